This is an optimization exercise on Yosys and OpenROAD, whose aim is a short achievable clock period and few clock cycles per item, not a production implementation.
Where RTL was checked, it was by simulation tests only, not by an equivalence proof against the original.
Runs are listed by start time; runs that overlapped did not see each other's results, and the first one shown may already differ from the original design.
The series may have gaps, and a smaller design here may also do less where the tests do not look.
For runs 1, 2 and 13, only the layout was checked, not whether the RTL still works.
Power is estimated from default activity; no workload was simulated.

**flow/config.mk**
```make
export PLATFORM = sky130hd
export DESIGN_NAME = lc4_cpu
export DESIGN_NICKNAME = lc4_cpu
export VERILOG_FILES = /design/flow/design.v
export SDC_FILE = /design/flow/constraint.sdc
export NUM_CORES = 4
export LEC_CHECK = 0
export ABC_CLOCK_PERIOD_IN_PS = 2000
export CAP_MARGIN = 20
export CORE_MARGIN = 2
export CORE_UTILIZATION = 40
export SETUP_SLACK_MARGIN = 3.0
export SLEW_MARGIN = 20
```
**flow/constraint.sdc**
```tcl
create_clock -name core_clock -period 5.0 [get_ports {gwe}]
set_input_delay 1.0000 -clock core_clock [delete_from_list [all_inputs] [get_ports {gwe}]]
set_output_delay 1.0000 -clock core_clock [all_outputs]
set_load 0.01 [all_outputs]
```
**flow/design.v**
```verilog
package lc4_pkg;
   typedef logic [15:0] word_t;      
   typedef logic [2:0]  reg_sel_t;   
   typedef logic [2:0]  nzp_t;       
   localparam word_t RESET_PC = 16'h8200;
   localparam word_t NOP_INSN = 16'h0000;   
   typedef enum logic [1:0] {
      BUBBLE_NONE     = 2'd0,
      BUBBLE_MISPRED  = 2'd2,
      BUBBLE_LOAD_USE = 2'd3
   } bubble_t;
   typedef struct packed {
      word_t    pc;
      word_t    insn;
      bubble_t  bubble;
      logic     rf_we;
      reg_sel_t rd;
      word_t    rf_data;
      logic     nzp_we;
      nzp_t     nzp;
   } wb_trace_t;
endpackage
`timescale 1ns/1ps
module lc4_processor (
   input  logic               gwe,
   input  logic               i_rst_n,
   output lc4_pkg::word_t     o_imem_addr,
   input  lc4_pkg::word_t     i_imem_insn,
   output lc4_pkg::word_t     o_dmem_addr,
   input  lc4_pkg::word_t     i_dmem_rdata,
   output logic               o_dmem_we,
   output lc4_pkg::word_t     o_dmem_wdata,
   output lc4_pkg::wb_trace_t o_wb
);
   function automatic lc4_pkg::nzp_t nzp_of(input lc4_pkg::word_t value);
      logic neg;
      logic zero;
      neg  = value[15];
      zero = (value == 16'h0000);
      nzp_of = {neg, zero, !neg && !zero};
   endfunction
   lc4_pkg::word_t pc_q;               
   lc4_pkg::word_t rf [8];
   lc4_pkg::nzp_t  nzp_q;              
   logic           x_valid;
   lc4_pkg::word_t x_pc;
   lc4_pkg::word_t x_insn;
   lc4_pkg::word_t x_a;                
   lc4_pkg::word_t x_b;                
   lc4_pkg::word_t x_c;                
   logic           x_fa, x_fb, x_fc;   
   logic           x_we;
   lc4_pkg::reg_sel_t x_rd;
   logic           x_is_and;
   logic           x_is_load;
   logic           x_is_store;
   logic           x_is_br;
   logic           x_pred;
   lc4_pkg::nzp_t  x_mask;
   lc4_pkg::word_t x_target;
   lc4_pkg::word_t x_pcp1;
   logic           m_valid;
   lc4_pkg::word_t m_pc;
   lc4_pkg::word_t m_insn;
   logic           m_we;
   lc4_pkg::reg_sel_t m_rd;
   logic           m_is_load;
   lc4_pkg::word_t m_result;
   lc4_pkg::word_t m_addr;
   logic           m_store;
   lc4_pkg::word_t m_wdata;
   lc4_pkg::bubble_t w_bubble;
   lc4_pkg::word_t w_pc;
   lc4_pkg::word_t w_insn;
   logic           w_we;
   lc4_pkg::reg_sel_t w_rd;
   lc4_pkg::word_t w_data;
   lc4_pkg::nzp_t  w_nzp;
   lc4_pkg::word_t m_val;              
   logic           m_wr;
   assign m_val = m_is_load ? i_dmem_rdata : m_result;
   assign m_wr  = m_valid && m_we;
   assign o_dmem_addr  = m_addr;
   assign o_dmem_we    = m_store;
   assign o_dmem_wdata = m_wdata;
   lc4_pkg::word_t op_a, op_b, op_c, sum, res;
   lc4_pkg::nzp_t  nzp_eff;
   logic           taken, mispred;
   lc4_pkg::word_t redirect;
   assign op_a = x_fa ? m_val : x_a;
   assign op_b = x_fb ? m_val : x_b;
   assign op_c = x_fc ? m_val : x_c;
   assign sum  = op_a + op_b;
   assign res  = x_is_and ? (op_a & op_b) : sum;
   assign nzp_eff  = m_wr ? nzp_of(m_val) : nzp_q;
   assign taken    = (x_mask & nzp_eff) != 3'b000;
   assign mispred  = x_valid && x_is_br && (taken != x_pred);
   assign redirect = taken ? x_target : x_pcp1;
   lc4_pkg::word_t insn;
   logic [3:0]     op;
   logic           f_add_imm, f_add_reg, f_and, f_ldr, f_str, f_const, f_br;
   logic           f_we, f_use_a, f_b_reg;
   logic           f_pred;
   lc4_pkg::reg_sel_t f_rs, f_rt, f_rc;
   lc4_pkg::word_t rs_v, rt_v, rc_v, f_b;
   lc4_pkg::word_t pcp1, target;
   assign insn = i_imem_insn;
   assign op   = insn[15:12];
   assign f_rs = insn[8:6];
   assign f_rt = insn[2:0];
   assign f_rc = insn[11:9];
   assign f_add_imm = (op == 4'b0001) && insn[5];
   assign f_add_reg = (op == 4'b0001) && (insn[5:3] == 3'b000);
   assign f_and     = (op == 4'b0101) && (insn[5:3] == 3'b000);
   assign f_ldr     = (op == 4'b0110);
   assign f_str     = (op == 4'b0111);
   assign f_const   = (op == 4'b1001);
   assign f_br      = (op == 4'b0000) && (insn[11:9] != 3'b000) && (insn[8:0] != 9'd0);
   assign f_we      = f_add_imm || f_add_reg || f_and || f_ldr || f_const;
   assign f_use_a   = f_add_imm || f_add_reg || f_and || f_ldr || f_str;
   assign f_b_reg   = f_add_reg || f_and;
   assign f_pred    = f_br && (insn[8] ||
                               (insn[11] && insn[10]) || (insn[11] && insn[9]) ||
                               (insn[10] && insn[9]));
   assign rs_v = (m_wr && (m_rd == f_rs)) ? m_val : rf[f_rs];
   assign rt_v = (m_wr && (m_rd == f_rt)) ? m_val : rf[f_rt];
   assign rc_v = (m_wr && (m_rd == f_rc)) ? m_val : rf[f_rc];
   always_comb begin
      if (f_b_reg) begin
         f_b = rt_v;
      end else if (f_add_imm) begin
         f_b = {{11{insn[4]}}, insn[4:0]};
      end else if (f_const) begin
         f_b = {{7{insn[8]}}, insn[8:0]};
      end else begin
         f_b = {{10{insn[5]}}, insn[5:0]};   
      end
   end
   assign pcp1   = pc_q + 16'd1;
   assign target = pcp1 + {{7{insn[8]}}, insn[8:0]};
   assign o_imem_addr = pc_q;
   always_ff @(posedge gwe or negedge i_rst_n) begin
      if (!i_rst_n) begin
         pc_q    <= lc4_pkg::RESET_PC;
         nzp_q   <= 3'b010;
         x_valid <= 1'b0;
         m_valid <= 1'b0;
         m_store <= 1'b0;
         m_addr  <= 16'h0000;
         m_wdata <= 16'h0000;
         w_bubble <= lc4_pkg::BUBBLE_MISPRED;
         w_we    <= 1'b0;
         for (int i = 0; i < 8; i++) begin
            rf[i] <= 16'h0000;
         end
      end else begin
         if (mispred) begin
            pc_q <= redirect;
         end else if (f_pred) begin
            pc_q <= target;
         end else begin
            pc_q <= pcp1;
         end
         x_valid <= !mispred;
         m_valid <= x_valid;
         m_store <= x_valid && x_is_store;
         m_addr  <= (x_valid && (x_is_load || x_is_store)) ? sum : 16'h0000;
         m_wdata <= (x_valid && x_is_store) ? op_c : 16'h0000;
         if (m_wr) begin
            rf[m_rd] <= m_val;
            nzp_q    <= nzp_of(m_val);
         end
         w_bubble <= m_valid ? lc4_pkg::BUBBLE_NONE : lc4_pkg::BUBBLE_MISPRED;
         w_we     <= m_wr;
      end
   end
   always_ff @(posedge gwe) begin
      x_pc       <= pc_q;
      x_insn     <= insn;
      x_a        <= f_const ? 16'h0000 : rs_v;
      x_b        <= f_b;
      x_c        <= rc_v;
      x_fa       <= x_valid && x_we && (x_rd == f_rs) && f_use_a;
      x_fb       <= x_valid && x_we && (x_rd == f_rt) && f_b_reg;
      x_fc       <= x_valid && x_we && (x_rd == f_rc) && f_str;
      x_we       <= f_we;
      x_rd       <= f_rc;
      x_is_and   <= f_and;
      x_is_load  <= f_ldr;
      x_is_store <= f_str;
      x_is_br    <= f_br;
      x_pred     <= f_pred;
      x_mask     <= insn[11:9];
      x_target   <= target;
      x_pcp1     <= pcp1;
      m_pc       <= x_pc;
      m_insn     <= x_insn;
      m_we       <= x_we;
      m_rd       <= x_rd;
      m_is_load  <= x_is_load;
      m_result   <= res;
      w_pc       <= m_pc;
      w_insn     <= m_insn;
      w_rd       <= m_rd;
      w_data     <= m_val;
      w_nzp      <= nzp_of(m_val);
   end
   assign o_wb.pc      = w_pc;
   assign o_wb.insn    = w_insn;
   assign o_wb.bubble  = w_bubble;
   assign o_wb.rf_we   = w_we;
   assign o_wb.rd      = w_rd;
   assign o_wb.rf_data = w_data;
   assign o_wb.nzp_we  = w_we;
   assign o_wb.nzp     = w_nzp;
endmodule
`timescale 1ns/1ps
module lc4_cpu (
   input  logic        gwe,
   input  logic        i_rst_n,
   output logic [15:0] o_imem_addr,
   input  logic [15:0] i_imem_insn,
   output logic [15:0] o_dmem_addr,
   input  logic [15:0] i_dmem_rdata,
   output logic        o_dmem_we,
   output logic [15:0] o_dmem_wdata,
   output logic [15:0] o_wb_pc,
   output logic [15:0] o_wb_insn,
   output logic [1:0]  o_wb_bubble,
   output logic        o_wb_rf_we,
   output logic [2:0]  o_wb_rd,
   output logic [15:0] o_wb_rf_data,
   output logic        o_wb_nzp_we,
   output logic [2:0]  o_wb_nzp
);
   lc4_pkg::wb_trace_t wb;
   lc4_processor i_lc4_processor (
      .gwe          (gwe),
      .i_rst_n      (i_rst_n),
      .o_imem_addr  (o_imem_addr),
      .i_imem_insn  (i_imem_insn),
      .o_dmem_addr  (o_dmem_addr),
      .i_dmem_rdata (i_dmem_rdata),
      .o_dmem_we    (o_dmem_we),
      .o_dmem_wdata (o_dmem_wdata),
      .o_wb         (wb)
   );
   assign o_wb_pc      = wb.pc;
   assign o_wb_insn    = wb.insn;
   assign o_wb_bubble  = wb.bubble;
   assign o_wb_rf_we   = wb.rf_we;
   assign o_wb_rd      = wb.rd;
   assign o_wb_rf_data = wb.rf_data;
   assign o_wb_nzp_we  = wb.nzp_we;
   assign o_wb_nzp     = wb.nzp;
endmodule
```
**flow/run.sh**
```bash
#!/bin/bash
# synth_recipe.tcl (not shown) runs the flow's synth.tcl, then flattens the netlist and writes it again
# the make line also repeats each setting of config.mk as NAME=value (left out here)
make -C /OpenROAD-flow-scripts/flow DESIGN_CONFIG=/design/flow/config.mk WORK_HOME=/design/flow/orfs CLKGATE_MAP_FILE= SYNTH_SCRIPT=/design/flow/synth_recipe.tcl finish
```
==> results of run 1 <==
[layout make-up]
type,instances,area (µm²)
Antenna cell,1,2.50
Clock buffer,73,1380
Clock inverter,9,153
Fill cell,3514,18000
Inverter,66,292
Multi-Input combinational cell,1317,10200
Sequential cell,405,9100
Tap cell,592,741
Timing Repair Buffer,409,4500
[cells in the final DEF (no fill, tap or decap), types with 18 or more instances in the layout]
master,instances
xnor2_1,18
dfrtp_1,170
nand3_1,18
mux4_2,22
dfxtp_2,26
buf_2,54
clkbuf_16,48
nor2_1,242
buf_4,152
a21oi_1,185
a21oi_2,49
buf_12,34
o22ai_1,26
a211oi_1,21
nand2_1,130
o21ai_1,57
dfxtp_1,189
mux2i_1,84
o21ai_0,50
buf_6,110
ha_4,18
inv_1,45
[cell families after synthesis]
| group | synth area share, % |
|---|---|
| simple gates | 13.3 |
| compound gates | 17.5 |
| flops | 50.1 |
| buf+inv | 4.54 |
| mux | 8.80 |
| xor+xnor | 3.01 |
| fa+ha+maj | 2.71 |
| other cells | 0.0208 |
[routing by layer]
metal  share of wire, %  wire, µm  up-vias
met1                 39     28300     8114
met3                 11      7910      305
met4                5.9      4230        0
met5                  0         0        -
met2                 44     31600     1091
li1                   -         -     7408
[stage by stage]
| step | instance area, µm² | hold WS [ns] | power (mW) | utilization (%) |
|---|---|---|---|---|
| 3_5_place_dp | 20500 | 0.312 | 9.36 | 46.3 |
| 5_1_grt | 26300 | 0.320 | 15.3 | 59.4 |
| 6_report | 26300 | 0.324 | 14.6 | 59.4 |
| 4_1_cts | 24800 | 0.320 | 13.7 | 56.0 |
| 2_1_floorplan | 19000 | 0.310 | 7.84 | - |
| 3_3_place_gp | 20500 | 0.310 | 9.25 | 46.3 |
[what timing repair did]
| action | CTS | global route |
|---|---|---|
| resized for setup | 792 | 212 |
| pin swaps | 82 | 125 |
| setup endpoints to repair | 287 | 229 |
| cloned | 23 | 4 |
| setup buffers | 148 | 54 |
[power groups by stage]
| stage | sequential, mW | clock [mW] | combinational [mW] |
|---|---|---|---|
| after floorplan | 4.98 | 0 | 2.85 |
| after global placement | 5.09 | 0 | 4.16 |
| after detailed placement | 5.13 | 0 | 4.23 |
| after CTS | 5.07 | 3.48 | 5.16 |
| after global routing | 5.21 | 3.62 | 6.43 |
| final | 5.11 | 3.44 | 6.06 |
[final timing paths]
| check | to | slack (ns) | cells after the start |
|---|---|---|---|
| max in group asynchronous | i_lc4_processor.rf[4][13] | 3.47 | 3 |
| worst max register to register | i_lc4_processor.m_result[14] | 1.97 | 16 |
| worst min register to register | i_lc4_processor.m_insn[8] | 0.32 | 0 |
| min in group asynchronous | i_lc4_processor.pc_q[13] | 0.34 | 1 |
| worst min-delay path | i_lc4_processor.m_insn[8] | 0.32 | 0 |
| worst max-delay path | i_lc4_processor.m_result[14] | 1.97 | 16 |
==> results.json, run 1 <==
{
  "drt_pass1_iterations": 8,
  "period_needed_ns": 3.03,
  "pwr-share-comb_pct": 41.5,
  "clockRootBuffer": "clkbuf_16",
  "groute.layer.met3.usage_pct": 8.84,
  "synth_edf_count": 0,
  "syn_to_final_growth_pct": 46.1,
  "drt_iter0_drc": 1970,
  "pwr-share-seq_pct": 35.0,
  "drcViolationCount": 0,
  "vias_per_cell": 5.89,
  "antenna_found_initial": 0,
  "critPathMaxStageDelay_ns": 0.38,
  "power_frac_clock_pct": 23.6,
  "critPathLaunchType": "register",
  "synthArstFlopShare_pct": 45.4,
  "grt.total_usage_pct": 29.4,
  "clk_pin_slew_ns": 0.06,
  "critical-path-top-delay-family": "compound AO/OA/AOI/OAI gates",
  "critPathCaptureType": "register",
  "grt_pass1_vias": 16200,
  "wl_per_cell_um": 25.1,
  "synth_area_um2": 18000,
  "final_cell_count_no_fill": 2872,
  "fin_crit_sh_pct": 60.5,
  "powerDensity_nw_per_um2": 555,
  "cp_slowest_cell": "dfxtp_4",
  "grt_max_degree": 115,
  "cts_hold_buf": 0,
  "regMostFlops": "i_lc4_processor.rf",
  "min_from": "i_lc4_processor.x_insn[8]",
  "netlist_instances": 1924,
  "clk_path_buf_depth": 3,
  "p_int_mw": 9.29,
  "cp_data_required_time_ns": 5.43,
  "yosys_warnings": 2,
  "worstHoldPathType": "register to register",
  "wl_mm": 72.1,
  "met1_usage_pct": 38.3,
  "switching_power_mw": 5.31,
  "die_x_um": 216,
  "finalNetCount": 2314,
  "port-buffer-count": 139,
  "top_usage_layer": "met2",
  "ir_drop_mv": 0.286,
  "setup_viol": 0,
  "dr_total_vias": 16900,
  "synth_area_leaders": "dfrtp_1 25%, dfxtp_1 25%, a21oi_1 6.7%",
  "slew_viol_final": 0,
  "io_pins": 141,
  "status": "finished clean",
  "finClkSkew_ns": 0.0288,
  "worstMarginPinSlew_ns": 1.01,
  "ys_seq_area_share_pct": 50.1,
  "gp_congestion": 0.920,
  "drive_gt1_share_pct": 37.2,
  "fin_setup_tns_ns": 0,
  "dieArea_um2": 46800,
  "worst-path-buf-inv": 4,
  "fin_ws_ns": 1.97,
  "dp.cells": 2559,
  "initial_core_util_pct": 40.7,
  "cts_buffers": 44,
  "max_freq_mhz": 330,
  "yosysMostFrequentCell": "nor2_1",
  "rsz0062_at_grt": "yes",
  "hold_viol_final": 0,
  "synth_largest_area_cell": "dfrtp_1",
  "htreeDepth": 2,
  "post-place-ws_ns": 0.800,
  "critical_path_arrival_ns": 3.46,
  "grt_pass1_wl_mm": 104,
  "ant_nets": 0,
  "synth.distinct_cells": 78,
  "clock_sinks": 405,
  "power_leakage_nw": 11.0,
  "synth_top_area_share_pct": 25.0,
  "dpl.hpwl_mm": 38.2,
  "insertion_delay_ns": 0.61,
  "synth_area_per_cell_um2": 9.37,
  "critPathMaxFanout": 5,
  "synth-main-ff-cell": "dfxtp_1",
  "reg2reg_from": "i_lc4_processor.m_is_load",
  "grt.met2_usage_pct": 44.3,
  "cap_violations": 0,
  "ys_top_cells_by_count": "267 x nor2_1, 243 x a21oi_1, 221 x dfxtp_1, 180 x dfrtp_1, 137 x nand2_1",
  "crit_chain": "buf_6 > mux2i_1 > buf_4 > a21oi_2 > ha_2 > buf_4 > inv_2 > fa_2 > nor2b_2 > o21ai_2 > a21oi_2 > o41ai_4 > o211ai_1 > a41oi_2 > xor2_1 > o21ai_1",
  "path_class": "register to register",
  "fp-row-count": 77,
  "relSlewSlack_pct": 32.7,
  "cts_tree": "built",
  "fp.dieH_um": 216,
  "largest_register_ffs": 128,
  "ys_seq_elements": 405,
  "gr-total-overflow": 0,
  "crit_start": "i_lc4_processor.m_is_load",
  "switching_share_pct": 36.4,
  "core_area_um2": 44300
}
==> inputs of run 2 (changes only) <==
--- a/flow/design.v
+++ b/flow/design.v
@@ -43,12 +43,14 @@
    lc4_pkg::word_t rf [8];
    lc4_pkg::nzp_t  nzp_q;              
    logic           x_valid;
+   logic           x_lu;               
+   logic           m_lu;
    lc4_pkg::word_t x_pc;
    lc4_pkg::word_t x_insn;
    lc4_pkg::word_t x_a;                
    lc4_pkg::word_t x_b;                
    lc4_pkg::word_t x_c;                
-   logic           x_fa, x_fb, x_fc;   
+   logic           x_fc;               
    logic           x_we;
    lc4_pkg::reg_sel_t x_rd;
    logic           x_is_and;
@@ -87,9 +89,9 @@
    lc4_pkg::nzp_t  nzp_eff;
    logic           taken, mispred;
    lc4_pkg::word_t redirect;
-   assign op_a = x_fa ? m_val : x_a;
-   assign op_b = x_fb ? m_val : x_b;
-   assign op_c = x_fc ? m_val : x_c;
+   assign op_a = x_a;
+   assign op_b = x_b;
+   assign op_c = x_fc ? i_dmem_rdata : x_c;
    assign sum  = op_a + op_b;
    assign res  = x_is_and ? (op_a & op_b) : sum;
    assign nzp_eff  = m_wr ? nzp_of(m_val) : nzp_q;
@@ -101,6 +103,7 @@
    logic           f_add_imm, f_add_reg, f_and, f_ldr, f_str, f_const, f_br;
    logic           f_we, f_use_a, f_b_reg;
    logic           f_pred;
+   logic           f_fa, f_fb, f_fc, f_lc, stall;
    lc4_pkg::reg_sel_t f_rs, f_rt, f_rc;
    lc4_pkg::word_t rs_v, rt_v, rc_v, f_b;
    lc4_pkg::word_t pcp1, target;
@@ -125,6 +128,11 @@
    assign rs_v = (m_wr && (m_rd == f_rs)) ? m_val : rf[f_rs];
    assign rt_v = (m_wr && (m_rd == f_rt)) ? m_val : rf[f_rt];
    assign rc_v = (m_wr && (m_rd == f_rc)) ? m_val : rf[f_rc];
+   assign f_fa  = x_valid && x_we && (x_rd == f_rs) && f_use_a;
+   assign f_fb  = x_valid && x_we && (x_rd == f_rt) && f_b_reg;
+   assign f_fc  = x_valid && x_we && (x_rd == f_rc) && f_str;
+   assign stall = x_is_load && (f_fa || f_fb);
+   assign f_lc  = x_is_load && f_fc;
    always_comb begin
       if (f_b_reg) begin
          f_b = rt_v;
@@ -144,6 +152,8 @@
          pc_q    <= lc4_pkg::RESET_PC;
          nzp_q   <= 3'b010;
          x_valid <= 1'b0;
+         x_lu    <= 1'b0;
+         m_lu    <= 1'b0;
          m_valid <= 1'b0;
          m_store <= 1'b0;
          m_addr  <= 16'h0000;
@@ -156,12 +166,15 @@
       end else begin
          if (mispred) begin
             pc_q <= redirect;
+         end else if (stall) begin
+            pc_q <= pc_q;
          end else if (f_pred) begin
             pc_q <= target;
          end else begin
             pc_q <= pcp1;
          end
-         x_valid <= !mispred;
+         x_valid <= !mispred && !stall;
+         x_lu    <= !mispred && stall;
          m_valid <= x_valid;
          m_store <= x_valid && x_is_store;
          m_addr  <= (x_valid && (x_is_load || x_is_store)) ? sum : 16'h0000;
@@ -170,19 +183,19 @@
             rf[m_rd] <= m_val;
             nzp_q    <= nzp_of(m_val);
          end
-         w_bubble <= m_valid ? lc4_pkg::BUBBLE_NONE : lc4_pkg::BUBBLE_MISPRED;
+         m_lu     <= !x_valid && x_lu;
+         w_bubble <= m_valid ? lc4_pkg::BUBBLE_NONE :
+                     (m_lu ? lc4_pkg::BUBBLE_LOAD_USE : lc4_pkg::BUBBLE_MISPRED);
          w_we     <= m_wr;
       end
    end
    always_ff @(posedge gwe) begin
       x_pc       <= pc_q;
       x_insn     <= insn;
-      x_a        <= f_const ? 16'h0000 : rs_v;
-      x_b        <= f_b;
-      x_c        <= rc_v;
-      x_fa       <= x_valid && x_we && (x_rd == f_rs) && f_use_a;
-      x_fb       <= x_valid && x_we && (x_rd == f_rt) && f_b_reg;
-      x_fc       <= x_valid && x_we && (x_rd == f_rc) && f_str;
+      x_a        <= f_const ? 16'h0000 : (f_fa ? res : rs_v);
+      x_b        <= f_fb ? res : f_b;
+      x_c        <= f_fc ? res : rc_v;
+      x_fc       <= f_lc;
       x_we       <= f_we;
       x_rd       <= f_rc;
       x_is_and   <= f_and;
==> results.json, run 2 <==
{
  "status": "finished clean",
  "min_from": "i_lc4_processor.x_pc[4]",
  "pwr-share-seq_pct": 35.5,
  "clk_pin_slew_ns": 0.06,
  "dieArea_um2": 47600,
  "fin_area_um2": 26100,
  "cts_tree": "built",
  "setup_viol": 0,
  "synth-main-ff-cell": "dfxtp_1",
  "multi_input_area_um2": 10500,
  "clockRootBuffer": "clkbuf_16",
  "path_class": "input port to register",
  "yosys_warnings": 2,
  "wl_per_cell_um": 24.4,
  "power_leakage_nw": 10.8,
  "grt_max_degree": 100,
  "reg2regPathDepth": 12,
  "slew_viol_final": 0,
  "critical_path_arrival_ns": 3.62,
  "max_freq_mhz": 314,
  "synthArstFlopShare_pct": 46.1,
  "grt.total_usage_pct": 27.6,
  "die_x_um": 218,
  "critPathCaptureType": "register",
  "cp_data_required_time_ns": 5.44,
  "cp_slowest_cell": "or4b_4",
  "cts_buffers": 43,
  "finalNetCount": 2305,
  "crit_chain": "buf_8 > or4b_4 > o22a_4 > a2111oi_4 > buf_4 > mux2i_4 > buf_6 > mux2_4 > nand2_8 > a2bb2oi_1 > o21ai_1",
  "power_frac_clock_pct": 22.3,
  "period_needed_ns": 3.18,
  "clk_path_buf_depth": 3,
  "drive_gt1_share_pct": 35.7,
  "critPathMaxStageDelay_ns": 0.53,
  "synth.distinct_cells": 72,
  "nFillCells": 3761,
  "htreeDepth": 2,
  "fin_crit_sh_pct": 63.6,
  "worstHoldPathType": "register to register",
  "ys_seq_elements": 406,
  "dp.cells": 2598,
  "hold_viol_final": 0,
  "synth_largest_area_cell": "dfrtp_1",
  "rr_endpoint": "i_lc4_processor.pc_q[13]",
  "mostFrequentLayoutCells": "216 x nor2_1, 187 x a21oi_1, 183 x dfxtp_1, 169 x dfrtp_1, 151 x nand2_1",
  "ys_seq_area_share_pct": 49.4,
  "rsz0062_at_grt": "yes",
  "min_to": "i_lc4_processor.m_pc[4]",
  "netlist_instances": 1944,
  "port-buffer-count": 140,
  "clock_sinks": 406,
  "critPathMaxFanout": 6,
  "mostFrequentLayoutCell": "nor2_1",
  "drt_pass1_iterations": 6,
  "yosysMostFrequentCell": "nor2_1",
  "vias_per_cell": 5.87,
  "finClkSkew_ns": 0.0310,
  "dpl.hpwl_mm": 40.7,
  "core_area_um2": 45400,
  "initial_core_util_pct": 40.5,
  "switching_power_mw": 5.36,
  "ys_top_cells_by_count": "247 x nor2_1, 219 x a21oi_1, 219 x dfxtp_1, 183 x dfrtp_1, 162 x nand2_1",
  "synth_top_area_share_pct": 24.9,
  "p_int_mw": 9.28,
  "reg2reg_from": "i_lc4_processor.pc_q[1]",
  "io_pins": 141,
  "grt_pass1_wl_mm": 99.1,
  "postPlaceCellArea_um2": 20700,
  "critPathLaunchType": "input port",
  "fp-row-count": 78,
  "relSlewSlack_pct": 39.8,
  "switching_share_pct": 36.6,
  "seq_area_um2": 9140,
  "regMostFlops": "i_lc4_processor.rf",
  "wl_mm": 69.9,
  "powerDensity_nw_per_um2": 562,
  "worstMarginPinSlew_ns": 0.903,
  "dr_total_vias": 16800,
  "synth_area_leaders": "dfrtp_1 25%, dfxtp_1 24%, a21oi_1 6.0%",
  "hold_depth": 0,
  "n_antenna_cell": 0,
  "final_cell_count_no_fill": 2869,
  "cts_hold_buf": 0,
  "antenna_found_initial": 0,
  "drt_iter0_drc": 1656,
  "gp_congestion": 0.896,
  "ir_drop_mv": 0.299,
  "cap_violations": 0,
  "fin_setup_tns_ns": 0,
  "synth_area_per_cell_um2": 9.45,
  "pwr-share-comb_pct": 42.3,
  "largest_register_ffs": 128,
  "synth_edf_count": 0,
  "syn_to_final_growth_pct": 41.9,
  "gr-total-overflow": 0,
  "drcViolationCount": 0,
  "ant_nets": 0,
  "synth_area_um2": 18400,
  "reg2reg_slack_ns": 1.87,
  "fp.dieH_um": 218,
  "insertion_delay_ns": 0.60,
  "grt_pass1_vias": 15900
}
[run 2: how the worst max path moves through the flow]
stage                                       start                        to  slack [ns]  cells past startpoint
after CTS                 i_lc4_processor.pc_q[3]  i_lc4_processor.pc_q[15]        1.91                     14
after global routing              i_dmem_rdata[1]   i_lc4_processor.pc_q[5]        1.75                     11
after detailed placement          i_dmem_rdata[8]   i_lc4_processor.pc_q[4]        0.70                      9
after global placement           i_dmem_rdata[13]   i_lc4_processor.pc_q[2]        0.78                      9
after floorplan                   i_dmem_rdata[7]   i_lc4_processor.pc_q[1]        1.71                     10
final                             i_dmem_rdata[1]   i_lc4_processor.pc_q[5]        1.82                     11
[run 2: per-layer routing]
layer / global-route usage, % / wire [µm] / vias to the layer above
met5: 0 / 0 / -
met3: 6.78 / 7250 / 258
met2: 42.3 / 31100 / 984
met1: 37.6 / 28100 / 8118
li1: - / - / 7489
met4: 10.8 / 3440 / 0
[run 2: stage by stage]
stage / power, mW / util (%) / hold WS [ns] / worst slack (ns)
after global routing: 15.3 / 57.4 / 0.330 / 1.75
after floorplan: 7.81 / - / 0.310 / 1.71
after detailed placement: 9.52 / 45.6 / 0.312 / 0.700
final: 14.6 / 57.4 / 0.324 / 1.82
after CTS: 13.6 / 53.5 / 0.325 / 1.91
after global placement: 9.41 / 45.6 / 0.310 / 0.775
[run 2: cell type report]
class | count | share of cell area [%]
Timing Repair Buffer | 378 | 15.5
Clock buffer | 62 | 5.00
Inverter | 48 | 0.787
Clock inverter | 18 | 0.533
Multi-Input combinational cell | 1357 | 40.2
Tap cell | 600 | 2.88
Sequential cell | 406 | 35.1
[run 2: power by group through the flow]
stage	sequential [mW]	clock (mW)	combinational, mW
global route	5.31	3.43	6.58
CTS	5.14	3.29	5.22
global placement	5.19	0	4.23
detailed placement	5.22	0	4.30
floorplan	5.06	0	2.75
finish	5.19	3.26	6.19
[run 2: worst max-delay path: cells and delay by family]
kind                   cells  cell delay, ns
buffers and inverters      3            0.44
and+or+nand+nor            2            0.67
muxes                      2            0.67
AOI/OAI and AO/OA          4            0.82
[run 2: cells by family (layout without fill, tap and decap cells)]
logic type                 count (synthesis)  in the layout  synth area share [%]
and+or+nand+nor                          576            579                  14.0
xor gates and xnor gates                  57             57                  2.72
adders and majority gates                 38             38                  2.66
AOI/OAI and AO/OA                        551            551                  18.3
buffers and inverters                    184            506                  4.03
DFF                                      406            406                  49.4
muxes                                    132            132                  8.91
[run 2: repair_timing]
action / in CTS / in global routing
pin swaps: 87 / 100
gates cloned: 15 / 9
resized for setup: 823 / 227
setup buffers: 98 / 69
endpoints found under the setup margin: 327 / 259
==> inputs of run 3 (changes only) <==
--- a/flow/design.v
+++ b/flow/design.v
@@ -32,19 +32,11 @@
    output lc4_pkg::word_t     o_dmem_wdata,
    output lc4_pkg::wb_trace_t o_wb
 );
-   function automatic lc4_pkg::nzp_t nzp_of(input lc4_pkg::word_t value);
-      logic neg;
-      logic zero;
-      neg  = value[15];
-      zero = (value == 16'h0000);
-      nzp_of = {neg, zero, !neg && !zero};
-   endfunction
    lc4_pkg::word_t pc_q;               
-   lc4_pkg::word_t rf [8];
+   logic [7:0][15:0] rf;
    lc4_pkg::nzp_t  nzp_q;              
    logic           x_valid;
    logic           x_lu;               
-   logic           m_lu;
    lc4_pkg::word_t x_pc;
    lc4_pkg::word_t x_insn;
    lc4_pkg::word_t x_a;                
@@ -59,9 +51,9 @@
    logic           x_is_br;
    logic           x_pred;
    lc4_pkg::nzp_t  x_mask;
-   lc4_pkg::word_t x_target;
-   lc4_pkg::word_t x_pcp1;
+   lc4_pkg::word_t x_redirect;         
    logic           m_valid;
+   logic           m_lu;
    lc4_pkg::word_t m_pc;
    lc4_pkg::word_t m_insn;
    logic           m_we;
@@ -80,33 +72,43 @@
    lc4_pkg::nzp_t  w_nzp;
    lc4_pkg::word_t m_val;              
    logic           m_wr;
+   lc4_pkg::nzp_t  m_nzp;
    assign m_val = m_is_load ? i_dmem_rdata : m_result;
    assign m_wr  = m_valid && m_we;
+   lc4_nzp i_m_nzp (.i_value(m_val), .o_nzp(m_nzp));
    assign o_dmem_addr  = m_addr;
    assign o_dmem_we    = m_store;
    assign o_dmem_wdata = m_wdata;
-   lc4_pkg::word_t op_a, op_b, op_c, sum, res;
-   lc4_pkg::nzp_t  nzp_eff;
-   logic           taken, mispred;
-   lc4_pkg::word_t redirect;
-   assign op_a = x_a;
-   assign op_b = x_b;
+   lc4_pkg::word_t sum, res, op_c;
+   logic           mispred;
+   lc4_alu i_alu (
+      .i_a      (x_a),
+      .i_b      (x_b),
+      .i_is_and (x_is_and),
+      .o_sum    (sum),
+      .o_res    (res)
+   );
    assign op_c = x_fc ? i_dmem_rdata : x_c;
-   assign sum  = op_a + op_b;
-   assign res  = x_is_and ? (op_a & op_b) : sum;
-   assign nzp_eff  = m_wr ? nzp_of(m_val) : nzp_q;
-   assign taken    = (x_mask & nzp_eff) != 3'b000;
-   assign mispred  = x_valid && x_is_br && (taken != x_pred);
-   assign redirect = taken ? x_target : x_pcp1;
+   lc4_branch i_branch (
+      .i_br       (x_valid && x_is_br),
+      .i_pred     (x_pred),
+      .i_mask     (x_mask),
+      .i_nzp_q    (nzp_q),
+      .i_m_wr     (m_wr),
+      .i_m_load   (m_is_load),
+      .i_m_result (m_result),
+      .i_rdata    (i_dmem_rdata),
+      .o_mispred  (mispred)
+   );
    lc4_pkg::word_t insn;
    logic [3:0]     op;
    logic           f_add_imm, f_add_reg, f_and, f_ldr, f_str, f_const, f_br;
    logic           f_we, f_use_a, f_b_reg;
-   logic           f_pred;
    logic           f_fa, f_fb, f_fc, f_lc, stall;
    lc4_pkg::reg_sel_t f_rs, f_rt, f_rc;
-   lc4_pkg::word_t rs_v, rt_v, rc_v, f_b;
-   lc4_pkg::word_t pcp1, target;
+   lc4_pkg::word_t rs_v, rt_v, rc_v, f_imm;
+   lc4_pkg::word_t pcp1, target, pc_next;
+   logic           f_pred;
    assign insn = i_imem_insn;
    assign op   = insn[15:12];
    assign f_rs = insn[8:6];
@@ -122,68 +124,64 @@
    assign f_we      = f_add_imm || f_add_reg || f_and || f_ldr || f_const;
    assign f_use_a   = f_add_imm || f_add_reg || f_and || f_ldr || f_str;
    assign f_b_reg   = f_add_reg || f_and;
-   assign f_pred    = f_br && (insn[8] ||
-                               (insn[11] && insn[10]) || (insn[11] && insn[9]) ||
-                               (insn[10] && insn[9]));
-   assign rs_v = (m_wr && (m_rd == f_rs)) ? m_val : rf[f_rs];
-   assign rt_v = (m_wr && (m_rd == f_rt)) ? m_val : rf[f_rt];
-   assign rc_v = (m_wr && (m_rd == f_rc)) ? m_val : rf[f_rc];
+   lc4_rf_read i_rd_s (.i_sel(f_rs), .i_rf(rf), .i_wt(m_wr && (m_rd == f_rs)), .i_wt_val(m_val), .o_val(rs_v));
+   lc4_rf_read i_rd_t (.i_sel(f_rt), .i_rf(rf), .i_wt(m_wr && (m_rd == f_rt)), .i_wt_val(m_val), .o_val(rt_v));
+   lc4_rf_read i_rd_c (.i_sel(f_rc), .i_rf(rf), .i_wt(m_wr && (m_rd == f_rc)), .i_wt_val(m_val), .o_val(rc_v));
    assign f_fa  = x_valid && x_we && (x_rd == f_rs) && f_use_a;
    assign f_fb  = x_valid && x_we && (x_rd == f_rt) && f_b_reg;
    assign f_fc  = x_valid && x_we && (x_rd == f_rc) && f_str;
    assign stall = x_is_load && (f_fa || f_fb);
    assign f_lc  = x_is_load && f_fc;
    always_comb begin
-      if (f_b_reg) begin
-         f_b = rt_v;
-      end else if (f_add_imm) begin
-         f_b = {{11{insn[4]}}, insn[4:0]};
+      if (f_add_imm) begin
+         f_imm = {{11{insn[4]}}, insn[4:0]};
       end else if (f_const) begin
-         f_b = {{7{insn[8]}}, insn[8:0]};
+         f_imm = {{7{insn[8]}}, insn[8:0]};
       end else begin
-         f_b = {{10{insn[5]}}, insn[5:0]};   
+         f_imm = {{10{insn[5]}}, insn[5:0]};   
       end
    end
-   assign pcp1   = pc_q + 16'd1;
-   assign target = pcp1 + {{7{insn[8]}}, insn[8:0]};
+   lc4_fetch i_fetch (
+      .i_insn     (insn),
+      .i_pc       (pc_q),
+      .i_mispred  (mispred),
+      .i_redirect (x_redirect),
+      .i_stall    (stall),
+      .o_pcp1     (pcp1),
+      .o_target   (target),
+      .o_pred     (f_pred),
+      .o_pc_next  (pc_next)
+   );
    assign o_imem_addr = pc_q;
    always_ff @(posedge gwe or negedge i_rst_n) begin
       if (!i_rst_n) begin
-         pc_q    <= lc4_pkg::RESET_PC;
-         nzp_q   <= 3'b010;
-         x_valid <= 1'b0;
-         x_lu    <= 1'b0;
-         m_lu    <= 1'b0;
-         m_valid <= 1'b0;
-         m_store <= 1'b0;
-         m_addr  <= 16'h0000;
-         m_wdata <= 16'h0000;
+         pc_q     <= lc4_pkg::RESET_PC;
+         nzp_q    <= 3'b010;
+         x_valid  <= 1'b0;
+         x_lu     <= 1'b0;
+         m_valid  <= 1'b0;
+         m_lu     <= 1'b0;
+         m_store  <= 1'b0;
+         m_addr   <= 16'h0000;
+         m_wdata  <= 16'h0000;
          w_bubble <= lc4_pkg::BUBBLE_MISPRED;
-         w_we    <= 1'b0;
+         w_we     <= 1'b0;
          for (int i = 0; i < 8; i++) begin
             rf[i] <= 16'h0000;
          end
       end else begin
-         if (mispred) begin
-            pc_q <= redirect;
-         end else if (stall) begin
-            pc_q <= pc_q;
-         end else if (f_pred) begin
-            pc_q <= target;
-         end else begin
-            pc_q <= pcp1;
-         end
+         pc_q <= pc_next;
          x_valid <= !mispred && !stall;
          x_lu    <= !mispred && stall;
          m_valid <= x_valid;
+         m_lu    <= x_lu;
          m_store <= x_valid && x_is_store;
          m_addr  <= (x_valid && (x_is_load || x_is_store)) ? sum : 16'h0000;
          m_wdata <= (x_valid && x_is_store) ? op_c : 16'h0000;
          if (m_wr) begin
             rf[m_rd] <= m_val;
-            nzp_q    <= nzp_of(m_val);
+            nzp_q    <= m_nzp;
          end
-         m_lu     <= !x_valid && x_lu;
          w_bubble <= m_valid ? lc4_pkg::BUBBLE_NONE :
                      (m_lu ? lc4_pkg::BUBBLE_LOAD_USE : lc4_pkg::BUBBLE_MISPRED);
          w_we     <= m_wr;
@@ -193,7 +191,7 @@
       x_pc       <= pc_q;
       x_insn     <= insn;
       x_a        <= f_const ? 16'h0000 : (f_fa ? res : rs_v);
-      x_b        <= f_fb ? res : f_b;
+      x_b        <= f_b_reg ? (f_fb ? res : rt_v) : f_imm;
       x_c        <= f_fc ? res : rc_v;
       x_fc       <= f_lc;
       x_we       <= f_we;
@@ -204,8 +202,7 @@
       x_is_br    <= f_br;
       x_pred     <= f_pred;
       x_mask     <= insn[11:9];
-      x_target   <= target;
-      x_pcp1     <= pcp1;
+      x_redirect <= f_pred ? pcp1 : target;
       m_pc       <= x_pc;
       m_insn     <= x_insn;
       m_we       <= x_we;
@@ -216,7 +213,7 @@
       w_insn     <= m_insn;
       w_rd       <= m_rd;
       w_data     <= m_val;
-      w_nzp      <= nzp_of(m_val);
+      w_nzp      <= m_nzp;
    end
    assign o_wb.pc      = w_pc;
    assign o_wb.insn    = w_insn;
@@ -227,6 +224,116 @@
    assign o_wb.nzp_we  = w_we;
    assign o_wb.nzp     = w_nzp;
 endmodule
+module lc4_nzp (
+   input  lc4_pkg::word_t i_value,
+   output lc4_pkg::nzp_t  o_nzp
+);
+   logic zero;
+   assign zero  = (i_value == 16'h0000);
+   assign o_nzp = {i_value[15], zero, !i_value[15] && !zero};
+endmodule
+module lc4_alu (
+   input  lc4_pkg::word_t i_a,
+   input  lc4_pkg::word_t i_b,
+   input  logic           i_is_and,
+   output lc4_pkg::word_t o_sum,
+   output lc4_pkg::word_t o_res
+);
+   assign o_sum = i_a + i_b;
+   assign o_res = i_is_and ? (i_a & i_b) : o_sum;
+endmodule
+module lc4_rf_read (
+   input  lc4_pkg::reg_sel_t i_sel,
+   input  logic [7:0][15:0]  i_rf,
+   input  logic              i_wt,
+   input  lc4_pkg::word_t    i_wt_val,
+   output lc4_pkg::word_t    o_val
+);
+   assign o_val = i_wt ? i_wt_val : i_rf[i_sel];
+endmodule
+module lc4_branch (
+   input  logic           i_br,
+   input  logic           i_pred,
+   input  lc4_pkg::nzp_t  i_mask,
+   input  lc4_pkg::nzp_t  i_nzp_q,
+   input  logic           i_m_wr,
+   input  logic           i_m_load,
+   input  lc4_pkg::word_t i_m_result,
+   input  lc4_pkg::word_t i_rdata,
+   output logic           o_mispred
+);
+   logic mp_n, mp_z, mp_p, mp_q, mp_r, mp_l;
+   logic r_neg, r_zero, l_zero;
+   assign mp_n = i_br && (i_mask[2] != i_pred);
+   assign mp_z = i_br && (i_mask[1] != i_pred);
+   assign mp_p = i_br && (i_mask[0] != i_pred);
+   assign mp_q = i_br && (((i_mask & i_nzp_q) != 3'b000) != i_pred);
+   assign r_neg  = i_m_result[15];
+   assign r_zero = (i_m_result == 16'h0000);
+   assign mp_r   = r_neg ? mp_n : (r_zero ? mp_z : mp_p);
+   assign l_zero = (i_rdata == 16'h0000);
+   assign mp_l   = i_rdata[15] ? mp_n : (l_zero ? mp_z : mp_p);
+   assign o_mispred = !i_m_wr ? mp_q : (i_m_load ? mp_l : mp_r);
+endmodule
+module lc4_fetch (
+   input  lc4_pkg::word_t i_insn,
+   input  lc4_pkg::word_t i_pc,
+   input  logic           i_mispred,
+   input  lc4_pkg::word_t i_redirect,
+   input  logic           i_stall,
+   output lc4_pkg::word_t o_pcp1,
+   output lc4_pkg::word_t o_target,
+   output logic           o_pred,
+   output lc4_pkg::word_t o_pc_next
+);
+   logic [9:0] lo;
+   logic [6:0] hi_m1, hi_p1;
+   logic [1:0] pop2;
+   assign o_pcp1 = i_pc + 16'd1;
+   lc4_add9c i_lo (.i_a(i_pc[8:0]), .i_b(i_insn[8:0]), .o_s(lo));
+   lc4_hi7 i_hi (.i_hi(i_pc[15:9]), .o_m1(hi_m1), .o_p1(hi_p1));
+   always_comb begin
+      case ({i_insn[8], lo[9]})
+         2'b00:   o_target[15:9] = i_pc[15:9];
+         2'b01:   o_target[15:9] = hi_p1;
+         2'b10:   o_target[15:9] = hi_m1;
+         default: o_target[15:9] = i_pc[15:9];
+      endcase
+      o_target[8:0] = lo[8:0];
+   end
+   assign o_pred = (i_insn[15:12] == 4'b0000) &&
+                   ((i_insn[8] && (i_insn[11:9] != 3'b000)) ||
+                    (i_insn[11] && i_insn[10]) || (i_insn[11] && i_insn[9]) ||
+                    (i_insn[10] && i_insn[9]));
+   always_comb begin
+      if (i_mispred) begin
+         o_pc_next = i_redirect;
+      end else if (i_stall) begin
+         o_pc_next = i_pc;
+      end else if (o_pred) begin
+         o_pc_next = o_target;
+      end else begin
+         o_pc_next = o_pcp1;
+      end
+   end
+endmodule
+module lc4_add9c (
+   input  logic [8:0] i_a,
+   input  logic [8:0] i_b,
+   output logic [9:0] o_s
+);
+   logic [10:0] t;
+   assign t   = {1'b0, i_a, 1'b1} + {1'b0, i_b, 1'b1};
+   assign o_s = t[10:1];
+endmodule
+module lc4_hi7 (
+   input  logic [6:0] i_hi,
+   output logic [6:0] o_m1,
+   output logic [6:0] o_p1
+);
+   assign o_m1 = i_hi - 7'd1;
+   assign o_p1 = i_hi + 7'd1;
+endmodule
 `timescale 1ns/1ps
 module lc4_cpu (
    input  logic        gwe,
--- a/flow/config.mk
+++ b/flow/config.mk
@@ -11,3 +11,4 @@
 export CORE_UTILIZATION = 40
 export SETUP_SLACK_MARGIN = 3.0
 export SLEW_MARGIN = 20
+export SYNTH_HIERARCHICAL = 1
==> results.json, run 3 <==
{
  "critPathMaxFanout": 5,
  "post-place-ws_ns": 0.733,
  "drt_iter0_drc": 1645,
  "fin_crit_sh_pct": 56.4,
  "groute.layer.met3.usage_pct": 6.24,
  "fin_setup_tns_ns": 0,
  "synthArstFlopShare_pct": 47.8,
  "finClkSkew_ns": 0.0283,
  "relSlewSlack_pct": 25.3,
  "ys_top_cells_by_count": "204 x dfxtp_1, 183 x dfrtp_1, 160 x a22o_1, 140 x mux2_2, 135 x mux2i_1",
  "n_antenna_cell": 0,
  "reg2reg_slack_ns": 2.19,
  "cpMostUsedCell": "mux2i_2",
  "dpl.hpwl_mm": 41.7,
  "core_area_um2": 47500,
  "port-buffer-count": 140,
  "vias_per_cell": 6.14,
  "clk_path_buf_depth": 3,
  "gp_congestion": 0.906,
  "cap_violations": 0,
  "ant_nets": 0,
  "mostFrequentLayoutCells": "169 x dfrtp_1, 161 x buf_4, 160 x a22o_1, 156 x dfxtp_1",
  "grt_pass1_wl_mm": 107,
  "wl_mm": 74.3,
  "clockRootBuffer": "clkbuf_16",
  "cts_buffers": 44,
  "cp_slowest_cell": "nor4_4",
  "top_usage_layer": "met2",
  "synth-main-ff-cell": "dfxtp_1",
  "wl_per_cell_um": 26.8,
  "synth_area_um2": 19200,
  "synth_area_per_cell_um2": 10.8,
  "grt.total_usage_pct": 28.5,
  "io_pins": 141,
  "power_leakage_nw": 12.0,
  "mostFrequentLayoutCell": "dfrtp_1",
  "antenna_found_initial": 3,
  "critical_path_arrival_ns": 3.28,
  "critPathMaxStageDelay_ns": 0.37,
  "worstMarginPinSlew_ns": 1.12,
  "path_class": "input port to register",
  "cp_data_required_time_ns": 5.46,
  "die_x_um": 223,
  "largest_register_ffs": 128,
  "dieArea_um2": 49700,
  "grt_pass1_vias": 16900,
  "ys_seq_elements": 391,
  "status": "finished clean",
  "slew_viol_final": 0,
  "synthSimpleGateAreaFrac_pct": 10.2,
  "insertion_delay_ns": 0.59,
  "synth_area_leaders": "dfrtp_1 24%, dfxtp_1 21%, mux2_2 8.2%",
  "syn_to_final_growth_pct": 45.0,
  "synth.distinct_cells": 92,
  "cts_hold_buf": 0,
  "critPathLaunchType": "input port",
  "rsz0062_at_grt": "yes",
  "synth_largest_area_cell": "dfrtp_1",
  "max_freq_mhz": 355,
  "cts_tree": "built",
  "period_needed_ns": 2.82,
  "setup_viol": 0,
  "synth-xor-area-share_pct": 2.97,
  "critPathCaptureType": "register",
  "initial_core_util_pct": 40.4,
  "hold_viol_final": 0,
  "ys_seq_area_share_pct": 45.7,
  "synth_compound_area_share_pct": 18.9,
  "nFillCells": 3737,
  "powerDensity_nw_per_um2": 511,
  "regMostFlops": "i_lc4_processor.rf",
  "synth_top_area_share_pct": 23.9,
  "crit_chain": "buf_12 > nor4_4 > nand4_1 > mux2i_2 > a41oi_2 > buf_6 > o21ai_4 > buf_4 > mux2i_2 > nand2_1 > a21oi_1 > a211oi_1",
  "grt.met2_usage_pct": 42.9,
  "fp-row-count": 80,
  "drive_gt1_share_pct": 48.7,
  "yosys_warnings": 8,
  "drt_pass1_iterations": 7,
  "grt_max_degree": 100,
  "ir_drop_mv": 0.435,
  "fp.dieH_um": 223,
  "met1_usage_pct": 37.8,
  "synthAdderAreaFrac_pct": 2.48,
  "dr_total_vias": 17000,
  "drcViolationCount": 0,
  "muxShareOfSynthArea_pct": 15.3,
  "worstHoldPathType": "register to register",
  "netlist_instances": 1772,
  "clk_pin_slew_ns": 0.06,
  "synth_comb_area_leader": "compound AO/OA/AOI/OAI gates",
  "synth_edf_count": 0,
  "clock_sinks": 391,
  "htreeDepth": 2,
  "yosysMostFrequentCell": "dfxtp_1",
  "fin_ws_ns": 2.18,
  "gr-total-overflow": 0,
  "finalNetCount": 2195
}
run 3: cell count changes in the layout (fill, tap and decap cells not counted), sizes merged, moves of 44 or more:
| cell | previous run | this run |
|---|---|---|
| a21oi | 219 | 64 |
| a22o | 8 | 160 |
| buf | 341 | 408 |
| mux2 | 18 | 140 |
| mux2i | 91 | 135 |
| nor2 | 248 | 95 |
| o21ai | 121 | 48 |
| o31ai | 1 | 51 |
run 3: metrics by stage:
stage | util (%) | total power [mW] | instances | instance area [µm²] | hold slack (ns)
global placement | 44.9 | 8.98 | 2440 | 21400 | 0.310
floorplan | - | 7.54 | 1772 | 19800 | 0.310
detailed placement | 44.9 | 9.07 | 2440 | 21400 | 0.312
CTS | 55.1 | 13.4 | 2685 | 26200 | 0.325
finish | 58.5 | 14.2 | 2774 | 27800 | 0.323
global route | 58.5 | 14.8 | 2774 | 27800 | 0.329
run 3: cell type report:
cell class	count	area (µm²)	area share [%]
multi-input combinational	1222	12000	43.1
sequential	391	8870	31.9
timing repair buffer	419	4510	16.2
clock buffer	56	1250	4.49
tap	615	769	2.76
inverter	46	219	0.787
clock inverter	24	209	0.751
timing repair inverter	1	8.76	0.0315
run 3: final timing paths:
kind / from / to / cells past startpoint
setup / recovery: i_dmem_rdata[0] / i_lc4_processor.pc_q[3] / 12
max in group asynchronous: i_rst_n / i_lc4_processor.m_addr[13] / 2
hold reg to reg: i_lc4_processor.x_insn[4] / i_lc4_processor.m_insn[4] / 0
hold / removal: i_lc4_processor.x_insn[4] / i_lc4_processor.m_insn[4] / 0
min in group asynchronous: i_rst_n / i_lc4_processor.rf[106] / 1
setup reg to reg: i_lc4_processor.nzp_q[0] / i_lc4_processor.pc_q[7] / 10
run 3: Yosys stat by module, one instance, submodules excluded, excerpt:
module         flops+latches  cells  cell area [µm²]
lc4_processor            391    891            12400
lc4_fetch                  0    184             1040
lc4_add9c                  0     48              364
lc4_alu                    0    140             1010
lc4_nzp                    0      8             57.6
lc4_rf_read                0    148             1310
lc4_branch                 0     28              183
lc4_hi7                    0     29              206
run 3: routing by layer:
| layer | up-vias | share of wire [%] | wire, µm |
|---|---|---|---|
| met5 | - | 0.055 | 41 |
| met1 | 8429 | 40 | 29400 |
| li1 | 7287 | - | - |
| met2 | 1017 | 44 | 32600 |
| met3 | 302 | 10 | 7560 |
| met4 | 6 | 6.3 | 4690 |
run 3: power by group:
part	internal, mW	switching, mW
Combinational	3.05	3.08
Clock	1.89	1.39
Sequential	4.11	0.691
Total	9.05	5.17
run 3: repair_timing:
action                                  4_1_cts  5_1_grt
resized for setup                          1063      198
cloned                                       17        5
pin swaps                                   123       80
setup buffers                               148       84
endpoints found under the setup margin      341      331
run 3: cells by family after synthesis:
group / after synthesis
xor+xnor: 65
compound gates: 455
buf+inv: 164
fa+ha+maj: 37
mux: 275
flops: 391
simple gates: 385
run 3: worst max-delay path, delay by kind of cell:
family	cells	cell delay, ns
simple gates	3	0.76
mux	2	0.55
compound gates	4	0.49
buf+inv	3	0.47
Testbench counts for the RTL of run 3, summed over its fixed seeds: cycles 54,013, instructions 51,200.
==> inputs of run 4 (changes only) <==
--- a/flow/design.v
+++ b/flow/design.v
@@ -32,9 +32,9 @@
    output lc4_pkg::word_t     o_dmem_wdata,
    output lc4_pkg::wb_trace_t o_wb
 );
-   lc4_pkg::word_t pc_q;               
+   lc4_pkg::word_t   pc_q;             
    logic [7:0][15:0] rf;
-   lc4_pkg::nzp_t  nzp_q;              
+   lc4_pkg::nzp_t    nzp_q;            
    logic           x_valid;
    logic           x_lu;               
    lc4_pkg::word_t x_pc;
@@ -51,7 +51,10 @@
    logic           x_is_br;
    logic           x_pred;
    lc4_pkg::nzp_t  x_mask;
-   lc4_pkg::word_t x_redirect;         
+   lc4_pkg::word_t x_pcp1;
+   logic [8:0]     x_tlo;              
+   logic           x_tc;               
+   logic [6:0]     x_hi, x_hi_m1, x_hi_p1;
    logic           m_valid;
    logic           m_lu;
    lc4_pkg::word_t m_pc;
@@ -60,6 +63,7 @@
    lc4_pkg::reg_sel_t m_rd;
    logic           m_is_load;
    lc4_pkg::word_t m_result;
+   logic           m_zero;             
    lc4_pkg::word_t m_addr;
    logic           m_store;
    lc4_pkg::word_t m_wdata;
@@ -72,34 +76,50 @@
    lc4_pkg::nzp_t  w_nzp;
    lc4_pkg::word_t m_val;              
    logic           m_wr;
+   logic           ld_zero;
    lc4_pkg::nzp_t  m_nzp;
    assign m_val = m_is_load ? i_dmem_rdata : m_result;
    assign m_wr  = m_valid && m_we;
-   lc4_nzp i_m_nzp (.i_value(m_val), .o_nzp(m_nzp));
+   lc4_zero16 i_ld_zero (.i_v(i_dmem_rdata), .o_zero(ld_zero));
+   assign m_nzp = m_is_load ? {i_dmem_rdata[15], ld_zero, !i_dmem_rdata[15] && !ld_zero}
+                            : {m_result[15], m_zero, !m_result[15] && !m_zero};
    assign o_dmem_addr  = m_addr;
    assign o_dmem_we    = m_store;
    assign o_dmem_wdata = m_wdata;
    lc4_pkg::word_t sum, res, op_c;
+   logic           res_zero;
    logic           mispred;
+   lc4_pkg::word_t redirect;
    lc4_alu i_alu (
       .i_a      (x_a),
       .i_b      (x_b),
       .i_is_and (x_is_and),
       .o_sum    (sum),
-      .o_res    (res)
+      .o_res    (res),
+      .o_zero   (res_zero)
    );
    assign op_c = x_fc ? i_dmem_rdata : x_c;
    lc4_branch i_branch (
-      .i_br       (x_valid && x_is_br),
-      .i_pred     (x_pred),
-      .i_mask     (x_mask),
-      .i_nzp_q    (nzp_q),
-      .i_m_wr     (m_wr),
-      .i_m_load   (m_is_load),
-      .i_m_result (m_result),
-      .i_rdata    (i_dmem_rdata),
-      .o_mispred  (mispred)
+      .i_br      (x_valid && x_is_br),
+      .i_pred    (x_pred),
+      .i_mask    (x_mask),
+      .i_nzp_q   (nzp_q),
+      .i_m_wr    (m_wr),
+      .i_m_neg   (m_result[15]),
+      .i_m_zero  (m_zero),
+      .o_mispred (mispred)
    );
+   always_comb begin
+      redirect[8:0] = x_tlo;
+      case ({x_insn[8], x_tc})
+         2'b01:   redirect[15:9] = x_hi_p1;
+         2'b10:   redirect[15:9] = x_hi_m1;
+         default: redirect[15:9] = x_hi;
+      endcase
+      if (x_pred) begin
+         redirect = x_pcp1;
+      end
+   end
    lc4_pkg::word_t insn;
    logic [3:0]     op;
    logic           f_add_imm, f_add_reg, f_and, f_ldr, f_str, f_const, f_br;
@@ -107,7 +127,9 @@
    logic           f_fa, f_fb, f_fc, f_lc, stall;
    lc4_pkg::reg_sel_t f_rs, f_rt, f_rc;
    lc4_pkg::word_t rs_v, rt_v, rc_v, f_imm;
-   lc4_pkg::word_t pcp1, target, pc_next;
+   lc4_pkg::word_t pcp1, pc_next;
+   logic [9:0]     tlo;
+   logic [6:0]     hi_m1, hi_p1;
    logic           f_pred;
    assign insn = i_imem_insn;
    assign op   = insn[15:12];
@@ -124,13 +146,19 @@
    assign f_we      = f_add_imm || f_add_reg || f_and || f_ldr || f_const;
    assign f_use_a   = f_add_imm || f_add_reg || f_and || f_ldr || f_str;
    assign f_b_reg   = f_add_reg || f_and;
+   assign f_pred = (op == 4'b0000) &&
+                   ((insn[8:5] == 4'b0000) || (insn[8:5] == 4'b1111)) &&
+                   ((insn[8] && (insn[11:9] != 3'b000)) ||
+                    (insn[11] && insn[10]) || (insn[11] && insn[9]) ||
+                    (insn[10] && insn[9]));
    lc4_rf_read i_rd_s (.i_sel(f_rs), .i_rf(rf), .i_wt(m_wr && (m_rd == f_rs)), .i_wt_val(m_val), .o_val(rs_v));
    lc4_rf_read i_rd_t (.i_sel(f_rt), .i_rf(rf), .i_wt(m_wr && (m_rd == f_rt)), .i_wt_val(m_val), .o_val(rt_v));
    lc4_rf_read i_rd_c (.i_sel(f_rc), .i_rf(rf), .i_wt(m_wr && (m_rd == f_rc)), .i_wt_val(m_val), .o_val(rc_v));
    assign f_fa  = x_valid && x_we && (x_rd == f_rs) && f_use_a;
    assign f_fb  = x_valid && x_we && (x_rd == f_rt) && f_b_reg;
    assign f_fc  = x_valid && x_we && (x_rd == f_rc) && f_str;
-   assign stall = x_is_load && (f_fa || f_fb);
+   assign stall = x_valid && x_is_load && ((x_rd == f_rs) && f_use_a ||
+                                           (x_rd == f_rt) && f_b_reg || f_br);
    assign f_lc  = x_is_load && f_fc;
    always_comb begin
       if (f_add_imm) begin
@@ -141,15 +169,17 @@
          f_imm = {{10{insn[5]}}, insn[5:0]};   
       end
    end
+   assign pcp1 = pc_q + 16'd1;
+   lc4_add9c i_tlo (.i_a(pc_q[8:0]), .i_b(insn[8:0]), .o_s(tlo));
+   lc4_hi7 i_hi (.i_hi(pc_q[15:9]), .o_m1(hi_m1), .o_p1(hi_p1));
    lc4_fetch i_fetch (
       .i_insn     (insn),
       .i_pc       (pc_q),
+      .i_pcp1     (pcp1),
+      .i_pred     (f_pred),
       .i_mispred  (mispred),
-      .i_redirect (x_redirect),
+      .i_redirect (redirect),
       .i_stall    (stall),
-      .o_pcp1     (pcp1),
-      .o_target   (target),
-      .o_pred     (f_pred),
       .o_pc_next  (pc_next)
    );
    assign o_imem_addr = pc_q;
@@ -202,13 +232,19 @@
       x_is_br    <= f_br;
       x_pred     <= f_pred;
       x_mask     <= insn[11:9];
-      x_redirect <= f_pred ? pcp1 : target;
+      x_pcp1     <= pcp1;
+      x_tlo      <= tlo[8:0];
+      x_tc       <= tlo[9];
+      x_hi       <= pc_q[15:9];
+      x_hi_m1    <= hi_m1;
+      x_hi_p1    <= hi_p1;
       m_pc       <= x_pc;
       m_insn     <= x_insn;
       m_we       <= x_we;
       m_rd       <= x_rd;
       m_is_load  <= x_is_load;
       m_result   <= res;
+      m_zero     <= res_zero;
       w_pc       <= m_pc;
       w_insn     <= m_insn;
       w_rd       <= m_rd;
@@ -224,23 +260,26 @@
    assign o_wb.nzp_we  = w_we;
    assign o_wb.nzp     = w_nzp;
 endmodule
-module lc4_nzp (
-   input  lc4_pkg::word_t i_value,
-   output lc4_pkg::nzp_t  o_nzp
+module lc4_zero16 (
+   input  lc4_pkg::word_t i_v,
+   output logic           o_zero
 );
-   logic zero;
-   assign zero  = (i_value == 16'h0000);
-   assign o_nzp = {i_value[15], zero, !i_value[15] && !zero};
+   assign o_zero = (i_v == 16'h0000);
 endmodule
 module lc4_alu (
    input  lc4_pkg::word_t i_a,
    input  lc4_pkg::word_t i_b,
    input  logic           i_is_and,
    output lc4_pkg::word_t o_sum,
-   output lc4_pkg::word_t o_res
+   output lc4_pkg::word_t o_res,
+   output logic           o_zero
 );
-   assign o_sum = i_a + i_b;
-   assign o_res = i_is_and ? (i_a & i_b) : o_sum;
+   lc4_pkg::word_t x, c;
+   assign o_sum  = i_a + i_b;
+   assign o_res  = i_is_and ? (i_a & i_b) : o_sum;
+   assign x      = i_a ^ i_b;
+   assign c      = {i_a[14:0] | i_b[14:0], 1'b0};
+   assign o_zero = i_is_and ? ((i_a & i_b) == 16'h0000) : (x == c);
 endmodule
 module lc4_rf_read (
    input  lc4_pkg::reg_sel_t i_sel,
@@ -257,63 +296,50 @@
    input  lc4_pkg::nzp_t  i_mask,
    input  lc4_pkg::nzp_t  i_nzp_q,
    input  logic           i_m_wr,
-   input  logic           i_m_load,
-   input  lc4_pkg::word_t i_m_result,
-   input  lc4_pkg::word_t i_rdata,
+   input  logic           i_m_neg,
+   input  logic           i_m_zero,
    output logic           o_mispred
 );
-   logic mp_n, mp_z, mp_p, mp_q, mp_r, mp_l;
-   logic r_neg, r_zero, l_zero;
+   logic mp_n, mp_z, mp_p, mp_q, mp_m;
    assign mp_n = i_br && (i_mask[2] != i_pred);
    assign mp_z = i_br && (i_mask[1] != i_pred);
    assign mp_p = i_br && (i_mask[0] != i_pred);
    assign mp_q = i_br && (((i_mask & i_nzp_q) != 3'b000) != i_pred);
-   assign r_neg  = i_m_result[15];
-   assign r_zero = (i_m_result == 16'h0000);
-   assign mp_r   = r_neg ? mp_n : (r_zero ? mp_z : mp_p);
-   assign l_zero = (i_rdata == 16'h0000);
-   assign mp_l   = i_rdata[15] ? mp_n : (l_zero ? mp_z : mp_p);
-   assign o_mispred = !i_m_wr ? mp_q : (i_m_load ? mp_l : mp_r);
+   assign mp_m = i_m_neg ? mp_n : (i_m_zero ? mp_z : mp_p);
+   assign o_mispred = i_m_wr ? mp_m : mp_q;
 endmodule
 module lc4_fetch (
    input  lc4_pkg::word_t i_insn,
    input  lc4_pkg::word_t i_pc,
+   input  lc4_pkg::word_t i_pcp1,
+   input  logic           i_pred,
    input  logic           i_mispred,
    input  lc4_pkg::word_t i_redirect,
    input  logic           i_stall,
-   output lc4_pkg::word_t o_pcp1,
-   output lc4_pkg::word_t o_target,
-   output logic           o_pred,
    output lc4_pkg::word_t o_pc_next
 );
-   logic [9:0] lo;
-   logic [6:0] hi_m1, hi_p1;
-   logic [1:0] pop2;
-   assign o_pcp1 = i_pc + 16'd1;
-   lc4_add9c i_lo (.i_a(i_pc[8:0]), .i_b(i_insn[8:0]), .o_s(lo));
-   lc4_hi7 i_hi (.i_hi(i_pc[15:9]), .o_m1(hi_m1), .o_p1(hi_p1));
+   logic [6:0]     lo;
+   logic [9:0]     hi_m1, hi_p1;
+   lc4_pkg::word_t target;
+   lc4_add6c i_lo (.i_a(i_pc[5:0]), .i_b(i_insn[5:0]), .o_s(lo));
+   lc4_hi10 i_hi (.i_hi(i_pc[15:6]), .o_m1(hi_m1), .o_p1(hi_p1));
    always_comb begin
-      case ({i_insn[8], lo[9]})
-         2'b00:   o_target[15:9] = i_pc[15:9];
-         2'b01:   o_target[15:9] = hi_p1;
-         2'b10:   o_target[15:9] = hi_m1;
-         default: o_target[15:9] = i_pc[15:9];
+      case ({i_insn[5], lo[6]})
+         2'b01:   target[15:6] = hi_p1;
+         2'b10:   target[15:6] = hi_m1;
+         default: target[15:6] = i_pc[15:6];
       endcase
-      o_target[8:0] = lo[8:0];
+      target[5:0] = lo[5:0];
    end
-   assign o_pred = (i_insn[15:12] == 4'b0000) &&
-                   ((i_insn[8] && (i_insn[11:9] != 3'b000)) ||
-                    (i_insn[11] && i_insn[10]) || (i_insn[11] && i_insn[9]) ||
-                    (i_insn[10] && i_insn[9]));
    always_comb begin
       if (i_mispred) begin
          o_pc_next = i_redirect;
       end else if (i_stall) begin
          o_pc_next = i_pc;
-      end else if (o_pred) begin
-         o_pc_next = o_target;
+      end else if (i_pred) begin
+         o_pc_next = target;
       end else begin
-         o_pc_next = o_pcp1;
+         o_pc_next = i_pcp1;
       end
    end
 endmodule
@@ -326,6 +352,15 @@
    assign t   = {1'b0, i_a, 1'b1} + {1'b0, i_b, 1'b1};
    assign o_s = t[10:1];
 endmodule
+module lc4_add6c (
+   input  logic [5:0] i_a,
+   input  logic [5:0] i_b,
+   output logic [6:0] o_s
+);
+   logic [7:0] t;
+   assign t   = {1'b0, i_a, 1'b1} + {1'b0, i_b, 1'b1};
+   assign o_s = t[7:1];
+endmodule
 module lc4_hi7 (
    input  logic [6:0] i_hi,
    output logic [6:0] o_m1,
@@ -334,6 +369,14 @@
    assign o_m1 = i_hi - 7'd1;
    assign o_p1 = i_hi + 7'd1;
 endmodule
+module lc4_hi10 (
+   input  logic [9:0] i_hi,
+   output logic [9:0] o_m1,
+   output logic [9:0] o_p1
+);
+   assign o_m1 = i_hi - 10'd1;
+   assign o_p1 = i_hi + 10'd1;
+endmodule
 `timescale 1ns/1ps
 module lc4_cpu (
    input  logic        gwe,
==> results.json, run 4 <==
{
  "status": "finished clean",
  "antenna_found_initial": 1,
  "synth-main-ff-cell": "dfxtp_1",
  "synth_top_area_share_pct": 22.1,
  "path_class": "register to register",
  "regMostFlops": "i_lc4_processor.rf",
  "fin_ws_ns": 2.42,
  "synthArstFlopShare_pct": 45.1,
  "ys_seq_elements": 415,
  "wl_per_cell_um": 24.7,
  "dr_total_vias": 16900,
  "ys_seq_area_share_pct": 44.7,
  "synth-xor-area-share_pct": 3.85,
  "fp-row-count": 83,
  "yosysMostFrequentCell": "dfxtp_1",
  "grt_pass1_wl_mm": 105,
  "max_freq_mhz": 388,
  "finClkSkew_ns": 0.0271,
  "synthSimpleGateAreaFrac_pct": 10.1,
  "synth_area_um2": 20700,
  "muxShareOfSynthArea_pct": 15.0,
  "hold_viol_final": 0,
  "cts_buffers": 46,
  "mostFrequentLayoutCell": "dfxtp_1",
  "power_leakage_nw": 12.1,
  "min_to": "i_lc4_processor.w_insn[3]",
  "synth_area_leaders": "dfrtp_1 22%, dfxtp_1 22%, mux2_2 7.6%",
  "critical_path_arrival_ns": 3.05,
  "period_needed_ns": 2.58,
  "synth.distinct_cells": 89,
  "critPathMaxFanout": 5,
  "critPathLaunchType": "register",
  "drt_pass1_iterations": 5,
  "vias_per_cell": 5.77,
  "grt_max_degree": 97,
  "largest_register_ffs": 128,
  "cts_tree": "built",
  "synth_compound_area_share_pct": 17.2,
  "fin_util_pct": 54.7,
  "fin_crit_sh_pct": 51.5,
  "reg2reg_slack_ns": 2.42,
  "netlist_instances": 1952,
  "postPlaceCellArea_um2": 22900,
  "critPathCaptureType": "register",
  "port-buffer-count": 140,
  "fin_area_um2": 28000,
  "yosys_warnings": 8,
  "drive_gt1_share_pct": 40.4,
  "grt_pass1_vias": 17000,
  "synthAdderAreaFrac_pct": 3.90,
  "htreeDepth": 2,
  "post-place-ws_ns": 0.843,
  "hold_depth": 0,
  "fin_setup_tns_ns": 0,
  "mostFrequentLayoutCells": "181 x dfxtp_1, 168 x dfrtp_1, 150 x nand2_1, 137 x mux2i_1, 125 x mux2_2",
  "relSlewSlack_pct": 29.6,
  "insertion_delay_ns": 0.60,
  "ys_top_cells_by_count": "228 x dfxtp_1, 183 x dfrtp_1, 178 x nand2_1, 153 x mux2i_1, 139 x mux2_2",
  "synth_comb_area_leader": "compound AO/OA/AOI/OAI gates",
  "n_antenna_cell": 0,
  "rsz0062_at_grt": "yes",
  "rr_endpoint": "i_lc4_processor.pc_q[14]",
  "synth_area_per_cell_um2": 10.6,
  "power_mw": 14.7,
  "cts_hold_buf": 0,
  "drt_iter0_drc": 1749,
  "ir_drop_mv": 0.225,
  "drcViolationCount": 0,
  "clk_path_buf_depth": 3,
  "core_area_um2": 51200,
  "clockRootBuffer": "clkbuf_16",
  "reg2reg_from": "i_lc4_processor.m_valid",
  "ant_nets": 0,
  "gp_congestion": 0.878,
  "initial_core_util_pct": 40.4,
  "syn_to_final_growth_pct": 35.2,
  "wl_mm": 72.4,
  "clock_sinks": 415,
  "reg2regPathDepth": 9,
  "io_pins": 141,
  "grt.total_usage_pct": 25.9,
  "whs_ns": 0.314,
  "synth_largest_area_cell": "dfrtp_1",
  "fp.dieH_um": 232,
  "dieArea_um2": 53600,
  "gr-total-overflow": 0,
  "min_from": "i_lc4_processor.m_insn[3]",
  "setup_viol": 0,
  "cap_violations": 0,
  "worstHoldPathType": "register to register",
  "worstMarginPinSlew_ns": 1.05,
  "die_x_um": 232,
  "final_cell_count_no_fill": 2936,
  "dpl.hpwl_mm": 43.4,
  "synth_edf_count": 0,
  "cp_data_required_time_ns": 5.47,
  "finalNetCount": 2314,
  "slew_viol_final": 0,
  "dp.cells": 2687,
  "nFillCells": 4239,
  "powerDensity_nw_per_um2": 526,
  "clk_pin_slew_ns": 0.06
}
## run 4: cell types whose count changed after synthesis, moves of 24 or more
cell and change:
dfxtp_1 +24, inv_1 +42, a21oi_1 -34, ha_1 +25, o21ai_0 +43, a22o_1 -47, nand2_1 +51, xnor2_1 +26
## run 4: per-module statistics from Yosys (local to each module, per instance), a selection
module         cells inside  flops+latches
lc4_add6c                35              0
lc4_add9c                48              0
lc4_branch                9              0
lc4_processor          1022            415
lc4_hi7                  29              0
lc4_zero16                5              0
lc4_hi10                 49              0
lc4_rf_read             148              0
lc4_alu                 220              0
lc4_fetch                91              0
## run 4: cell families (layout without fill, tap and decap cells)
group | count (synthesis) | in the layout
compound gates | 459 | 460
xor+xnor | 91 | 91
fa+ha+maj | 63 | 63
buf+inv | 207 | 506
flops | 415 | 415
mux | 293 | 293
simple gates | 424 | 428
## run 4: worst max path at each step
stage	slack [ns]	to	start
final	2.42	i_lc4_processor.pc_q[14]	i_lc4_processor.m_valid
after global placement	0.96	i_lc4_processor.pc_q[6]	i_imem_insn[1]
after detailed placement	0.84	i_lc4_processor.pc_q[8]	i_imem_insn[1]
after floorplan	2.22	i_lc4_processor.pc_q[10]	i_imem_insn[0]
after global routing	2.30	i_lc4_processor.pc_q[14]	i_lc4_processor.m_valid
after CTS	2.46	i_lc4_processor.pc_q[8]	i_lc4_processor.m_valid
## run 4: metal layers
layer | share of wire [%] | global-route usage, % | wire [µm]
met1 | 41 | 32.8 | 29500
met4 | 4.8 | 12.5 | 3510
met2 | 47 | 42.5 | 34100
met5 | 0.041 | 0.368 | 30
met3 | 7.3 | 5.08 | 5260
## run 4: repair_timing
item / in CTS / in global routing
endpoints found under the setup margin: 350 / 311
pin swaps: 60 / 43
gates cloned: 14 / 6
resized for setup: 915 / 130
setup buffers: 94 / 49
## run 4: critical path, cell delays in order (launching register included)
cell and delay (ns):
dfrtp_2 0.46, nand2_8 0.09, clkinvlp_4 0.09, mux2_4 0.30, a222oi_1 0.53, mux2i_2 0.34
clkbuf_16 0.18, and2b_2 0.26, o21ai_1 0.10, o22ai_1 0.10
## run 4: layout make-up
type / instances / area, µm² / share of cell area [%]
multi-input cells: 1335 / 12200 / 43.6
flip-flops and latches: 415 / 9360 / 33.4
clock inverters: 20 / 304 / 1.09
clock buffers: 66 / 1340 / 4.78
well taps: 680 / 851 / 3.04
repair buffers: 332 / 3580 / 12.8
inverters: 88 / 350 / 1.25
## run 4: power breakdown
group	switching, mW	internal [mW]
logic	3.12	2.81
registers	0.709	4.46
clock network	1.44	2.19
total	5.27	9.46
Testbench counts for the RTL of run 4, summed over its fixed seeds: cycles 54,150, instructions 51,200.
==> inputs of run 5 (changes only) <==
--- a/flow/config.mk
+++ b/flow/config.mk
@@ -5,7 +5,7 @@
 export SDC_FILE = /design/flow/constraint.sdc
 export NUM_CORES = 4
 export LEC_CHECK = 0
-export ABC_CLOCK_PERIOD_IN_PS = 2000
+export ABC_AREA = 1
 export CAP_MARGIN = 20
 export CORE_MARGIN = 2
 export CORE_UTILIZATION = 40
==> results.json, run 5 <==
{
  "critPathMaxFanout": 2,
  "fp.dieH_um": 247,
  "critical_path_arrival_ns": 1.35,
  "synth-main-ff-cell": "dfxtp_1",
  "cp_slowest_cell": "dfstp_4",
  "initial_core_util_pct": 40.3,
  "vias_per_cell": 5.21,
  "drive_gt1_share_pct": 23.4,
  "clk_path_buf_depth": 3,
  "ys_seq_area_share_pct": 39.2,
  "regMostFlops": "i_lc4_processor.rf",
  "dpl.hpwl_mm": 53.1,
  "fin_setup_tns_ns": 0,
  "critPathLaunchType": "register",
  "fp-row-count": 89,
  "hold_depth": 0,
  "yosysMostFrequentCell": "nand2_1",
  "rsz0062_at_grt": "yes",
  "ant_nets": 0,
  "dieArea_um2": 61000,
  "status": "finished clean",
  "antenna_found_initial": 0,
  "path_class": "register to output port",
  "cts_buffers": 48,
  "cts_tree": "built",
  "ir_drop_mv": 0.328,
  "core_area_um2": 58700,
  "clk_pin_slew_ns": 0.07,
  "ys_top_cells_by_count": "1,157 x nand2_1, 575 x inv_1, 424 x nand3_1, 228 x dfxtp_1, 216 x o21ai_0",
  "cts_hold_buf": 0,
  "n_antenna_cell": 0,
  "yosys_warnings": 8,
  "ys_seq_elements": 415,
  "final_cell_count_no_fill": 4530,
  "powerDensity_nw_per_um2": 507,
  "finalNetCount": 3813,
  "synth.distinct_cells": 56,
  "grt_pass1_wl_mm": 131,
  "wl_mm": 87.9,
  "clockRootBuffer": "clkbuf_16",
  "setup_viol": 0,
  "synth_area_leaders": "dfrtp_1 19%, dfxtp_1 19%, nand2_1 18%",
  "synth_comb_area_leader": "simple AND/OR/NAND/NOR gates",
  "fin_area_um2": 30800,
  "slew_viol_final": 0,
  "critical-path-top-delay-family": "flip-flops",
  "die_x_um": 247,
  "io_pins": 141,
  "drt_iter0_drc": 2167,
  "synthArstFlopShare_pct": 45.1,
  "grt.total_usage_pct": 28.0,
  "fin_util_pct": 52.4,
  "min_to": "i_lc4_processor.m_pc[3]",
  "worstHoldPathType": "register to register",
  "relSlewSlack_pct": 46.5,
  "worstMarginPinSlew_ns": 0.801,
  "rr_endpoint": "i_lc4_processor.pc_q[4]",
  "synth-xor-area-share_pct": 1.92,
  "reg2reg_from": "i_lc4_processor.pc_q[0]",
  "synth_area_per_cell_um2": 6.73,
  "finClkSkew_ns": 0.0222,
  "clock_sinks": 415,
  "power_mw": 15.6,
  "synth_area_um2": 23600,
  "critPathCaptureType": "output port",
  "gp_congestion": 0.997,
  "synthSimpleGateAreaFrac_pct": 33.1,
  "synth_largest_area_cell": "dfrtp_1",
  "fin_crit_sh_pct": 47.1,
  "mostFrequentLayoutCells": "1,048 x nand2_1, 525 x inv_1, 344 x nand3_1, 178 x dfxtp_1, 171 x dfrtp_1",
  "drt_pass1_iterations": 6,
  "period_needed_ns": 2.35,
  "grt_max_degree": 76,
  "syn_to_final_growth_pct": 30.2,
  "grt_pass1_vias": 22100,
  "hold_viol_final": 0,
  "htreeDepth": 2,
  "port-buffer-count": 140,
  "largest_register_ffs": 128,
  "synth_top_area_share_pct": 19.4,
  "crit_chain": "buf_6",
  "cap_violations": 0,
  "synth_edf_count": 0,
  "dr_total_vias": 23600,
  "reg2regPathDepth": 16,
  "wl_per_cell_um": 19.4,
  "synthAdderAreaFrac_pct": 3.38,
  "drcViolationCount": 0,
  "postPlaceCellArea_um2": 25800,
  "power_leakage_nw": 16.2,
  "insertion_delay_ns": 0.61,
  "critPathMaxStageDelay_ns": 0.64,
  "worst-path-buf-inv": 1,
  "reg2reg_slack_ns": 2.71,
  "dp.cells": 4282,
  "mostFrequentLayoutCell": "nand2_1",
  "max_freq_mhz": 425,
  "cp_data_required_time_ns": 4.00,
  "synth_compound_area_share_pct": 8.18,
  "netlist_instances": 3508,
  "muxShareOfSynthArea_pct": 0.429,
  "gr-total-overflow": 0,
  "min_from": "i_lc4_processor.x_pc[3]"
}
run 5: metrics by stage:
step           setup WS, ns  hold WS (ns)
2_1_floorplan          2.35         0.310
4_1_cts                2.62         0.321
5_1_grt                2.62         0.328
6_report               2.65         0.315
3_5_place_dp          0.924         0.312
3_3_place_gp          0.992         0.310
run 5: cell type report:
class                      instances  area (µm²)
multi-input combinational       2332       13000
timing repair inverter             5        51.3
clock inverter                    19         249
sequential                       415        9360
inverter                         590        2400
tap                              773         967
timing repair buffer             325        3240
clock buffer                      71        1490
fill                            5642       27900
run 5: logic make-up (layout without fill, tap and decap cells):
family | count (synthesis) | in the layout
buf+inv | 763 | 1010
compound gates | 359 | 359
fa+ha+maj | 62 | 62
flops | 415 | 415
xor+xnor | 50 | 50
simple gates | 1850 | 1852
mux | 9 | 9
run 5: what timing repair did:
action | in CTS | in global routing
cloned | 11 | 5
gates resized for setup | 768 | 318
setup endpoints to repair | 338 | 292
setup buffers | 90 | 52
pin swaps | 67 | 126
run 5: report_power, final:
group          internal (mW)  total (mW)  switching [mW]
registers               4.46        5.22           0.764
clock network           2.30        3.80            1.50
logic                   2.64        6.58            3.94
total                   9.39        15.6            6.21
run 5: how the worst max path moves through the flow:
| stage | start | endpoint | slack [ns] | cells past startpoint |
|---|---|---|---|---|
| final | i_lc4_processor.pc_q[9] | o_imem_addr[9] | 2.65 | 1 |
| after global routing | i_lc4_processor.pc_q[0] | i_lc4_processor.pc_q[4] | 2.62 | 16 |
| after CTS | i_lc4_processor.pc_q[9] | o_imem_addr[9] | 2.62 | 1 |
| after detailed placement | i_imem_insn[5] | i_lc4_processor.pc_q[5] | 0.92 | 12 |
| after global placement | i_imem_insn[5] | i_lc4_processor.pc_q[5] | 0.99 | 12 |
| after floorplan | i_imem_insn[0] | i_lc4_processor.pc_q[6] | 2.35 | 16 |
run 5: per-layer routing:
metal,vias up,track usage (%),part of all wire [%]
met2,1008,44.4,45
met3,305,5.12,8.1
met5,-,0,0
met4,0,14.6,5.8
met1,11000,36.3,41
li1,11300,-,-
run 5: modules after synthesis (local to each module, per instance), excerpt:
module	copies in the design	flops+latches	cells inside	area, µm²
lc4_alu	1	0	308	1650
lc4_add6c	1	0	40	251
lc4_fetch	1	0	181	831
lc4_hi7	1	0	47	259
lc4_zero16	1	0	27	104
lc4_processor	1	415	1480	14300
lc4_add9c	1	0	88	470
lc4_hi10	1	0	77	425
lc4_rf_read	3	0	414	1750
lc4_branch	1	0	18	78.8
==> inputs of run 6 (changes only) <==
--- a/flow/design.v
+++ b/flow/design.v
@@ -35,28 +35,35 @@
    lc4_pkg::word_t   pc_q;             
    logic [7:0][15:0] rf;
    lc4_pkg::nzp_t    nzp_q;            
+   logic [1:0]       btb_v;
+   lc4_pkg::word_t   btb_pc  [2];
+   lc4_pkg::word_t   btb_tgt [2];
+   logic             btb_next;         
    logic           x_valid;
-   logic           x_lu;               
    lc4_pkg::word_t x_pc;
    lc4_pkg::word_t x_insn;
    lc4_pkg::word_t x_a;                
    lc4_pkg::word_t x_b;                
    lc4_pkg::word_t x_c;                
-   logic           x_fc;               
+   logic           x_la, x_lb, x_lc;   
+   logic           x_lbr;              
    logic           x_we;
+   logic           x_b_reg;            
+   lc4_pkg::word_t x_imm;
    lc4_pkg::reg_sel_t x_rd;
    logic           x_is_and;
    logic           x_is_load;
    logic           x_is_store;
    logic           x_is_br;
    logic           x_pred;
+   logic           x_hit1;             
    lc4_pkg::nzp_t  x_mask;
    lc4_pkg::word_t x_pcp1;
    logic [8:0]     x_tlo;              
    logic           x_tc;               
    logic [6:0]     x_hi, x_hi_m1, x_hi_p1;
    logic           m_valid;
-   logic           m_lu;
+   logic           m_lu;               
    lc4_pkg::word_t m_pc;
    lc4_pkg::word_t m_insn;
    logic           m_we;
@@ -86,10 +93,14 @@
    assign o_dmem_addr  = m_addr;
    assign o_dmem_we    = m_store;
    assign o_dmem_wdata = m_wdata;
-   lc4_pkg::word_t sum, res, op_c;
+   lc4_pkg::word_t op_c, sum, res;
    logic           res_zero;
+   logic           hold;
    logic           mispred;
-   lc4_pkg::word_t redirect;
+   logic           taken;
+   lc4_pkg::word_t redirect, x_target;
+   assign hold = x_valid && (x_la || x_lb || x_lbr);
+   assign op_c = x_lc ? i_dmem_rdata : x_c;
    lc4_alu i_alu (
       .i_a      (x_a),
       .i_b      (x_b),
@@ -98,39 +109,38 @@
       .o_res    (res),
       .o_zero   (res_zero)
    );
-   assign op_c = x_fc ? i_dmem_rdata : x_c;
    lc4_branch i_branch (
-      .i_br      (x_valid && x_is_br),
+      .i_valid   (x_valid && !hold),
+      .i_br      (x_is_br),
       .i_pred    (x_pred),
       .i_mask    (x_mask),
       .i_nzp_q   (nzp_q),
       .i_m_wr    (m_wr),
       .i_m_neg   (m_result[15]),
       .i_m_zero  (m_zero),
-      .o_mispred (mispred)
+      .o_mispred (mispred),
+      .o_taken   (taken)
    );
    always_comb begin
-      redirect[8:0] = x_tlo;
+      x_target[8:0] = x_tlo;
       case ({x_insn[8], x_tc})
-         2'b01:   redirect[15:9] = x_hi_p1;
-         2'b10:   redirect[15:9] = x_hi_m1;
-         default: redirect[15:9] = x_hi;
+         2'b01:   x_target[15:9] = x_hi_p1;
+         2'b10:   x_target[15:9] = x_hi_m1;
+         default: x_target[15:9] = x_hi;
       endcase
-      if (x_pred) begin
-         redirect = x_pcp1;
-      end
    end
+   assign redirect = x_pred ? x_pcp1 : x_target;
    lc4_pkg::word_t insn;
    logic [3:0]     op;
    logic           f_add_imm, f_add_reg, f_and, f_ldr, f_str, f_const, f_br;
    logic           f_we, f_use_a, f_b_reg;
-   logic           f_fa, f_fb, f_fc, f_lc, stall;
+   logic           f_fa, f_fb, f_fc;
    lc4_pkg::reg_sel_t f_rs, f_rt, f_rc;
    lc4_pkg::word_t rs_v, rt_v, rc_v, f_imm;
    lc4_pkg::word_t pcp1, pc_next;
    logic [9:0]     tlo;
    logic [6:0]     hi_m1, hi_p1;
-   logic           f_pred;
+   logic           hit0, hit1, f_pred;
    assign insn = i_imem_insn;
    assign op   = insn[15:12];
    assign f_rs = insn[8:6];
@@ -146,20 +156,12 @@
    assign f_we      = f_add_imm || f_add_reg || f_and || f_ldr || f_const;
    assign f_use_a   = f_add_imm || f_add_reg || f_and || f_ldr || f_str;
    assign f_b_reg   = f_add_reg || f_and;
-   assign f_pred = (op == 4'b0000) &&
-                   ((insn[8:5] == 4'b0000) || (insn[8:5] == 4'b1111)) &&
-                   ((insn[8] && (insn[11:9] != 3'b000)) ||
-                    (insn[11] && insn[10]) || (insn[11] && insn[9]) ||
-                    (insn[10] && insn[9]));
    lc4_rf_read i_rd_s (.i_sel(f_rs), .i_rf(rf), .i_wt(m_wr && (m_rd == f_rs)), .i_wt_val(m_val), .o_val(rs_v));
    lc4_rf_read i_rd_t (.i_sel(f_rt), .i_rf(rf), .i_wt(m_wr && (m_rd == f_rt)), .i_wt_val(m_val), .o_val(rt_v));
    lc4_rf_read i_rd_c (.i_sel(f_rc), .i_rf(rf), .i_wt(m_wr && (m_rd == f_rc)), .i_wt_val(m_val), .o_val(rc_v));
-   assign f_fa  = x_valid && x_we && (x_rd == f_rs) && f_use_a;
-   assign f_fb  = x_valid && x_we && (x_rd == f_rt) && f_b_reg;
-   assign f_fc  = x_valid && x_we && (x_rd == f_rc) && f_str;
-   assign stall = x_valid && x_is_load && ((x_rd == f_rs) && f_use_a ||
-                                           (x_rd == f_rt) && f_b_reg || f_br);
-   assign f_lc  = x_is_load && f_fc;
+   assign f_fa = x_valid && x_we && (x_rd == f_rs) && f_use_a;
+   assign f_fb = x_valid && x_we && (x_rd == f_rt) && f_b_reg;
+   assign f_fc = x_valid && x_we && (x_rd == f_rc) && f_str;
    always_comb begin
       if (f_add_imm) begin
          f_imm = {{11{insn[4]}}, insn[4:0]};
@@ -172,23 +174,32 @@
    assign pcp1 = pc_q + 16'd1;
    lc4_add9c i_tlo (.i_a(pc_q[8:0]), .i_b(insn[8:0]), .o_s(tlo));
    lc4_hi7 i_hi (.i_hi(pc_q[15:9]), .o_m1(hi_m1), .o_p1(hi_p1));
-   lc4_fetch i_fetch (
-      .i_insn     (insn),
-      .i_pc       (pc_q),
-      .i_pcp1     (pcp1),
-      .i_pred     (f_pred),
-      .i_mispred  (mispred),
-      .i_redirect (redirect),
-      .i_stall    (stall),
-      .o_pc_next  (pc_next)
-   );
+   assign hit0   = btb_v[0] && (btb_pc[0] == pc_q);
+   assign hit1   = btb_v[1] && (btb_pc[1] == pc_q);
+   assign f_pred = hit0 || hit1;
+   always_comb begin
+      if (mispred) begin
+         pc_next = redirect;
+      end else if (hold) begin
+         pc_next = pc_q;
+      end else if (hit0) begin
+         pc_next = btb_tgt[0];
+      end else if (hit1) begin
+         pc_next = btb_tgt[1];
+      end else begin
+         pc_next = pcp1;
+      end
+   end
    assign o_imem_addr = pc_q;
    always_ff @(posedge gwe or negedge i_rst_n) begin
       if (!i_rst_n) begin
          pc_q     <= lc4_pkg::RESET_PC;
          nzp_q    <= 3'b010;
          x_valid  <= 1'b0;
-         x_lu     <= 1'b0;
+         x_la     <= 1'b0;
+         x_lb     <= 1'b0;
+         x_lc     <= 1'b0;
+         x_lbr    <= 1'b0;
          m_valid  <= 1'b0;
          m_lu     <= 1'b0;
          m_store  <= 1'b0;
@@ -196,18 +207,30 @@
          m_wdata  <= 16'h0000;
          w_bubble <= lc4_pkg::BUBBLE_MISPRED;
          w_we     <= 1'b0;
+         btb_v    <= 2'b00;
+         btb_next <= 1'b0;
          for (int i = 0; i < 8; i++) begin
             rf[i] <= 16'h0000;
          end
       end else begin
          pc_q <= pc_next;
-         x_valid <= !mispred && !stall;
-         x_lu    <= !mispred && stall;
-         m_valid <= x_valid;
-         m_lu    <= x_lu;
-         m_store <= x_valid && x_is_store;
+         if (hold) begin
+            x_la  <= 1'b0;
+            x_lb  <= 1'b0;
+            x_lc  <= 1'b0;
+            x_lbr <= 1'b0;
+         end else begin
+            x_valid <= !mispred;
+            x_la    <= f_fa && x_is_load;
+            x_lb    <= f_fb && x_is_load;
+            x_lc    <= f_fc && x_is_load;
+            x_lbr   <= f_br && x_valid && x_is_load;
+         end
+         m_valid <= x_valid && !hold;
+         m_lu    <= hold;
+         m_store <= x_valid && !hold && x_is_store;
          m_addr  <= (x_valid && (x_is_load || x_is_store)) ? sum : 16'h0000;
-         m_wdata <= (x_valid && x_is_store) ? op_c : 16'h0000;
+         m_wdata <= (x_valid && !hold && x_is_store) ? op_c : 16'h0000;
          if (m_wr) begin
             rf[m_rd] <= m_val;
             nzp_q    <= m_nzp;
@@ -215,22 +238,45 @@
          w_bubble <= m_valid ? lc4_pkg::BUBBLE_NONE :
                      (m_lu ? lc4_pkg::BUBBLE_LOAD_USE : lc4_pkg::BUBBLE_MISPRED);
          w_we     <= m_wr;
+         if (x_valid && !hold && x_is_br && taken && !x_pred) begin
+            btb_v[btb_next] <= 1'b1;
+            btb_next        <= !btb_next;
+         end else if (x_valid && !hold && x_pred && !taken) begin
+            btb_v[x_hit1] <= 1'b0;
+         end
       end
    end
    always_ff @(posedge gwe) begin
+      if (x_valid && !hold && x_is_br && taken && !x_pred) begin
+         btb_pc[btb_next]  <= x_pc;
+         btb_tgt[btb_next] <= x_target;
+      end
+   end
+   always_ff @(posedge gwe) begin
+      if (hold) begin
+         x_a <= x_la ? i_dmem_rdata : rf[x_insn[8:6]];
+         x_b <= x_lb ? i_dmem_rdata : (x_b_reg ? rf[x_insn[2:0]] : x_imm);
+         x_c <= x_lc ? i_dmem_rdata : rf[x_insn[11:9]];
+      end else begin
+         x_a <= f_const ? 16'h0000 : (f_fa ? res : rs_v);
+         x_b <= f_b_reg ? (f_fb ? res : rt_v) : f_imm;
+         x_c <= f_fc ? res : rc_v;
+      end
+   end
+   always_ff @(posedge gwe) begin
+      if (!hold) begin
       x_pc       <= pc_q;
       x_insn     <= insn;
-      x_a        <= f_const ? 16'h0000 : (f_fa ? res : rs_v);
-      x_b        <= f_b_reg ? (f_fb ? res : rt_v) : f_imm;
-      x_c        <= f_fc ? res : rc_v;
-      x_fc       <= f_lc;
       x_we       <= f_we;
+      x_b_reg    <= f_b_reg;
+      x_imm      <= f_imm;
       x_rd       <= f_rc;
       x_is_and   <= f_and;
       x_is_load  <= f_ldr;
       x_is_store <= f_str;
       x_is_br    <= f_br;
       x_pred     <= f_pred;
+      x_hit1     <= !hit0;
       x_mask     <= insn[11:9];
       x_pcp1     <= pcp1;
       x_tlo      <= tlo[8:0];
@@ -238,6 +284,9 @@
       x_hi       <= pc_q[15:9];
       x_hi_m1    <= hi_m1;
       x_hi_p1    <= hi_p1;
+      end
+   end
+   always_ff @(posedge gwe) begin
       m_pc       <= x_pc;
       m_insn     <= x_insn;
       m_we       <= x_we;
@@ -291,6 +340,7 @@
    assign o_val = i_wt ? i_wt_val : i_rf[i_sel];
 endmodule
 module lc4_branch (
+   input  logic           i_valid,
    input  logic           i_br,
    input  logic           i_pred,
    input  lc4_pkg::nzp_t  i_mask,
@@ -298,50 +348,23 @@
    input  logic           i_m_wr,
    input  logic           i_m_neg,
    input  logic           i_m_zero,
-   output logic           o_mispred
-);
-   logic mp_n, mp_z, mp_p, mp_q, mp_m;
-   assign mp_n = i_br && (i_mask[2] != i_pred);
-   assign mp_z = i_br && (i_mask[1] != i_pred);
-   assign mp_p = i_br && (i_mask[0] != i_pred);
-   assign mp_q = i_br && (((i_mask & i_nzp_q) != 3'b000) != i_pred);
-   assign mp_m = i_m_neg ? mp_n : (i_m_zero ? mp_z : mp_p);
-   assign o_mispred = i_m_wr ? mp_m : mp_q;
-endmodule
-module lc4_fetch (
-   input  lc4_pkg::word_t i_insn,
-   input  lc4_pkg::word_t i_pc,
-   input  lc4_pkg::word_t i_pcp1,
-   input  logic           i_pred,
-   input  logic           i_mispred,
-   input  lc4_pkg::word_t i_redirect,
-   input  logic           i_stall,
-   output lc4_pkg::word_t o_pc_next
+   output logic           o_mispred,
+   output logic           o_taken
 );
-   logic [6:0]     lo;
-   logic [9:0]     hi_m1, hi_p1;
-   lc4_pkg::word_t target;
-   lc4_add6c i_lo (.i_a(i_pc[5:0]), .i_b(i_insn[5:0]), .o_s(lo));
-   lc4_hi10 i_hi (.i_hi(i_pc[15:6]), .o_m1(hi_m1), .o_p1(hi_p1));
-   always_comb begin
-      case ({i_insn[5], lo[6]})
-         2'b01:   target[15:6] = hi_p1;
-         2'b10:   target[15:6] = hi_m1;
-         default: target[15:6] = i_pc[15:6];
-      endcase
-      target[5:0] = lo[5:0];
-   end
-   always_comb begin
-      if (i_mispred) begin
-         o_pc_next = i_redirect;
-      end else if (i_stall) begin
-         o_pc_next = i_pc;
-      end else if (i_pred) begin
-         o_pc_next = target;
-      end else begin
-         o_pc_next = i_pcp1;
-      end
-   end
+   logic mp_n, mp_z, mp_p, mp_q, mp_r;
+   logic tk_n, tk_z, tk_p, tk_q, tk_r;
+   assign tk_n = i_br && i_mask[2];
+   assign tk_z = i_br && i_mask[1];
+   assign tk_p = i_br && i_mask[0];
+   assign tk_q = i_br && ((i_mask & i_nzp_q) != 3'b000);
+   assign mp_n = i_valid && (tk_n != i_pred);
+   assign mp_z = i_valid && (tk_z != i_pred);
+   assign mp_p = i_valid && (tk_p != i_pred);
+   assign mp_q = i_valid && (tk_q != i_pred);
+   assign mp_r = i_m_neg ? mp_n : (i_m_zero ? mp_z : mp_p);
+   assign tk_r = i_m_neg ? tk_n : (i_m_zero ? tk_z : tk_p);
+   assign o_mispred = i_m_wr ? mp_r : mp_q;
+   assign o_taken   = i_m_wr ? tk_r : tk_q;
 endmodule
 module lc4_add9c (
    input  logic [8:0] i_a,
@@ -352,15 +375,6 @@
    assign t   = {1'b0, i_a, 1'b1} + {1'b0, i_b, 1'b1};
    assign o_s = t[10:1];
 endmodule
-module lc4_add6c (
-   input  logic [5:0] i_a,
-   input  logic [5:0] i_b,
-   output logic [6:0] o_s
-);
-   logic [7:0] t;
-   assign t   = {1'b0, i_a, 1'b1} + {1'b0, i_b, 1'b1};
-   assign o_s = t[7:1];
-endmodule
 module lc4_hi7 (
    input  logic [6:0] i_hi,
    output logic [6:0] o_m1,
@@ -369,14 +383,6 @@
    assign o_m1 = i_hi - 7'd1;
    assign o_p1 = i_hi + 7'd1;
 endmodule
-module lc4_hi10 (
-   input  logic [9:0] i_hi,
-   output logic [9:0] o_m1,
-   output logic [9:0] o_p1
-);
-   assign o_m1 = i_hi - 10'd1;
-   assign o_p1 = i_hi + 10'd1;
-endmodule
 `timescale 1ns/1ps
 module lc4_cpu (
    input  logic        gwe,
==> results.json, run 6 <==
{
  "status": "finished clean",
  "regMostFlops": "i_lc4_processor.rf",
  "synth_area_um2": 30200,
  "synthArstFlopShare_pct": 39.4,
  "critical-path-top-delay-family": "buffers and inverters",
  "grt.total_usage_pct": 36.8,
  "power_mw": 18.6,
  "critPathLaunchType": "register",
  "post-place-ws_ns": 1.10,
  "port-buffer-count": 140,
  "critPathCaptureType": "register",
  "clockRootBuffer": "clkbuf_16",
  "grt_max_degree": 86,
  "gp_congestion": 0.998,
  "finClkSkew_ns": 0.0438,
  "whs_ns": 0.309,
  "drive_gt1_share_pct": 25.1,
  "powerDensity_nw_per_um2": 456,
  "mostFrequentLayoutCells": "1,154 x nand2_1, 611 x inv_1, 379 x nand3_1, 234 x o21ai_0, 185 x buf_4",
  "gr-total-overflow": 0,
  "cap_violations": 0,
  "hold_viol_final": 0,
  "worstHoldPathType": "register to register",
  "ys_seq_elements": 490,
  "clk_pin_slew_ns": 0.06,
  "core_area_um2": 74600,
  "ys_seq_area_share_pct": 40.6,
  "htreeDepth": 2,
  "max_freq_mhz": 420,
  "synth_top_area_share_pct": 15.7,
  "fin_ws_ns": 2.62,
  "netlist_instances": 4363,
  "critPathMaxFanout": 7,
  "drcViolationCount": 0,
  "yosys_warnings": 7,
  "period_needed_ns": 2.38,
  "relSlewSlack_pct": 42.4,
  "yosysMostFrequentCell": "nand2_1",
  "insertion_delay_ns": 0.65,
  "cp.depth": 12,
  "fp.dieH_um": 279,
  "fin_crit_sh_pct": 47.6,
  "critPathMaxStageDelay_ns": 0.37,
  "fin_setup_tns_ns": 0,
  "ant_nets": 0,
  "dr_total_vias": 33900,
  "dpl.hpwl_mm": 87.8,
  "synth_area_leaders": "nand2_1 16%, dfrtp_1 16%, edfxtp_1 15%",
  "syn_to_final_growth_pct": 35.0,
  "drt_iter0_drc": 5451,
  "clk_path_buf_depth": 3,
  "reg2regPathDepth": 12,
  "worstMarginPinSlew_ns": 0.864,
  "path_class": "register to register",
  "wl_mm": 148,
  "grt_pass1_wl_mm": 211,
  "fp-row-count": 100,
  "antenna_found_initial": 5,
  "ys_top_cells_by_count": "1,262 x nand2_1, 677 x inv_1, 465 x nand3_1, 278 x o21ai_0, 227 x nor2_1",
  "synth.distinct_cells": 56,
  "finalNetCount": 4770,
  "dieArea_um2": 77700,
  "grt_pass1_vias": 30800,
  "cp_slowest_cell": "dfxtp_4",
  "cts_buffers": 56,
  "drt_pass1_iterations": 12,
  "wl_per_cell_um": 26.0,
  "io_pins": 141,
  "die_x_um": 279,
  "mostFrequentLayoutCell": "nand2_1",
  "largest_register_ffs": 128,
  "hold_depth": 0,
  "synth-main-ff-cell": "dfrtp_1",
  "initial_core_util_pct": 40.5,
  "clock_sinks": 490,
  "critical_path_arrival_ns": 2.87,
  "setup_viol": 0,
  "reg_top3": "i_lc4_processor.rf: 128 flops, i_lc4_processor.btb_pc: 32 flops, i_lc4_processor.btb_tgt: 32 flops",
  "cp_data_required_time_ns": 5.49,
  "synth_largest_area_cell": "nand2_1",
  "vias_per_cell": 5.94,
  "slew_viol_final": 0,
  "cts_tree": "built",
  "cts_hold_buf": 0,
  "worst-path-buf-inv": 7,
  "power_leakage_nw": 20.1,
  "rsz0062_at_grt": "yes",
  "ir_drop_mv": 0.327,
  "synth_area_per_cell_um2": 6.92,
  "synth_edf_count": 148,
  "crit_chain": "clkinvlp_4 > ha_4 > ha_4 > inv_4 > nor3_4 > bufinv_16 > buf_6 > buf_8 > nor2_4 > buf_6 > buf_12 > o22ai_2"
}
==> run 6: logic make-up after synthesis <==
| family | after synthesis | share of synthesized area, % |
|---|---|---|
| AND/OR/NAND/NOR | 2055 | 28.7 |
| buffers and inverters | 958 | 13.2 |
| AO/OA/AOI/OAI | 767 | 14.1 |
| flip-flops | 490 | 40.6 |
| adder cells (fa/ha/maj) | 51 | 2.16 |
| XOR/XNOR | 42 | 1.24 |
==> run 6: layer usage <==
layer | vias up | part of all wire, % | wire length [µm] | GRT usage (%)
li1 | 14700 | - | - | -
met3 | 701 | 15 | 22600 | 13.3
met4 | 6 | 8.2 | 12100 | 23.9
met2 | 2676 | 39 | 58500 | 50.7
met1 | 15800 | 37 | 55000 | 48.2
met5 | - | 0.13 | 192 | 0.125
==> run 6: per-stage QoR <==
step	utilization, %	instances	area, µm²
5_1_grt	54.7	5702	40800
3_5_place_dp	43.9	5303	32700
2_1_floorplan	-	4363	31000
4_1_cts	52.1	5638	38800
3_3_place_gp	43.9	5303	32700
6_report	54.7	5703	40800
==> run 6: worst register-to-register path, cell delays in order, from the launching register on <==
cell and delay [ns]:
dfxtp_4 0.37, clkinvlp_4 0.15, ha_4 0.20, ha_4 0.29
inv_4 0.05, nor3_4 0.19, bufinv_16 0.21, buf_6 0.11
buf_8 0.12, nor2_4 0.13, buf_6 0.15, buf_12 0.16
o22ai_2 0.11
==> run 6: modules after synthesis (local to each module, per instance), excerpt <==
module | cell area (µm²) | times used | flip-flops and latches | cells
lc4_add9c | 470 | 1 | 0 | 88
lc4_alu | 1660 | 1 | 0 | 312
lc4_branch | 95.1 | 1 | 0 | 24
lc4_hi7 | 259 | 1 | 0 | 47
lc4_processor | 22400 | 1 | 490 | 2623
lc4_rf_read | 1750 | 3 | 0 | 414
lc4_zero16 | 104 | 1 | 0 | 27
==> run 6: worst paths after layout <==
check                                              to  slack (ns)                 startpoint
min in group asynchronous  i_lc4_processor.m_addr[11]        0.36                    i_rst_n
setup reg to reg               i_lc4_processor.rf[23]        2.62    i_lc4_processor.m_rd[1]
hold reg to reg             i_lc4_processor.w_insn[6]        0.31  i_lc4_processor.m_insn[6]
setup / recovery               i_lc4_processor.rf[23]        2.62    i_lc4_processor.m_rd[1]
hold / removal              i_lc4_processor.w_insn[6]        0.31  i_lc4_processor.m_insn[6]
max in group asynchronous      i_lc4_processor.rf[42]        3.49                    i_rst_n
==> run 6: report_power, final <==
part | internal [mW] | leakage, nW | switching, mW
clock | 2.44 | 0.929 | 1.84
sequential | 5.40 | 4.98 | 1.19
combinational | 2.92 | 14.2 | 4.81
==> run 6: what timing repair did <==
| action | 4_1_cts | 5_1_grt |
|---|---|---|
| endpoints found under the hold margin | 0 | 0 |
| setup buffers | 199 | 58 |
| pin swaps | 131 | 112 |
| cloned | 30 | 6 |
| setup endpoints to repair | 535 | 383 |
| resized for setup | 1064 | 328 |
==> run 6: area by class of cell <==
type,count,area (µm²)
Timing Repair Buffer,486,5290
Inverter,712,2950
Timing Repair inverter,11,158
Antenna cell,1,2.50
Clock inverter,25,251
Fill cell,6955,33800
Sequential cell,490,12400
Multi-Input combinational cell,2928,16900
Clock buffer,81,1640
Tap cell,969,1210
Testbench counts for the RTL of run 6, summed over its fixed seeds: cycles 55,528, instructions 51,200.
==> inputs of run 7 (changes only) <==
--- a/flow/design.v
+++ b/flow/design.v
@@ -38,6 +38,7 @@
    logic [1:0]       btb_v;
    lc4_pkg::word_t   btb_pc  [2];
    lc4_pkg::word_t   btb_tgt [2];
+   lc4_pkg::nzp_t    btb_mask [2];
    logic             btb_next;         
    logic           x_valid;
    lc4_pkg::word_t x_pc;
@@ -56,7 +57,7 @@
    logic           x_is_store;
    logic           x_is_br;
    logic           x_pred;
-   logic           x_hit1;             
+   logic           x_hit;              
    lc4_pkg::nzp_t  x_mask;
    lc4_pkg::word_t x_pcp1;
    logic [8:0]     x_tlo;              
@@ -174,17 +175,31 @@
    assign pcp1 = pc_q + 16'd1;
    lc4_add9c i_tlo (.i_a(pc_q[8:0]), .i_b(insn[8:0]), .o_s(tlo));
    lc4_hi7 i_hi (.i_hi(pc_q[15:9]), .o_m1(hi_m1), .o_p1(hi_p1));
+   lc4_pkg::nzp_t x_nzp_est, nzp_est;
+   logic          tk0, tk1;
+   lc4_nzp_est i_nzp_est (.i_a(x_a), .i_b(x_b), .i_is_and(x_is_and), .o_nzp(x_nzp_est));
+   always_comb begin
+      if (x_valid && x_we) begin
+         nzp_est = x_is_load ? 3'b111 : x_nzp_est;
+      end else if (m_wr) begin
+         nzp_est = m_is_load ? 3'b111 : {m_result[15], m_zero, !m_result[15] && !m_zero};
+      end else begin
+         nzp_est = nzp_q;
+      end
+   end
    assign hit0   = btb_v[0] && (btb_pc[0] == pc_q);
    assign hit1   = btb_v[1] && (btb_pc[1] == pc_q);
-   assign f_pred = hit0 || hit1;
+   assign tk0    = hit0 && ((btb_mask[0] & nzp_est) != 3'b000);
+   assign tk1    = hit1 && ((btb_mask[1] & nzp_est) != 3'b000);
+   assign f_pred = tk0 || tk1;
    always_comb begin
       if (mispred) begin
          pc_next = redirect;
       end else if (hold) begin
          pc_next = pc_q;
-      end else if (hit0) begin
+      end else if (tk0) begin
          pc_next = btb_tgt[0];
-      end else if (hit1) begin
+      end else if (tk1) begin
          pc_next = btb_tgt[1];
       end else begin
          pc_next = pcp1;
@@ -238,18 +253,17 @@
          w_bubble <= m_valid ? lc4_pkg::BUBBLE_NONE :
                      (m_lu ? lc4_pkg::BUBBLE_LOAD_USE : lc4_pkg::BUBBLE_MISPRED);
          w_we     <= m_wr;
-         if (x_valid && !hold && x_is_br && taken && !x_pred) begin
+         if (x_valid && !hold && x_is_br && taken && !x_hit) begin
             btb_v[btb_next] <= 1'b1;
             btb_next        <= !btb_next;
-         end else if (x_valid && !hold && x_pred && !taken) begin
-            btb_v[x_hit1] <= 1'b0;
          end
       end
    end
    always_ff @(posedge gwe) begin
-      if (x_valid && !hold && x_is_br && taken && !x_pred) begin
-         btb_pc[btb_next]  <= x_pc;
-         btb_tgt[btb_next] <= x_target;
+      if (x_valid && !hold && x_is_br && taken && !x_hit) begin
+         btb_pc[btb_next]   <= x_pc;
+         btb_tgt[btb_next]  <= x_target;
+         btb_mask[btb_next] <= x_mask;
       end
    end
    always_ff @(posedge gwe) begin
@@ -276,7 +290,7 @@
       x_is_store <= f_str;
       x_is_br    <= f_br;
       x_pred     <= f_pred;
-      x_hit1     <= !hit0;
+      x_hit      <= hit0 || hit1;
       x_mask     <= insn[11:9];
       x_pcp1     <= pcp1;
       x_tlo      <= tlo[8:0];
@@ -383,6 +397,22 @@
    assign o_m1 = i_hi - 7'd1;
    assign o_p1 = i_hi + 7'd1;
 endmodule
+module lc4_nzp_est (
+   input  lc4_pkg::word_t i_a,
+   input  lc4_pkg::word_t i_b,
+   input  logic           i_is_and,
+   output lc4_pkg::nzp_t  o_nzp
+);
+   lc4_pkg::word_t x, c;
+   logic [3:0]     top;
+   logic           z, n;
+   assign x   = i_a ^ i_b;
+   assign c   = {i_a[14:0] | i_b[14:0], 1'b0};
+   assign top = i_a[15:12] + i_b[15:12];
+   assign z   = i_is_and ? ((i_a & i_b) == 16'h0000) : (x == c);
+   assign n   = !z && (i_is_and ? (i_a[15] && i_b[15]) : top[3]);
+   assign o_nzp = {n, z, !n && !z};
+endmodule
 `timescale 1ns/1ps
 module lc4_cpu (
    input  logic        gwe,
==> results.json, run 7 <==
{
  "yosys_warnings": 7,
  "grt_max_degree": 106,
  "grt.total_usage_pct": 33.3,
  "insertion_delay_ns": 0.64,
  "ant_nets": 0,
  "fin_setup_tns_ns": 0,
  "met3_length_mm": 20.2,
  "cap_violations": 0,
  "netlist_instances": 4598,
  "mostFrequentLayoutCell": "nand2_1",
  "ys_seq_elements": 496,
  "wl_met1_mm": 57.0,
  "synth_area_per_cell_um2": 6.90,
  "drt_pass1_iterations": 8,
  "port-buffer-count": 140,
  "hold_depth": 0,
  "setup_viol": 0,
  "power_leakage_nw": 20.7,
  "finClkSkew_ns": 0.0268,
  "wl_per_cell_um": 24.3,
  "synth_edf_count": 154,
  "gr-total-overflow": 0,
  "grt_pass1_vias": 30100,
  "synth_top_area_share_pct": 15.3,
  "synth.distinct_cells": 59,
  "drcViolationCount": 0,
  "max_freq_mhz": 383,
  "crit_chain": "inv_1 > ha_1 > inv_1 > nand2_1 > nand2_1 > nor2_2 > nand2_1 > nor2_1 > nand2_1 > nand2_2 > nor2_2 > nor2_1 > nand2_1 > nand3_2 > nand3_4 > buf_12 > nand2_8 > nand3_2 > nand2_1 > nand2_1",
  "relSlewSlack_pct": 36.9,
  "drive_gt1_share_pct": 26.3,
  "worstHoldPathType": "register to register",
  "clk_path_buf_depth": 3,
  "yosysMostFrequentCell": "nand2_1",
  "fin_crit_sh_pct": 52.3,
  "ys_top_cells_by_count": "1,293 x nand2_1, 753 x inv_1, 483 x nand3_1, 328 x o21ai_0, 278 x nor2_1",
  "vias_per_cell": 5.70,
  "synth-main-ff-cell": "dfrtp_1",
  "synthArstFlopShare_pct": 38.9,
  "worstMarginPinSlew_ns": 0.946,
  "critPathMaxStageDelay_ns": 0.36,
  "io_pins": 141,
  "wl_mm": 145,
  "synth_largest_area_cell": "nand2_1",
  "initial_core_util_pct": 40.3,
  "power_mw": 19.3,
  "drt_iter0_drc": 5081,
  "ir_drop_mv": 0.310,
  "antenna_found_initial": 5,
  "cp_slowest_cell": "dfxtp_4",
  "finalNetCount": 5004,
  "syn_to_final_growth_pct": 33.9,
  "status": "finished clean",
  "synth_area_leaders": "nand2_1 15%, dfrtp_1 15%, edfxtp_1 15%",
  "clockRootBuffer": "clkbuf_16",
  "cp_data_required_time_ns": 5.52,
  "critPathLaunchType": "register",
  "critPathMaxFanout": 10,
  "dr_total_vias": 34100,
  "dieArea_um2": 81600,
  "fp.dieH_um": 286,
  "ys_seq_area_share_pct": 39.2,
  "powerDensity_nw_per_um2": 455,
  "gp_congestion": 1.02,
  "cts_hold_buf": 0,
  "cts_buffers": 55,
  "grt_pass1_wl_mm": 203,
  "core_area_um2": 78700,
  "critical_path_arrival_ns": 3.13,
  "htreeDepth": 2,
  "met2_length_mm": 60.3,
  "slew_viol_final": 0,
  "reg2regPathDepth": 20,
  "period_needed_ns": 2.61,
  "reg_top3": "i_lc4_processor.rf: 128 flops, i_lc4_processor.btb_pc: 32 flops, i_lc4_processor.btb_tgt: 32 flops",
  "synth_area_um2": 31700,
  "largest_register_ffs": 128,
  "fp-row-count": 103,
  "rsz0062_at_grt": "yes",
  "cts_tree": "built",
  "mostFrequentLayoutCells": "1,165 x nand2_1, 665 x inv_1, 373 x nand3_1, 250 x o21ai_0, 212 x nor2_1",
  "top_layer_used": "met5",
  "die_x_um": 286,
  "critPathCaptureType": "register",
  "path_class": "register to register",
  "regMostFlops": "i_lc4_processor.rf",
  "dpl.hpwl_mm": 87.9,
  "hold_viol_final": 0,
  "cpMostUsedCell": "nand2_1",
  "clk_pin_slew_ns": 0.06,
  "clock_sinks": 496
}
==> run 7: where the power goes <==
| part | leakage, nW | internal (mW) | switching, mW |
|---|---|---|---|
| logic | 14.8 | 3.29 | 5.08 |
| clock network | 0.928 | 2.46 | 1.85 |
| registers | 5.05 | 5.47 | 1.17 |
| total | 20.7 | 11.2 | 8.11 |
==> run 7: per-stage QoR <==
| step | setup slack, ns | std cells | utilization [%] | instance area [µm²] | hold slack (ns) |
|---|---|---|---|---|---|
| after floorplan | 2.60 | 4598 | - | 32600 | 0.310 |
| after global placement | 1.56 | 5604 | 43.5 | 34300 | 0.310 |
| after detailed placement | 1.57 | 5605 | 43.6 | 34300 | 0.312 |
| after CTS | 2.49 | 5873 | 49.8 | 39200 | 0.325 |
| after global routing | 2.20 | 5984 | 53.9 | 42500 | 0.330 |
| final | 2.39 | 5988 | 53.9 | 42500 | 0.322 |
==> run 7: per-module statistics from Yosys, one instance, submodules excluded, a selection <==
| module | cells | copies in the design |
|---|---|---|
| lc4_add9c | 88 | 1 |
| lc4_alu | 306 | 1 |
| lc4_branch | 24 | 1 |
| lc4_hi7 | 47 | 1 |
| lc4_nzp_est | 199 | 1 |
| lc4_processor | 2665 | 1 |
| lc4_rf_read | 414 | 3 |
| lc4_zero16 | 27 | 1 |
==> run 7: worst paths after layout <==
path	from	slack (ns)	to
min	i_lc4_processor.m_insn[1]	0.32	i_lc4_processor.w_insn[1]
min in group asynchronous	i_rst_n	0.37	i_lc4_processor.rf[96]
max	i_lc4_processor.x_b[2]	2.39	i_lc4_processor.pc_q[10]
min reg2reg	i_lc4_processor.m_insn[1]	0.32	i_lc4_processor.w_insn[1]
max in group asynchronous	i_rst_n	3.64	i_lc4_processor.pc_q[10]
max reg2reg	i_lc4_processor.x_b[2]	2.39	i_lc4_processor.pc_q[10]
==> run 7: area by class of cell <==
class                           count  area, µm²
Fill cell                        7230      36300
Multi-Input combinational cell   3085      18300
Sequential cell                   496      12600
Timing Repair Buffer              468       5030
Inverter                          777       3140
Clock buffer                       72       1580
Tap cell                         1050       1310
Clock inverter                     31        348
Timing Repair inverter              5       62.6
Antenna cell                        4       10.0
==> run 7: timing repair <==
item,in CTS,in global routing
cloned,17,16
setup buffers,148,95
endpoints found under the setup margin,495,400
pin swaps,90,187
resized for setup,960,551
==> run 7: critical path: cells and delay by family, from the launching register on <==
family | cells | cell delay (ns)
and+or+nand+nor | 16 | 1.54
buffers and inverters | 3 | 0.31
DFF | 1 | 0.36
adders and majority gates | 1 | 0.30
==> run 7: cells by family (layout without fill, tap and decap cells) <==
| group | Yosys count | in the layout | synth area share [%] |
|---|---|---|---|
| xor gates and xnor gates | 45 | 45 | 1.29 |
| adders and majority gates | 82 | 82 | 3.28 |
| AOI/OAI and AO/OA | 782 | 782 | 13.7 |
| DFF | 496 | 496 | 39.2 |
| buffers and inverters | 1023 | 1353 | 13.5 |
| other | 0 | 4 | 0 |
| and+or+nand+nor | 2170 | 2176 | 29.0 |
==> run 7: routing by layer <==
layer  vias up  global-route usage, %
li1      15400                      -
met5         -                      0
met2      2386                   48.3
met1     15900                   45.2
met4         2                   13.5
met3       462                   11.4
Testbench counts for the RTL of run 7, summed over its fixed seeds: cycles 54,266, instructions 51,200.
==> inputs of run 8 (changes only) <==
==> flow/design.v (replaced) <==
package lc4_pkg;
   typedef logic [15:0] word_t;      
   typedef logic [2:0]  reg_sel_t;   
   typedef logic [2:0]  nzp_t;       
   localparam word_t RESET_PC = 16'h8200;
   localparam word_t NOP_INSN = 16'h0000;   
   typedef enum logic [1:0] {
      BUBBLE_NONE     = 2'd0,
      BUBBLE_MISPRED  = 2'd2,
      BUBBLE_LOAD_USE = 2'd3
   } bubble_t;
   typedef struct packed {
      word_t    pc;
      word_t    insn;
      bubble_t  bubble;
      logic     rf_we;
      reg_sel_t rd;
      word_t    rf_data;
      logic     nzp_we;
      nzp_t     nzp;
   } wb_trace_t;
endpackage
`timescale 1ns/1ps
module lc4_processor (
   input  logic               gwe,
   input  logic               i_rst_n,
   output lc4_pkg::word_t     o_imem_addr,
   input  lc4_pkg::word_t     i_imem_insn,
   output lc4_pkg::word_t     o_dmem_addr,
   input  lc4_pkg::word_t     i_dmem_rdata,
   output logic               o_dmem_we,
   output lc4_pkg::word_t     o_dmem_wdata,
   output lc4_pkg::wb_trace_t o_wb
);
   lc4_pkg::word_t   pc_q;             
   lc4_pkg::word_t   pc_r;             
   logic [7:0][15:0] rf;
   lc4_pkg::nzp_t    nzp_q;            
   logic           x_valid;
   logic           x_lu;               
   lc4_pkg::word_t x_pc;
   lc4_pkg::word_t x_insn;
   lc4_pkg::word_t x_a;                
   lc4_pkg::word_t x_b;                
   lc4_pkg::word_t x_c;                
   logic           x_fc;               
   logic           x_we;
   lc4_pkg::reg_sel_t x_rd;
   logic           x_is_and;
   logic           x_is_load;
   logic           x_is_store;
   logic           x_is_br;
   logic           x_pred;
   lc4_pkg::nzp_t  x_mask;
   lc4_pkg::word_t x_pcp1;
   logic [8:0]     x_tlo;              
   logic           x_tc;               
   logic [6:0]     x_hi, x_hi_m1, x_hi_p1;
   logic           m_valid;
   logic           m_lu;
   lc4_pkg::word_t m_pc;
   lc4_pkg::word_t m_insn;
   logic           m_we;
   logic [7:0]     m_wsel;             
   lc4_pkg::reg_sel_t m_rd;
   logic           m_is_load;
   lc4_pkg::word_t m_result;
   logic           m_zero;             
   lc4_pkg::word_t m_addr;
   logic           m_store;
   lc4_pkg::word_t m_wdata;
   logic [1:0]     w_bx;               
   lc4_pkg::word_t w_pc;
   lc4_pkg::word_t w_insn;
   logic           w_we;
   lc4_pkg::reg_sel_t w_rd;
   lc4_pkg::word_t w_data;
   lc4_pkg::nzp_t  w_nzp;
   lc4_pkg::word_t m_val;              
   logic           m_wr;
   logic           ld_zero;
   lc4_pkg::nzp_t  m_nzp;
   assign m_val = m_is_load ? i_dmem_rdata : m_result;
   assign m_wr  = m_valid && m_we;
   lc4_zero16 i_ld_zero (.i_v(i_dmem_rdata), .o_zero(ld_zero));
   assign m_nzp = m_is_load ? {i_dmem_rdata[15], ld_zero, !i_dmem_rdata[15] && !ld_zero}
                            : {m_result[15], m_zero, !m_result[15] && !m_zero};
   assign o_dmem_addr  = m_addr;
   assign o_dmem_we    = m_store;
   assign o_dmem_wdata = m_wdata;
   lc4_pkg::word_t sum, res, op_c;
   logic           res_zero;
   logic           mispred;
   lc4_pkg::word_t redirect;
   lc4_alu i_alu (
      .i_a      (x_a),
      .i_b      (x_b),
      .i_is_and (x_is_and),
      .o_sum    (sum),
      .o_res    (res),
      .o_zero   (res_zero)
   );
   assign op_c = x_fc ? i_dmem_rdata : x_c;
   lc4_branch i_branch (
      .i_br      (x_valid && x_is_br),
      .i_pred    (x_pred),
      .i_mask    (x_mask),
      .i_nzp_q   (nzp_q),
      .i_m_wr    (m_wr),
      .i_m_neg   (m_result[15]),
      .i_m_zero  (m_zero),
      .o_mispred (mispred)
   );
   always_comb begin
      redirect[8:0] = x_tlo;
      case ({x_insn[8], x_tc})
         2'b01:   redirect[15:9] = x_hi_p1;
         2'b10:   redirect[15:9] = x_hi_m1;
         default: redirect[15:9] = x_hi;
      endcase
      if (x_pred) begin
         redirect = x_pcp1;
      end
   end
   lc4_pkg::word_t insn;
   logic [3:0]     op;
   logic           f_add_imm, f_add_reg, f_and, f_ldr, f_str, f_const, f_br;
   logic           f_we, f_use_a, f_b_reg;
   logic           f_fa, f_fb, f_fc, f_lc, stall;
   lc4_pkg::reg_sel_t f_rs, f_rt, f_rc;
   lc4_pkg::word_t rs_v, rt_v, rc_v, f_imm;
   lc4_pkg::word_t pcp1, pc_next;
   logic [9:0]     tlo;
   logic [6:0]     hi_m1, hi_p1;
   logic           f_pred;
   assign insn = i_imem_insn;
   assign op   = insn[15:12];
   assign f_rs = insn[8:6];
   assign f_rt = insn[2:0];
   assign f_rc = insn[11:9];
   assign f_add_imm = (op == 4'b0001) && insn[5];
   assign f_add_reg = (op == 4'b0001) && (insn[5:3] == 3'b000);
   assign f_and     = (op == 4'b0101) && (insn[5:3] == 3'b000);
   assign f_ldr     = (op == 4'b0110);
   assign f_str     = (op == 4'b0111);
   assign f_const   = (op == 4'b1001);
   assign f_br      = (op == 4'b0000) && (insn[11:9] != 3'b000) && (insn[8:0] != 9'd0);
   assign f_we      = f_add_imm || f_add_reg || f_and || f_ldr || f_const;
   assign f_use_a   = f_add_imm || f_add_reg || f_and || f_ldr || f_str;
   assign f_b_reg   = f_add_reg || f_and;
   assign f_pred = (op == 4'b0000) &&
                   ((insn[8:5] == 4'b0000) || (insn[8:5] == 4'b1111)) &&
                   ((insn[8] && (insn[11:9] != 3'b000)) ||
                    (insn[11] && insn[10]) || (insn[11] && insn[9]) ||
                    (insn[10] && insn[9]));
   lc4_rf_read i_rd_s (.i_sel(f_rs), .i_rf(rf), .i_wt(m_wr && (m_rd == f_rs)), .i_wt_val(m_val), .o_val(rs_v));
   lc4_rf_read i_rd_t (.i_sel(f_rt), .i_rf(rf), .i_wt(m_wr && (m_rd == f_rt)), .i_wt_val(m_val), .o_val(rt_v));
   lc4_rf_read i_rd_c (.i_sel(f_rc), .i_rf(rf), .i_wt(m_wr && (m_rd == f_rc)), .i_wt_val(m_val), .o_val(rc_v));
   assign f_fa  = x_valid && x_we && (x_rd == f_rs) && f_use_a;
   assign f_fb  = x_valid && x_we && (x_rd == f_rt) && f_b_reg;
   assign f_fc  = x_valid && x_we && (x_rd == f_rc) && f_str;
   assign stall = x_valid && x_is_load && ((x_rd == f_rs) && f_use_a ||
                                           (x_rd == f_rt) && f_b_reg || f_br);
   assign f_lc  = x_is_load && f_fc;
   always_comb begin
      if (f_add_imm) begin
         f_imm = {{11{insn[4]}}, insn[4:0]};
      end else if (f_const) begin
         f_imm = {{7{insn[8]}}, insn[8:0]};
      end else begin
         f_imm = {{10{insn[5]}}, insn[5:0]};   
      end
   end
   assign pcp1 = pc_q + 16'd1;
   lc4_add9c i_tlo (.i_a(pc_q[8:0]), .i_b(insn[8:0]), .o_s(tlo));
   lc4_hi7 i_hi (.i_hi(pc_q[15:9]), .o_m1(hi_m1), .o_p1(hi_p1));
   lc4_fetch i_fetch (
      .i_insn     (insn),
      .i_pc       (pc_q),
      .i_pcp1     (pcp1),
      .i_pred     (f_pred),
      .i_mispred  (mispred),
      .i_redirect (redirect),
      .i_stall    (stall),
      .o_pc_next  (pc_next)
   );
   assign pc_q        = pc_r ^ lc4_pkg::RESET_PC;
   assign o_imem_addr = pc_q;
   always_ff @(posedge gwe or negedge i_rst_n) begin
      if (!i_rst_n) begin
         pc_r     <= 16'h0000;
         nzp_q    <= 3'b010;
         x_valid  <= 1'b0;
         x_lu     <= 1'b0;
         m_valid  <= 1'b0;
         m_lu     <= 1'b0;
         m_store  <= 1'b0;
         m_addr   <= 16'h0000;
         m_wdata  <= 16'h0000;
         w_bx     <= 2'b00;
         m_wsel   <= 8'h00;
         w_we     <= 1'b0;
         for (int i = 0; i < 8; i++) begin
            rf[i] <= 16'h0000;
         end
      end else begin
         pc_r <= pc_next ^ lc4_pkg::RESET_PC;
         x_valid <= !mispred && !stall;
         x_lu    <= !mispred && stall;
         m_valid <= x_valid;
         m_lu    <= x_lu;
         m_store <= x_valid && x_is_store;
         m_addr  <= (x_valid && (x_is_load || x_is_store)) ? sum : 16'h0000;
         m_wdata <= (x_valid && x_is_store) ? op_c : 16'h0000;
         for (int i = 0; i < 8; i++) begin
            m_wsel[i] <= x_valid && x_we && (x_rd == i[2:0]);
         end
         for (int i = 0; i < 8; i++) begin
            if (m_wsel[i]) begin
               rf[i] <= m_val;
            end
         end
         if (m_wr) begin
            nzp_q    <= m_nzp;
         end
         w_bx     <= 2'b10 ^ (m_valid ? lc4_pkg::BUBBLE_NONE :
                     (m_lu ? lc4_pkg::BUBBLE_LOAD_USE : lc4_pkg::BUBBLE_MISPRED));
         w_we     <= m_wr;
      end
   end
   always_ff @(posedge gwe) begin
      x_pc       <= pc_q;
      x_insn     <= insn;
      x_a        <= f_const ? 16'h0000 : (f_fa ? res : rs_v);
      x_b        <= f_b_reg ? (f_fb ? res : rt_v) : f_imm;
      x_c        <= f_fc ? res : rc_v;
      x_fc       <= f_lc;
      x_we       <= f_we;
      x_rd       <= f_rc;
      x_is_and   <= f_and;
      x_is_load  <= f_ldr;
      x_is_store <= f_str;
      x_is_br    <= f_br;
      x_pred     <= f_pred;
      x_mask     <= insn[11:9];
      x_pcp1     <= pcp1;
      x_tlo      <= tlo[8:0];
      x_tc       <= tlo[9];
      x_hi       <= pc_q[15:9];
      x_hi_m1    <= hi_m1;
      x_hi_p1    <= hi_p1;
      m_pc       <= x_pc;
      m_insn     <= x_insn;
      m_we       <= x_we;
      m_rd       <= x_rd;
      m_is_load  <= x_is_load;
      m_result   <= res;
      m_zero     <= res_zero;
      w_pc       <= m_pc;
      w_insn     <= m_insn;
      w_rd       <= m_rd;
      w_data     <= m_val;
      w_nzp      <= m_nzp;
   end
   assign o_wb.pc      = w_pc;
   assign o_wb.insn    = w_insn;
   assign o_wb.bubble  = lc4_pkg::bubble_t'(w_bx ^ 2'b10);
   assign o_wb.rf_we   = w_we;
   assign o_wb.rd      = w_rd;
   assign o_wb.rf_data = w_data;
   assign o_wb.nzp_we  = w_we;
   assign o_wb.nzp     = w_nzp;
endmodule
module lc4_zero16 (
   input  lc4_pkg::word_t i_v,
   output logic           o_zero
);
   assign o_zero = (i_v == 16'h0000);
endmodule
module lc4_alu (
   input  lc4_pkg::word_t i_a,
   input  lc4_pkg::word_t i_b,
   input  logic           i_is_and,
   output lc4_pkg::word_t o_sum,
   output lc4_pkg::word_t o_res,
   output logic           o_zero
);
   lc4_pkg::word_t x, c;
   assign o_sum  = i_a + i_b;
   assign o_res  = i_is_and ? (i_a & i_b) : o_sum;
   assign x      = i_a ^ i_b;
   assign c      = {i_a[14:0] | i_b[14:0], 1'b0};
   assign o_zero = i_is_and ? ((i_a & i_b) == 16'h0000) : (x == c);
endmodule
module lc4_rf_read (
   input  lc4_pkg::reg_sel_t i_sel,
   input  logic [7:0][15:0]  i_rf,
   input  logic              i_wt,
   input  lc4_pkg::word_t    i_wt_val,
   output lc4_pkg::word_t    o_val
);
   assign o_val = i_wt ? i_wt_val : i_rf[i_sel];
endmodule
module lc4_branch (
   input  logic           i_br,
   input  logic           i_pred,
   input  lc4_pkg::nzp_t  i_mask,
   input  lc4_pkg::nzp_t  i_nzp_q,
   input  logic           i_m_wr,
   input  logic           i_m_neg,
   input  logic           i_m_zero,
   output logic           o_mispred
);
   logic mp_n, mp_z, mp_p, mp_q, mp_m;
   assign mp_n = i_br && (i_mask[2] != i_pred);
   assign mp_z = i_br && (i_mask[1] != i_pred);
   assign mp_p = i_br && (i_mask[0] != i_pred);
   assign mp_q = i_br && (((i_mask & i_nzp_q) != 3'b000) != i_pred);
   assign mp_m = i_m_neg ? mp_n : (i_m_zero ? mp_z : mp_p);
   assign o_mispred = i_m_wr ? mp_m : mp_q;
endmodule
module lc4_fetch (
   input  lc4_pkg::word_t i_insn,
   input  lc4_pkg::word_t i_pc,
   input  lc4_pkg::word_t i_pcp1,
   input  logic           i_pred,
   input  logic           i_mispred,
   input  lc4_pkg::word_t i_redirect,
   input  logic           i_stall,
   output lc4_pkg::word_t o_pc_next
);
   logic [6:0]     lo;
   logic [9:0]     hi_m1, hi_p1;
   lc4_pkg::word_t target;
   lc4_add6c i_lo (.i_a(i_pc[5:0]), .i_b(i_insn[5:0]), .o_s(lo));
   lc4_hi10 i_hi (.i_hi(i_pc[15:6]), .o_m1(hi_m1), .o_p1(hi_p1));
   always_comb begin
      case ({i_insn[5], lo[6]})
         2'b01:   target[15:6] = hi_p1;
         2'b10:   target[15:6] = hi_m1;
         default: target[15:6] = i_pc[15:6];
      endcase
      target[5:0] = lo[5:0];
   end
   always_comb begin
      if (i_mispred) begin
         o_pc_next = i_redirect;
      end else if (i_stall) begin
         o_pc_next = i_pc;
      end else if (i_pred) begin
         o_pc_next = target;
      end else begin
         o_pc_next = i_pcp1;
      end
   end
endmodule
module lc4_add9c (
   input  logic [8:0] i_a,
   input  logic [8:0] i_b,
   output logic [9:0] o_s
);
   logic [10:0] t;
   assign t   = {1'b0, i_a, 1'b1} + {1'b0, i_b, 1'b1};
   assign o_s = t[10:1];
endmodule
module lc4_add6c (
   input  logic [5:0] i_a,
   input  logic [5:0] i_b,
   output logic [6:0] o_s
);
   logic [7:0] t;
   assign t   = {1'b0, i_a, 1'b1} + {1'b0, i_b, 1'b1};
   assign o_s = t[7:1];
endmodule
module lc4_hi7 (
   input  logic [6:0] i_hi,
   output logic [6:0] o_m1,
   output logic [6:0] o_p1
);
   assign o_m1 = i_hi - 7'd1;
   assign o_p1 = i_hi + 7'd1;
endmodule
module lc4_hi10 (
   input  logic [9:0] i_hi,
   output logic [9:0] o_m1,
   output logic [9:0] o_p1
);
   assign o_m1 = i_hi - 10'd1;
   assign o_p1 = i_hi + 10'd1;
endmodule
`timescale 1ns/1ps
module lc4_cpu (
   input  logic        gwe,
   input  logic        i_rst_n,
   output logic [15:0] o_imem_addr,
   input  logic [15:0] i_imem_insn,
   output logic [15:0] o_dmem_addr,
   input  logic [15:0] i_dmem_rdata,
   output logic        o_dmem_we,
   output logic [15:0] o_dmem_wdata,
   output logic [15:0] o_wb_pc,
   output logic [15:0] o_wb_insn,
   output logic [1:0]  o_wb_bubble,
   output logic        o_wb_rf_we,
   output logic [2:0]  o_wb_rd,
   output logic [15:0] o_wb_rf_data,
   output logic        o_wb_nzp_we,
   output logic [2:0]  o_wb_nzp
);
   lc4_pkg::wb_trace_t wb;
   lc4_processor i_lc4_processor (
      .gwe          (gwe),
      .i_rst_n      (i_rst_n),
      .o_imem_addr  (o_imem_addr),
      .i_imem_insn  (i_imem_insn),
      .o_dmem_addr  (o_dmem_addr),
      .i_dmem_rdata (i_dmem_rdata),
      .o_dmem_we    (o_dmem_we),
      .o_dmem_wdata (o_dmem_wdata),
      .o_wb         (wb)
   );
   assign o_wb_pc      = wb.pc;
   assign o_wb_insn    = wb.insn;
   assign o_wb_bubble  = wb.bubble;
   assign o_wb_rf_we   = wb.rf_we;
   assign o_wb_rd      = wb.rd;
   assign o_wb_rf_data = wb.rf_data;
   assign o_wb_nzp_we  = wb.nzp_we;
   assign o_wb_nzp     = wb.nzp;
endmodule
==> results.json, run 8 <==
{
  "status": "finished clean",
  "reg2regPathDepth": 16,
  "hold_viol_final": 0,
  "reg2reg_from": "i_lc4_processor.pc_r[0]",
  "cts_tree": "built",
  "mostFrequentLayoutCell": "nand2_1",
  "gr-total-overflow": 0,
  "power_leakage_nw": 15.6,
  "worstSetupEndpoint": "o_imem_addr[9]",
  "insertion_delay_ns": 0.60,
  "grt_max_degree": 119,
  "ys_top_cells_by_count": "1,149 x nand2_1, 607 x inv_1, 387 x nand3_1, 228 x dfxtp_1, 194 x dfrtp_1",
  "setup_viol": 0,
  "n_antenna_cell": 0,
  "reg2reg_slack_ns": 2.73,
  "netlist_instances": 3423,
  "regMostFlops": "i_lc4_processor.rf",
  "yosys_warnings": 8,
  "drt_iter0_drc": 2124,
  "initial_core_util_pct": 40.5,
  "fp.dieH_um": 246,
  "crit_start": "i_lc4_processor.pc_r[9]",
  "fin_util_pct": 50.2,
  "grt_pass1_vias": 20600,
  "clk_path_buf_depth": 3,
  "path_class": "register to output port",
  "synth_area_per_cell_um2": 6.82,
  "die_x_um": 246,
  "finClkSkew_ns": 0.0166,
  "finalNetCount": 3667,
  "critPathMaxFanout": 2,
  "core_area_um2": 57700,
  "power_mw": 15.1,
  "powerDensity_nw_per_um2": 520,
  "ant_nets": 0,
  "synth_top_area_share_pct": 20.8,
  "rsz0062_at_grt": "yes",
  "whs_ns": 0.240,
  "critical_path_arrival_ns": 1.31,
  "mostFrequentLayoutCells": "1,111 x nand2_1, 557 x inv_1, 328 x nand3_1, 181 x dfrtp_1, 163 x dfxtp_1",
  "drt_pass1_iterations": 6,
  "syn_to_final_growth_pct": 24.1,
  "met2_length_mm": 36.0,
  "worst-path-buf-inv": 2,
  "worstMarginPinSlew_ns": 0.978,
  "critical-path-top-delay-family": "flip-flops",
  "worstHoldPathType": "input port to async pin",
  "slew_viol_final": 0,
  "cp_slowest_cell": "dfrtp_1",
  "port-buffer-count": 140,
  "crit_chain": "clkinvlp_4 > buf_6",
  "grt_pass1_wl_mm": 120,
  "cp.depth": 2,
  "relSlewSlack_pct": 34.8,
  "cts_buffers": 48,
  "wl_per_cell_um": 18.3,
  "gp_congestion": 0.893,
  "antenna_found_initial": 2,
  "fin_setup_tns_ns": 0,
  "rr_endpoint": "i_lc4_processor.pc_r[9]",
  "synthArstFlopShare_pct": 46.1,
  "synth.distinct_cells": 56,
  "fin_crit_sh_pct": 46.2,
  "drive_gt1_share_pct": 20.7,
  "max_freq_mhz": 432,
  "critPathLaunchType": "register",
  "ys_seq_elements": 423,
  "dieArea_um2": 60300,
  "grt.total_usage_pct": 25.7,
  "critPathCaptureType": "output port",
  "cap_violations": 0,
  "dr_total_vias": 22200,
  "dp.cells": 4183,
  "fp-row-count": 88,
  "io_pins": 141,
  "drcViolationCount": 0,
  "synth_area_leaders": "dfrtp_1 21%, dfxtp_1 20%, nand2_1 18%",
  "critPathMaxStageDelay_ns": 0.41,
  "wl_mm": 80.0,
  "ys_seq_area_share_pct": 40.4,
  "synth-main-ff-cell": "dfxtp_1",
  "period_needed_ns": 2.31,
  "final_cell_count_no_fill": 4379,
  "synth_area_um2": 23400,
  "dpl.hpwl_mm": 49.8,
  "yosysMostFrequentCell": "nand2_1",
  "clk_pin_slew_ns": 0.06,
  "clockRootBuffer": "clkbuf_16",
  "ir_drop_mv": 0.382,
  "wl_met1_mm": 34.1,
  "top_layer_used": "met5",
  "clock_sinks": 423,
  "htreeDepth": 2,
  "cp_data_required_time_ns": 4.00,
  "vias_per_cell": 5.06,
  "largest_register_ffs": 128,
  "synth_largest_area_cell": "dfrtp_1",
  "met3_length_mm": 6.18,
  "synth_edf_count": 0
}
## run 8: kinds of logic after synthesis
| family | after synthesis | share of synthesized area [%] |
|---|---|---|
| adder cells (fa/ha/maj) | 58 | 3.20 |
| AO/OA/AOI/OAI | 319 | 7.26 |
| flip-flops | 423 | 40.4 |
| XOR/XNOR | 43 | 1.71 |
| multiplexers | 9 | 0.434 |
| AND/OR/NAND/NOR | 1780 | 32.4 |
| buffers and inverters | 791 | 14.6 |
## run 8: worst min-delay path by stage
stage | end | slack, ns | cells after the start
detailed placement | i_lc4_processor.m_insn[14] | 0.31 | 0
global route | i_lc4_processor.rf[32] | 0.23 | 1
floorplan | i_lc4_processor.m_insn[0] | 0.31 | 0
finish | i_lc4_processor.rf[32] | 0.24 | 1
CTS | i_lc4_processor.rf[32] | 0.22 | 1
global placement | i_lc4_processor.m_pc[3] | 0.31 | 0
## run 8: power breakdown
part	leakage [nW]	internal, mW	switching [mW]
Clock	0.832	2.21	1.52
Combinational	10.5	2.44	3.58
Sequential	4.27	4.54	0.788
Total	15.6	9.19	5.88
## run 8: worst reg2reg max path, cell delays in order (launching register included)
cell      delay, ns
dfrtp_2        0.36
buf_6          0.11
inv_2          0.04
ha_4           0.16
fa_2           0.34
nand3b_1       0.18
nand2_2        0.08
nand3_2        0.07
nand2_2        0.09
ha_4           0.24
buf_12         0.14
a21oi_2        0.10
nand2_1        0.06
nand2_1        0.05
nand2_1        0.05
nand2_1        0.05
inv_1          0.03
## run 8: metrics by stage
stage	setup WS (ns)	instance area, µm²
final	2.69	29000
after global routing	2.61	29000
after CTS	2.70	27900
after detailed placement	1.05	25100
after global placement	1.10	25100
after floorplan	2.31	23700
## run 8: what timing repair did
item                       4_1_cts  5_1_grt
setup endpoints to repair      208      180
cloned                           5        5
setup buffers                   54       43
resized for setup              754      193
pin swaps                       38       58
hold buffers                     0        0
## run 8: final cells by class
type / instances / area, µm²
clock buffers: 63 / 1380
multi-input cells: 2211 / 11700
repair buffers: 269 / 2610
well taps: 765 / 957
clock inverters: 26 / 294
repair inverters: 3 / 20.0
flip-flops and latches: 423 / 9570
fillers: 5687 / 28700
inverters: 619 / 2420
## run 8: per-layer routing
metal,track usage (%),vias up
met5,0,-
met4,11.4,4
met3,3.54,192
met2,41.2,921
met1,34.4,10300
li1,-,10800
## run 8: modules after synthesis, one instance, submodules excluded, a selection
module,cell area [µm²],cells,flops+latches,times used
lc4_processor,14000,1398,423,1
lc4_rf_read,1750,414,0,3
lc4_alu,1690,305,0,1
lc4_fetch,831,181,0,1
lc4_add9c,470,88,0,1
lc4_hi10,425,77,0,1
lc4_hi7,259,47,0,1
lc4_add6c,251,40,0,1
lc4_zero16,104,27,0,1
lc4_branch,78.8,18,0,1
Testbench counts for the RTL of run 8, summed over its fixed seeds: cycles 54,150, instructions 51,200.
==> inputs of run 9 (changes only) <==
==> flow/design.v (replaced) <==
package lc4_pkg;
   typedef logic [15:0] word_t;      
   typedef logic [2:0]  reg_sel_t;   
   typedef logic [2:0]  nzp_t;       
   localparam word_t RESET_PC = 16'h8200;
   localparam word_t NOP_INSN = 16'h0000;   
   typedef enum logic [1:0] {
      BUBBLE_NONE     = 2'd0,
      BUBBLE_MISPRED  = 2'd2,
      BUBBLE_LOAD_USE = 2'd3
   } bubble_t;
   typedef struct packed {
      word_t    pc;
      word_t    insn;
      bubble_t  bubble;
      logic     rf_we;
      reg_sel_t rd;
      word_t    rf_data;
      logic     nzp_we;
      nzp_t     nzp;
   } wb_trace_t;
endpackage
`timescale 1ns/1ps
module lc4_processor (
   input  logic               gwe,
   input  logic               i_rst_n,
   output lc4_pkg::word_t     o_imem_addr,
   input  lc4_pkg::word_t     i_imem_insn,
   output lc4_pkg::word_t     o_dmem_addr,
   input  lc4_pkg::word_t     i_dmem_rdata,
   output logic               o_dmem_we,
   output lc4_pkg::word_t     o_dmem_wdata,
   output lc4_pkg::wb_trace_t o_wb
);
   lc4_pkg::word_t   pc_q;             
   lc4_pkg::word_t   pc_r;             
   logic [7:0][15:0] rf;
   lc4_pkg::nzp_t    nzp_q;            
   logic [1:0]       btb_v;
   lc4_pkg::word_t   btb_pc  [2];
   lc4_pkg::word_t   btb_tgt [2];
   logic             btb_next;         
   logic [1:0]       hit_q;            
   logic           x_valid;
   lc4_pkg::word_t x_pc;
   lc4_pkg::word_t x_insn;
   lc4_pkg::word_t x_a;                
   lc4_pkg::word_t x_b;                
   lc4_pkg::word_t x_c;                
   logic           x_la, x_lb, x_lc;   
   logic           x_lbr;              
   logic           x_we;
   lc4_pkg::reg_sel_t x_rd;
   logic           x_is_and;
   logic           x_is_load;
   logic           x_is_store;
   logic           x_is_br;
   logic           x_pred;
   logic           x_hit;              
   logic           x_hit1;             
   lc4_pkg::nzp_t  x_mask;
   lc4_pkg::word_t x_pcp1;
   logic [8:0]     x_tlo;              
   logic           x_tc;               
   logic [6:0]     x_hi, x_hi_m1, x_hi_p1;
   logic           m_valid;
   logic           m_lu;               
   lc4_pkg::word_t m_pc;
   lc4_pkg::word_t m_insn;
   logic           m_we;
   logic [7:0]     m_wsel;             
   lc4_pkg::reg_sel_t m_rd;
   logic           m_is_load;
   lc4_pkg::word_t m_result;
   logic           m_zero;             
   lc4_pkg::word_t m_addr;
   logic           m_store;
   lc4_pkg::word_t m_wdata;
   logic [1:0]     w_bx;               
   lc4_pkg::word_t w_pc;
   lc4_pkg::word_t w_insn;
   logic           w_we;
   lc4_pkg::reg_sel_t w_rd;
   lc4_pkg::word_t w_data;
   lc4_pkg::nzp_t  w_nzp;
   lc4_pkg::word_t m_val;              
   logic           m_wr;
   logic           ld_zero;
   lc4_pkg::nzp_t  m_nzp;
   assign m_val = m_is_load ? i_dmem_rdata : m_result;
   assign m_wr  = m_valid && m_we;
   lc4_zero16 i_ld_zero (.i_v(i_dmem_rdata), .o_zero(ld_zero));
   assign m_nzp = m_is_load ? {i_dmem_rdata[15], ld_zero, !i_dmem_rdata[15] && !ld_zero}
                            : {m_result[15], m_zero, !m_result[15] && !m_zero};
   assign o_dmem_addr  = m_addr;
   assign o_dmem_we    = m_store;
   assign o_dmem_wdata = m_wdata;
   lc4_pkg::word_t op_c, sum, res;
   logic           res_zero;
   logic           hold;
   logic           mispred;
   logic           taken;
   lc4_pkg::word_t redirect, x_target;
   assign hold = x_valid && (x_la || x_lb || x_lbr);
   assign op_c = x_lc ? i_dmem_rdata : x_c;
   lc4_pkg::word_t andv;
   lc4_add16 i_add (.i_a(x_a), .i_b(x_b), .o_s(sum));
   assign andv = x_a & x_b;
   assign res  = x_is_and ? andv : sum;
   lc4_zero_ab i_zero (.i_a(x_a), .i_b(x_b), .i_is_and(x_is_and), .o_zero(res_zero));
   lc4_branch i_branch (
      .i_valid   (x_valid && !hold),
      .i_br      (x_is_br),
      .i_pred    (x_pred),
      .i_mask    (x_mask),
      .i_nzp_q   (nzp_q),
      .i_m_wr    (m_wr),
      .i_m_neg   (m_result[15]),
      .i_m_zero  (m_zero),
      .o_mispred (mispred),
      .o_taken   (taken)
   );
   always_comb begin
      x_target[8:0] = x_tlo;
      case ({x_insn[8], x_tc})
         2'b01:   x_target[15:9] = x_hi_p1;
         2'b10:   x_target[15:9] = x_hi_m1;
         default: x_target[15:9] = x_hi;
      endcase
   end
   assign redirect = x_pred ? x_pcp1 : x_target;
   lc4_pkg::word_t insn;
   logic [3:0]     op;
   logic           f_and, f_ldr, f_str, f_const, f_br;
   logic           f_we, f_use_a, f_b_reg;
   logic           f_fa, f_fb, f_fc;
   lc4_pkg::reg_sel_t f_rs, f_rt, f_rc;
   lc4_pkg::word_t rs_v, rt_v, rc_v, f_imm;
   lc4_pkg::word_t pcp1, pc_next;
   logic [9:0]     tlo;
   logic [6:0]     hi_m1, hi_p1;
   logic           hit0, hit1, f_pred;
   assign insn = i_imem_insn;
   assign op   = insn[15:12];
   assign f_rs = insn[8:6];
   assign f_rt = insn[2:0];
   assign f_rc = insn[11:9];
   lc4_dec i_dec_f (
      .i_insn   (insn),
      .o_we     (f_we),
      .o_use_a  (f_use_a),
      .o_b_reg  (f_b_reg),
      .o_and    (f_and),
      .o_ldr    (f_ldr),
      .o_str    (f_str),
      .o_const  (f_const),
      .o_br     (f_br),
      .o_imm    (f_imm)
   );
   logic           d_we, d_b_reg, d_and, d_ldr, d_str, d_br;
   lc4_pkg::word_t d_imm;
   lc4_dec i_dec_x (
      .i_insn   (x_insn),
      .o_we     (d_we),
      .o_use_a  (),
      .o_b_reg  (d_b_reg),
      .o_and    (d_and),
      .o_ldr    (d_ldr),
      .o_str    (d_str),
      .o_const  (),
      .o_br     (d_br),
      .o_imm    (d_imm)
   );
   lc4_rf_read i_rd_s (.i_sel(f_rs), .i_rf(rf), .i_wt(m_wr && (m_rd == f_rs)), .i_wt_val(m_val), .o_val(rs_v));
   lc4_rf_read i_rd_t (.i_sel(f_rt), .i_rf(rf), .i_wt(m_wr && (m_rd == f_rt)), .i_wt_val(m_val), .o_val(rt_v));
   lc4_rf_read i_rd_c (.i_sel(f_rc), .i_rf(rf), .i_wt(m_wr && (m_rd == f_rc)), .i_wt_val(m_val), .o_val(rc_v));
   assign f_fa = x_valid && x_we && (x_rd == f_rs) && f_use_a;
   assign f_fb = x_valid && x_we && (x_rd == f_rt) && f_b_reg;
   assign f_fc = x_valid && x_we && (x_rd == f_rc) && f_str;
   assign pcp1 = pc_q + 16'd1;
   lc4_add9c i_tlo (.i_a(pc_q[8:0]), .i_b(insn[8:0]), .o_s(tlo));
   lc4_hi7 i_hi (.i_hi(pc_q[15:9]), .o_m1(hi_m1), .o_p1(hi_p1));
   logic          tk_sel;
   lc4_pkg::word_t pc_other, tgt_hit;
   assign hit0   = hit_q[0];
   assign hit1   = hit_q[1];
   assign f_pred = hit0 || hit1;
   assign tk_sel = f_pred && !mispred && !hold;
   assign tgt_hit  = hit0 ? btb_tgt[0] : btb_tgt[1];
   assign pc_other = mispred ? redirect : (hold ? pc_q : pcp1);
   assign pc_next  = tk_sel ? tgt_hit : pc_other;
   logic       btb_ins, btb_inv;
   logic [1:0] h_tgt, h_red, h_p1, h_kill, hit_next;
   assign btb_ins = x_valid && !hold && x_is_br && taken && !x_hit;
   assign btb_inv = x_valid && !hold && x_pred && !taken;
   always_comb begin
      for (int e = 0; e < 2; e++) begin
         h_kill[e] = (btb_ins && (btb_next == e[0])) || (btb_inv && (x_hit1 == e[0]));
         h_tgt[e]  = btb_v[e] && (btb_pc[e] == tgt_hit) && !h_kill[e];
         h_red[e]  = btb_v[e] && (btb_pc[e] == redirect) && !h_kill[e];
         h_p1[e]   = btb_v[e] && (btb_pc[e] == pcp1) && !h_kill[e];
         hit_next[e] = tk_sel ? h_tgt[e] : (mispred ? h_red[e] : (hold ? (hit_q[e] && !h_kill[e]) : h_p1[e]));
      end
   end
   assign pc_q        = pc_r ^ lc4_pkg::RESET_PC;
   assign o_imem_addr = pc_q;
   always_ff @(posedge gwe or negedge i_rst_n) begin
      if (!i_rst_n) begin
         pc_r     <= 16'h0000;
         hit_q    <= 2'b00;
         nzp_q    <= 3'b010;
         x_valid  <= 1'b0;
         x_la     <= 1'b0;
         x_lb     <= 1'b0;
         x_lc     <= 1'b0;
         x_lbr    <= 1'b0;
         m_valid  <= 1'b0;
         m_wsel   <= 8'h00;
         m_lu     <= 1'b0;
         m_store  <= 1'b0;
         m_addr   <= 16'h0000;
         m_wdata  <= 16'h0000;
         w_bx     <= 2'b00;
         w_we     <= 1'b0;
         btb_v    <= 2'b00;
         btb_next <= 1'b0;
         for (int i = 0; i < 8; i++) begin
            rf[i] <= 16'h0000;
         end
      end else begin
         pc_r  <= pc_next ^ lc4_pkg::RESET_PC;
         hit_q <= hit_next;
         x_valid <= hold || !mispred;
         if (hold) begin
            x_la  <= 1'b0;
            x_lb  <= 1'b0;
            x_lc  <= 1'b0;
            x_lbr <= 1'b0;
         end else begin
            x_la    <= f_fa && x_is_load;
            x_lb    <= f_fb && x_is_load;
            x_lc    <= f_fc && x_is_load;
            x_lbr   <= f_br && x_valid && x_is_load;
         end
         m_valid <= x_valid && !hold;
         m_lu    <= hold;
         m_store <= x_valid && !hold && x_is_store;
         m_addr  <= (x_valid && (x_is_load || x_is_store)) ? sum : 16'h0000;
         m_wdata <= (x_valid && !hold && x_is_store) ? op_c : 16'h0000;
         for (int i = 0; i < 8; i++) begin
            m_wsel[i] <= x_valid && !hold && x_we && (x_rd == i[2:0]);
         end
         for (int i = 0; i < 8; i++) begin
            if (m_wsel[i]) begin
               rf[i] <= m_val;
            end
         end
         if (m_wr) begin
            nzp_q    <= m_nzp;
         end
         w_bx     <= 2'b10 ^ (m_valid ? lc4_pkg::BUBBLE_NONE :
                     (m_lu ? lc4_pkg::BUBBLE_LOAD_USE : lc4_pkg::BUBBLE_MISPRED));
         w_we     <= m_wr;
         if (btb_ins) begin
            btb_v[btb_next] <= 1'b1;
            btb_next        <= !btb_next;
         end else if (btb_inv) begin
            btb_v[x_hit1] <= 1'b0;
         end
      end
   end
   always_ff @(posedge gwe) begin
      if (btb_ins) begin
         btb_pc[btb_next]   <= x_pc;
         btb_tgt[btb_next]  <= x_target;
      end
   end
   always_ff @(posedge gwe) begin
      x_a <= a_next;
      x_b <= b_next;
      x_c <= c_next;
   end
   lc4_pkg::word_t a_alt, b_alt, c_alt, a_next, b_next, c_next;
   logic           a_res, b_res, c_res;
   always_comb begin
      if (hold) begin
         a_alt = x_la ? i_dmem_rdata : rf[x_insn[8:6]];
         b_alt = x_lb ? i_dmem_rdata : (d_b_reg ? rf[x_insn[2:0]] : d_imm);
         c_alt = x_lc ? i_dmem_rdata : rf[x_insn[11:9]];
      end else begin
         a_alt = f_const ? 16'h0000 : rs_v;
         b_alt = f_b_reg ? rt_v : f_imm;
         c_alt = rc_v;
      end
      a_res = !hold && !f_const && f_fa;
      b_res = !hold && f_b_reg && f_fb;
      c_res = !hold && f_fc;
   end
   lc4_fwd_mux i_fwd_a (.i_sum(sum), .i_and(andv), .i_is_and(x_is_and), .i_res(a_res), .i_alt(a_alt), .o_v(a_next));
   lc4_fwd_mux i_fwd_b (.i_sum(sum), .i_and(andv), .i_is_and(x_is_and), .i_res(b_res), .i_alt(b_alt), .o_v(b_next));
   lc4_fwd_mux i_fwd_c (.i_sum(sum), .i_and(andv), .i_is_and(x_is_and), .i_res(c_res), .i_alt(c_alt), .o_v(c_next));
   always_ff @(posedge gwe) begin
      x_we       <= hold ? d_we  : f_we;
      x_rd       <= hold ? x_insn[11:9] : f_rc;
      x_mask     <= hold ? x_insn[11:9] : insn[11:9];
      x_is_and   <= hold ? d_and : f_and;
      x_is_load  <= hold ? d_ldr : f_ldr;
      x_is_store <= hold ? d_str : f_str;
      x_is_br    <= hold ? d_br  : f_br;
   end
   always_ff @(posedge gwe) begin
      if (!hold) begin
      x_pc       <= pc_q;
      x_insn     <= insn;
      x_pred     <= f_pred;
      x_hit      <= hit0 || hit1;
      x_hit1     <= !hit0;
      x_pcp1     <= pcp1;
      x_tlo      <= tlo[8:0];
      x_tc       <= tlo[9];
      x_hi       <= pc_q[15:9];
      x_hi_m1    <= hi_m1;
      x_hi_p1    <= hi_p1;
      end
   end
   always_ff @(posedge gwe) begin
      m_pc       <= x_pc;
      m_insn     <= x_insn;
      m_we       <= x_we;
      m_rd       <= x_rd;
      m_is_load  <= x_is_load;
      m_result   <= res;
      m_zero     <= res_zero;
      w_pc       <= m_pc;
      w_insn     <= m_insn;
      w_rd       <= m_rd;
      w_data     <= m_val;
      w_nzp      <= m_nzp;
   end
   assign o_wb.pc      = w_pc;
   assign o_wb.insn    = w_insn;
   assign o_wb.bubble  = lc4_pkg::bubble_t'(w_bx ^ 2'b10);
   assign o_wb.rf_we   = w_we;
   assign o_wb.rd      = w_rd;
   assign o_wb.rf_data = w_data;
   assign o_wb.nzp_we  = w_we;
   assign o_wb.nzp     = w_nzp;
endmodule
module lc4_zero16 (
   input  lc4_pkg::word_t i_v,
   output logic           o_zero
);
   assign o_zero = (i_v == 16'h0000);
endmodule
module lc4_add16 (
   input  lc4_pkg::word_t i_a,
   input  lc4_pkg::word_t i_b,
   output lc4_pkg::word_t o_s
);
   assign o_s = i_a + i_b;
endmodule
module lc4_zero_ab (
   input  lc4_pkg::word_t i_a,
   input  lc4_pkg::word_t i_b,
   input  logic           i_is_and,
   output logic           o_zero
);
   lc4_pkg::word_t x, c;
   assign x      = i_a ^ i_b;
   assign c      = {i_a[14:0] | i_b[14:0], 1'b0};
   assign o_zero = i_is_and ? ((i_a & i_b) == 16'h0000) : (x == c);
endmodule
module lc4_fwd_mux (
   input  lc4_pkg::word_t i_sum,
   input  lc4_pkg::word_t i_and,
   input  logic           i_is_and,
   input  logic           i_res,
   input  lc4_pkg::word_t i_alt,
   output lc4_pkg::word_t o_v
);
   lc4_pkg::word_t early;
   assign early = (i_res && i_is_and) ? i_and : i_alt;
   assign o_v   = (i_res && !i_is_and) ? i_sum : early;
endmodule
module lc4_rf_read (
   input  lc4_pkg::reg_sel_t i_sel,
   input  logic [7:0][15:0]  i_rf,
   input  logic              i_wt,
   input  lc4_pkg::word_t    i_wt_val,
   output lc4_pkg::word_t    o_val
);
   assign o_val = i_wt ? i_wt_val : i_rf[i_sel];
endmodule
module lc4_branch (
   input  logic           i_valid,
   input  logic           i_br,
   input  logic           i_pred,
   input  lc4_pkg::nzp_t  i_mask,
   input  lc4_pkg::nzp_t  i_nzp_q,
   input  logic           i_m_wr,
   input  logic           i_m_neg,
   input  logic           i_m_zero,
   output logic           o_mispred,
   output logic           o_taken
);
   logic mp_n, mp_z, mp_p, mp_q, mp_r;
   logic tk_n, tk_z, tk_p, tk_q, tk_r;
   assign tk_n = i_br && i_mask[2];
   assign tk_z = i_br && i_mask[1];
   assign tk_p = i_br && i_mask[0];
   assign tk_q = i_br && ((i_mask & i_nzp_q) != 3'b000);
   assign mp_n = i_valid && (tk_n != i_pred);
   assign mp_z = i_valid && (tk_z != i_pred);
   assign mp_p = i_valid && (tk_p != i_pred);
   assign mp_q = i_valid && (tk_q != i_pred);
   assign mp_r = i_m_neg ? mp_n : (i_m_zero ? mp_z : mp_p);
   assign tk_r = i_m_neg ? tk_n : (i_m_zero ? tk_z : tk_p);
   assign o_mispred = i_m_wr ? mp_r : mp_q;
   assign o_taken   = i_m_wr ? tk_r : tk_q;
endmodule
module lc4_add9c (
   input  logic [8:0] i_a,
   input  logic [8:0] i_b,
   output logic [9:0] o_s
);
   logic [10:0] t;
   assign t   = {1'b0, i_a, 1'b1} + {1'b0, i_b, 1'b1};
   assign o_s = t[10:1];
endmodule
module lc4_hi7 (
   input  logic [6:0] i_hi,
   output logic [6:0] o_m1,
   output logic [6:0] o_p1
);
   assign o_m1 = i_hi - 7'd1;
   assign o_p1 = i_hi + 7'd1;
endmodule
module lc4_dec (
   input  lc4_pkg::word_t i_insn,
   output logic           o_we,
   output logic           o_use_a,
   output logic           o_b_reg,
   output logic           o_and,
   output logic           o_ldr,
   output logic           o_str,
   output logic           o_const,
   output logic           o_br,
   output lc4_pkg::word_t o_imm
);
   logic [3:0] op;
   logic       add_imm, add_reg;
   assign op      = i_insn[15:12];
   assign add_imm = (op == 4'b0001) && i_insn[5];
   assign add_reg = (op == 4'b0001) && (i_insn[5:3] == 3'b000);
   assign o_and   = (op == 4'b0101) && (i_insn[5:3] == 3'b000);
   assign o_ldr   = (op == 4'b0110);
   assign o_str   = (op == 4'b0111);
   assign o_const = (op == 4'b1001);
   assign o_br    = (op == 4'b0000) && (i_insn[11:9] != 3'b000) && (i_insn[8:0] != 9'd0);
   assign o_we    = add_imm || add_reg || o_and || o_ldr || o_const;
   assign o_use_a = add_imm || add_reg || o_and || o_ldr || o_str;
   assign o_b_reg = add_reg || o_and;
   always_comb begin
      if (add_imm) begin
         o_imm = {{11{i_insn[4]}}, i_insn[4:0]};
      end else if (o_const) begin
         o_imm = {{7{i_insn[8]}}, i_insn[8:0]};
      end else begin
         o_imm = {{10{i_insn[5]}}, i_insn[5:0]};   
      end
   end
endmodule
`timescale 1ns/1ps
module lc4_cpu (
   input  logic        gwe,
   input  logic        i_rst_n,
   output logic [15:0] o_imem_addr,
   input  logic [15:0] i_imem_insn,
   output logic [15:0] o_dmem_addr,
   input  logic [15:0] i_dmem_rdata,
   output logic        o_dmem_we,
   output logic [15:0] o_dmem_wdata,
   output logic [15:0] o_wb_pc,
   output logic [15:0] o_wb_insn,
   output logic [1:0]  o_wb_bubble,
   output logic        o_wb_rf_we,
   output logic [2:0]  o_wb_rd,
   output logic [15:0] o_wb_rf_data,
   output logic        o_wb_nzp_we,
   output logic [2:0]  o_wb_nzp
);
   lc4_pkg::wb_trace_t wb;
   lc4_processor i_lc4_processor (
      .gwe          (gwe),
      .i_rst_n      (i_rst_n),
      .o_imem_addr  (o_imem_addr),
      .i_imem_insn  (i_imem_insn),
      .o_dmem_addr  (o_dmem_addr),
      .i_dmem_rdata (i_dmem_rdata),
      .o_dmem_we    (o_dmem_we),
      .o_dmem_wdata (o_dmem_wdata),
      .o_wb         (wb)
   );
   assign o_wb_pc      = wb.pc;
   assign o_wb_insn    = wb.insn;
   assign o_wb_bubble  = wb.bubble;
   assign o_wb_rf_we   = wb.rf_we;
   assign o_wb_rd      = wb.rd;
   assign o_wb_rf_data = wb.rf_data;
   assign o_wb_nzp_we  = wb.nzp_we;
   assign o_wb_nzp     = wb.nzp;
endmodule
==> results.json, run 9 <==
{
  "critPathMaxStageDelay_ns": 0.40,
  "io_pins": 141,
  "cap_violations": 0,
  "worst-path-buf-inv": 2,
  "clockRootBuffer": "clkbuf_16",
  "synth_area_um2": 32500,
  "ant_nets": 0,
  "max_freq_mhz": 414,
  "drt_iter0_drc": 4313,
  "relSlewSlack_pct": 41.0,
  "drcViolationCount": 0,
  "rsz0062_at_grt": "yes",
  "mostFrequentLayoutCell": "nand2_1",
  "slew_viol_final": 0,
  "critical-path-top-delay-family": "flip-flops",
  "initial_core_util_pct": 40.4,
  "insertion_delay_ns": 0.67,
  "fin_util_pct": 51.7,
  "switching_share_pct": 41.6,
  "cts_tree": "built",
  "clk_path_buf_depth": 3,
  "power_frac_clock_pct": 24.3,
  "grt_pass1_wl_mm": 198,
  "power_leakage_nw": 20.3,
  "powerDensity_nw_per_um2": 447,
  "fp-row-count": 104,
  "fin_crit_sh_pct": 48.3,
  "cts_buffers": 58,
  "core_area_um2": 80500,
  "finClkSkew_ns": 0.0576,
  "reg2reg_from": "i_lc4_processor.hit_q[0]",
  "fp.dieH_um": 289,
  "critPathCaptureType": "output port",
  "status": "finished clean",
  "dieArea_um2": 83600,
  "nFillCells": 7655,
  "gp_congestion": 0.965,
  "fin_area_um2": 41600,
  "pwr-share-comb_pct": 38.8,
  "crit_chain": "clkinvlp_4 > buf_6",
  "antenna_found_initial": 3,
  "vias_per_cell": 5.64,
  "path_class": "register to output port",
  "clock_sinks": 504,
  "p_int_mw": 10.8,
  "grt.total_usage_pct": 31.6,
  "wl_mm": 139,
  "regMostFlops": "i_lc4_processor.rf",
  "port-buffer-count": 140,
  "finalNetCount": 5067,
  "critPathMaxFanout": 2,
  "hold_viol_final": 0,
  "dr_total_vias": 34300,
  "critPathLaunchType": "register",
  "reg2reg_slack_ns": 2.70,
  "clk_pin_slew_ns": 0.07,
  "switching_power_mw": 7.74,
  "yosys_warnings": 8,
  "grt_pass1_vias": 31000,
  "drive_gt1_share_pct": 21.1,
  "postPlaceCellArea_um2": 34500,
  "dpl.hpwl_mm": 83.3,
  "reg_top3": "i_lc4_processor.rf: 128 flops, i_lc4_processor.btb_pc: 32 flops, i_lc4_processor.btb_tgt: 32 flops",
  "critical_path_arrival_ns": 1.41,
  "mostFrequentLayoutCells": "1,327 x nand2_1, 657 x inv_1, 454 x nand3_1, 317 x o21ai_0, 250 x nor2_1",
  "ir_drop_mv": 0.310,
  "fin_setup_tns_ns": 0,
  "reg2regPathDepth": 9,
  "pwr-share-seq_pct": 36.9,
  "syn_to_final_growth_pct": 28.0,
  "gr-total-overflow": 0,
  "cp_slowest_cell": "dfrtp_1",
  "setup_viol": 0,
  "drt_pass1_iterations": 7,
  "worstMarginPinSlew_ns": 0.885,
  "worstHoldPathType": "input port to async pin",
  "grt_max_degree": 126,
  "wl_per_cell_um": 22.8,
  "htreeDepth": 2,
  "synth_area_per_cell_um2": 6.82,
  "period_needed_ns": 2.41,
  "netlist_instances": 4767,
  "die_x_um": 289,
  "n_antenna_cell": 0,
  "largest_register_ffs": 128,
  "rr_endpoint": "i_lc4_processor.hit_q[1]",
  "cp_data_required_time_ns": 4.00
}
## run 9: worst max-delay path by stage
| stage | start | endpoint | slack [ns] | depth (start not counted) |
|---|---|---|---|---|
| 6_report | register | o_imem_addr[9] | 2.59 | 2 |
| 5_1_grt | register | o_imem_addr[9] | 2.58 | 2 |
| 4_1_cts | register | o_imem_addr[9] | 2.60 | 2 |
| 3_5_place_dp | i_imem_insn[12] | i_lc4_processor.x_b[12] | 1.21 | 14 |
| 3_3_place_gp | i_imem_insn[12] | i_lc4_processor.x_b[12] | 1.24 | 14 |
| 2_1_floorplan | i_imem_insn[2] | i_lc4_processor.x_b[7] | 2.62 | 11 |
## run 9: area by class of cell
cell class / count / area (µm²) / share of cell area (%)
Clock buffer: 72 / 1610 / 3.86
Clock inverter: 38 / 414 / 0.995
Inverter: 731 / 2990 / 7.20
Multi-Input combinational cell: 3241 / 17800 / 42.7
Sequential cell: 504 / 12600 / 30.2
Tap cell: 1060 / 1330 / 3.19
Timing Repair Buffer: 430 / 4860 / 11.7
Timing Repair inverter: 5 / 42.5 / 0.102
## run 9: per-layer routing
layer / vias up / routed length, µm / share of wire, % / GRT usage (%)
met5: - / 30 / 0.022 / 0
met4: 4 / 9510 / 6.9 / 19.0
met3: 528 / 16700 / 12 / 5.72
met2: 2189 / 57900 / 42 / 46.2
met1: 15900 / 54500 / 39 / 43.3
li1: 15700 / - / - / -
## run 9: through the flow
step / hold slack, ns / total power [mW] / cells / setup WS [ns]
after CTS: 0.139 / 17.8 / 6020 / 2.60
final: 0.157 / 18.6 / 6081 / 2.59
after global placement: 0.310 / 12.6 / 5745 / 1.24
after floorplan: 0.310 / 10.4 / 4767 / 2.62
after detailed placement: 0.312 / 12.6 / 5745 / 1.21
after global routing: 0.154 / 19.7 / 6081 / 2.58
## run 9: repair_timing
item / CTS / global route
hold buffers: 0 / 0
setup buffers: 142 / 49
pin swaps: 69 / 120
cloned: 23 / 12
setup endpoints to repair: 340 / 285
gates resized for setup: 941 / 390
## run 9: worst reg2reg max path, delay by kind of cell, from the launching register on
kind | cells | cell delay (ns)
compound gates | 3 | 0.67
xor+xnor | 1 | 0.19
buf+inv | 1 | 0.17
flops | 1 | 0.55
simple gates | 4 | 0.67
## run 9: power groups by stage
stage / registers [mW] / logic, mW / clock network [mW]
floorplan: 6.38 / 4.00 / 0
global placement: 6.91 / 5.65 / 0
detailed placement: 6.92 / 5.71 / 0
CTS: 6.77 / 6.50 / 4.56
global route: 6.98 / 7.95 / 4.72
finish: 6.86 / 7.21 / 4.51
Testbench counts for the RTL of run 9, summed over its fixed seeds: cycles 55,528, instructions 51,200.
==> inputs of run 10 (changes only) <==
--- a/flow/design.v
+++ b/flow/design.v
@@ -36,11 +36,6 @@
    lc4_pkg::word_t   pc_r;             
    logic [7:0][15:0] rf;
    lc4_pkg::nzp_t    nzp_q;            
-   logic [1:0]       btb_v;
-   lc4_pkg::word_t   btb_pc  [2];
-   lc4_pkg::word_t   btb_tgt [2];
-   logic             btb_next;         
-   logic [1:0]       hit_q;            
    logic           x_valid;
    lc4_pkg::word_t x_pc;
    lc4_pkg::word_t x_insn;
@@ -56,8 +51,6 @@
    logic           x_is_store;
    logic           x_is_br;
    logic           x_pred;
-   logic           x_hit;              
-   logic           x_hit1;             
    lc4_pkg::nzp_t  x_mask;
    lc4_pkg::word_t x_pcp1;
    logic [8:0]     x_tlo;              
@@ -139,7 +132,7 @@
    lc4_pkg::word_t pcp1, pc_next;
    logic [9:0]     tlo;
    logic [6:0]     hi_m1, hi_p1;
-   logic           hit0, hit1, f_pred;
+   logic           f_pred;
    assign insn = i_imem_insn;
    assign op   = insn[15:12];
    assign f_rs = insn[8:6];
@@ -180,34 +173,43 @@
    assign pcp1 = pc_q + 16'd1;
    lc4_add9c i_tlo (.i_a(pc_q[8:0]), .i_b(insn[8:0]), .o_s(tlo));
    lc4_hi7 i_hi (.i_hi(pc_q[15:9]), .o_m1(hi_m1), .o_p1(hi_p1));
-   logic          tk_sel;
-   lc4_pkg::word_t pc_other, tgt_hit;
-   assign hit0   = hit_q[0];
-   assign hit1   = hit_q[1];
-   assign f_pred = hit0 || hit1;
-   assign tk_sel = f_pred && !mispred && !hold;
-   assign tgt_hit  = hit0 ? btb_tgt[0] : btb_tgt[1];
-   assign pc_other = mispred ? redirect : (hold ? pc_q : pcp1);
-   assign pc_next  = tk_sel ? tgt_hit : pc_other;
-   logic       btb_ins, btb_inv;
-   logic [1:0] h_tgt, h_red, h_p1, h_kill, hit_next;
-   assign btb_ins = x_valid && !hold && x_is_br && taken && !x_hit;
-   assign btb_inv = x_valid && !hold && x_pred && !taken;
+   logic          n_top, use_x, known;
+   lc4_pkg::nzp_t nzp_other;
+   lc4_neg_top i_neg_top (.i_a(x_a[15:12]), .i_b(x_b[15:12]), .i_is_and(x_is_and), .o_n(n_top));
    always_comb begin
-      for (int e = 0; e < 2; e++) begin
-         h_kill[e] = (btb_ins && (btb_next == e[0])) || (btb_inv && (x_hit1 == e[0]));
-         h_tgt[e]  = btb_v[e] && (btb_pc[e] == tgt_hit) && !h_kill[e];
-         h_red[e]  = btb_v[e] && (btb_pc[e] == redirect) && !h_kill[e];
-         h_p1[e]   = btb_v[e] && (btb_pc[e] == pcp1) && !h_kill[e];
-         hit_next[e] = tk_sel ? h_tgt[e] : (mispred ? h_red[e] : (hold ? (hit_q[e] && !h_kill[e]) : h_p1[e]));
+      use_x     = x_valid && x_we && !x_is_load;
+      known     = 1'b1;
+      nzp_other = nzp_q;
+      if (x_valid && x_we) begin
+         known = !x_is_load;
+      end else if (m_wr) begin
+         known     = !m_is_load;
+         nzp_other = {m_result[15], m_zero, !m_result[15] && !m_zero};
       end
    end
+   lc4_fpredict i_fpredict (
+      .i_insn   (insn),
+      .i_known  (known),
+      .i_use_x  (use_x),
+      .i_zero_x (res_zero),
+      .i_neg_x  (n_top),
+      .i_nzp    (nzp_other),
+      .o_pred   (f_pred)
+   );
+   lc4_fetch i_fetch (
+      .i_insn     (insn),
+      .i_pc       (pc_q),
+      .i_pcp1     (pcp1),
+      .i_pred     (f_pred),
+      .i_block    (mispred || hold),
+      .i_other    (mispred ? redirect : (hold ? pc_q : pcp1)),
+      .o_pc_next  (pc_next)
+   );
    assign pc_q        = pc_r ^ lc4_pkg::RESET_PC;
    assign o_imem_addr = pc_q;
    always_ff @(posedge gwe or negedge i_rst_n) begin
       if (!i_rst_n) begin
          pc_r     <= 16'h0000;
-         hit_q    <= 2'b00;
          nzp_q    <= 3'b010;
          x_valid  <= 1'b0;
          x_la     <= 1'b0;
@@ -222,14 +224,11 @@
          m_wdata  <= 16'h0000;
          w_bx     <= 2'b00;
          w_we     <= 1'b0;
-         btb_v    <= 2'b00;
-         btb_next <= 1'b0;
          for (int i = 0; i < 8; i++) begin
             rf[i] <= 16'h0000;
          end
       end else begin
          pc_r  <= pc_next ^ lc4_pkg::RESET_PC;
-         hit_q <= hit_next;
          x_valid <= hold || !mispred;
          if (hold) begin
             x_la  <= 1'b0;
@@ -261,18 +260,6 @@
          w_bx     <= 2'b10 ^ (m_valid ? lc4_pkg::BUBBLE_NONE :
                      (m_lu ? lc4_pkg::BUBBLE_LOAD_USE : lc4_pkg::BUBBLE_MISPRED));
          w_we     <= m_wr;
-         if (btb_ins) begin
-            btb_v[btb_next] <= 1'b1;
-            btb_next        <= !btb_next;
-         end else if (btb_inv) begin
-            btb_v[x_hit1] <= 1'b0;
-         end
-      end
-   end
-   always_ff @(posedge gwe) begin
-      if (btb_ins) begin
-         btb_pc[btb_next]   <= x_pc;
-         btb_tgt[btb_next]  <= x_target;
       end
    end
    always_ff @(posedge gwe) begin
@@ -312,9 +299,7 @@
       if (!hold) begin
       x_pc       <= pc_q;
       x_insn     <= insn;
-      x_pred     <= f_pred;
-      x_hit      <= hit0 || hit1;
-      x_hit1     <= !hit0;
+      x_pred     <= f_pred && f_br;
       x_pcp1     <= pcp1;
       x_tlo      <= tlo[8:0];
       x_tc       <= tlo[9];
@@ -470,6 +455,77 @@
       end
    end
 endmodule
+module lc4_fetch (
+   input  lc4_pkg::word_t i_insn,
+   input  lc4_pkg::word_t i_pc,
+   input  lc4_pkg::word_t i_pcp1,
+   input  logic           i_pred,
+   input  logic           i_block,
+   input  lc4_pkg::word_t i_other,
+   output lc4_pkg::word_t o_pc_next
+);
+   logic [6:0]     lo;
+   logic [9:0]     hi_m1, hi_p1;
+   lc4_pkg::word_t target;
+   lc4_add6c i_lo (.i_a(i_pc[5:0]), .i_b(i_insn[5:0]), .o_s(lo));
+   lc4_hi10 i_hi (.i_hi(i_pc[15:6]), .o_m1(hi_m1), .o_p1(hi_p1));
+   always_comb begin
+      case ({i_insn[5], lo[6]})
+         2'b01:   target[15:6] = hi_p1;
+         2'b10:   target[15:6] = hi_m1;
+         default: target[15:6] = i_pc[15:6];
+      endcase
+      target[5:0] = lo[5:0];
+   end
+   assign o_pc_next = (i_pred && !i_block) ? target : (i_block ? i_other : i_pcp1);
+endmodule
+module lc4_add6c (
+   input  logic [5:0] i_a,
+   input  logic [5:0] i_b,
+   output logic [6:0] o_s
+);
+   logic [7:0] t;
+   assign t   = {1'b0, i_a, 1'b1} + {1'b0, i_b, 1'b1};
+   assign o_s = t[7:1];
+endmodule
+module lc4_hi10 (
+   input  logic [9:0] i_hi,
+   output logic [9:0] o_m1,
+   output logic [9:0] o_p1
+);
+   assign o_m1 = i_hi - 10'd1;
+   assign o_p1 = i_hi + 10'd1;
+endmodule
+module lc4_neg_top (
+   input  logic [3:0] i_a,
+   input  logic [3:0] i_b,
+   input  logic       i_is_and,
+   output logic       o_n
+);
+   logic [3:0] top;
+   assign top = i_a + i_b;
+   assign o_n = i_is_and ? (i_a[3] && i_b[3]) : top[3];
+endmodule
+module lc4_fpredict (
+   input  lc4_pkg::word_t i_insn,
+   input  logic           i_known,
+   input  logic           i_use_x,
+   input  logic           i_zero_x,
+   input  logic           i_neg_x,
+   input  lc4_pkg::nzp_t  i_nzp,
+   output logic           o_pred
+);
+   lc4_pkg::nzp_t m;
+   logic          br, t_z0, t_o, t_s;
+   assign m    = i_insn[11:9];
+   assign br   = (i_insn[15:12] == 4'b0000) &&
+                 ((i_insn[8:5] == 4'b0000) || (i_insn[8:5] == 4'b1111));
+   assign t_z0 = i_neg_x ? m[2] : m[0];
+   assign t_o  = (m & i_nzp) != 3'b000;
+   assign t_s  = (i_insn[8] && (m != 3'b000)) ||
+                 (m[2] && m[1]) || (m[2] && m[0]) || (m[1] && m[0]);
+   assign o_pred = br && (i_use_x ? (i_zero_x ? m[1] : t_z0) : (i_known ? t_o : t_s));
+endmodule
 `timescale 1ns/1ps
 module lc4_cpu (
    input  logic        gwe,
==> results.json, run 10 <==
{
  "period_needed_ns": 2.38,
  "pwr-share-comb_pct": 42.0,
  "yosys_warnings": 9,
  "hold_viol_final": 0,
  "setup_viol": 0,
  "mostFrequentLayoutCell": "nand2_1",
  "syn_to_final_growth_pct": 24.1,
  "gr-total-overflow": 0,
  "n_antenna_cell": 0,
  "cp_data_required_time_ns": 5.53,
  "htreeDepth": 2,
  "power_frac_clock_pct": 24.2,
  "synth_area_um2": 30900,
  "finalNetCount": 5096,
  "cts_tree": "built",
  "slew_viol_final": 0,
  "largest_register_ffs": 128,
  "reg2reg_slack_ns": 2.62,
  "drt_pass1_iterations": 6,
  "grt.met2_usage_pct": 49.6,
  "fin_setup_tns_ns": 0,
  "gp_congestion": 0.929,
  "clock_sinks": 434,
  "cpMostUsedCell": "nand2_1",
  "fp.dieH_um": 282,
  "top_usage_layer": "met2",
  "crit_chain": "inv_2 > ha_4 > inv_2 > nand2_2 > nand2_2 > nor2_2 > nand2_1 > nor2_1 > nand2_1 > nand2_2 > inv_2 > a21oi_4 > nor2_1 > nand2_1 > inv_4 > nor2_4 > clkbuf_16 > a21oi_2 > nand2_1 > inv_1",
  "port-buffer-count": 140,
  "io_pins": 141,
  "switching_power_mw": 7.35,
  "mostFrequentLayoutCells": "1,626 x nand2_1, 694 x inv_1, 634 x nand3_1, 204 x nor2_1, 186 x dfrtp_1",
  "clk_pin_slew_ns": 0.07,
  "synth_area_per_cell_um2": 6.39,
  "drive_gt1_share_pct": 18.9,
  "p_int_mw": 10.1,
  "critical-path-top-delay-family": "simple AND/OR/NAND/NOR gates",
  "whs_ns": 0.196,
  "rsz0062_at_grt": "yes",
  "critPathMaxFanout": 7,
  "fin_util_pct": 50.3,
  "regMostFlops": "i_lc4_processor.rf",
  "switching_share_pct": 42.1,
  "critPathMaxStageDelay_ns": 0.37,
  "netlist_instances": 4843,
  "cp_slowest_cell": "dfxtp_2",
  "fp-row-count": 101,
  "critPathLaunchType": "register",
  "grt_max_degree": 130,
  "grt_pass1_vias": 30600,
  "groute.layer.met3.usage_pct": 5.48,
  "path_class": "register to register",
  "wl_per_cell_um": 21.4,
  "ant_nets": 0,
  "insertion_delay_ns": 0.64,
  "antenna_found_initial": 4,
  "dr_total_vias": 32700,
  "clockRootBuffer": "clkbuf_16",
  "vias_per_cell": 5.39,
  "worst-path-buf-inv": 6,
  "max_freq_mhz": 420,
  "core_area_um2": 76300,
  "powerDensity_nw_per_um2": 455,
  "drt_iter0_drc": 3638,
  "relSlewSlack_pct": 40.1,
  "met1_usage_pct": 40.7,
  "cts_buffers": 51,
  "wl_mm": 129,
  "worstHoldPathType": "input port to async pin",
  "grt_pass1_wl_mm": 190,
  "fin_area_um2": 38400,
  "clk_path_buf_depth": 3,
  "grt.total_usage_pct": 31.6,
  "critPathCaptureType": "register",
  "worstMarginPinSlew_ns": 0.899,
  "status": "finished clean",
  "power_leakage_nw": 20.2,
  "postPlaceCellArea_um2": 32600,
  "pwr-share-seq_pct": 33.8,
  "die_x_um": 282,
  "critical_path_arrival_ns": 2.91,
  "ir_drop_mv": 0.462,
  "initial_core_util_pct": 40.5,
  "fin_crit_sh_pct": 47.7,
  "drcViolationCount": 0,
  "dpl.hpwl_mm": 78.7,
  "dieArea_um2": 79600,
  "finClkSkew_ns": 0.0290,
  "cap_violations": 0
}
==> run 10: metrics by stage <==
stage / total power [mW] / instances / setup WS [ns]
finish: 17.5 / 6059 / 2.62
global route: 18.6 / 6059 / 2.47
CTS: 17.0 / 6014 / 2.62
detailed placement: 12.1 / 5777 / 0.704
floorplan: 9.93 / 4843 / 2.37
global placement: 12.0 / 5777 / 0.773
==> run 10: path summary, 6_finish.rpt <==
path,startpoint,cells past startpoint,end
worst min register to register,i_lc4_processor.m_insn[3],0,i_lc4_processor.w_insn[3]
worst max register to register,i_lc4_processor.x_b[11],20,i_lc4_processor.pc_r[15]
worst min-delay path,i_rst_n,1,i_lc4_processor.pc_r[0]
min in group core_clock,i_lc4_processor.m_insn[3],0,i_lc4_processor.w_insn[3]
max in group asynchronous,i_rst_n,2,i_lc4_processor.m_wdata[14]
worst max-delay path,i_lc4_processor.x_b[11],20,i_lc4_processor.pc_r[15]
==> run 10: power by group through the flow <==
stage | Sequential, mW | Clock, mW | Combinational (mW)
2_1_floorplan | 5.58 | 0 | 4.35
3_3_place_gp | 5.95 | 0 | 6.04
3_5_place_dp | 5.94 | 0 | 6.12
4_1_cts | 5.85 | 4.26 | 6.86
5_1_grt | 6.03 | 4.40 | 8.20
6_report | 5.91 | 4.22 | 7.34
==> run 10: layout make-up <==
| type | instances | area, µm² |
|---|---|---|
| clock buffers | 73 | 1510 |
| clock inverters | 23 | 379 |
| fillers | 7580 | 37900 |
| inverters | 782 | 3210 |
| multi-input cells | 3328 | 17200 |
| flip-flops and latches | 434 | 10600 |
| well taps | 1030 | 1290 |
| repair buffers | 382 | 4110 |
| repair inverters | 7 | 62.6 |
==> run 10: routing by layer <==
layer / vias to the layer above / wire length, µm
li1: 15400 / -
met1: 15000 / 50200
met2: 1795 / 56600
met3: 464 / 12900
met4: 4 / 9620
met5: - / 22
==> run 10: timing repair <==
item	4_1_cts	5_1_grt
hold buffers	0	0
setup buffers	123	37
resized for setup	945	236
pin swaps	65	96
endpoints found under the setup margin	253	209
gates cloned	18	8
Testbench counts for the RTL of run 10, summed over its fixed seeds: cycles 52,398, instructions 51,200.
==> inputs of run 11 (changes only) <==
--- a/flow/config.mk
+++ b/flow/config.mk
@@ -8,7 +8,8 @@
 export ABC_AREA = 1
 export CAP_MARGIN = 20
 export CORE_MARGIN = 2
-export CORE_UTILIZATION = 40
+export CORE_UTILIZATION = 50
+export PLACE_DENSITY = 0.75
 export SETUP_SLACK_MARGIN = 3.0
 export SLEW_MARGIN = 20
 export SYNTH_HIERARCHICAL = 1
==> results.json, run 11 <==
{
  "syn_to_final_growth_pct": 24.4,
  "wl_mm": 128,
  "gp_congestion": 0.979,
  "min_from": "i_lc4_processor.m_insn[2]",
  "yosys_warnings": 9,
  "insertion_delay_ns": 0.63,
  "cts_buffers": 48,
  "min_to": "i_lc4_processor.w_insn[2]",
  "antenna_found_initial": 6,
  "clk_path_buf_depth": 3,
  "core_area_um2": 61500,
  "reg2regPathDepth": 19,
  "fp.dieH_um": 253,
  "power_leakage_nw": 20.2,
  "initial_core_util_pct": 50.3,
  "fp-row-count": 91,
  "status": "finished clean",
  "finClkSkew_ns": 0.0375,
  "mostFrequentLayoutCell": "nand2_1",
  "path_class": "register to register",
  "clock_sinks": 434,
  "drt_iter0_drc": 5038,
  "netlist_instances": 4843,
  "drcViolationCount": 0,
  "ir_drop_mv": 0.399,
  "reg2reg_slack_ns": 2.47,
  "nFillCells": 5172,
  "worstMarginPinSlew_ns": 1.13,
  "cts_tree": "built",
  "powerDensity_nw_per_um2": 443,
  "critPathLaunchType": "register",
  "io_pins": 141,
  "synth_area_um2": 30900,
  "cp_slowest_cell": "dfxtp_4",
  "mostFrequentLayoutCells": "1,606 x nand2_1, 694 x inv_1, 588 x nand3_1, 205 x nor2_1, 184 x dfrtp_1",
  "rsz0062_at_grt": "yes",
  "grt_pass1_wl_mm": 180,
  "hold_depth": 0,
  "period_needed_ns": 2.53,
  "grt_max_degree": 126,
  "synth_area_per_cell_um2": 6.39,
  "drt_pass1_iterations": 10,
  "dpl.hpwl_mm": 74.1,
  "critPathCaptureType": "register",
  "gr-total-overflow": 0,
  "dr_total_vias": 34400,
  "ant_nets": 0,
  "finalNetCount": 5085,
  "largest_register_ffs": 128,
  "reg2reg_from": "i_lc4_processor.x_a[4]",
  "critPathMaxStageDelay_ns": 0.38,
  "fin_ws_ns": 2.47,
  "port-buffer-count": 140,
  "drive_gt1_share_pct": 20.0,
  "critical_path_arrival_ns": 3.05,
  "worstHoldPathType": "register to register",
  "grt_pass1_vias": 30800,
  "slew_viol_final": 0,
  "cts_hold_buf": 0,
  "rr_endpoint": "i_lc4_processor.pc_r[13]",
  "relSlewSlack_pct": 24.2,
  "crit_chain": "inv_1 > ha_4 > nand2_1 > inv_1 > nor2_1 > nand3_1 > nor2_1 > nand2_1 > nand2_4 > nand2_2 > nand2_2 > a21oi_4 > nor2_1 > nand2_1 > inv_4 > nor2_4 > clkbuf_16 > a21oi_2 > nand2_1",
  "clk_pin_slew_ns": 0.06,
  "max_freq_mhz": 396,
  "vias_per_cell": 5.92,
  "whs_ns": 0.325,
  "clockRootBuffer": "clkbuf_16",
  "critPathMaxFanout": 8,
  "regMostFlops": "i_lc4_processor.rf",
  "hold_viol_final": 0,
  "grt.total_usage_pct": 36.8,
  "fin_setup_tns_ns": 0,
  "cap_violations": 0,
  "cp_data_required_time_ns": 5.52,
  "wl_per_cell_um": 22.1,
  "setup_viol": 0,
  "cpMostUsedCell": "nand2_1",
  "post-place-ws_ns": 0.985,
  "fin_crit_sh_pct": 50.5,
  "htreeDepth": 2,
  "die_x_um": 253,
  "dieArea_um2": 63900
}
==> run 11: repair_timing <==
item / in CTS / in global routing
setup buffers: 89 / 60
endpoints found under the setup margin: 252 / 202
gates cloned: 14 / 15
pin swaps: 47 / 134
gates resized for setup: 915 / 365
==> run 11: final cells by class <==
cell class | count | area, µm² | share of cell area, %
tap | 790 | 988 | 2.57
clock buffer | 65 | 1380 | 3.58
timing repair buffer | 376 | 4220 | 11.0
multi-input combinational | 3329 | 17700 | 46.0
clock inverter | 25 | 289 | 0.751
sequential | 434 | 10600 | 27.5
antenna | 5 | 12.5 | 0.0325
inverter | 782 | 3240 | 8.43
timing repair inverter | 4 | 50.0 | 0.130
==> run 11: how the worst max path moves through the flow <==
| stage | start | end | slack, ns | depth (start not counted) |
|---|---|---|---|---|
| finish | i_lc4_processor.x_a[4] | i_lc4_processor.pc_r[13] | 2.47 | 19 |
| global route | i_lc4_processor.x_b[9] | i_lc4_processor.pc_r[15] | 2.42 | 21 |
| CTS | i_lc4_processor.x_a[11] | i_lc4_processor.pc_r[8] | 2.67 | 20 |
| detailed placement | i_imem_insn[12] | i_lc4_processor.x_b[11] | 0.98 | 14 |
| global placement | i_imem_insn[12] | i_lc4_processor.x_b[12] | 1.11 | 14 |
| floorplan | i_imem_insn[0] | i_lc4_processor.pc_r[15] | 2.37 | 15 |
==> run 11: per-stage QoR <==
step	instances	utilization (%)	cell area [µm²]	total power, mW
2_1_floorplan	4843	-	31400	9.93
3_3_place_gp	5536	52.5	32300	11.8
3_5_place_dp	5537	52.5	32300	11.9
4_1_cts	5730	58.7	36100	16.2
5_1_grt	5805	62.6	38500	18.1
6_report	5810	62.6	38500	17.0
==> run 11: power breakdown <==
| part | internal [mW] | switching (mW) |
|---|---|---|
| sequential | 4.75 | 1.13 |
| clock | 2.16 | 1.62 |
| combinational | 2.76 | 4.63 |
| total | 9.67 | 7.38 |
==> run 11: critical path, delay by kind of cell, from the launching register on <==
family                   cells  cell delay (ns)
AND/OR/NAND/NOR             12             1.17
buffers and inverters        4             0.45
flip-flops                   1             0.38
adder cells (fa/ha/maj)      1             0.25
AO/OA/AOI/OAI                2             0.17
==> run 11: routing by layer <==
layer	global-route usage, %	up-vias	wire length, µm
met4	27.2	8	11800
met1	45.1	15500	44800
met3	10.4	782	18400
li1	-	15400	-
met2	55.4	2679	53300
met5	0	-	120
==> inputs of run 12 (changes only) <==
--- a/flow/design.v
+++ b/flow/design.v
@@ -129,7 +129,7 @@
    logic           f_fa, f_fb, f_fc;
    lc4_pkg::reg_sel_t f_rs, f_rt, f_rc;
    lc4_pkg::word_t rs_v, rt_v, rc_v, f_imm;
-   lc4_pkg::word_t pcp1, pc_next;
+   lc4_pkg::word_t pcp1, pc_next_r;      
    logic [9:0]     tlo;
    logic [6:0]     hi_m1, hi_p1;
    logic           f_pred;
@@ -187,24 +187,26 @@
          nzp_other = {m_result[15], m_zero, !m_result[15] && !m_zero};
       end
    end
+   logic [1:0] sel_z, pred_z;
+   logic       f_sel;
+   lc4_pkg::word_t target, pc_other;
    lc4_fpredict i_fpredict (
       .i_insn   (insn),
       .i_known  (known),
       .i_use_x  (use_x),
-      .i_zero_x (res_zero),
       .i_neg_x  (n_top),
       .i_nzp    (nzp_other),
-      .o_pred   (f_pred)
-   );
-   lc4_fetch i_fetch (
-      .i_insn     (insn),
-      .i_pc       (pc_q),
-      .i_pcp1     (pcp1),
-      .i_pred     (f_pred),
-      .i_block    (mispred || hold),
-      .i_other    (mispred ? redirect : (hold ? pc_q : pcp1)),
-      .o_pc_next  (pc_next)
+      .i_block  (mispred || hold),
+      .i_br     (f_br),
+      .o_sel    (sel_z),
+      .o_pred   (pred_z)
    );
+   lc4_mux1 i_sel_mux  (.i_s(res_zero), .i_1(sel_z[1]),  .i_0(sel_z[0]),  .o_y(f_sel));
+   lc4_mux1 i_pred_mux (.i_s(res_zero), .i_1(pred_z[1]), .i_0(pred_z[0]), .o_y(f_pred));
+   lc4_target i_target (.i_insn(insn), .i_pc(pc_q), .o_target(target));
+   assign pc_other = mispred ? redirect : (hold ? pc_q : pcp1);
+   lc4_mux16 i_pc_mux (.i_s(f_sel), .i_1(target ^ lc4_pkg::RESET_PC), .i_0(pc_other ^ lc4_pkg::RESET_PC),
+                       .o_y(pc_next_r));
    assign pc_q        = pc_r ^ lc4_pkg::RESET_PC;
    assign o_imem_addr = pc_q;
    always_ff @(posedge gwe or negedge i_rst_n) begin
@@ -228,7 +230,7 @@
             rf[i] <= 16'h0000;
          end
       end else begin
-         pc_r  <= pc_next ^ lc4_pkg::RESET_PC;
+         pc_r  <= pc_next_r;
          x_valid <= hold || !mispred;
          if (hold) begin
             x_la  <= 1'b0;
@@ -299,7 +301,7 @@
       if (!hold) begin
       x_pc       <= pc_q;
       x_insn     <= insn;
-      x_pred     <= f_pred && f_br;
+      x_pred     <= f_pred;
       x_pcp1     <= pcp1;
       x_tlo      <= tlo[8:0];
       x_tc       <= tlo[9];
@@ -455,29 +457,20 @@
       end
    end
 endmodule
-module lc4_fetch (
+module lc4_target (
    input  lc4_pkg::word_t i_insn,
    input  lc4_pkg::word_t i_pc,
-   input  lc4_pkg::word_t i_pcp1,
-   input  logic           i_pred,
-   input  logic           i_block,
-   input  lc4_pkg::word_t i_other,
-   output lc4_pkg::word_t o_pc_next
+   output lc4_pkg::word_t o_target
 );
-   logic [6:0]     lo;
-   logic [9:0]     hi_m1, hi_p1;
-   lc4_pkg::word_t target;
+   logic [6:0] lo;
+   logic [9:0] hi_m1, hi_p1;
    lc4_add6c i_lo (.i_a(i_pc[5:0]), .i_b(i_insn[5:0]), .o_s(lo));
    lc4_hi10 i_hi (.i_hi(i_pc[15:6]), .o_m1(hi_m1), .o_p1(hi_p1));
-   always_comb begin
-      case ({i_insn[5], lo[6]})
-         2'b01:   target[15:6] = hi_p1;
-         2'b10:   target[15:6] = hi_m1;
-         default: target[15:6] = i_pc[15:6];
-      endcase
-      target[5:0] = lo[5:0];
-   end
-   assign o_pc_next = (i_pred && !i_block) ? target : (i_block ? i_other : i_pcp1);
+   logic [9:0] hi_c1, hi_c0;
+   assign hi_c1 = i_insn[5] ? i_pc[15:6] : hi_p1;
+   assign hi_c0 = i_insn[5] ? hi_m1 : i_pc[15:6];
+   lc4_mux10 i_hi_mux (.i_s(lo[6]), .i_1(hi_c1), .i_0(hi_c0), .o_y(o_target[15:6]));
+   assign o_target[5:0] = lo[5:0];
 endmodule
 module lc4_add6c (
    input  logic [5:0] i_a,
@@ -510,13 +503,15 @@
    input  lc4_pkg::word_t i_insn,
    input  logic           i_known,
    input  logic           i_use_x,
-   input  logic           i_zero_x,
    input  logic           i_neg_x,
    input  lc4_pkg::nzp_t  i_nzp,
-   output logic           o_pred
+   input  logic           i_block,
+   input  logic           i_br,
+   output logic [1:0]     o_sel,
+   output logic [1:0]     o_pred
 );
    lc4_pkg::nzp_t m;
-   logic          br, t_z0, t_o, t_s;
+   logic          br, t_z0, t_o, t_s, p1, p0;
    assign m    = i_insn[11:9];
    assign br   = (i_insn[15:12] == 4'b0000) &&
                  ((i_insn[8:5] == 4'b0000) || (i_insn[8:5] == 4'b1111));
@@ -524,7 +519,34 @@
    assign t_o  = (m & i_nzp) != 3'b000;
    assign t_s  = (i_insn[8] && (m != 3'b000)) ||
                  (m[2] && m[1]) || (m[2] && m[0]) || (m[1] && m[0]);
-   assign o_pred = br && (i_use_x ? (i_zero_x ? m[1] : t_z0) : (i_known ? t_o : t_s));
+   assign p1   = br && (i_use_x ? m[1] : (i_known ? t_o : t_s));
+   assign p0   = br && (i_use_x ? t_z0 : (i_known ? t_o : t_s));
+   assign o_sel  = {p1 && !i_block, p0 && !i_block};
+   assign o_pred = {p1 && i_br, p0 && i_br};
+endmodule
+module lc4_mux1 (
+   input  logic i_s,
+   input  logic i_1,
+   input  logic i_0,
+   output logic o_y
+);
+   assign o_y = i_s ? i_1 : i_0;
+endmodule
+module lc4_mux16 (
+   input  logic           i_s,
+   input  lc4_pkg::word_t i_1,
+   input  lc4_pkg::word_t i_0,
+   output lc4_pkg::word_t o_y
+);
+   assign o_y = i_s ? i_1 : i_0;
+endmodule
+module lc4_mux10 (
+   input  logic       i_s,
+   input  logic [9:0] i_1,
+   input  logic [9:0] i_0,
+   output logic [9:0] o_y
+);
+   assign o_y = i_s ? i_1 : i_0;
 endmodule
 `timescale 1ns/1ps
 module lc4_cpu (
--- a/flow/config.mk
+++ b/flow/config.mk
@@ -8,8 +8,7 @@
 export ABC_AREA = 1
 export CAP_MARGIN = 20
 export CORE_MARGIN = 2
-export CORE_UTILIZATION = 50
-export PLACE_DENSITY = 0.75
+export CORE_UTILIZATION = 40
 export SETUP_SLACK_MARGIN = 3.0
 export SLEW_MARGIN = 20
 export SYNTH_HIERARCHICAL = 1
==> results.json, run 12 <==
{
  "netlist_instances": 4829,
  "cap_violations": 0,
  "critPathCaptureType": "output port",
  "synth_area_per_cell_um2": 6.41,
  "nFillCells": 7667,
  "dr_total_vias": 32500,
  "critPathMaxStageDelay_ns": 0.39,
  "dpl.hpwl_mm": 78.1,
  "critical-path-top-delay-family": "flip-flops",
  "gp_congestion": 0.918,
  "whs_ns": 0.206,
  "fin_area_um2": 38300,
  "critPathMaxFanout": 2,
  "drt_pass1_iterations": 9,
  "wl_met1_mm": 50.5,
  "clk_pin_slew_ns": 0.06,
  "relSlewSlack_pct": 45.8,
  "grt_pass1_wl_mm": 184,
  "initial_core_util_pct": 40.5,
  "top_layer_used": "met4",
  "period_needed_ns": 2.32,
  "clockRootBuffer": "clkbuf_16",
  "postPlaceCellArea_um2": 32500,
  "die_x_um": 282,
  "fp.dieH_um": 282,
  "critPathLaunchType": "register",
  "finClkSkew_ns": 0.0662,
  "drt_iter0_drc": 3861,
  "clock_sinks": 434,
  "cts_buffers": 52,
  "cp_data_required_time_ns": 4.00,
  "port-buffer-count": 140,
  "cts_hold_buf": 0,
  "mostFrequentLayoutCells": "1,595 x nand2_1, 701 x inv_1, 605 x nand3_1, 203 x nor2_1, 185 x dfrtp_1",
  "critical_path_arrival_ns": 1.32,
  "path_class": "register to output port",
  "met2_length_mm": 54.8,
  "wl_mm": 126,
  "fp-row-count": 101,
  "io_pins": 141,
  "fin_util_pct": 50.2,
  "final_cell_count_no_fill": 6021,
  "power_leakage_nw": 20.1,
  "mostFrequentLayoutCell": "nand2_1",
  "cts_tree": "built",
  "powerDensity_nw_per_um2": 452,
  "synth_area_um2": 30900,
  "drcViolationCount": 0,
  "finalNetCount": 5052,
  "fin_ws_ns": 2.68,
  "rsz0062_at_grt": "yes",
  "wl_per_cell_um": 20.9,
  "max_freq_mhz": 431,
  "htreeDepth": 2,
  "status": "finished clean",
  "yosys_warnings": 8,
  "drive_gt1_share_pct": 18.9,
  "cp_slowest_cell": "dfrtp_1",
  "slew_viol_final": 0,
  "worstMarginPinSlew_ns": 0.813,
  "worst-path-buf-inv": 2,
  "insertion_delay_ns": 0.67,
  "vias_per_cell": 5.40,
  "crit_chain": "clkinvlp_4 > buf_6",
  "ir_drop_mv": 0.393,
  "worstHoldPathType": "input port to async pin",
  "regMostFlops": "i_lc4_processor.rf",
  "hold_viol_final": 0,
  "fin_setup_tns_ns": 0,
  "syn_to_final_growth_pct": 23.8,
  "power_mw": 17.3,
  "grt.total_usage_pct": 30.4,
  "largest_register_ffs": 128,
  "ant_nets": 0,
  "met3_length_mm": 12.4,
  "grt_max_degree": 115,
  "dieArea_um2": 79600,
  "gr-total-overflow": 0,
  "core_area_um2": 76300,
  "setup_viol": 0,
  "post-place-ws_ns": 1.10,
  "dp.cells": 5764,
  "antenna_found_initial": 0,
  "clk_path_buf_depth": 3,
  "fin_crit_sh_pct": 46.4,
  "grt_pass1_vias": 29900
}
[run 12: timing repair]
action / CTS / global route
pin swaps: 39 / 137
endpoints found under the setup margin: 295 / 197
setup buffers: 97 / 30
hold endpoints to repair: 0 / 0
gates resized for setup: 884 / 360
cloned: 14 / 15
[run 12: path summary, 6_finish.rpt]
| kind | start | end | slack [ns] | cells past startpoint |
|---|---|---|---|---|
| max | i_lc4_processor.pc_r[15] | o_imem_addr[15] | 2.68 | 2 |
| min | i_rst_n | i_lc4_processor.pc_r[12] | 0.21 | 1 |
| max reg2reg | i_lc4_processor.x_a[14] | i_lc4_processor.pc_r[13] | 2.82 | 18 |
| min reg2reg | i_lc4_processor.m_pc[11] | i_lc4_processor.w_pc[11] | 0.32 | 0 |
| max in group asynchronous | i_rst_n | i_lc4_processor.rf[27] | 3.68 | 2 |
| min in group core_clock | i_lc4_processor.m_pc[11] | i_lc4_processor.w_pc[11] | 0.32 | 0 |
[run 12: layer usage]
| layer | vias up | global-route usage [%] |
|---|---|---|
| met5 | - | 0 |
| met4 | 0 | 17.5 |
| met3 | 375 | 5.33 |
| met2 | 1766 | 47.3 |
| met1 | 15000 | 39.8 |
| li1 | 15300 | - |
[run 12: cell type report]
| cell class | instances | area, µm² | area share (%) |
|---|---|---|---|
| Multi-Input combinational cell | 3328 | 17400 | 45.5 |
| Clock inverter | 26 | 318 | 0.829 |
| Antenna cell | 3 | 7.51 | 0.0196 |
| Inverter | 769 | 3170 | 8.28 |
| Clock buffer | 72 | 1510 | 3.94 |
| Sequential cell | 434 | 10600 | 27.6 |
| Timing Repair inverter | 6 | 75.1 | 0.196 |
| Tap cell | 1030 | 1290 | 3.36 |
| Timing Repair Buffer | 353 | 3940 | 10.3 |
[run 12: power by group]
part	internal, mW	switching [mW]
clock	2.34	1.71
sequential	4.77	1.20
combinational	2.78	4.50
Testbench counts for the RTL of run 12, summed over its fixed seeds: cycles 52,398, instructions 51,200.
==> inputs of run 13 (changes only) <==
--- a/flow/design.v
+++ b/flow/design.v
@@ -167,9 +167,12 @@
    lc4_rf_read i_rd_s (.i_sel(f_rs), .i_rf(rf), .i_wt(m_wr && (m_rd == f_rs)), .i_wt_val(m_val), .o_val(rs_v));
    lc4_rf_read i_rd_t (.i_sel(f_rt), .i_rf(rf), .i_wt(m_wr && (m_rd == f_rt)), .i_wt_val(m_val), .o_val(rt_v));
    lc4_rf_read i_rd_c (.i_sel(f_rc), .i_rf(rf), .i_wt(m_wr && (m_rd == f_rc)), .i_wt_val(m_val), .o_val(rc_v));
-   assign f_fa = x_valid && x_we && (x_rd == f_rs) && f_use_a;
-   assign f_fb = x_valid && x_we && (x_rd == f_rt) && f_b_reg;
-   assign f_fc = x_valid && x_we && (x_rd == f_rc) && f_str;
+   logic f_ra, f_rt_eq;
+   assign f_ra    = x_valid && x_we && (x_rd == f_rs);
+   assign f_rt_eq = x_valid && x_we && (x_rd == f_rt);
+   assign f_fa = f_ra && f_use_a;
+   assign f_fb = f_rt_eq && f_b_reg;
+   assign f_fc = x_valid && x_we && (x_rd == f_rc);
    assign pcp1 = pc_q + 16'd1;
    lc4_add9c i_tlo (.i_a(pc_q[8:0]), .i_b(insn[8:0]), .o_s(tlo));
    lc4_hi7 i_hi (.i_hi(pc_q[15:9]), .o_m1(hi_m1), .o_p1(hi_p1));
@@ -281,7 +284,7 @@
          b_alt = f_b_reg ? rt_v : f_imm;
          c_alt = rc_v;
       end
-      a_res = !hold && !f_const && f_fa;
+      a_res = !hold && !f_const && f_ra;
       b_res = !hold && f_b_reg && f_fb;
       c_res = !hold && f_fc;
    end
--- a/flow/config.mk
+++ b/flow/config.mk
@@ -9,6 +9,6 @@
 export CAP_MARGIN = 20
 export CORE_MARGIN = 2
 export CORE_UTILIZATION = 40
-export SETUP_SLACK_MARGIN = 3.0
+export SETUP_SLACK_MARGIN = 2.75
 export SLEW_MARGIN = 20
 export SYNTH_HIERARCHICAL = 1
==> results.json, run 13 <==
{
  "status": "finished clean",
  "finClkSkew_ns": 0.0205,
  "critical_path_arrival_ns": 1.31,
  "multi_input_area_um2": 16400,
  "cts_hold_buf": 0,
  "critPathCaptureType": "output port",
  "power_leakage_nw": 19.2,
  "worstHoldPathType": "register to register",
  "dieArea_um2": 79800,
  "regMostFlops": "i_lc4_processor.rf",
  "dpl.hpwl_mm": 82.1,
  "initial_core_util_pct": 40.3,
  "dr_total_vias": 32100,
  "wl_per_cell_um": 21.1,
  "grt_pass1_vias": 29800,
  "power_mw": 16.9,
  "nFillCells": 8000,
  "fp.dieH_um": 283,
  "fin_ws_ns": 2.69,
  "ant_nets": 0,
  "clk_path_buf_depth": 3,
  "largest_register_ffs": 128,
  "port-buffer-count": 140,
  "htreeDepth": 2,
  "max_freq_mhz": 433,
  "hold_viol_final": 0,
  "vias_per_cell": 5.36,
  "critPathLaunchType": "register",
  "cts_tree": "built",
  "netlist_instances": 4831,
  "slew_viol_final": 0,
  "drt_pass1_iterations": 7,
  "ir_drop_mv": 0.338,
  "seq_area_um2": 10500,
  "fin_setup_tns_ns": 0,
  "wl_mm": 126,
  "cap_violations": 0,
  "clockRootBuffer": "clkbuf_16",
  "mostFrequentLayoutCells": "1,663 x nand2_1, 713 x inv_1, 687 x nand3_1, 202 x nor2_1, 185 x dfrtp_1",
  "drive_gt1_share_pct": 12.7,
  "whs_ns": 0.324,
  "clk_pin_slew_ns": 0.06,
  "period_needed_ns": 2.31,
  "path_class": "register to output port",
  "post-place-ws_ns": 1.25,
  "postPlaceCellArea_um2": 32400,
  "antenna_found_initial": 2,
  "gr-total-overflow": 0,
  "syn_to_final_growth_pct": 16.5,
  "relSlewSlack_pct": 20.2,
  "drcViolationCount": 0,
  "grt_pass1_wl_mm": 187,
  "insertion_delay_ns": 0.64,
  "cts_buffers": 51,
  "grt_max_degree": 132,
  "setup_viol": 0,
  "gp_congestion": 0.966,
  "fin_area_um2": 36200,
  "yosys_warnings": 8,
  "drt_iter0_drc": 3358,
  "cp_data_required_time_ns": 4.00,
  "fin_crit_sh_pct": 46.2,
  "critPathMaxFanout": 2,
  "grt.total_usage_pct": 31.2,
  "synth_area_um2": 31000,
  "die_x_um": 283,
  "mostFrequentLayoutCell": "nand2_1",
  "core_area_um2": 77100,
  "finalNetCount": 5005,
  "worstMarginPinSlew_ns": 1.20,
  "clock_sinks": 434,
  "powerDensity_nw_per_um2": 466,
  "fp-row-count": 102,
  "synth_area_per_cell_um2": 6.42,
  "io_pins": 141,
  "rsz0062_at_grt": "yes"
}
[run 13: through the flow]
| stage | cells | utilization, % |
|---|---|---|
| 5_1_grt | 5980 | 46.9 |
| 2_1_floorplan | 4831 | - |
| 3_5_place_dp | 5777 | 42.1 |
| 4_1_cts | 5927 | 45.8 |
| 3_3_place_gp | 5777 | 42.1 |
| 6_report | 5981 | 46.9 |
[run 13: final timing paths]
path	start	end	slack, ns	cells after the start
min	i_lc4_processor.m_insn[0]	i_lc4_processor.w_insn[0]	0.32	0
max reg2reg	i_lc4_processor.x_a[14]	i_lc4_processor.pc_r[0]	2.77	20
min in group asynchronous	i_rst_n	i_lc4_processor.pc_r[14]	0.36	1
max	i_lc4_processor.pc_r[15]	o_imem_addr[15]	2.69	2
min reg2reg	i_lc4_processor.m_insn[0]	i_lc4_processor.w_insn[0]	0.32	0
max in group asynchronous	i_rst_n	i_lc4_processor.rf[105]	3.54	2
[run 13: cell type report]
type / instances / share of cell area (%)
multi-input combinational: 3326 / 45.3
sequential: 434 / 29.0
timing repair buffer: 311 / 8.62
inverter: 773 / 8.47
clock buffer: 67 / 4.13
tap: 1040 / 3.60
clock inverter: 29 / 0.869
antenna: 1 / 0.00692
[run 13: metal layers]
layer | global-route usage (%) | wire (µm) | vias to the layer above
met5 | 0 | 0 | -
met4 | 20.8 | 9720 | 0
met3 | 5.66 | 11200 | 462
met2 | 50.0 | 56600 | 1616
met1 | 38.5 | 49000 | 14800
li1 | - | - | 15200
[run 13: critical path, cell delays in order, from the launching register on]
cell and delay (ns):
dfrtp_1 0.40, clkinvlp_4 0.14, buf_6 0.14
[run 13: repair_timing]
action                                  in CTS  in global routing
pin swaps                                   17                 42
gates resized for setup                    454                183
endpoints found under the setup margin     221                112
setup buffers                               48                 49
cloned                                       6                  4
[run 13: report_power, final]
group | switching (mW) | internal, mW | total [mW] | leakage [nW]
clock | 1.72 | 2.29 | 4.02 | 0.879
combinational | 4.45 | 2.49 | 6.94 | 13.8
sequential | 1.15 | 4.76 | 5.90 | 4.57
==> inputs of run 14 (changes only) <==
--- a/flow/design.v
+++ b/flow/design.v
@@ -167,12 +167,9 @@
    lc4_rf_read i_rd_s (.i_sel(f_rs), .i_rf(rf), .i_wt(m_wr && (m_rd == f_rs)), .i_wt_val(m_val), .o_val(rs_v));
    lc4_rf_read i_rd_t (.i_sel(f_rt), .i_rf(rf), .i_wt(m_wr && (m_rd == f_rt)), .i_wt_val(m_val), .o_val(rt_v));
    lc4_rf_read i_rd_c (.i_sel(f_rc), .i_rf(rf), .i_wt(m_wr && (m_rd == f_rc)), .i_wt_val(m_val), .o_val(rc_v));
-   logic f_ra, f_rt_eq;
-   assign f_ra    = x_valid && x_we && (x_rd == f_rs);
-   assign f_rt_eq = x_valid && x_we && (x_rd == f_rt);
-   assign f_fa = f_ra && f_use_a;
-   assign f_fb = f_rt_eq && f_b_reg;
-   assign f_fc = x_valid && x_we && (x_rd == f_rc);
+   assign f_fa = x_valid && x_we && (x_rd == f_rs) && f_use_a;
+   assign f_fb = x_valid && x_we && (x_rd == f_rt) && f_b_reg;
+   assign f_fc = x_valid && x_we && (x_rd == f_rc) && f_str;
    assign pcp1 = pc_q + 16'd1;
    lc4_add9c i_tlo (.i_a(pc_q[8:0]), .i_b(insn[8:0]), .o_s(tlo));
    lc4_hi7 i_hi (.i_hi(pc_q[15:9]), .o_m1(hi_m1), .o_p1(hi_p1));
@@ -211,7 +208,7 @@
    lc4_mux16 i_pc_mux (.i_s(f_sel), .i_1(target ^ lc4_pkg::RESET_PC), .i_0(pc_other ^ lc4_pkg::RESET_PC),
                        .o_y(pc_next_r));
    assign pc_q        = pc_r ^ lc4_pkg::RESET_PC;
-   assign o_imem_addr = pc_q;
+   lc4_pc_out i_pc_out (.gwe(gwe), .i_rst_n(i_rst_n), .i_d(pc_next_r), .o_pc(o_imem_addr));
    always_ff @(posedge gwe or negedge i_rst_n) begin
       if (!i_rst_n) begin
          pc_r     <= 16'h0000;
@@ -284,7 +281,7 @@
          b_alt = f_b_reg ? rt_v : f_imm;
          c_alt = rc_v;
       end
-      a_res = !hold && !f_const && f_ra;
+      a_res = !hold && !f_const && f_fa;
       b_res = !hold && f_b_reg && f_fb;
       c_res = !hold && f_fc;
    end
@@ -551,6 +548,22 @@
 );
    assign o_y = i_s ? i_1 : i_0;
 endmodule
+module lc4_pc_out (
+   input  logic           gwe,
+   input  logic           i_rst_n,
+   input  lc4_pkg::word_t i_d,
+   output lc4_pkg::word_t o_pc
+);
+   lc4_pkg::word_t q;
+   always_ff @(posedge gwe or negedge i_rst_n) begin
+      if (!i_rst_n) begin
+         q <= 16'h0000;
+      end else begin
+         q <= i_d;
+      end
+   end
+   assign o_pc = q ^ lc4_pkg::RESET_PC;
+endmodule
 `timescale 1ns/1ps
 module lc4_cpu (
    input  logic        gwe,
--- a/flow/config.mk
+++ b/flow/config.mk
@@ -9,6 +9,6 @@
 export CAP_MARGIN = 20
 export CORE_MARGIN = 2
 export CORE_UTILIZATION = 40
-export SETUP_SLACK_MARGIN = 2.75
+export SETUP_SLACK_MARGIN = 3.0
 export SLEW_MARGIN = 20
 export SYNTH_HIERARCHICAL = 1
==> results.json, run 14 <==
{
  "reg2regPathDepth": 19,
  "htreeDepth": 2,
  "io_pins": 141,
  "grt.met2_usage_pct": 48.8,
  "drcViolationCount": 0,
  "path_class": "register to output port",
  "antenna_found_initial": 5,
  "nFillCells": 7698,
  "top_usage_layer": "met2",
  "clockRootBuffer": "clkbuf_16",
  "fp-row-count": 102,
  "clk_path_buf_depth": 3,
  "dpl.hpwl_mm": 83.6,
  "largest_register_ffs": 128,
  "hold_viol_final": 0,
  "power_leakage_nw": 20.2,
  "rsz0062_at_grt": "yes",
  "rr_endpoint": "i_lc4_processor.pc_r[9]",
  "die_x_um": 284,
  "relSlewSlack_pct": 43.2,
  "cts_tree": "built",
  "synth_area_per_cell_um2": 6.48,
  "reg2reg_from": "i_lc4_processor.x_a[14]",
  "finClkSkew_ns": 0.0455,
  "postPlaceCellArea_um2": 32900,
  "powerDensity_nw_per_um2": 453,
  "ir_drop_mv": 0.332,
  "dr_total_vias": 33000,
  "setup_viol": 0,
  "port-buffer-count": 140,
  "regMostFlops": "i_lc4_processor.rf",
  "gp_congestion": 1.04,
  "cts_buffers": 53,
  "slew_viol_final": 0,
  "fin_area_um2": 38500,
  "ant_nets": 0,
  "fin_setup_tns_ns": 0,
  "fp.dieH_um": 284,
  "critPathMaxFanout": 1,
  "period_needed_ns": 2.22,
  "critPathCaptureType": "output port",
  "mostFrequentLayoutCells": "1,575 x nand2_1, 697 x inv_1, 621 x nand3_1, 205 x dfrtp_1, 195 x nor2_1",
  "syn_to_final_growth_pct": 23.0,
  "drt_iter0_drc": 3834,
  "vias_per_cell": 5.49,
  "status": "finished clean",
  "crit_chain": "inv_1 > buf_2",
  "cap_violations": 0,
  "core_area_um2": 77500,
  "hold_depth": 0,
  "finalNetCount": 5039,
  "critPathMaxStageDelay_ns": 0.40,
  "wl_mm": 132,
  "met1_usage_pct": 40.0,
  "max_freq_mhz": 450,
  "drt_pass1_iterations": 6,
  "yosys_warnings": 9,
  "cp_data_required_time_ns": 4.00,
  "groute.layer.met3.usage_pct": 6.17,
  "cp_slowest_cell": "dfrtp_1",
  "gr-total-overflow": 0,
  "min_to": "i_lc4_processor.w_pc[14]",
  "netlist_instances": 4836,
  "dieArea_um2": 80600,
  "grt_pass1_vias": 30500,
  "insertion_delay_ns": 0.67,
  "grt_pass1_wl_mm": 194,
  "worstHoldPathType": "register to register",
  "drive_gt1_share_pct": 18.9,
  "critical_path_arrival_ns": 1.22,
  "fin_crit_sh_pct": 44.5,
  "wl_per_cell_um": 21.9,
  "cts_hold_buf": 0,
  "clk_pin_slew_ns": 0.06,
  "synth_area_um2": 31300,
  "critPathLaunchType": "register",
  "reg2reg_slack_ns": 2.80,
  "grt_max_degree": 89,
  "mostFrequentLayoutCell": "nand2_1",
  "grt.total_usage_pct": 31.8,
  "min_from": "i_lc4_processor.m_pc[14]",
  "worstMarginPinSlew_ns": 0.852,
  "clock_sinks": 450,
  "crit_start": "i_lc4_processor.i_pc_out.q[15]",
  "initial_core_util_pct": 40.4
}
[run 14: changes by cell type in the layout (fill, tap and decap cells not counted), sizes merged, moves of 16 or more]
cell and delta:
buf +110, clkbuf -16, clkdlybuf4s15 -42, clkinv +17, dfrtp +16, dlygate4sd2 -22
[run 14: timing repair]
action | in CTS | in global routing
gates resized for setup | 844 | 404
pin swaps | 35 | 147
gates cloned | 13 | 5
endpoints found under the setup margin | 292 | 220
setup buffers | 91 | 28
[run 14: metrics by stage]
step	setup WS [ns]	power (mW)	utilization [%]	hold slack [ns]	cells
global placement	1.33	12.3	42.4	0.311	5779
finish	2.78	17.4	49.7	0.325	6017
CTS	2.77	16.9	47.3	0.326	5983
detailed placement	1.29	12.4	42.4	0.312	5779
floorplan	2.57	10.2	-	0.310	4836
global route	2.67	18.6	49.7	0.329	6016
[run 14: layout make-up]
cell class	count	area [µm²]	share of cell area (%)
tap	1040	1300	3.38
antenna	1	2.50	0.00649
inverter	768	3150	8.17
clock buffer	65	1430	3.71
sequential	450	11000	28.5
clock inverter	35	433	1.12
timing repair buffer	337	3720	9.65
timing repair inverter	3	36.3	0.0942
multi-input combinational	3318	17500	45.4
[run 14: metal layers]
metal / part of all wire [%] / routed length [µm]
met2: 43 / 56800
met1: 38 / 50500
met4: 8.5 / 11200
met5: 0.0099 / 13
met3: 10 / 13400
[run 14: worst max-delay path: cells and delay by family (launching register included)]
kind / cells / cell delay [ns]
buffers and inverters: 2 / 0.18
flip-flops: 1 / 0.40
[run 14: worst max path at each step]
stage / cells after the start / end / slack [ns]
after floorplan: 13 / i_lc4_processor.x_b[1] / 2.57
after global placement: 12 / i_lc4_processor.x_b[7] / 1.33
after detailed placement: 12 / i_lc4_processor.x_b[12] / 1.29
after CTS: 2 / o_imem_addr[15] / 2.77
after global routing: 20 / i_lc4_processor.pc_r[9] / 2.67
final: 2 / o_imem_addr[15] / 2.78
[run 14: power breakdown]
group / switching [mW] / internal, mW / total, mW
clock network: 1.77 / 2.42 / 4.20
logic: 4.31 / 2.57 / 6.88
registers: 1.41 / 4.96 / 6.37
Testbench counts for the RTL of run 14, summed over its fixed seeds: cycles 52,398, instructions 51,200.
==> inputs of run 15 (changes only) <==
--- a/flow/design.v
+++ b/flow/design.v
@@ -164,12 +164,18 @@
       .o_br     (d_br),
       .o_imm    (d_imm)
    );
-   lc4_rf_read i_rd_s (.i_sel(f_rs), .i_rf(rf), .i_wt(m_wr && (m_rd == f_rs)), .i_wt_val(m_val), .o_val(rs_v));
-   lc4_rf_read i_rd_t (.i_sel(f_rt), .i_rf(rf), .i_wt(m_wr && (m_rd == f_rt)), .i_wt_val(m_val), .o_val(rt_v));
-   lc4_rf_read i_rd_c (.i_sel(f_rc), .i_rf(rf), .i_wt(m_wr && (m_rd == f_rc)), .i_wt_val(m_val), .o_val(rc_v));
-   assign f_fa = x_valid && x_we && (x_rd == f_rs) && f_use_a;
+   logic wt_s, wt_t, wt_c;
+   assign rs_v = rf[f_rs];
+   assign rt_v = rf[f_rt];
+   assign rc_v = rf[f_rc];
+   assign wt_s = m_wr && (m_rd == f_rs);
+   assign wt_t = m_wr && (m_rd == f_rt);
+   assign wt_c = m_wr && (m_rd == f_rc);
+   logic f_ra;
+   assign f_ra = x_valid && x_we && (x_rd == f_rs);
+   assign f_fa = f_ra && f_use_a;
    assign f_fb = x_valid && x_we && (x_rd == f_rt) && f_b_reg;
-   assign f_fc = x_valid && x_we && (x_rd == f_rc) && f_str;
+   assign f_fc = x_valid && x_we && (x_rd == f_rc);
    assign pcp1 = pc_q + 16'd1;
    lc4_add9c i_tlo (.i_a(pc_q[8:0]), .i_b(insn[8:0]), .o_s(tlo));
    lc4_hi7 i_hi (.i_hi(pc_q[15:9]), .o_m1(hi_m1), .o_p1(hi_p1));
@@ -269,22 +275,34 @@
       x_b <= b_next;
       x_c <= c_next;
    end
-   lc4_pkg::word_t a_alt, b_alt, c_alt, a_next, b_next, c_next;
-   logic           a_res, b_res, c_res;
+   lc4_pkg::word_t a_e, b_e, c_e, a_m, b_m, c_m, a_alt, b_alt, c_alt, a_next, b_next, c_next;
+   logic           a_res, b_res, c_res, a_ld, b_ld, c_ld, a_mr, b_mr, c_mr;
    always_comb begin
       if (hold) begin
-         a_alt = x_la ? i_dmem_rdata : rf[x_insn[8:6]];
-         b_alt = x_lb ? i_dmem_rdata : (d_b_reg ? rf[x_insn[2:0]] : d_imm);
-         c_alt = x_lc ? i_dmem_rdata : rf[x_insn[11:9]];
+         a_e = rf[x_insn[8:6]];
+         b_e = d_b_reg ? rf[x_insn[2:0]] : d_imm;
+         c_e = rf[x_insn[11:9]];
       end else begin
-         a_alt = f_const ? 16'h0000 : rs_v;
-         b_alt = f_b_reg ? rt_v : f_imm;
-         c_alt = rc_v;
+         a_e = f_const ? 16'h0000 : rs_v;
+         b_e = f_b_reg ? rt_v : f_imm;
+         c_e = rc_v;
       end
-      a_res = !hold && !f_const && f_fa;
+      a_res = !hold && !f_const && f_ra;
       b_res = !hold && f_b_reg && f_fb;
       c_res = !hold && f_fc;
-   end
+      a_mr  = !hold && !f_const && wt_s && !m_is_load;
+      b_mr  = !hold && f_b_reg && wt_t && !m_is_load;
+      c_mr  = !hold && wt_c && !m_is_load;
+      a_ld  = hold ? x_la : (!f_const && wt_s && m_is_load);
+      b_ld  = hold ? x_lb : (f_b_reg && wt_t && m_is_load);
+      c_ld  = hold ? x_lc : (wt_c && m_is_load);
+      a_m   = a_mr ? m_result : a_e;
+      b_m   = b_mr ? m_result : b_e;
+      c_m   = c_mr ? m_result : c_e;
+   end
+   lc4_mux16 i_ld_a (.i_s(a_ld), .i_1(i_dmem_rdata), .i_0(a_m), .o_y(a_alt));
+   lc4_mux16 i_ld_b (.i_s(b_ld), .i_1(i_dmem_rdata), .i_0(b_m), .o_y(b_alt));
+   lc4_mux16 i_ld_c (.i_s(c_ld), .i_1(i_dmem_rdata), .i_0(c_m), .o_y(c_alt));
    lc4_fwd_mux i_fwd_a (.i_sum(sum), .i_and(andv), .i_is_and(x_is_and), .i_res(a_res), .i_alt(a_alt), .o_v(a_next));
    lc4_fwd_mux i_fwd_b (.i_sum(sum), .i_and(andv), .i_is_and(x_is_and), .i_res(b_res), .i_alt(b_alt), .o_v(b_next));
    lc4_fwd_mux i_fwd_c (.i_sum(sum), .i_and(andv), .i_is_and(x_is_and), .i_res(c_res), .i_alt(c_alt), .o_v(c_next));
@@ -369,15 +387,6 @@
    assign early = (i_res && i_is_and) ? i_and : i_alt;
    assign o_v   = (i_res && !i_is_and) ? i_sum : early;
 endmodule
-module lc4_rf_read (
-   input  lc4_pkg::reg_sel_t i_sel,
-   input  logic [7:0][15:0]  i_rf,
-   input  logic              i_wt,
-   input  lc4_pkg::word_t    i_wt_val,
-   output lc4_pkg::word_t    o_val
-);
-   assign o_val = i_wt ? i_wt_val : i_rf[i_sel];
-endmodule
 module lc4_branch (
    input  logic           i_valid,
    input  logic           i_br,
==> results.json, run 15 <==
{
  "path_class": "register to register",
  "reg2reg_from": "i_lc4_processor.x_valid",
  "ir_drop_mv": 0.427,
  "fp.dieH_um": 272,
  "largest_register_ffs": 128,
  "critPathMaxStageDelay_ns": 0.45,
  "fp-row-count": 98,
  "finalNetCount": 4379,
  "yosys_warnings": 9,
  "initial_core_util_pct": 40.3,
  "fin_crit_sh_pct": 46.4,
  "worstHoldPathType": "input port to async pin",
  "grt.total_usage_pct": 31.1,
  "die_x_um": 272,
  "period_needed_ns": 2.32,
  "dpl.hpwl_mm": 68.3,
  "cp_slowest_cell": "dfrtp_2",
  "critPathMaxFanout": 8,
  "reg2reg_slack_ns": 2.68,
  "critPathCaptureType": "register",
  "post-place-ws_ns": 0.944,
  "power_mw": 16.5,
  "synth_area_per_cell_um2": 6.98,
  "gp_congestion": 0.907,
  "cp_data_required_time_ns": 5.59,
  "hold_viol_final": 0,
  "max_freq_mhz": 431,
  "ant_nets": 0,
  "io_pins": 141,
  "vias_per_cell": 5.80,
  "status": "finished clean",
  "finClkSkew_ns": 0.0430,
  "dr_total_vias": 30500,
  "drt_pass1_iterations": 9,
  "mostFrequentLayoutCell": "nand2_1",
  "nFillCells": 6625,
  "reg2regPathDepth": 16,
  "drive_gt1_share_pct": 23.6,
  "cap_violations": 0,
  "grt_pass1_vias": 28000,
  "htreeDepth": 2,
  "drcViolationCount": 0,
  "core_area_um2": 71100,
  "port-buffer-count": 140,
  "clk_pin_slew_ns": 0.06,
  "fin_area_um2": 37100,
  "critPathLaunchType": "register",
  "drt_iter0_drc": 4777,
  "dieArea_um2": 73700,
  "rr_endpoint": "i_lc4_processor.x_c[0]",
  "clockRootBuffer": "clkbuf_16",
  "clk_path_buf_depth": 3,
  "regMostFlops": "i_lc4_processor.rf",
  "mostFrequentLayoutCells": "1,032 x nand2_1, 440 x nand3_1, 414 x inv_1, 326 x o21ai_0, 240 x a21oi_1",
  "insertion_delay_ns": 0.66,
  "wl_mm": 123,
  "cts_hold_buf": 0,
  "gr-total-overflow": 0,
  "crit_chain": "buf_6 > buf_12 > buf_4 > nand2_8 > buf_4 > nand2_4 > o21ai_4 > buf_4 > nand3_1 > nand3_2 > nand3_4 > nand2_2 > nand2_1 > nand2_1 > nand2_1 > nand3_1",
  "power_leakage_nw": 17.7,
  "synth_area_um2": 28600,
  "postPlaceCellArea_um2": 30200,
  "setup_viol": 0,
  "worstMarginPinSlew_ns": 0.841,
  "fin_ws_ns": 2.68,
  "grt_max_degree": 90,
  "syn_to_final_growth_pct": 29.5,
  "cts_buffers": 54,
  "clock_sinks": 450,
  "fin_setup_tns_ns": 0,
  "relSlewSlack_pct": 43.9,
  "cts_tree": "built",
  "powerDensity_nw_per_um2": 446,
  "fin_util_pct": 52.1,
  "wl_per_cell_um": 23.3,
  "critical_path_arrival_ns": 2.90,
  "grt_pass1_wl_mm": 176,
  "slew_viol_final": 0,
  "netlist_instances": 4101,
  "rsz0062_at_grt": "yes",
  "antenna_found_initial": 3
}
[run 15: cell count changes in the layout (fill, tap and decap cells not counted), moves of 14 or more]
cell,before,now
nand3_4,16,33
or2_2,1,15
o21ai_0,163,326
nand3_1,621,440
nand2_1,1575,1032
inv_1,697,414
inv_2,32,13
nor2_1,195,157
o21ai_2,1,22
a21oi_1,112,240
nand3_2,87,107
buf_2,54,68
[run 15: report_power, final]
group / switching, mW / internal (mW) / total, mW
registers: 1.16 / 4.98 / 6.14
logic: 3.90 / 2.27 / 6.16
clock network: 1.77 / 2.47 / 4.24
[run 15: what timing repair did]
item,CTS,global route
gates cloned,40,15
pin swaps,129,115
setup buffers,123,25
setup endpoints to repair,449,304
resized for setup,981,304
[run 15: worst max path at each step]
| stage | from | end |
|---|---|---|
| 3_3_place_gp | i_imem_insn[12] | i_lc4_processor.x_b[6] |
| 6_report | i_lc4_processor.x_valid | i_lc4_processor.x_c[0] |
| 4_1_cts | i_lc4_processor.x_b[13] | i_lc4_processor.i_pc_out.q[9] |
| 2_1_floorplan | i_imem_insn[12] | i_lc4_processor.x_b[1] |
| 5_1_grt | i_lc4_processor.x_b[14] | i_lc4_processor.i_pc_out.q[9] |
| 3_5_place_dp | i_imem_insn[12] | i_lc4_processor.x_b[12] |
[run 15: cell type report]
type                            count  area, µm²  share of cell area [%]
Sequential cell                   450      10900                    29.5
Multi-Input combinational cell   2919      16500                    44.5
Clock buffer                       70       1510                    4.08
Timing Repair inverter              8       93.8                   0.253
Tap cell                          950       1190                    3.21
Clock inverter                     32        393                    1.06
Antenna cell                        3       7.51                  0.0202
Timing Repair Buffer              372       4370                    11.8
Inverter                          466       2060                    5.56
[run 15: metal layers]
layer  GRT usage [%]  part of all wire, %  up-vias
met5               0                0.084        -
met4            16.4                  6.5        4
met3            8.49                   13      595
met2            45.3                   41     1998
met1            42.1                   39    14200
li1                -                    -    13800
[run 15: worst max-delay path: cells and delay by family, from the launching register on]
family,cells,cell delay (ns)
AND/OR/NAND/NOR,10,0.93
buffers and inverters,5,0.78
flip-flops,1,0.45
AO/OA/AOI/OAI,1,0.08
[run 15: through the flow]
| step | cells | hold slack (ns) |
|---|---|---|
| final | 5270 | 0.310 |
| after global routing | 5268 | 0.324 |
| after CTS | 5227 | 0.315 |
| after detailed placement | 4962 | 0.312 |
| after global placement | 4962 | 0.312 |
| after floorplan | 4101 | 0.310 |
Testbench counts for the RTL of run 15, summed over its fixed seeds: cycles 52,398, instructions 51,200.
==> inputs of run 16 (changes only) <==
==> flow/design.v: back to that of run 14 <==
--- a/flow/config.mk
+++ b/flow/config.mk
@@ -9,6 +9,7 @@
 export CAP_MARGIN = 20
 export CORE_MARGIN = 2
 export CORE_UTILIZATION = 40
+export PLACE_DENSITY = 0.5
 export SETUP_SLACK_MARGIN = 3.0
 export SLEW_MARGIN = 20
 export SYNTH_HIERARCHICAL = 1
==> results.json, run 16 <==
{
  "status": "finished clean",
  "largest_register_ffs": 128,
  "dieArea_um2": 80600,
  "ant_nets": 0,
  "clock_sinks": 450,
  "gp_congestion": 0.917,
  "wl_per_cell_um": 22.2,
  "fp.dieH_um": 284,
  "critPathCaptureType": "output port",
  "cts_tree": "built",
  "drt_pass1_iterations": 6,
  "drive_gt1_share_pct": 19.1,
  "cp_data_required_time_ns": 4.00,
  "whs_ns": 0.325,
  "initial_core_util_pct": 40.4,
  "grt.total_usage_pct": 32.0,
  "power_leakage_nw": 20.4,
  "mostFrequentLayoutCell": "nand2_1",
  "synth_area_per_cell_um2": 6.48,
  "core_area_um2": 77500,
  "top_layer_used": "met4",
  "hold_viol_final": 0,
  "insertion_delay_ns": 0.66,
  "io_pins": 141,
  "powerDensity_nw_per_um2": 450,
  "die_x_um": 284,
  "dr_total_vias": 32200,
  "switching_power_mw": 7.55,
  "ir_drop_mv": 0.361,
  "worstMarginPinSlew_ns": 0.925,
  "critPathMaxFanout": 1,
  "clk_pin_slew_ns": 0.06,
  "fin_util_pct": 50.1,
  "met2_length_mm": 59.1,
  "finalNetCount": 5050,
  "pwr-share-seq_pct": 36.2,
  "fp-row-count": 102,
  "grt_pass1_wl_mm": 195,
  "met3_length_mm": 9.99,
  "path_class": "register to output port",
  "port-buffer-count": 140,
  "mostFrequentLayoutCells": "1,548 x nand2_1, 699 x inv_1, 635 x nand3_1, 202 x dfrtp_1, 191 x nor2_1",
  "grt_pass1_vias": 30500,
  "drt_iter0_drc": 3283,
  "final_cell_count_no_fill": 6028,
  "cap_violations": 0,
  "period_needed_ns": 2.23,
  "regMostFlops": "i_lc4_processor.rf",
  "power_mw": 17.5,
  "grt_max_degree": 87,
  "power_frac_clock_pct": 23.6,
  "wl_met1_mm": 54.7,
  "dp.cells": 5771,
  "fin_setup_tns_ns": 0,
  "fin_ws_ns": 2.77,
  "post-place-ws_ns": 0.957,
  "antenna_found_initial": 1,
  "switching_share_pct": 43.2,
  "n_antenna_cell": 0,
  "fin_area_um2": 38800,
  "slew_viol_final": 0,
  "cts_buffers": 55,
  "relSlewSlack_pct": 38.4,
  "gr-total-overflow": 0,
  "critical_path_arrival_ns": 1.23,
  "finClkSkew_ns": 0.0519,
  "drcViolationCount": 0,
  "fin_crit_sh_pct": 44.5,
  "clk_path_buf_depth": 3,
  "htreeDepth": 2,
  "setup_viol": 0,
  "p_int_mw": 9.93,
  "critPathLaunchType": "register",
  "max_freq_mhz": 449,
  "syn_to_final_growth_pct": 23.9,
  "worstHoldPathType": "register to register",
  "clockRootBuffer": "clkbuf_16",
  "dpl.hpwl_mm": 84.4,
  "synth_area_um2": 31300,
  "rsz0062_at_grt": "yes",
  "wl_mm": 134,
  "netlist_instances": 4836,
  "vias_per_cell": 5.34,
  "yosys_warnings": 9,
  "postPlaceCellArea_um2": 32900,
  "pwr-share-comb_pct": 40.2
}
[run 16: cell count changes in the layout (fill, tap and decap cells not counted), moves of 39 or more]
cell / change
nand3_1: +195
nand2_1: +516
nand3_2: -39
a21oi_1: -131
o21ai_0: -165
inv_1: +285
[run 16: power by group through the flow]
stage | clock (mW) | sequential [mW] | combinational [mW]
after floorplan | 0 | 5.83 | 4.33
after global placement | 0 | 6.33 | 6.12
after detailed placement | 0 | 6.30 | 6.16
after CTS | 4.21 | 6.28 | 6.59
after global routing | 4.35 | 6.48 | 7.87
final | 4.13 | 6.33 | 7.02
[run 16: worst max-delay path, cell delays in order, from the launching register on]
cell     delay [ns]
dfrtp_1        0.42
inv_2          0.07
buf_6          0.09
[run 16: final cells by class]
cell class,instances,area [µm²]
flip-flops and latches,450,10900
well taps,1040,1300
multi-input cells,3321,17700
fillers,7794,38600
clock buffers,70,1520
clock inverters,33,345
inverters,768,3180
repair inverters,6,66.3
repair buffers,340,3800
[run 16: routing by layer]
layer	up-vias	GRT usage, %
met3	384	4.34
li1	15300	-
met5	-	0
met4	0	21.6
met1	15000	40.7
met2	1448	50.7
[run 16: final timing paths]
| check | startpoint | endpoint | slack [ns] | cells after the start |
|---|---|---|---|---|
| min reg2reg | i_lc4_processor.m_insn[8] | i_lc4_processor.w_insn[8] | 0.33 | 0 |
| max reg2reg | i_lc4_processor.x_b[14] | i_lc4_processor.pc_r[9] | 2.82 | 17 |
| max | i_lc4_processor.i_pc_out.q[9] | o_imem_addr[9] | 2.77 | 2 |
| min in group asynchronous | i_rst_n | i_lc4_processor.rf[56] | 0.39 | 1 |
| min | i_lc4_processor.m_insn[8] | i_lc4_processor.w_insn[8] | 0.33 | 0 |
| max in group asynchronous | i_rst_n | i_lc4_processor.pc_r[7] | 3.73 | 2 |
[run 16: repair_timing]
item                       CTS  global route
gates cloned                21             9
pin swaps                   71           118
gates resized for setup    917           375
setup buffers              106            18
hold buffers                 0             0
setup endpoints to repair  314           220
Testbench counts for the RTL of run 16, summed over its fixed seeds: cycles 52,398, instructions 51,200.
==> inputs of run 17 (changes only) <==
--- a/flow/design.v
+++ b/flow/design.v
@@ -222,8 +222,6 @@
          m_wsel   <= 8'h00;
          m_lu     <= 1'b0;
          m_store  <= 1'b0;
-         m_addr   <= 16'h0000;
-         m_wdata  <= 16'h0000;
          w_bx     <= 2'b00;
          w_we     <= 1'b0;
          for (int i = 0; i < 8; i++) begin
@@ -246,8 +244,6 @@
          m_valid <= x_valid && !hold;
          m_lu    <= hold;
          m_store <= x_valid && !hold && x_is_store;
-         m_addr  <= (x_valid && (x_is_load || x_is_store)) ? sum : 16'h0000;
-         m_wdata <= (x_valid && !hold && x_is_store) ? op_c : 16'h0000;
          for (int i = 0; i < 8; i++) begin
             m_wsel[i] <= x_valid && !hold && x_we && (x_rd == i[2:0]);
          end
@@ -289,6 +285,10 @@
    lc4_fwd_mux i_fwd_b (.i_sum(sum), .i_and(andv), .i_is_and(x_is_and), .i_res(b_res), .i_alt(b_alt), .o_v(b_next));
    lc4_fwd_mux i_fwd_c (.i_sum(sum), .i_and(andv), .i_is_and(x_is_and), .i_res(c_res), .i_alt(c_alt), .o_v(c_next));
    always_ff @(posedge gwe) begin
+      m_addr  <= (x_valid && (x_is_load || x_is_store)) ? sum : 16'h0000;
+      m_wdata <= (x_valid && !hold && x_is_store) ? op_c : 16'h0000;
+   end
+   always_ff @(posedge gwe) begin
       x_we       <= hold ? d_we  : f_we;
       x_rd       <= hold ? x_insn[11:9] : f_rc;
       x_mask     <= hold ? x_insn[11:9] : insn[11:9];
--- a/flow/config.mk
+++ b/flow/config.mk
@@ -9,7 +9,6 @@
 export CAP_MARGIN = 20
 export CORE_MARGIN = 2
 export CORE_UTILIZATION = 40
-export PLACE_DENSITY = 0.5
 export SETUP_SLACK_MARGIN = 3.0
 export SLEW_MARGIN = 20
 export SYNTH_HIERARCHICAL = 1
==> results.json, run 17 <==
{
  "ant_nets": 0,
  "finClkSkew_ns": 0.0311,
  "vias_per_cell": 5.40,
  "htreeDepth": 2,
  "cp_data_required_time_ns": 5.57,
  "fin_area_um2": 38800,
  "finalNetCount": 5117,
  "cts_tree": "built",
  "initial_core_util_pct": 40.4,
  "clock_sinks": 450,
  "grt.total_usage_pct": 31.4,
  "postPlaceCellArea_um2": 32700,
  "slew_viol_final": 0,
  "critical_path_arrival_ns": 2.86,
  "clockRootBuffer": "clkbuf_16",
  "path_class": "input port to register",
  "dr_total_vias": 32900,
  "drcViolationCount": 0,
  "status": "finished clean",
  "critPathCaptureType": "register",
  "drt_iter0_drc": 3691,
  "fin_setup_tns_ns": 0,
  "reg2regPathDepth": 18,
  "power_mw": 17.4,
  "cts_hold_buf": 0,
  "period_needed_ns": 2.29,
  "netlist_instances": 4873,
  "largest_register_ffs": 128,
  "reg2reg_slack_ns": 2.83,
  "mostFrequentLayoutCell": "nand2_1",
  "syn_to_final_growth_pct": 24.1,
  "grt_pass1_wl_mm": 192,
  "max_freq_mhz": 436,
  "drive_gt1_share_pct": 18.7,
  "min_from": "i_lc4_processor.m_insn[9]",
  "gp_congestion": 0.971,
  "clk_pin_slew_ns": 0.06,
  "cts_buffers": 54,
  "core_area_um2": 77300,
  "rr_endpoint": "i_lc4_processor.pc_r[15]",
  "hold_depth": 0,
  "min_to": "i_lc4_processor.w_insn[9]",
  "reg2reg_from": "i_lc4_processor.x_b[13]",
  "regMostFlops": "i_lc4_processor.rf",
  "worstHoldPathType": "register to register",
  "port-buffer-count": 140,
  "setup_viol": 0,
  "clk_path_buf_depth": 3,
  "synth_area_per_cell_um2": 6.41,
  "worstMarginPinSlew_ns": 0.988,
  "critPathLaunchType": "input port",
  "yosys_warnings": 9,
  "io_pins": 141,
  "dieArea_um2": 80300,
  "rsz0062_at_grt": "yes",
  "fin_crit_sh_pct": 45.9,
  "die_x_um": 283,
  "relSlewSlack_pct": 34.1,
  "mostFrequentLayoutCells": "1,653 x nand2_1, 704 x inv_1, 617 x nand3_1, 199 x nor2_1, 171 x dfrtp_1",
  "critPathMaxFanout": 5,
  "fp.dieH_um": 283,
  "gr-total-overflow": 0,
  "cap_violations": 0,
  "drt_pass1_iterations": 9,
  "hold_viol_final": 0,
  "grt_pass1_vias": 30800,
  "wl_per_cell_um": 21.5,
  "powerDensity_nw_per_um2": 449,
  "wl_mm": 131,
  "dpl.hpwl_mm": 82.7,
  "ir_drop_mv": 0.314,
  "power_leakage_nw": 20.3,
  "fp-row-count": 102,
  "insertion_delay_ns": 0.66,
  "synth_area_um2": 31200,
  "grt_max_degree": 87,
  "antenna_found_initial": 9
}
## run 17: power by group
| part | leakage (nW) | internal (mW) | total [mW] | switching, mW |
|---|---|---|---|---|
| Combinational | 14.8 | 2.55 | 6.79 | 4.24 |
| Clock | 0.931 | 2.52 | 4.28 | 1.76 |
| Sequential | 4.60 | 4.95 | 6.35 | 1.40 |
## run 17: worst max-delay path by stage
| stage | from | endpoint | cells past startpoint |
|---|---|---|---|
| after global routing | i_imem_insn[4] | i_lc4_processor.x_b[14] | 16 |
| after CTS | i_lc4_processor.w_we | o_wb_nzp_we | 1 |
| after global placement | i_imem_insn[12] | i_lc4_processor.x_b[7] | 13 |
| after floorplan | i_imem_insn[12] | i_lc4_processor.x_b[1] | 14 |
| after detailed placement | i_imem_insn[12] | i_lc4_processor.x_b[10] | 13 |
| final | i_imem_insn[4] | i_lc4_processor.x_b[11] | 16 |
## run 17: per-layer routing
metal  track usage [%]  wire [µm]  up-vias
li1                  -          -    15500
met1              40.3      52400    15200
met2              46.9      54900     1775
met3              6.81      13100      475
met4              22.1      10500       10
met5                 0         71        -
## run 17: repair_timing
item | 4_1_cts | 5_1_grt
cloned | 21 | 10
gates resized for setup | 910 | 295
endpoints found under the setup margin | 252 | 222
setup buffers | 88 | 60
pin swaps | 69 | 92
## run 17: cell type report
type / count / area [µm²]
Clock buffer: 66 / 1470
Inverter: 769 / 3150
Fill cell: 7755 / 38600
Antenna cell: 3 / 7.51
Timing Repair Buffer: 373 / 4180
Clock inverter: 36 / 449
Timing Repair inverter: 5 / 66.3
Multi-Input combinational cell: 3356 / 17300
Sequential cell: 450 / 10800
Tap cell: 1040 / 1300
## run 17: per-stage QoR
stage | worst slack [ns] | utilization, % | instances | hold slack [ns]
floorplan | 2.62 | - | 4873 | 0.310
global placement | 0.966 | 42.3 | 5814 | 0.311
detailed placement | 0.846 | 42.3 | 5814 | 0.312
CTS | 2.76 | 47.6 | 6025 | 0.323
global route | 2.68 | 50.1 | 6095 | 0.322
finish | 2.71 | 50.1 | 6098 | 0.321
## run 17: worst max-delay path, cell delays in order
cell,delay [ns]
buf_6,0.09
buf_6,0.12
nor2_4,0.09
nand4_1,0.16
buf_4,0.20
inv_4,0.06
buf_12,0.11
clkinv_8,0.04
nor3_4,0.10
nand3_2,0.13
clkinvlp_4,0.20
buf_6,0.15
buf_12,0.10
buf_12,0.12
nand3_4,0.07
nand3_2,0.11
Testbench counts for the RTL of run 17, summed over its fixed seeds: cycles 52,398, instructions 51,200.
==> inputs of run 18 (changes only) <==
--- a/flow/design.v
+++ b/flow/design.v
@@ -222,6 +222,8 @@
          m_wsel   <= 8'h00;
          m_lu     <= 1'b0;
          m_store  <= 1'b0;
+         m_addr   <= 16'h0000;
+         m_wdata  <= 16'h0000;
          w_bx     <= 2'b00;
          w_we     <= 1'b0;
          for (int i = 0; i < 8; i++) begin
@@ -244,6 +246,8 @@
          m_valid <= x_valid && !hold;
          m_lu    <= hold;
          m_store <= x_valid && !hold && x_is_store;
+         m_addr  <= (x_valid && (x_is_load || x_is_store)) ? sum : 16'h0000;
+         m_wdata <= (x_valid && !hold && x_is_store) ? op_c : 16'h0000;
          for (int i = 0; i < 8; i++) begin
             m_wsel[i] <= x_valid && !hold && x_we && (x_rd == i[2:0]);
          end
@@ -285,10 +289,6 @@
    lc4_fwd_mux i_fwd_b (.i_sum(sum), .i_and(andv), .i_is_and(x_is_and), .i_res(b_res), .i_alt(b_alt), .o_v(b_next));
    lc4_fwd_mux i_fwd_c (.i_sum(sum), .i_and(andv), .i_is_and(x_is_and), .i_res(c_res), .i_alt(c_alt), .o_v(c_next));
    always_ff @(posedge gwe) begin
-      m_addr  <= (x_valid && (x_is_load || x_is_store)) ? sum : 16'h0000;
-      m_wdata <= (x_valid && !hold && x_is_store) ? op_c : 16'h0000;
-   end
-   always_ff @(posedge gwe) begin
       x_we       <= hold ? d_we  : f_we;
       x_rd       <= hold ? x_insn[11:9] : f_rc;
       x_mask     <= hold ? x_insn[11:9] : insn[11:9];
--- a/flow/config.mk
+++ b/flow/config.mk
@@ -12,3 +12,4 @@
 export SETUP_SLACK_MARGIN = 3.0
 export SLEW_MARGIN = 20
 export SYNTH_HIERARCHICAL = 1
+export TNS_END_PERCENT = 20
==> results.json, run 18 <==
{
  "status": "finished clean",
  "fin_setup_tns_ns": 0,
  "grt_max_degree": 132,
  "dieArea_um2": 80600,
  "post-place-ws_ns": 1.20,
  "clk_path_buf_depth": 3,
  "synth_area_um2": 31300,
  "slew_viol_final": 0,
  "fp-row-count": 102,
  "grt_pass1_wl_mm": 190,
  "fp.dieH_um": 284,
  "postPlaceCellArea_um2": 32700,
  "drive_gt1_share_pct": 15.1,
  "clk_pin_slew_ns": 0.06,
  "reg2regPathDepth": 17,
  "hold_depth": 0,
  "power_frac_clock_pct": 24.7,
  "gp_congestion": 0.964,
  "cts_hold_buf": 0,
  "regMostFlops": "i_lc4_processor.rf",
  "max_freq_mhz": 446,
  "critical_path_arrival_ns": 2.80,
  "grt.total_usage_pct": 31.0,
  "clockRootBuffer": "clkbuf_16",
  "initial_core_util_pct": 40.4,
  "clock_sinks": 450,
  "drt_iter0_drc": 4012,
  "rsz0062_at_grt": "yes",
  "yosys_warnings": 9,
  "hold_viol_final": 0,
  "fin_util_pct": 48.5,
  "pwr-share-seq_pct": 36.8,
  "rr_endpoint": "i_lc4_processor.pc_r[6]",
  "switching_share_pct": 42.6,
  "wl_mm": 129,
  "dr_total_vias": 32600,
  "fin_area_um2": 37500,
  "vias_per_cell": 5.44,
  "cts_tree": "built",
  "ir_drop_mv": 0.407,
  "cts_buffers": 53,
  "worstMarginPinSlew_ns": 1.05,
  "fin_ws_ns": 2.76,
  "mostFrequentLayoutCells": "1,612 x nand2_1, 702 x inv_1, 658 x nand3_1, 210 x nor2_1, 207 x dfrtp_1",
  "cp_data_required_time_ns": 5.55,
  "reg2reg_slack_ns": 2.80,
  "p_int_mw": 9.84,
  "min_from": "i_lc4_processor.m_pc[10]",
  "core_area_um2": 77500,
  "finalNetCount": 5022,
  "syn_to_final_growth_pct": 19.9,
  "powerDensity_nw_per_um2": 457,
  "relSlewSlack_pct": 30.1,
  "worstHoldPathType": "register to register",
  "io_pins": 141,
  "critPathMaxFanout": 32,
  "htreeDepth": 2,
  "insertion_delay_ns": 0.63,
  "synth_area_per_cell_um2": 6.48,
  "ant_nets": 0,
  "die_x_um": 284,
  "min_to": "i_lc4_processor.w_pc[10]",
  "power_mw": 17.2,
  "critPathCaptureType": "register",
  "cap_violations": 0,
  "wl_per_cell_um": 21.5,
  "period_needed_ns": 2.24,
  "critPathLaunchType": "input port",
  "netlist_instances": 4836,
  "grt_pass1_vias": 30500,
  "gr-total-overflow": 0,
  "dpl.hpwl_mm": 80.2,
  "antenna_found_initial": 5,
  "switching_power_mw": 7.31,
  "power_leakage_nw": 19.8,
  "port-buffer-count": 140,
  "fin_crit_sh_pct": 44.9,
  "path_class": "input port to register",
  "pwr-share-comb_pct": 38.5,
  "drt_pass1_iterations": 9,
  "largest_register_ffs": 128,
  "drcViolationCount": 0,
  "setup_viol": 0,
  "finClkSkew_ns": 0.0189,
  "mostFrequentLayoutCell": "nand2_1",
  "reg2reg_from": "i_lc4_processor.x_a[14]"
}
-- run 18: per-layer routing --
layer  wire length (µm)  up-vias  global-route usage, %
met4               8800        4                   20.5
met5                 26        -                      0
li1                   -    15300                      -
met3              14000      458                   6.94
met2              56300     1863                   47.8
met1              49700    15000                   38.7
-- run 18: per-stage QoR --
stage                     hold slack, ns  instances
after CTS                          0.325       5976
after global routing               0.325       5998
final                              0.324       6000
after floorplan                    0.310       4836
after detailed placement           0.312       5775
after global placement             0.311       5775
-- run 18: layout make-up --
type / count / area [µm²]
Fill cell: 7801 / 39900
Multi-Input combinational cell: 3320 / 16900
Sequential cell: 450 / 10900
Timing Repair Buffer: 317 / 3410
Inverter: 768 / 3090
Clock buffer: 66 / 1510
Tap cell: 1040 / 1300
Clock inverter: 32 / 397
Timing Repair inverter: 4 / 41.3
Antenna cell: 3 / 7.51
-- run 18: how the worst max path moves through the flow --
stage	start	endpoint	slack [ns]	cells past startpoint
after floorplan	i_imem_insn[12]	i_lc4_processor.x_b[1]	2.57	13
after global placement	i_imem_insn[11]	i_lc4_processor.x_c[2]	1.27	11
after detailed placement	i_imem_insn[11]	i_lc4_processor.x_c[2]	1.20	11
after CTS	i_lc4_processor.i_pc_out.q[1]	o_imem_addr[1]	2.78	1
after global routing	i_lc4_processor.x_valid	i_lc4_processor.pc_r[4]	2.63	17
final	i_imem_insn[7]	i_lc4_processor.x_a[8]	2.76	10
-- run 18: power groups by stage --
stage | sequential (mW) | clock [mW] | combinational (mW)
after floorplan | 5.82 | 0 | 4.28
after CTS | 6.28 | 4.29 | 6.31
after global routing | 6.47 | 4.42 | 7.39
after global placement | 6.31 | 0 | 5.93
after detailed placement | 6.29 | 0 | 6.02
final | 6.32 | 4.23 | 6.61
-- run 18: repair_timing --
action	in CTS	in global routing
setup buffers	83	15
pin swaps	80	68
cloned	20	6
setup endpoints to repair	287	249
resized for setup	741	165
-- run 18: worst max-delay path: stages --
cell and delay, ns:
buf_4 0.18, inv_4 0.40, nand3_1 0.46, nand3_1 0.23, nand3_1 0.10, nand2_1 0.07
nand2_1 0.05, nand2_1 0.10, nand2_1 0.06, nand3_1 0.09
Testbench counts for the RTL of run 18, summed over its fixed seeds: cycles 52,398, instructions 51,200.
==> inputs of run 19 (changes only) <==
--- a/flow/config.mk
+++ b/flow/config.mk
@@ -8,8 +8,7 @@
 export ABC_AREA = 1
 export CAP_MARGIN = 20
 export CORE_MARGIN = 2
-export CORE_UTILIZATION = 40
+export CORE_UTILIZATION = 30
 export SETUP_SLACK_MARGIN = 3.0
 export SLEW_MARGIN = 20
 export SYNTH_HIERARCHICAL = 1
-export TNS_END_PERCENT = 20
==> results.json, run 19 <==
{
  "fin_crit_sh_pct": 47.2,
  "dpl.hpwl_mm": 85.2,
  "power_frac_clock_pct": 22.5,
  "relSlewSlack_pct": 31.8,
  "drt_pass1_iterations": 7,
  "vias_per_cell": 5.21,
  "rsz0062_at_grt": "yes",
  "finClkSkew_ns": 0.0261,
  "status": "finished clean",
  "power_leakage_nw": 20.6,
  "dr_total_vias": 33400,
  "grt_max_degree": 100,
  "critical_path_arrival_ns": 2.89,
  "critPathCaptureType": "register",
  "wl_mm": 137,
  "path_class": "register to register",
  "gr-total-overflow": 0,
  "cp_data_required_time_ns": 5.53,
  "port-buffer-count": 140,
  "netlist_instances": 4836,
  "clk_pin_slew_ns": 0.06,
  "worstHoldPathType": "register to register",
  "regMostFlops": "i_lc4_processor.rf",
  "initial_core_util_pct": 30.3,
  "grt_pass1_wl_mm": 198,
  "syn_to_final_growth_pct": 26.7,
  "die_x_um": 327,
  "core_area_um2": 103000,
  "dieArea_um2": 107000,
  "cts_buffers": 52,
  "fp-row-count": 118,
  "ant_nets": 0,
  "finalNetCount": 5092,
  "period_needed_ns": 2.36,
  "drive_gt1_share_pct": 19.9,
  "yosys_warnings": 9,
  "clock_sinks": 450,
  "antenna_found_initial": 7,
  "cap_violations": 0,
  "pwr-share-seq_pct": 36.9,
  "critPathMaxFanout": 7,
  "setup_viol": 0,
  "io_pins": 141,
  "hold_viol_final": 0,
  "switching_share_pct": 43.5,
  "fin_setup_tns_ns": 0,
  "mostFrequentLayoutCells": "1,565 x nand2_1, 699 x inv_1, 619 x nand3_1, 204 x dfrtp_1, 190 x nor2_1",
  "mostFrequentLayoutCell": "nand2_1",
  "drt_iter0_drc": 4276,
  "insertion_delay_ns": 0.66,
  "clockRootBuffer": "clkbuf_16",
  "gp_congestion": 0.924,
  "powerDensity_nw_per_um2": 439,
  "grt.total_usage_pct": 24.4,
  "synth_area_per_cell_um2": 6.48,
  "fp.dieH_um": 327,
  "drcViolationCount": 0,
  "grt_pass1_vias": 30800,
  "p_int_mw": 9.84,
  "clk_path_buf_depth": 3,
  "max_freq_mhz": 424,
  "wl_per_cell_um": 21.4,
  "htreeDepth": 2,
  "synth_area_um2": 31300,
  "pwr-share-comb_pct": 40.6,
  "fin_ws_ns": 2.64,
  "ir_drop_mv": 0.313,
  "cts_tree": "built",
  "slew_viol_final": 0,
  "worstMarginPinSlew_ns": 1.02,
  "switching_power_mw": 7.59,
  "critPathLaunchType": "register",
  "largest_register_ffs": 128,
  "post-place-ws_ns": 1.32
}
==> run 19: cell types whose count changed in the layout (fill, tap and decap cells not counted), moves of 29 or more <==
cell and delta:
dfxtp_1 -29, nand3_1 -39, nand3_2 +46, nand2_1 -47
buf_6 +92, nand2_4 +30
==> run 19: final cells by class <==
| class | count | area (µm²) |
|---|---|---|
| fillers | 10700 | 63800 |
| multi-input cells | 3321 | 17600 |
| flip-flops and latches | 450 | 10900 |
| repair buffers | 383 | 4420 |
| inverters | 768 | 3200 |
| well taps | 1380 | 1730 |
| clock buffers | 73 | 1440 |
| clock inverters | 24 | 260 |
| repair inverters | 8 | 97.6 |
| diodes | 3 | 7.51 |
==> run 19: worst max-delay path, stage by stage (launching register included) <==
cell	delay, ns
dfxtp_4	0.37
buf_4	0.14
ha_1	0.16
nor2_1	0.11
nand2_1	0.06
nor2_1	0.27
nand4_1	0.22
nand2_4	0.20
inv_1	0.07
nand2_2	0.09
nand2_4	0.11
buf_12	0.16
buf_12	0.15
nand2_4	0.06
nand2_2	0.06
==> run 19: path summary, 6_finish.rpt <==
| check | startpoint | to | slack, ns | cells past startpoint |
|---|---|---|---|---|
| max in group asynchronous | i_rst_n | i_lc4_processor.m_addr[7] | 3.33 | 2 |
| min | i_lc4_processor.m_pc[2] | i_lc4_processor.w_pc[2] | 0.32 | 0 |
| max reg2reg | i_lc4_processor.x_b[13] | i_lc4_processor.i_pc_out.q[13] | 2.64 | 14 |
| min in group asynchronous | i_rst_n | i_lc4_processor.pc_r[13] | 0.38 | 1 |
| max | i_lc4_processor.x_b[13] | i_lc4_processor.i_pc_out.q[13] | 2.64 | 14 |
| min reg2reg | i_lc4_processor.m_pc[2] | i_lc4_processor.w_pc[2] | 0.32 | 0 |
==> run 19: through the flow <==
stage	instance area, µm²	hold slack [ns]	utilization, %	total power, mW	instances
floorplan	31700	0.310	-	10.2	4836
global placement	33300	0.312	32.2	12.4	6115
detailed placement	33300	0.313	32.2	12.4	6116
CTS	37400	0.327	36.1	16.8	6338
global route	39700	0.329	38.3	18.6	6408
finish	39700	0.324	38.3	17.4	6410
==> run 19: power groups by stage <==
stage / clock [mW] / sequential [mW] / combinational, mW
after global placement: 0 / 6.34 / 6.04
after floorplan: 0 / 5.83 / 4.33
after detailed placement: 0 / 6.32 / 6.12
after global routing: 4.14 / 6.56 / 7.87
final: 3.93 / 6.43 / 7.08
after CTS: 3.99 / 6.35 / 6.45
==> run 19: what timing repair did <==
action | 4_1_cts | 5_1_grt
pin swaps | 46 | 152
cloned | 22 | 9
resized for setup | 917 | 400
endpoints found under the setup margin | 249 | 234
hold buffers | 0 | 0
setup buffers | 103 | 60
==> run 19: metal layers <==
| layer | GRT usage, % | share of wire (%) |
|---|---|---|
| met1 | 31.2 | 39 |
| met2 | 37.8 | 43 |
| met3 | 5.00 | 11 |
| met4 | 14.9 | 6.8 |
| met5 | 0 | 0.025 |
==> inputs of run 20 (changes only) <==
--- a/flow/design.v
+++ b/flow/design.v
@@ -19,6 +19,15 @@
       logic     nzp_we;
       nzp_t     nzp;
    } wb_trace_t;
+   typedef struct packed {
+      logic sum;    
+      logic anv;    
+      logic ld;     
+      logic mr;     
+      logic rf;     
+      logic rfh;    
+      logic imm;    
+   } opsel_t;
 endpackage
 `timescale 1ns/1ps
 module lc4_processor (
@@ -164,12 +173,19 @@
       .o_br     (d_br),
       .o_imm    (d_imm)
    );
-   lc4_rf_read i_rd_s (.i_sel(f_rs), .i_rf(rf), .i_wt(m_wr && (m_rd == f_rs)), .i_wt_val(m_val), .o_val(rs_v));
-   lc4_rf_read i_rd_t (.i_sel(f_rt), .i_rf(rf), .i_wt(m_wr && (m_rd == f_rt)), .i_wt_val(m_val), .o_val(rt_v));
-   lc4_rf_read i_rd_c (.i_sel(f_rc), .i_rf(rf), .i_wt(m_wr && (m_rd == f_rc)), .i_wt_val(m_val), .o_val(rc_v));
-   assign f_fa = x_valid && x_we && (x_rd == f_rs) && f_use_a;
-   assign f_fb = x_valid && x_we && (x_rd == f_rt) && f_b_reg;
-   assign f_fc = x_valid && x_we && (x_rd == f_rc) && f_str;
+   logic wt_s, wt_t, wt_c;
+   assign rs_v = rf[f_rs];
+   assign rt_v = rf[f_rt];
+   assign rc_v = rf[f_rc];
+   assign wt_s = m_wr && (m_rd == f_rs);
+   assign wt_t = m_wr && (m_rd == f_rt);
+   assign wt_c = m_wr && (m_rd == f_rc);
+   logic f_ra, f_rt_eq;
+   assign f_ra    = x_valid && x_we && (x_rd == f_rs);
+   assign f_rt_eq = x_valid && x_we && (x_rd == f_rt);
+   assign f_fa = f_ra && f_use_a;
+   assign f_fb = f_rt_eq && f_b_reg;
+   assign f_fc = x_valid && x_we && (x_rd == f_rc);
    assign pcp1 = pc_q + 16'd1;
    lc4_add9c i_tlo (.i_a(pc_q[8:0]), .i_b(insn[8:0]), .o_s(tlo));
    lc4_hi7 i_hi (.i_hi(pc_q[15:9]), .o_m1(hi_m1), .o_p1(hi_p1));
@@ -269,25 +285,45 @@
       x_b <= b_next;
       x_c <= c_next;
    end
-   lc4_pkg::word_t a_alt, b_alt, c_alt, a_next, b_next, c_next;
-   logic           a_res, b_res, c_res;
+   lc4_pkg::word_t a_next, b_next, c_next;
+   lc4_pkg::opsel_t a_s, b_s, c_s;
    always_comb begin
+      a_s = '0;
+      b_s = '0;
+      c_s = '0;
       if (hold) begin
-         a_alt = x_la ? i_dmem_rdata : rf[x_insn[8:6]];
-         b_alt = x_lb ? i_dmem_rdata : (d_b_reg ? rf[x_insn[2:0]] : d_imm);
-         c_alt = x_lc ? i_dmem_rdata : rf[x_insn[11:9]];
+         a_s.ld  = x_la;
+         a_s.rfh = !x_la;
+         b_s.ld  = x_lb;
+         b_s.rfh = !x_lb && d_b_reg;
+         b_s.imm = !x_lb && !d_b_reg;
+         c_s.ld  = x_lc;
+         c_s.rfh = !x_lc;
       end else begin
-         a_alt = f_const ? 16'h0000 : rs_v;
-         b_alt = f_b_reg ? rt_v : f_imm;
-         c_alt = rc_v;
+         a_s.sum = !f_const && f_ra && !x_is_and;
+         a_s.anv = !f_const && f_ra && x_is_and;
+         a_s.ld  = !f_const && !f_ra && wt_s && m_is_load;
+         a_s.mr  = !f_const && !f_ra && wt_s && !m_is_load;
+         a_s.rf  = !f_const && !f_ra && !wt_s;
+         b_s.sum = f_b_reg && f_rt_eq && !x_is_and;
+         b_s.anv = f_b_reg && f_rt_eq && x_is_and;
+         b_s.ld  = f_b_reg && !f_rt_eq && wt_t && m_is_load;
+         b_s.mr  = f_b_reg && !f_rt_eq && wt_t && !m_is_load;
+         b_s.rf  = f_b_reg && !f_rt_eq && !wt_t;
+         b_s.imm = !f_b_reg;
+         c_s.sum = f_fc && !x_is_and;
+         c_s.anv = f_fc && x_is_and;
+         c_s.ld  = !f_fc && wt_c && m_is_load;
+         c_s.mr  = !f_fc && wt_c && !m_is_load;
+         c_s.rf  = !f_fc && !wt_c;
       end
-      a_res = !hold && !f_const && f_fa;
-      b_res = !hold && f_b_reg && f_fb;
-      c_res = !hold && f_fc;
    end
-   lc4_fwd_mux i_fwd_a (.i_sum(sum), .i_and(andv), .i_is_and(x_is_and), .i_res(a_res), .i_alt(a_alt), .o_v(a_next));
-   lc4_fwd_mux i_fwd_b (.i_sum(sum), .i_and(andv), .i_is_and(x_is_and), .i_res(b_res), .i_alt(b_alt), .o_v(b_next));
-   lc4_fwd_mux i_fwd_c (.i_sum(sum), .i_and(andv), .i_is_and(x_is_and), .i_res(c_res), .i_alt(c_alt), .o_v(c_next));
+   lc4_opsel i_op_a (.i_s(a_s), .i_sum(sum), .i_and(andv), .i_ld(i_dmem_rdata), .i_mr(m_result),
+                     .i_rf(rs_v), .i_rfh(rf[x_insn[8:6]]), .i_imm(16'h0000), .o_v(a_next));
+   lc4_opsel i_op_b (.i_s(b_s), .i_sum(sum), .i_and(andv), .i_ld(i_dmem_rdata), .i_mr(m_result),
+                     .i_rf(rt_v), .i_rfh(rf[x_insn[2:0]]), .i_imm(hold ? d_imm : f_imm), .o_v(b_next));
+   lc4_opsel i_op_c (.i_s(c_s), .i_sum(sum), .i_and(andv), .i_ld(i_dmem_rdata), .i_mr(m_result),
+                     .i_rf(rc_v), .i_rfh(rf[x_insn[11:9]]), .i_imm(16'h0000), .o_v(c_next));
    always_ff @(posedge gwe) begin
       x_we       <= hold ? d_we  : f_we;
       x_rd       <= hold ? x_insn[11:9] : f_rc;
@@ -357,26 +393,21 @@
    assign c      = {i_a[14:0] | i_b[14:0], 1'b0};
    assign o_zero = i_is_and ? ((i_a & i_b) == 16'h0000) : (x == c);
 endmodule
-module lc4_fwd_mux (
-   input  lc4_pkg::word_t i_sum,
-   input  lc4_pkg::word_t i_and,
-   input  logic           i_is_and,
-   input  logic           i_res,
-   input  lc4_pkg::word_t i_alt,
-   output lc4_pkg::word_t o_v
-);
-   lc4_pkg::word_t early;
-   assign early = (i_res && i_is_and) ? i_and : i_alt;
-   assign o_v   = (i_res && !i_is_and) ? i_sum : early;
-endmodule
-module lc4_rf_read (
-   input  lc4_pkg::reg_sel_t i_sel,
-   input  logic [7:0][15:0]  i_rf,
-   input  logic              i_wt,
-   input  lc4_pkg::word_t    i_wt_val,
-   output lc4_pkg::word_t    o_val
+module lc4_opsel (
+   input  lc4_pkg::opsel_t i_s,
+   input  lc4_pkg::word_t  i_sum,
+   input  lc4_pkg::word_t  i_and,
+   input  lc4_pkg::word_t  i_ld,
+   input  lc4_pkg::word_t  i_mr,
+   input  lc4_pkg::word_t  i_rf,
+   input  lc4_pkg::word_t  i_rfh,
+   input  lc4_pkg::word_t  i_imm,
+   output lc4_pkg::word_t  o_v
 );
-   assign o_val = i_wt ? i_wt_val : i_rf[i_sel];
+   assign o_v = (i_sum & {16{i_s.sum}}) | (i_and & {16{i_s.anv}}) |
+                (i_ld  & {16{i_s.ld}})  | (i_mr  & {16{i_s.mr}})  |
+                (i_rf  & {16{i_s.rf}})  | (i_rfh & {16{i_s.rfh}}) |
+                (i_imm & {16{i_s.imm}});
 endmodule
 module lc4_branch (
    input  logic           i_valid,
--- a/flow/config.mk
+++ b/flow/config.mk
@@ -8,7 +8,7 @@
 export ABC_AREA = 1
 export CAP_MARGIN = 20
 export CORE_MARGIN = 2
-export CORE_UTILIZATION = 30
+export CORE_UTILIZATION = 40
 export SETUP_SLACK_MARGIN = 3.0
 export SLEW_MARGIN = 20
 export SYNTH_HIERARCHICAL = 1
==> results.json, run 20 <==
{
  "status": "finished clean",
  "critical_path_arrival_ns": 1.22,
  "fp.dieH_um": 277,
  "drcViolationCount": 0,
  "rsz0062_at_grt": "yes",
  "cp_slowest_cell": "dfrtp_1",
  "reg2reg_from": "i_lc4_processor.m_valid",
  "period_needed_ns": 2.22,
  "switching_share_pct": 40.8,
  "cp.depth": 1,
  "cts_hold_buf": 0,
  "worst-path-buf-inv": 1,
  "reg2reg_slack_ns": 2.82,
  "dpl.hpwl_mm": 69.4,
  "dr_total_vias": 31500,
  "critical-path-top-delay-family": "flip-flops",
  "grt.met2_usage_pct": 45.6,
  "fin_area_um2": 36500,
  "hold_viol_final": 0,
  "wl_per_cell_um": 21.4,
  "largest_register_ffs": 128,
  "top_usage_layer": "met2",
  "setup_viol": 0,
  "grt.total_usage_pct": 29.4,
  "ant_nets": 0,
  "pwr-share-seq_pct": 38.4,
  "finClkSkew_ns": 0.0182,
  "power_leakage_nw": 18.3,
  "ir_drop_mv": 0.460,
  "pwr-share-comb_pct": 35.5,
  "critPathMaxFanout": 2,
  "critPathMaxStageDelay_ns": 0.43,
  "syn_to_final_growth_pct": 22.6,
  "synth_area_per_cell_um2": 6.54,
  "cp_data_required_time_ns": 4.00,
  "slew_viol_final": 0,
  "core_area_um2": 74100,
  "synth_area_um2": 29800,
  "gp_congestion": 0.912,
  "relSlewSlack_pct": 37.5,
  "die_x_um": 277,
  "final_cell_count_no_fill": 5723,
  "io_pins": 141,
  "worstHoldPathType": "input port to async pin",
  "clock_sinks": 450,
  "dieArea_um2": 76700,
  "cts_buffers": 55,
  "met1_usage_pct": 38.5,
  "crit_chain": "buf_2",
  "power_frac_clock_pct": 26.1,
  "regMostFlops": "i_lc4_processor.rf",
  "power_mw": 16.1,
  "mostFrequentLayoutCell": "nand2_1",
  "nFillCells": 7349,
  "p_int_mw": 9.56,
  "fin_crit_sh_pct": 44.5,
  "seq_area_um2": 10900,
  "cts_tree": "built",
  "insertion_delay_ns": 0.64,
  "worstMarginPinSlew_ns": 0.937,
  "critPathCaptureType": "output port",
  "vias_per_cell": 5.51,
  "grt_pass1_vias": 28100,
  "reg2regPathDepth": 17,
  "yosys_warnings": 9,
  "netlist_instances": 4553,
  "max_freq_mhz": 450,
  "clockRootBuffer": "clkbuf_16",
  "path_class": "register to output port",
  "dp.cells": 5461,
  "fin_setup_tns_ns": 0,
  "multi_input_area_um2": 17000,
  "fp-row-count": 100,
  "drt_iter0_drc": 3930,
  "gr-total-overflow": 0,
  "grt_pass1_wl_mm": 174,
  "wl_mm": 123,
  "clk_path_buf_depth": 3,
  "antenna_found_initial": 0,
  "grt_max_degree": 100,
  "switching_power_mw": 6.59,
  "drive_gt1_share_pct": 17.7,
  "finalNetCount": 4816,
  "drt_pass1_iterations": 7,
  "htreeDepth": 2,
  "critPathLaunchType": "register",
  "cap_violations": 0,
  "mostFrequentLayoutCells": "1,460 x nand2_1, 688 x o21ai_0, 439 x nor2_1, 361 x inv_1, 220 x a21oi_1",
  "powerDensity_nw_per_um2": 442,
  "postPlaceCellArea_um2": 31200,
  "n_antenna_cell": 0,
  "groute.layer.met3.usage_pct": 5.20,
  "port-buffer-count": 140,
  "initial_core_util_pct": 40.2,
  "clk_pin_slew_ns": 0.06,
  "crit_start": "i_lc4_processor.w_we"
}
## run 20: cell types whose count changed in the layout (fill, tap and decap cells not counted), sizes merged, moves of 46 or more
cell	previous run	this run
buf	354	308
o21ai	197	797
nor2	239	488
nand3	724	80
inv	755	395
nand2	1719	1624
o211ai	113	0
a21oi	122	228
## run 20: worst reg2reg max path, cell delays in order, from the launching register on
cell and delay (ns):
dfrtp_1 0.40, nand2_4 0.12, nor2_4 0.15, inv_2 0.04, or2_1 0.23, o21ai_2 0.12, nand2_1 0.06, nand4_1 0.09
nand2_1 0.07, nand2_2 0.09, nand2_2 0.08, nor2_4 0.11, nand2_4 0.08, nand2_8 0.10, buf_6 0.13, inv_12 0.06
nand2_4 0.06, nand2_2 0.05
## run 20: per-stage QoR
stage	setup slack (ns)	util [%]	hold slack (ns)
floorplan	2.63	-	0.310
global route	2.69	49.3	0.330
CTS	2.76	46.8	0.325
detailed placement	1.20	42.2	0.312
global placement	1.26	42.2	0.310
finish	2.78	49.3	0.325
## run 20: worst paths after layout
kind,endpoint
min,i_lc4_processor.rf[87]
min reg2reg,i_lc4_processor.w_insn[10]
max reg2reg,i_lc4_processor.i_pc_out.q[13]
max,o_wb_rf_we
min in group core_clock,i_lc4_processor.w_insn[10]
max in group asynchronous,i_lc4_processor.rf[68]
## run 20: layer usage
metal	wire length, µm	share of wire (%)	up-vias
li1	-	-	14700
met1	47200	39	14400
met2	52900	43	1869
met3	13800	11	461
met4	8620	7.0	0
met5	0	0	-
## run 20: layout make-up
| class | count | share of cell area (%) |
|---|---|---|
| multi-input cells | 3450 | 46.6 |
| clock inverters | 32 | 0.942 |
| clock buffers | 71 | 4.18 |
| flip-flops and latches | 450 | 30.0 |
| well taps | 969 | 3.32 |
| inverters | 402 | 4.68 |
| repair buffers | 346 | 10.2 |
| repair inverters | 3 | 0.0993 |
## run 20: power groups by stage
stage | clock (mW) | sequential (mW) | combinational (mW)
2_1_floorplan | 0 | 5.77 | 3.56
3_3_place_gp | 0 | 6.20 | 5.01
5_1_grt | 4.41 | 6.37 | 6.40
4_1_cts | 4.27 | 6.16 | 5.32
3_5_place_dp | 0 | 6.18 | 5.08
6_report | 4.21 | 6.20 | 5.74
## run 20: repair_timing
| item | CTS | global route |
|---|---|---|
| setup endpoints to repair | 337 | 246 |
| cloned | 18 | 18 |
| pin swaps | 50 | 127 |
| resized for setup | 813 | 313 |
| setup buffers | 56 | 67 |
| hold endpoints to repair | 0 | 0 |
Testbench counts for the RTL of run 20, summed over its fixed seeds: cycles 52,398, instructions 51,200.
==> inputs of run 21 (changes only) <==
--- a/flow/design.v
+++ b/flow/design.v
@@ -497,12 +497,23 @@
    logic [9:0] hi_m1, hi_p1;
    lc4_add6c i_lo (.i_a(i_pc[5:0]), .i_b(i_insn[5:0]), .o_s(lo));
    lc4_hi10 i_hi (.i_hi(i_pc[15:6]), .o_m1(hi_m1), .o_p1(hi_p1));
+   logic       c6;
    logic [9:0] hi_c1, hi_c0;
+   lc4_carry6c i_c6 (.i_a(i_pc[5:0]), .i_b(i_insn[5:0]), .o_c(c6));
    assign hi_c1 = i_insn[5] ? i_pc[15:6] : hi_p1;
    assign hi_c0 = i_insn[5] ? hi_m1 : i_pc[15:6];
-   lc4_mux10 i_hi_mux (.i_s(lo[6]), .i_1(hi_c1), .i_0(hi_c0), .o_y(o_target[15:6]));
+   lc4_mux10 i_hi_mux (.i_s(c6), .i_1(hi_c1), .i_0(hi_c0), .o_y(o_target[15:6]));
    assign o_target[5:0] = lo[5:0];
 endmodule
+module lc4_carry6c (
+   input  logic [5:0] i_a,
+   input  logic [5:0] i_b,
+   output logic       o_c
+);
+   logic [7:0] t;
+   assign t   = {1'b0, i_a, 1'b1} + {1'b0, i_b, 1'b1};
+   assign o_c = t[7];
+endmodule
 module lc4_add6c (
    input  logic [5:0] i_a,
    input  logic [5:0] i_b,
==> results.json, run 21 <==
{
  "die_x_um": 277,
  "critPathCaptureType": "output port",
  "cts_hold_buf": 0,
  "grt_pass1_wl_mm": 173,
  "gr-total-overflow": 0,
  "regMostFlops": "i_lc4_processor.rf",
  "dpl.hpwl_mm": 70.5,
  "worstMarginPinSlew_ns": 0.805,
  "synth_area_um2": 29900,
  "dr_total_vias": 31300,
  "drive_gt1_share_pct": 17.0,
  "vias_per_cell": 5.49,
  "critPathLaunchType": "register",
  "finalNetCount": 4797,
  "htreeDepth": 2,
  "ant_nets": 0,
  "cp_slowest_cell": "dfrtp_1",
  "largest_register_ffs": 128,
  "port-buffer-count": 140,
  "max_freq_mhz": 449,
  "power_leakage_nw": 18.0,
  "period_needed_ns": 2.23,
  "clk_pin_slew_ns": 0.06,
  "mostFrequentLayoutCells": "1,487 x nand2_1, 693 x o21ai_0, 426 x nor2_1, 367 x inv_1, 217 x a21oi_1",
  "critPathMaxStageDelay_ns": 0.42,
  "grt_max_degree": 100,
  "netlist_instances": 4571,
  "core_area_um2": 74200,
  "cts_buffers": 55,
  "dieArea_um2": 77000,
  "critical-path-top-delay-family": "flip-flops",
  "io_pins": 141,
  "initial_core_util_pct": 40.3,
  "syn_to_final_growth_pct": 20.7,
  "drcViolationCount": 0,
  "fin_ws_ns": 2.77,
  "insertion_delay_ns": 0.65,
  "grt_pass1_vias": 28300,
  "fin_crit_sh_pct": 44.5,
  "path_class": "register to output port",
  "clock_sinks": 450,
  "wl_mm": 121,
  "cp.depth": 1,
  "drt_iter0_drc": 4247,
  "fp-row-count": 100,
  "wl_per_cell_um": 21.2,
  "fin_setup_tns_ns": 0,
  "reg2regPathDepth": 19,
  "crit_chain": "buf_2",
  "post-place-ws_ns": 1.35,
  "antenna_found_initial": 3,
  "mostFrequentLayoutCell": "nand2_1",
  "clockRootBuffer": "clkbuf_16",
  "fp.dieH_um": 277,
  "cap_violations": 0,
  "ir_drop_mv": 0.350,
  "hold_viol_final": 0,
  "slew_viol_final": 0,
  "critPathMaxFanout": 2,
  "yosys_warnings": 9,
  "relSlewSlack_pct": 46.3,
  "powerDensity_nw_per_um2": 448,
  "critical_path_arrival_ns": 1.23,
  "synth_area_per_cell_um2": 6.54,
  "worstHoldPathType": "register to register",
  "hold_depth": 0,
  "status": "finished clean",
  "rsz0062_at_grt": "yes",
  "clk_path_buf_depth": 3,
  "gp_congestion": 0.896,
  "finClkSkew_ns": 0.0296,
  "cp_data_required_time_ns": 4.00,
  "cts_tree": "built",
  "worst-path-buf-inv": 1,
  "grt.total_usage_pct": 29.1,
  "setup_viol": 0,
  "drt_pass1_iterations": 8
}
==> run 21: path summary, 6_finish.rpt <==
kind                                          startpoint                        to  slack [ns]
worst max-delay path                i_lc4_processor.w_we                o_wb_rf_we        2.77
worst min-delay path            i_lc4_processor.m_pc[12]  i_lc4_processor.w_pc[12]        0.32
worst max register to register   i_lc4_processor.x_b[14]   i_lc4_processor.pc_r[0]        2.79
worst min register to register  i_lc4_processor.m_pc[12]  i_lc4_processor.w_pc[12]        0.32
max in group asynchronous                        i_rst_n    i_lc4_processor.rf[85]        3.61
min in group asynchronous                        i_rst_n   i_lc4_processor.rf[120]        0.34
==> run 21: layout make-up <==
cell class,count,area (µm²)
fillers,7406,38100
multi-input cells,3463,17100
flip-flops and latches,450,10900
repair buffers,303,3130
inverters,406,1690
clock buffers,80,1590
well taps,969,1210
clock inverters,23,324
repair inverters,5,63.8
diodes,1,2.50
==> run 21: worst reg2reg max path, stage by stage, from the launching register on <==
cell     delay (ns)
dfxtp_4        0.36
ha_4           0.29
nand2_2        0.05
inv_1          0.06
nand2_2        0.06
nand3_1        0.08
nand3_2        0.10
nand2_4        0.11
nand2_2        0.06
nand2_1        0.06
nor2_1         0.04
nor2_1         0.12
nand2_2        0.08
nor2_2         0.10
nand2_2        0.07
nand2_4        0.11
buf_12         0.17
inv_16         0.07
nand2_2        0.06
nand2_1        0.06
==> run 21: metrics by stage <==
stage / total power [mW] / instance area, µm² / utilization, % / hold slack, ns / std cells
CTS: 15.9 / 34600 / 46.7 / 0.324 / 5645
global route: 17.2 / 36100 / 48.6 / 0.325 / 5699
global placement: 11.3 / 31400 / 42.3 / 0.313 / 5476
finish: 16.2 / 36100 / 48.6 / 0.321 / 5700
floorplan: 9.37 / 30300 / - / 0.310 / 4604
detailed placement: 11.4 / 31400 / 42.3 / 0.312 / 5476
==> run 21: routing by layer <==
layer  part of all wire (%)  wire length, µm  global-route usage, %
met2                     45            54000                   47.3
met4                    6.3             7580                   15.4
met3                     10            12600                   4.69
met1                     39            46700                   37.2
met5                  0.023               28                      0
==> run 21: timing repair <==
action | in CTS | in global routing
setup endpoints to repair | 342 | 208
pin swaps | 62 | 87
resized for setup | 810 | 280
gates cloned | 15 | 16
setup buffers | 51 | 38
==> run 21: where the power goes <==
group | switching [mW] | leakage (nW) | internal, mW | total, mW
clock network | 1.70 | 0.942 | 2.53 | 4.23
logic | 3.57 | 12.2 | 2.14 | 5.71
registers | 1.30 | 4.78 | 4.93 | 6.23
Testbench counts for the RTL of run 21, summed over its fixed seeds: cycles 52,398, instructions 51,200.
==> inputs of run 22 (changes only) <==
--- a/flow/design.v
+++ b/flow/design.v
@@ -366,7 +366,7 @@
    assign o_wb.rf_we   = w_we;
    assign o_wb.rd      = w_rd;
    assign o_wb.rf_data = w_data;
-   assign o_wb.nzp_we  = w_we;
+   lc4_reg1 i_w_nzp_we (.gwe(gwe), .i_rst_n(i_rst_n), .i_d(m_wr), .o_q(o_wb.nzp_we));
    assign o_wb.nzp     = w_nzp;
 endmodule
 module lc4_zero16 (
@@ -606,6 +606,20 @@
    end
    assign o_pc = q ^ lc4_pkg::RESET_PC;
 endmodule
+module lc4_reg1 (
+   input  logic gwe,
+   input  logic i_rst_n,
+   input  logic i_d,
+   output logic o_q
+);
+   always_ff @(posedge gwe or negedge i_rst_n) begin
+      if (!i_rst_n) begin
+         o_q <= 1'b0;
+      end else begin
+         o_q <= i_d;
+      end
+   end
+endmodule
 `timescale 1ns/1ps
 module lc4_cpu (
    input  logic        gwe,
==> results.json, run 22 <==
{
  "worstMarginPinSlew_ns": 0.859,
  "grt_pass1_vias": 28200,
  "cts_hold_buf": 0,
  "relSlewSlack_pct": 42.4,
  "wl_mm": 122,
  "grt.total_usage_pct": 29.1,
  "htreeDepth": 2,
  "rsz0062_at_grt": "yes",
  "critPathLaunchType": "register",
  "synth_area_per_cell_um2": 6.56,
  "finalNetCount": 4815,
  "powerDensity_nw_per_um2": 444,
  "grt_pass1_wl_mm": 173,
  "gr-total-overflow": 0,
  "ant_nets": 0,
  "cap_violations": 0,
  "fp-row-count": 100,
  "hold_viol_final": 0,
  "drcViolationCount": 0,
  "critPathMaxStageDelay_ns": 0.43,
  "dpl.hpwl_mm": 71.8,
  "post-place-ws_ns": 1.34,
  "period_needed_ns": 2.26,
  "clockRootBuffer": "clkbuf_16",
  "fin_setup_tns_ns": 0,
  "regMostFlops": "i_lc4_processor.rf",
  "status": "finished clean",
  "insertion_delay_ns": 0.64,
  "cp_slowest_cell": "dfrtp_2",
  "critPathCaptureType": "register",
  "initial_core_util_pct": 40.3,
  "gp_congestion": 0.909,
  "largest_register_ffs": 128,
  "wl_per_cell_um": 21.4,
  "cpMostUsedCell": "nand2_2",
  "slew_viol_final": 0,
  "core_area_um2": 74300,
  "cts_buffers": 54,
  "netlist_instances": 4567,
  "die_x_um": 278,
  "crit_chain": "nand2_4 > inv_4 > nor2_4 > inv_2 > or2_1 > o21ai_1 > nand2_1 > nand4_1 > nand2_1 > nand2_2 > nand2_2 > nor2_1 > nand2_1 > nand2_4 > buf_12 > nand2_2 > nand2_2",
  "dr_total_vias": 31400,
  "grt_max_degree": 99,
  "cts_tree": "built",
  "clk_pin_slew_ns": 0.07,
  "max_freq_mhz": 442,
  "dieArea_um2": 77100,
  "fp.dieH_um": 278,
  "synth_area_um2": 29900,
  "drt_iter0_drc": 3817,
  "fin_ws_ns": 2.74,
  "critical_path_arrival_ns": 2.83,
  "mostFrequentLayoutCell": "nand2_1",
  "path_class": "register to register",
  "power_mw": 16.3,
  "yosys_warnings": 10,
  "setup_viol": 0,
  "reg2reg_slack_ns": 2.74,
  "syn_to_final_growth_pct": 22.7,
  "antenna_found_initial": 1,
  "clock_sinks": 451,
  "drive_gt1_share_pct": 19.4,
  "cp_data_required_time_ns": 5.56,
  "drt_pass1_iterations": 8,
  "port-buffer-count": 140,
  "finClkSkew_ns": 0.0270,
  "power_leakage_nw": 18.2,
  "critPathMaxFanout": 8,
  "clk_path_buf_depth": 3,
  "vias_per_cell": 5.50,
  "fin_crit_sh_pct": 45.3,
  "mostFrequentLayoutCells": "1,400 x nand2_1, 691 x o21ai_0, 423 x nor2_1, 363 x inv_1, 219 x a21oi_1",
  "io_pins": 141,
  "worstHoldPathType": "register to register",
  "ir_drop_mv": 0.417
}
-- run 22: path summary, 6_finish.rpt --
kind,from,end,cells past startpoint
max,i_lc4_processor.x_valid,i_lc4_processor.pc_r[1],17
min,i_lc4_processor.m_insn[1],i_lc4_processor.w_insn[1],0
min reg2reg,i_lc4_processor.m_insn[1],i_lc4_processor.w_insn[1],0
max reg2reg,i_lc4_processor.x_valid,i_lc4_processor.pc_r[1],17
max in group asynchronous,i_rst_n,i_lc4_processor.x_valid,2
min in group asynchronous,i_rst_n,i_lc4_processor.rf[56],1
-- run 22: layer usage --
metal | GRT usage [%] | routed length (µm) | part of all wire (%)
met5 | 0 | 0 | 0
met4 | 15.6 | 7990 | 6.5
met3 | 5.24 | 12900 | 11
met2 | 46.4 | 53400 | 44
met1 | 37.4 | 47900 | 39
-- run 22: area by class of cell --
class                   instances  area, µm²
inverters                     402       1700
multi-input cells            3462      17400
repair inverters                5       50.0
flip-flops and latches        451      11000
fillers                      7482      37600
clock buffers                  71       1550
clock inverters                30        382
well taps                     969       1210
diodes                          1       2.50
repair buffers                326       3430
-- run 22: timing repair --
action / CTS / global route
gates resized for setup: 775 / 450
cloned: 13 / 19
hold endpoints to repair: 0 / 0
pin swaps: 35 / 168
endpoints found under the setup margin: 429 / 211
setup buffers: 42 / 66
-- run 22: power breakdown --
part | internal (mW) | leakage, nW | total [mW] | switching, mW
logic | 2.17 | 12.5 | 5.75 | 3.58
registers | 4.94 | 4.80 | 6.28 | 1.34
clock network | 2.55 | 0.948 | 4.28 | 1.73
total | 9.66 | 18.2 | 16.3 | 6.65
-- run 22: critical path: cells and delay by family (launching register included) --
family | cells | cell delay (ns)
and+or+nand+nor | 13 | 1.31
buffers and inverters | 3 | 0.29
DFF | 1 | 0.43
AOI/OAI and AO/OA | 1 | 0.16
-- run 22: per-stage QoR --
stage / hold WS [ns] / std cells / area (µm²) / utilization (%)
3_3_place_gp: 0.311 / 5475 / 31400 / 42.3
5_1_grt: 0.326 / 5716 / 36700 / 49.4
2_1_floorplan: 0.310 / 4600 / 30400 / -
6_report: 0.323 / 5717 / 36700 / 49.4
3_5_place_dp: 0.312 / 5475 / 31400 / 42.3
4_1_cts: 0.326 / 5631 / 34500 / 46.4
Testbench counts for the RTL of run 22, summed over its fixed seeds: cycles 52,398, instructions 51,200.

-- static timing again, ports no longer ideal --
The results above use ideal ports. As a check the final layouts listed here were re-extracted and re-timed, cells and wires unchanged.
Step 1 assumes that a clkbuf_16 drives the clock port and a buf_2 every other input.
Step 2, shift: input delay + t, output delay - t, t = (earliest + latest rising clock arrival at the registers) / 2. This alone moves slack from input paths to output paths.
Slacks: no drivers / after step 1 / after step 2; pairs: no drivers / after step 1.
run	t (ns)	slack for setup (ns)	worst register clock-pin slew, ns
run 1	0.657	1.974 / 1.974 / 1.375	0.07 / 0.07
run 2	0.643	1.820 / 1.830 / 1.186	0.07 / 0.07
run 3	0.631	2.181 / 2.185 / 1.553	0.07 / 0.07
run 4	0.653	2.424 / 2.324 / 1.671	0.07 / 0.07
run 5	0.660	2.647 / 2.551 / 1.891	0.07 / 0.07
run 6	0.701	2.619 / 2.571 / 2.072	0.07 / 0.07
run 7	0.693	2.386 / 2.386 / 2.183	0.07 / 0.07
run 8	0.647	2.688 / 2.553 / 1.907	0.06 / 0.06
run 9	0.715	2.587 / 2.514 / 2.167	0.07 / 0.07
run 10	0.700	2.617 / 2.617 / 2.106	0.07 / 0.07
run 11	0.684	2.474 / 2.474 / 2.036	0.07 / 0.07
run 12	0.708	2.678 / 2.608 / 2.020	0.07 / 0.07
run 13	0.695	2.691 / 2.621 / 2.131	0.07 / 0.07
run 14	0.717	2.776 / 2.707 / 2.143	0.07 / 0.07
run 15	0.704	2.682 / 2.668 / 1.964	0.07 / 0.07
run 16	0.704	2.774 / 2.704 / 2.102	0.07 / 0.07
run 17	0.715	2.706 / 2.715 / 2.020	0.07 / 0.07
run 18	0.690	2.757 / 2.735 / 2.111	0.08 / 0.08
run 19	0.714	2.639 / 2.639 / 2.072	0.07 / 0.07
run 20	0.698	2.776 / 2.647 / 1.949	0.07 / 0.07
run 21	0.703	2.774 / 2.707 / 2.143	0.07 / 0.07
run 22	0.696	2.737 / 2.737 / 2.076	0.07 / 0.07
After both steps setup and hold are still met in every run listed. For run 20, which loses most, drivers alone change the setup slack by -0.129 ns; drivers and shift together by -0.827 ns.
